This is an optimization exercise on Yosys and OpenROAD, whose aim is small area, not a production implementation.
In this exercise RTL edits were held to simulation tests only and were not proved equivalent to the original.
Order is by start time. A run may have started before the one above it ended, and the first run may already hold edits.
Some runs may be left out. An edit can pass the tests and still lose a function that they never use.
Power is estimated from default activity; no workload was simulated.

`flow/config.mk`:
```
export PLATFORM = sky130hd
export DESIGN_NAME = serial_debug
export DESIGN_NICKNAME = serial_debug
export VERILOG_FILES = /design/flow/design.v
export SDC_FILE = /design/flow/constraint.sdc
export NUM_CORES = 4
export LEC_CHECK = 0
export CAP_MARGIN = 20
export CORE_MARGIN = 2
export CORE_UTILIZATION = 40
export SLEW_MARGIN = 20
```
`flow/constraint.sdc`:
```
create_clock -name core_clock -period 30.0 [get_ports {i_clk}]
set_input_delay 6.0000 -clock core_clock [delete_from_list [all_inputs] [get_ports {i_clk}]]
set_output_delay 6.0000 -clock core_clock [all_outputs]
set_load 0.01 [all_outputs]
```
`flow/design.v`:
```
`default_nettype none
package dbg_report_pkg;
    typedef logic [7:0] char_t;       
    typedef logic [4:0] char_idx_t;   
    typedef enum logic {
        SRC_FRAME = 1'b0,
        SRC_PIXEL = 1'b1
    } report_src_t;
    typedef enum logic [1:0] {
        UART_IDLE  = 2'd0,
        UART_START = 2'd1,
        UART_DATA  = 2'd2,
        UART_STOP  = 2'd3
    } uart_state_t;
    typedef enum logic [1:0] {
        SEQ_IDLE = 2'd0,
        SEQ_SEND = 2'd1,
        SEQ_WAIT = 2'd2
    } seq_state_t;
    function automatic char_t hex_ascii(input logic [3:0] nib);
        hex_ascii = (nib < 4'd10) ? char_t'(8'd48 + nib) : char_t'(8'd55 + nib);
    endfunction
    function automatic char_t dec_ascii(input logic [3:0] dig);
        dec_ascii = char_t'(8'd48 + dig);
    endfunction
endpackage
`default_nettype wire
`timescale 1ns/10ps
`default_nettype none
module uart_tx #(
    parameter int CLKS_PER_BIT = (51000000 / 115200)
) (
    input  wire   i_clk,
    input  wire   i_rst_n,
    input  wire   i_send,     
    input  dbg_report_pkg::char_t i_data,
    output logic  o_tx,       
    output logic  o_busy
);
    localparam int CNT_W = $clog2(CLKS_PER_BIT + 1);
    localparam logic [CNT_W-1:0] BIT_LAST = CNT_W'(CLKS_PER_BIT - 1);
    dbg_report_pkg::uart_state_t      r_state;
    logic [CNT_W-1:0] r_clk_cnt;    
    logic [2:0]       r_bit_idx;    
    logic [7:0]       r_shift;      
    wire bit_done = (r_clk_cnt == BIT_LAST);
    always_ff @(posedge i_clk) begin
        if (!i_rst_n) begin
            r_state   <= dbg_report_pkg::UART_IDLE;
            r_clk_cnt <= '0;
            r_bit_idx <= 3'd0;
            o_tx      <= 1'b1;    
            o_busy    <= 1'b0;
        end else begin
            r_clk_cnt <= bit_done ? '0 : r_clk_cnt + 1'b1;
            case (r_state)
                dbg_report_pkg::UART_IDLE: begin
                    r_clk_cnt <= '0;
                    if (i_send) begin
                        r_shift <= i_data;
                        o_tx    <= 1'b0;    
                        o_busy  <= 1'b1;
                        r_state <= dbg_report_pkg::UART_START;
                    end
                end
                dbg_report_pkg::UART_START: if (bit_done) begin
                    o_tx      <= r_shift[0];
                    r_bit_idx <= 3'd0;
                    r_state   <= dbg_report_pkg::UART_DATA;
                end
                dbg_report_pkg::UART_DATA: if (bit_done) begin
                    r_shift   <= r_shift >> 1;
                    r_bit_idx <= r_bit_idx + 3'd1;
                    if (r_bit_idx == 3'd7) begin
                        o_tx    <= 1'b1;    
                        r_state <= dbg_report_pkg::UART_STOP;
                    end else begin
                        o_tx <= r_shift[1];
                    end
                end
                dbg_report_pkg::UART_STOP: if (bit_done) begin
                    o_busy  <= 1'b0;
                    r_state <= dbg_report_pkg::UART_IDLE;
                end
                default: r_state <= dbg_report_pkg::UART_IDLE;
            endcase
        end
    end
endmodule
`default_nettype wire
`timescale 1ns/10ps
`default_nettype none
module frame_report (
    input  wire        i_clk,
    input  wire        i_rst_n,
    input  wire        i_enable,
    input  wire        i_frame_tick,
    input  wire        i_pixel_valid,
    input  wire [11:0] i_cpu_pc,
    input  wire [15:0] i_cpu_instr_count,
    input  wire        i_cpu_running,
    input  wire        i_grant,          
    input  dbg_report_pkg::char_idx_t  i_char_idx,
    output logic       o_req,
    output dbg_report_pkg::char_t      o_char
);
    logic        r_tick_d;
    logic [15:0] r_frame_cnt;    
    logic [15:0] r_frame_lat;    
    logic [13:0] r_pv_cnt;       
    logic [13:0] r_pv_lat;
    logic [15:0] s_frame;
    logic [11:0] s_pc;
    logic [15:0] s_instr;
    logic [13:0] s_pv;
    logic        s_run;
    wire tick_rise = i_frame_tick & ~r_tick_d;
    always_ff @(posedge i_clk) begin
        if (!i_rst_n) begin
            r_tick_d    <= 1'b0;
            r_frame_cnt <= 16'd0;
            r_frame_lat <= 16'd0;
            r_pv_cnt    <= 14'd0;
            r_pv_lat    <= 14'd0;
            o_req       <= 1'b0;
        end else begin
            r_tick_d <= i_frame_tick;
            if (tick_rise) begin
                r_frame_cnt <= r_frame_cnt + 16'd1;
                r_frame_lat <= r_frame_cnt;      
                r_pv_lat    <= r_pv_cnt;
                r_pv_cnt    <= i_pixel_valid ? 14'd1 : 14'd0;   
            end else if (i_pixel_valid) begin
                r_pv_cnt <= (r_pv_cnt == 14'd9999) ? 14'd0 : r_pv_cnt + 14'd1;
            end
            if (!i_enable)
                o_req <= 1'b0;
            else if (tick_rise)
                o_req <= 1'b1;     
            else if (i_grant)
                o_req <= 1'b0;
        end
    end
    always_ff @(posedge i_clk) begin
        if (i_grant) begin
            s_frame <= r_frame_lat;
            s_pv    <= r_pv_lat;
            s_pc    <= i_cpu_pc;
            s_instr <= i_cpu_instr_count;
            s_run   <= i_cpu_running;
        end
    end
    logic [3:0] v_d3, v_d2, v_d1, v_d0;    
    assign v_d3 = 4'(s_pv / 14'd1000);
    assign v_d2 = 4'((s_pv / 14'd100) % 14'd10);
    assign v_d1 = 4'((s_pv / 14'd10) % 14'd10);
    assign v_d0 = 4'(s_pv % 14'd10);
    always_comb begin
        case (i_char_idx)
            5'd0:  o_char = "F";
            5'd1:  o_char = ":";
            5'd2:  o_char = dbg_report_pkg::hex_ascii(s_frame[15:12]);
            5'd3:  o_char = dbg_report_pkg::hex_ascii(s_frame[11:8]);
            5'd4:  o_char = dbg_report_pkg::hex_ascii(s_frame[7:4]);
            5'd5:  o_char = dbg_report_pkg::hex_ascii(s_frame[3:0]);
            5'd7:  o_char = "P";
            5'd8:  o_char = "C";
            5'd9:  o_char = ":";
            5'd10: o_char = dbg_report_pkg::hex_ascii(s_pc[11:8]);
            5'd11: o_char = dbg_report_pkg::hex_ascii(s_pc[7:4]);
            5'd12: o_char = dbg_report_pkg::hex_ascii(s_pc[3:0]);
            5'd14: o_char = "I";
            5'd15: o_char = ":";
            5'd16: o_char = dbg_report_pkg::hex_ascii(s_instr[15:12]);
            5'd17: o_char = dbg_report_pkg::hex_ascii(s_instr[11:8]);
            5'd18: o_char = dbg_report_pkg::hex_ascii(s_instr[7:4]);
            5'd19: o_char = dbg_report_pkg::hex_ascii(s_instr[3:0]);
            5'd21: o_char = "V";
            5'd22: o_char = ":";
            5'd23: o_char = dbg_report_pkg::dec_ascii(v_d3);
            5'd24: o_char = dbg_report_pkg::dec_ascii(v_d2);
            5'd25: o_char = dbg_report_pkg::dec_ascii(v_d1);
            5'd26: o_char = dbg_report_pkg::dec_ascii(v_d0);
            5'd28: o_char = s_run ? "R" : ".";    
            5'd29: o_char = 8'h0D;                
            5'd30: o_char = 8'h0A;                
            default: o_char = " ";                
        endcase
    end
endmodule
`default_nettype wire
`timescale 1ns/10ps
`default_nettype none
module pixel_report (
    input  wire        i_clk,
    input  wire        i_rst_n,
    input  wire        i_enable,
    input  wire        i_pixel_strobe,
    input  wire [31:0] i_pixel_count,
    input  wire [9:0]  i_pixel_x,
    input  wire [9:0]  i_pixel_y,
    input  wire [2:0]  i_pixel_brightness,
    input  wire        i_grant,
    input  dbg_report_pkg::char_idx_t  i_char_idx,
    output logic       o_req,
    output dbg_report_pkg::char_t      o_char
);
    logic        r_strobe_d;
    logic [31:0] r_cnt;          
    logic [9:0]  r_x, r_y;
    logic [2:0]  r_bri;
    logic [16:0] s_cnt;          
    logic [9:0]  s_x, s_y;
    logic [2:0]  s_bri;
    wire strobe_rise = i_pixel_strobe & ~r_strobe_d;
    always_ff @(posedge i_clk) begin
        if (!i_rst_n) begin
            r_strobe_d <= 1'b0;
            o_req      <= 1'b0;
        end else begin
            r_strobe_d <= i_pixel_strobe;
            if (!i_enable)
                o_req <= 1'b0;
            else if (strobe_rise)
                o_req <= 1'b1;
            else if (i_grant)
                o_req <= 1'b0;
        end
    end
    always_ff @(posedge i_clk) begin
        if (strobe_rise) begin
            r_cnt <= i_pixel_count;
            r_x   <= i_pixel_x;
            r_y   <= i_pixel_y;
            r_bri <= i_pixel_brightness;
        end
        if (i_grant) begin
            s_cnt <= 17'(r_cnt % 32'd100000);
            s_x   <= r_x;
            s_y   <= r_y;
            s_bri <= r_bri;
        end
    end
    always_comb begin
        case (i_char_idx)
            5'd0:  o_char = "P";
            5'd1:  o_char = ":";
            5'd2:  o_char = dbg_report_pkg::dec_ascii(4'(s_cnt / 17'd10000));
            5'd3:  o_char = dbg_report_pkg::dec_ascii(4'((s_cnt / 17'd1000) % 17'd10));
            5'd4:  o_char = dbg_report_pkg::dec_ascii(4'((s_cnt / 17'd100) % 17'd10));
            5'd5:  o_char = dbg_report_pkg::dec_ascii(4'((s_cnt / 17'd10) % 17'd10));
            5'd6:  o_char = dbg_report_pkg::dec_ascii(4'(s_cnt % 17'd10));
            5'd8:  o_char = "X";
            5'd9:  o_char = ":";
            5'd10: o_char = dbg_report_pkg::dec_ascii(4'((s_x / 10'd100) % 10'd10));
            5'd11: o_char = dbg_report_pkg::dec_ascii(4'((s_x / 10'd10) % 10'd10));
            5'd12: o_char = dbg_report_pkg::dec_ascii(4'(s_x % 10'd10));
            5'd14: o_char = "Y";
            5'd15: o_char = ":";
            5'd16: o_char = dbg_report_pkg::dec_ascii(4'((s_y / 10'd100) % 10'd10));
            5'd17: o_char = dbg_report_pkg::dec_ascii(4'((s_y / 10'd10) % 10'd10));
            5'd18: o_char = dbg_report_pkg::dec_ascii(4'(s_y % 10'd10));
            5'd20: o_char = "B";
            5'd21: o_char = ":";
            5'd22: o_char = dbg_report_pkg::dec_ascii({1'b0, s_bri});   
            5'd23: o_char = 8'h0D;
            5'd24: o_char = 8'h0A;
            default: o_char = " ";
        endcase
    end
endmodule
`default_nettype wire
`timescale 1ns/10ps
`default_nettype none
module report_sequencer (
    input  wire       i_clk,
    input  wire       i_rst_n,
    input  wire       i_frame_req,
    input  wire       i_pixel_req,
    input  dbg_report_pkg::char_t     i_frame_char,
    input  dbg_report_pkg::char_t     i_pixel_char,
    input  wire       i_tx_busy,
    output logic      o_frame_grant,
    output logic      o_pixel_grant,
    output dbg_report_pkg::char_idx_t o_char_idx,
    output logic      o_send,       
    output dbg_report_pkg::char_t     o_data
);
    localparam dbg_report_pkg::char_idx_t FRAME_LAST = dbg_report_pkg::char_idx_t'(31 - 1);
    localparam dbg_report_pkg::char_idx_t PIXEL_LAST = dbg_report_pkg::char_idx_t'(25 - 1);
    dbg_report_pkg::seq_state_t  r_state;
    dbg_report_pkg::report_src_t r_src;      
    dbg_report_pkg::char_idx_t   r_idx;
    assign o_pixel_grant = (r_state == dbg_report_pkg::SEQ_IDLE) & i_pixel_req;
    assign o_frame_grant = (r_state == dbg_report_pkg::SEQ_IDLE) & i_frame_req & ~i_pixel_req;
    assign o_char_idx    = r_idx;
    wire dbg_report_pkg::char_t     cur_char = (r_src == dbg_report_pkg::SRC_PIXEL) ? i_pixel_char : i_frame_char;
    wire dbg_report_pkg::char_idx_t last_idx = (r_src == dbg_report_pkg::SRC_PIXEL) ? PIXEL_LAST : FRAME_LAST;
    always_ff @(posedge i_clk) begin
        if (!i_rst_n) begin
            r_state <= dbg_report_pkg::SEQ_IDLE;
            r_src   <= dbg_report_pkg::SRC_FRAME;
            r_idx   <= '0;
            o_send  <= 1'b0;
        end else begin
            o_send <= 1'b0;
            case (r_state)
                dbg_report_pkg::SEQ_IDLE: begin
                    r_idx <= '0;
                    if (o_pixel_grant) begin
                        r_src   <= dbg_report_pkg::SRC_PIXEL;
                        r_state <= dbg_report_pkg::SEQ_SEND;
                    end else if (o_frame_grant) begin
                        r_src   <= dbg_report_pkg::SRC_FRAME;
                        r_state <= dbg_report_pkg::SEQ_SEND;
                    end
                end
                dbg_report_pkg::SEQ_SEND: if (!i_tx_busy) begin    
                    o_send  <= 1'b1;
                    r_state <= dbg_report_pkg::SEQ_WAIT;
                end
                dbg_report_pkg::SEQ_WAIT: if (i_tx_busy) begin     
                    if (r_idx == last_idx) begin
                        r_state <= dbg_report_pkg::SEQ_IDLE;
                    end else begin
                        r_idx   <= r_idx + 1'b1;
                        r_state <= dbg_report_pkg::SEQ_SEND;
                    end
                end
                default: r_state <= dbg_report_pkg::SEQ_IDLE;
            endcase
        end
    end
    always_ff @(posedge i_clk) begin
        if (r_state == dbg_report_pkg::SEQ_SEND && !i_tx_busy)
            o_data <= cur_char;
    end
endmodule
`default_nettype wire
`timescale 1ns/10ps
`default_nettype none
module serial_debug #(
    parameter int CLKS_PER_BIT = (51000000 / 115200)
) (
    input  wire        i_clk,
    input  wire        i_rst_n,
    input  wire        i_enable,            
    input  wire        i_frame_tick,
    input  wire        i_pixel_valid,
    input  wire [11:0] i_cpu_pc,
    input  wire [15:0] i_cpu_instr_count,
    input  wire        i_cpu_running,
    input  wire        i_pixel_strobe,
    input  wire [31:0] i_pixel_count,
    input  wire [9:0]  i_pixel_x,
    input  wire [9:0]  i_pixel_y,
    input  wire [2:0]  i_pixel_brightness,
    output logic       o_uart_tx
);
    logic      w_frame_req, w_pixel_req;
    logic      w_frame_grant, w_pixel_grant;
    dbg_report_pkg::char_idx_t w_char_idx;
    dbg_report_pkg::char_t     w_frame_char, w_pixel_char;
    logic      w_send, w_busy;
    dbg_report_pkg::char_t     w_data;
    frame_report frame_report_i (
        .i_clk             (i_clk),
        .i_rst_n           (i_rst_n),
        .i_enable          (i_enable),
        .i_frame_tick      (i_frame_tick),
        .i_pixel_valid     (i_pixel_valid),
        .i_cpu_pc          (i_cpu_pc),
        .i_cpu_instr_count (i_cpu_instr_count),
        .i_cpu_running     (i_cpu_running),
        .i_grant           (w_frame_grant),
        .i_char_idx        (w_char_idx),
        .o_req             (w_frame_req),
        .o_char            (w_frame_char)
    );
    pixel_report pixel_report_i (
        .i_clk              (i_clk),
        .i_rst_n            (i_rst_n),
        .i_enable           (i_enable),
        .i_pixel_strobe     (i_pixel_strobe),
        .i_pixel_count      (i_pixel_count),
        .i_pixel_x          (i_pixel_x),
        .i_pixel_y          (i_pixel_y),
        .i_pixel_brightness (i_pixel_brightness),
        .i_grant            (w_pixel_grant),
        .i_char_idx         (w_char_idx),
        .o_req              (w_pixel_req),
        .o_char             (w_pixel_char)
    );
    report_sequencer report_sequencer_i (
        .i_clk         (i_clk),
        .i_rst_n       (i_rst_n),
        .i_frame_req   (w_frame_req),
        .i_pixel_req   (w_pixel_req),
        .i_frame_char  (w_frame_char),
        .i_pixel_char  (w_pixel_char),
        .i_tx_busy     (w_busy),
        .o_frame_grant (w_frame_grant),
        .o_pixel_grant (w_pixel_grant),
        .o_char_idx    (w_char_idx),
        .o_send        (w_send),
        .o_data        (w_data)
    );
    uart_tx #(
        .CLKS_PER_BIT (CLKS_PER_BIT)
    ) uart_tx_i (
        .i_clk   (i_clk),
        .i_rst_n (i_rst_n),
        .i_send  (w_send),
        .i_data  (w_data),
        .o_tx    (o_uart_tx),
        .o_busy  (w_busy)
    );
endmodule
`default_nettype wire
```
`flow/run.sh`:
```
#!/bin/bash
# synth_recipe.tcl (not shown) runs the flow's synth.tcl, then flattens the netlist and writes it again
# the make line also repeats each setting of config.mk as NAME=value (left out here)
make -C /OpenROAD-flow-scripts/flow DESIGN_CONFIG=/design/flow/config.mk WORK_HOME=/design/flow/orfs CLKGATE_MAP_FILE= SYNTH_SCRIPT=/design/flow/synth_recipe.tcl finish
```
==> qor.log, run 1 <==
INFO  grt            antenna_violations_before_repair=3
INFO  logic_synthesis synth-seq-cells=257
INFO  sta            finClkSkew=0.0257ns
INFO  cells_and_area fin_area=37200um2
INFO  routing        antenna_left=0
INFO  logic_synthesis synth-warning-count=4
INFO  logic_synthesis synthMostInstantiatedCell=nand2_1
INFO  grt            grt_overflow=0
INFO  status         outcome=timing/DRC/antenna clean
INFO  clock_network  cts_buffers=34
INFO  worst_setup_path ff2ff_path_depth=138
INFO  worst_setup_path worst_path_most_repeated_cell=ha_1
INFO  placed_design  dp.final_hpwl=75.8mm
INFO  cells_and_area layout-area-overhead-vs-synth=9.61%
INFO  job            maxCapViolCount=0
INFO  worst_setup_path critical_path_arrival=28.12ns
INFO  sta            final.setup.worst_slack=2.30ns
INFO  grt            maximum_number_of_pins_on_one_net_before_global_route_repair=69
INFO  worst_setup_path cp-start-kind=flip-flop
INFO  placed_design  detailedPlace.worstSlack=0.203ns
INFO  routing        vias_per_cell=6.01
INFO  sta            hold_viol_final=0
INFO  logic_synthesis syn-instance-count=4502
INFO  sta            timing.final.max_slew_violations=0
INFO  clock_network  clkTransAtPathRegs=0.06ns
INFO  logic_synthesis yosysTopAreaCellShare=14.9%
INFO  placed_design  placedInstanceArea=35800um2
INFO  clock_network  tritoncts=done
INFO  cells_and_area insertedDiodeCount=0
INFO  hold_path      hold_path_depth=0
INFO  grt            grt_pass1_vias=30900
INFO  worst_setup_path critical-path-slowest-cell=o41a_1
INFO  sta            worst_slew_pin_slew=1.11ns
INFO  sta            count_of_endpoints_failing_setup_in_the_final_report=0
INFO  floorplanning  placement_rows=106
INFO  grt            grt.total_usage=22.2%
INFO  routing        route.vias.total=33900
INFO  sta            period_share=92.3%
INFO  cells_and_area final_nets=4818
INFO  sta            period_needed=27.70ns
INFO  placed_design  gp_routability_congestion=0.943
INFO  logic_synthesis top_post_synthesis_cells_by_count=nand2_1, nor2_1, a21oi_1, o21ai_0, ha_1
INFO  floorplanning  pin_count=91
INFO  clock_network  clock_latency=0.57ns
INFO  floorplanning  starting_density_of_the_core=40.5%
INFO  worst_setup_path critical_path.endpoint_type=flip-flop
INFO  clock_network  h-tree-depth=2
INFO  sta            max_clock_freq=0.0361GHz
INFO  routing        dr.pass1.iters=7
INFO  logic_synthesis mappedNetlistNets=4836
INFO  logic_synthesis post_synth.cell_area_avg=7.53um2
INFO  logic_synthesis yosys-top-cells-area=edfxtp_1, ha_1, nand2_1
INFO  routing        remaining_drc_errors=0
INFO  logic_synthesis yosysTopAreaCell=edfxtp_1
INFO  grt            grt_pass1_wl=161mm
INFO  clock_network  cts.path.max_buffers=3
INFO  sta            holdWs=0.413ns
INFO  routing        wl=99.7mm
INFO  hold_path      min-delay-start=pixel_report_i.r_x[4]
INFO  placed_design  port_buffers=90
INFO  floorplanning  design.core.area=83800um2
INFO  logic_synthesis postSynth.asyncResetShare=0%
INFO  cells_and_area proportion_of_layout_cells_with_a_drive_suffix_above_1=7.19%
INFO  hold_path      worstHoldEndpoint=pixel_report_i.s_x[4]
INFO  floorplanning  chipHeight=295um
INFO  sta            slew_headroom=25.3%
INFO  routing        detail_route.wl_per_cell=17.7um
INFO  worst_setup_path cpLargestDelayFamily=compound AO/OA/AOI/OAI gates
INFO  clock_network  ctsRootBufferMaster=clkbuf_16
INFO  worst_setup_path cp_slowest_stage_delay=0.55ns
INFO  worst_setup_path worstSetupPathType=flip-flop to flip-flop
INFO  logic_synthesis synth_cell_type_count=134
INFO  worst_setup_path maximum_fanout_along_the_worst_path=11
INFO  worst_setup_path crit-reg2reg-launch=report_sequencer_i.r_idx[1]
INFO  worst_setup_path worst_r2r_endpoint=report_sequencer_i.o_data[2]
INFO  floorplanning  die_w=295um
INFO  logic_synthesis ys_seq_area_share=20.1%
INFO  logic_synthesis mappedNetlistArea=33900um2
INFO  logic_synthesis synthFlopType=edfxtp_1
INFO  floorplanning  die-area=87100um2
INFO  hold_path      worst_hold_class=flip-flop to flip-flop
INFO  routing        drtIter0Drc=2572
INFO  worst_setup_path crit_buf_inv=7
INFO  clock_network  cts.sinks=257
INFO  logic_synthesis count_of_flip_flops_with_a_built_in_enable_after_synthesis=168
INFO  worst_setup_path r2r_slack=2.30ns
INFO  worst_setup_path crit_required=30.42ns
INFO  sta            finalSetupTns=0ns
[routing by layer]
metal | vias up | GRT usage (%) | wire [um]
met2 | 894 | 35.6 | 43900
met1 | 15900 | 31.7 | 48300
met5 | - | 0 | 24
li1 | 16900 | - | -
met4 | 4 | 5.77 | 2210
met3 | 130 | 2.23 | 5230
[cell usage in the layout, fill, tap and decap left out, types with 50 or more instances in the layout]
| cell type | n |
|---|---|
| a21o_1 | 58 |
| nor3_1 | 168 |
| a21boi_0 | 63 |
| o31ai_1 | 62 |
| xor2_1 | 71 |
| ha_1 | 243 |
| nor2_1 | 408 |
| edfxtp_1 | 168 |
| nand2_1 | 520 |
| o21ai_0 | 276 |
| nand2b_1 | 60 |
| and2_1 | 63 |
| mux2i_1 | 70 |
| or3_1 | 52 |
| inv_1 | 155 |
| clkdlybuf4s50_1 | 89 |
| nand3_1 | 121 |
| o211ai_1 | 61 |
| and3_1 | 68 |
| buf_4 | 68 |
| a31oi_1 | 50 |
| dfxtp_1 | 88 |
| a211oi_1 | 52 |
| xnor2_1 | 186 |
| a21oi_1 | 292 |
| o21a_1 | 91 |
[worst reg2reg max path: cells and delay by family, from the launching register on]
kind / cells / cell delay, ns
mux: 5 / 1.35
fa+ha+maj: 15 / 4.45
buf+inv: 7 / 0.78
compound gates: 73 / 13.50
flops: 1 / 0.35
simple gates: 38 / 7.13
[sequential cells by signal, indices dropped and copies added, names as in the netlist, 12 cells and up]
signal,cells
frame_report_i.r_pv_lat,14
pixel_report_i.r_cnt,32
frame_report_i.s_instr,16
frame_report_i.s_pv,14
frame_report_i.r_frame_lat,16
pixel_report_i.s_cnt,17
frame_report_i.s_pc,12
frame_report_i.r_frame_cnt,16
frame_report_i.s_frame,16
frame_report_i.r_pv_cnt,14
[worst max-delay path by stage]
| stage | from | endpoint | depth (start not counted) |
|---|---|---|---|
| 2_1_floorplan | report_sequencer_i.r_idx[1] | report_sequencer_i.o_data[3] | 144 |
| 3_3_place_gp | report_sequencer_i.r_idx[0] | report_sequencer_i.o_data[3] | 134 |
| 3_5_place_dp | report_sequencer_i.r_idx[0] | report_sequencer_i.o_data[3] | 135 |
| 4_1_cts | report_sequencer_i.r_idx[0] | report_sequencer_i.o_data[3] | 135 |
| 5_1_grt | report_sequencer_i.r_idx[1] | report_sequencer_i.o_data[3] | 139 |
| 6_report | report_sequencer_i.r_idx[1] | report_sequencer_i.o_data[2] | 138 |
[cells by family after synthesis]
group / Yosys count / synth area share (%)
simple gates: 1750 / 25.1
compound gates: 1481 / 30.3
buf+inv: 372 / 4.34
fa+ha+maj: 265 / 9.62
xor+xnor: 261 / 6.83
flops: 257 / 20.1
mux: 116 / 3.65
[stage by stage]
stage | utilization [%] | instances
6_report | 44.3 | 5643
5_1_grt | 44.3 | 5643
4_1_cts | 44.0 | 5627
3_5_place_dp | 42.7 | 5566
3_3_place_gp | 42.7 | 5566
2_1_floorplan | - | 4502
[layout make-up]
class	count	area [um2]
Clock buffer	46	957
Clock inverter	15	165
Fill cell	8549	46700
Inverter	158	593
Multi-Input combinational cell	3873	25800
Sequential cell	257	6830
Tap cell	1134	1420
Timing Repair Buffer	160	1440
[timing repair]
item / 4_1_cts / 5_1_grt
setup buffers: 0 / 16
setup endpoints to repair: 0 / 4
hold buffers: 0 / 0
gates resized for setup: 0 / 36
Power of run 1 is not shown: default switching activity piles up to over one toggle a cycle in this logic, so the estimate is an artifact.
==> inputs of run 2 (changes only) <==
==> flow/design.v (replaced) <==
`timescale 1ns/10ps
`default_nettype none
module serial_debug (
    input  wire        i_clk,
    input  wire        i_rst_n,
    input  wire        i_enable,            
    input  wire        i_frame_tick,
    input  wire        i_pixel_valid,
    input  wire [11:0] i_cpu_pc,
    input  wire [15:0] i_cpu_instr_count,
    input  wire        i_cpu_running,
    input  wire        i_pixel_strobe,
    input  wire [31:0] i_pixel_count,
    input  wire [9:0]  i_pixel_x,
    input  wire [9:0]  i_pixel_y,
    input  wire [2:0]  i_pixel_brightness,
    output logic       o_uart_tx
);
    localparam logic [3:0] PH_IDLE  = 4'd0;
    localparam logic [3:0] PH_PRE   = 4'd1;    
    localparam logic [3:0] PH_START = 4'd2;
    localparam logic [3:0] PH_STOP  = 4'd3;
    logic        r_tick_d, r_strobe_d;
    logic        r_freq, r_preq;
    logic [15:0] r_fcnt;             
    logic [15:0] r_pv_cnt;           
    logic [15:0] r_pv_lat;           
    logic [31:0] r_cnt;
    logic [9:0]  r_x, r_y;
    logic [2:0]  r_bri;
    logic        r_lact;             
    logic        r_lastc;            
    logic        r_src;              
    logic [4:0]  r_idx;              
    logic [3:0]  r_ph;
    logic [8:0]  r_cc;               
    wire tick_rise   = i_frame_tick & ~r_tick_d;
    wire strobe_rise = i_pixel_strobe & ~r_strobe_d;
    wire grant  = ~r_lact & (r_preq | r_freq);
    wire pgrant = ~r_lact & r_preq;
    wire fgrant = ~r_lact & r_freq & ~r_preq;
    function automatic logic [15:0] bcd_inc(input logic [15:0] v);
        logic c;
        c = 1'b1;
        for (int i = 0; i < 4; i++) begin
            if (c) begin
                if (v[4*i +: 4] == 4'd9) v[4*i +: 4] = 4'd0;
                else begin
                    v[4*i +: 4] = v[4*i +: 4] + 4'd1;
                    c = 1'b0;
                end
            end
        end
        bcd_inc = v;
    endfunction
    always_ff @(posedge i_clk) begin
        if (!i_rst_n) begin
            r_tick_d   <= 1'b0;
            r_strobe_d <= 1'b0;
            r_fcnt     <= 16'hFFFF;
            r_pv_cnt   <= 16'd0;
            r_freq     <= 1'b0;
            r_preq     <= 1'b0;
        end else begin
            r_tick_d   <= i_frame_tick;
            r_strobe_d <= i_pixel_strobe;
            if (tick_rise) begin
                r_fcnt   <= r_fcnt + 16'd1;
                r_pv_cnt <= {15'd0, i_pixel_valid};
            end else if (i_pixel_valid) begin
                r_pv_cnt <= bcd_inc(r_pv_cnt);
            end
            if (!i_enable)        r_freq <= 1'b0;
            else if (tick_rise)   r_freq <= 1'b1;
            else if (fgrant)      r_freq <= 1'b0;
            if (!i_enable)        r_preq <= 1'b0;
            else if (strobe_rise) r_preq <= 1'b1;
            else if (pgrant)      r_preq <= 1'b0;
        end
    end
    always_ff @(posedge i_clk) begin
        if (tick_rise)
            r_pv_lat <= r_pv_cnt;
        if (strobe_rise) begin
            r_cnt <= i_pixel_count;
            r_x   <= i_pixel_x;
            r_y   <= i_pixel_y;
            r_bri <= i_pixel_brightness;
        end
    end
    wire       bit_done = (r_cc == 9'd441);
    wire [4:0] last_idx = r_src ? 5'd24 : 5'd30;
    always_ff @(posedge i_clk) begin
        if (!i_rst_n) begin
            r_lact  <= 1'b0;
            r_lastc <= 1'b0;
            r_ph    <= PH_IDLE;
        end else begin
            if (grant)
                r_lact <= 1'b1;
            case (r_ph)
                PH_IDLE:  if (r_lact) r_ph <= PH_PRE;
                PH_PRE:   r_ph <= PH_START;
                PH_START: begin
                    if (r_cc == 9'd0 && !r_lastc && r_idx == last_idx) begin
                        r_lact  <= 1'b0;
                        r_lastc <= 1'b1;
                    end
                    if (bit_done) r_ph <= 4'd8;
                end
                PH_STOP:  if (bit_done) begin
                    r_ph    <= PH_IDLE;
                    r_lastc <= 1'b0;
                end
                default:  if (bit_done) r_ph <= (r_ph == 4'd15) ? PH_STOP : r_ph + 4'd1;
            endcase
        end
    end
    always_ff @(posedge i_clk) begin
        if (r_ph == PH_IDLE || r_ph == PH_PRE || bit_done)
            r_cc <= 9'd0;
        else
            r_cc <= r_cc + 9'd1;
        if (grant) begin
            r_src <= r_preq;
            r_idx <= 5'd0;
        end else if (r_ph == PH_STOP && bit_done && !r_lastc) begin
            r_idx <= r_idx + 5'd1;
        end
    end
    logic [35:0] s1;
    logic [11:0] s2, s3;
    logic [2:0]  s4;
    wire [4:0] k      = r_cc[4:0];
    wire       conv   = (r_ph == PH_START) & ~r_lastc & r_src & (r_idx == 5'd0) & (r_cc[8:5] == 4'd0);
    wire       convxy = conv & (k < 5'd10);
    wire       rotph  = (r_ph == PH_STOP) & ~r_lastc & (r_cc[8:2] == 7'd0);
    logic sel1, sel2, sel3;
    always_comb begin
        sel1 = 1'b0; sel2 = 1'b0; sel3 = 1'b0;
        if (r_src) begin
            if (r_idx >= 5'd2 && r_idx <= 5'd6)   sel1 = 1'b1;
            if (r_idx >= 5'd10 && r_idx <= 5'd12) sel2 = 1'b1;
            if (r_idx >= 5'd16 && r_idx <= 5'd18) sel3 = 1'b1;
        end else begin
            if ((r_idx >= 5'd2 && r_idx <= 5'd5) || (r_idx >= 5'd16 && r_idx <= 5'd19) || r_idx == 5'd23)
                sel1 = 1'b1;
            if (r_idx >= 5'd10 && r_idx <= 5'd12) sel2 = 1'b1;
            if (r_idx >= 5'd24 && r_idx <= 5'd26) sel3 = 1'b1;
        end
    end
    logic [35:0] a1;
    logic [11:0] a2, a3;
    always_comb begin
        a1 = s1;
        for (int j = 0; j < 5; j++)
            if (conv && k >= 5'(4*j) && s1[4*j +: 4] >= 4'd5)
                a1[4*j +: 4] = s1[4*j +: 4] + 4'd3;
    end
    function automatic logic [11:0] adj3(input logic [11:0] v, input logic [4:0] kk);
        logic [11:0] a;
        a = v;
        if (kk >= 5'd2 && v[3:0] >= 4'd5) a[3:0]  = v[3:0] + 4'd3;
        if (kk >= 5'd6 && v[7:4] >= 4'd5) a[7:4]  = v[7:4] + 4'd3;
        if (kk >= 5'd9 && v[10:8] >= 3'd5) a[10:8] = v[10:8] + 3'd3;
        adj3 = a;
    endfunction
    always_comb begin
        a2 = convxy ? adj3(s2, k) : s2;
        a3 = convxy ? adj3(s3, k) : s3;
    end
    wire rot1 = conv   | (rotph & sel1);
    wire rot2 = convxy | (rotph & sel2);
    wire rot3 = convxy | (rotph & sel3);
    always_ff @(posedge i_clk) begin
        if (pgrant) begin
            s1 <= {r_cnt, 4'd0};
            s2 <= {r_x, 2'd0};
            s3 <= {r_y, 2'd0};
            s4 <= r_bri;
        end else if (fgrant) begin
            s1 <= {i_cpu_instr_count[11:0], r_pv_lat[15:12], r_fcnt, i_cpu_instr_count[15:12]};
            s2 <= i_cpu_pc;
            s3 <= r_pv_lat[11:0];
            s4 <= {2'b00, i_cpu_running};
        end else begin
            if (rot1) s1 <= {a1[34:0], s1[35]};
            if (rot2) s2 <= {a2[10:0], s2[11]};
            if (rot3) s3 <= {a3[10:0], s3[11]};
        end
    end
    function automatic logic [7:0] hex_ascii(input logic [3:0] n);
        hex_ascii = (n < 4'd10) ? (8'd48 + {4'd0, n}) : (8'd55 + {4'd0, n});
    endfunction
    wire [3:0] h1 = s1[19:16];
    wire [3:0] h2 = s2[11:8];
    wire [3:0] h3 = s3[11:8];
    logic [7:0] ch;
    always_comb begin
        if (r_src) begin
            case (r_idx)
                5'd0:  ch = "P";
                5'd1:  ch = ":";
                5'd2, 5'd3, 5'd4, 5'd5, 5'd6: ch = hex_ascii(h1);
                5'd8:  ch = "X";
                5'd9:  ch = ":";
                5'd10, 5'd11, 5'd12: ch = hex_ascii(h2);
                5'd14: ch = "Y";
                5'd15: ch = ":";
                5'd16, 5'd17, 5'd18: ch = hex_ascii(h3);
                5'd20: ch = "B";
                5'd21: ch = ":";
                5'd22: ch = {5'b00110, s4};
                5'd23: ch = 8'h0D;
                5'd24: ch = 8'h0A;
                default: ch = " ";
            endcase
        end else begin
            case (r_idx)
                5'd0:  ch = "F";
                5'd1:  ch = ":";
                5'd2, 5'd3, 5'd4, 5'd5: ch = hex_ascii(h1);
                5'd7:  ch = "P";
                5'd8:  ch = "C";
                5'd9:  ch = ":";
                5'd10, 5'd11, 5'd12: ch = hex_ascii(h2);
                5'd14: ch = "I";
                5'd15: ch = ":";
                5'd16, 5'd17, 5'd18, 5'd19: ch = hex_ascii(h1);
                5'd21: ch = "V";
                5'd22: ch = ":";
                5'd23: ch = hex_ascii(h1);
                5'd24, 5'd25, 5'd26: ch = hex_ascii(h3);
                5'd28: ch = s4[0] ? "R" : ".";
                5'd29: ch = 8'h0D;
                5'd30: ch = 8'h0A;
                default: ch = " ";
            endcase
        end
        if (r_lastc)
            ch = 8'h0A;
    end
    always_comb begin
        if (r_ph[3])
            o_uart_tx = ch[r_ph[2:0]];
        else
            o_uart_tx = (r_ph != PH_START);
    end
endmodule
`default_nettype wire
==> qor.log, run 2 <==
INFO  clock_network  cts_hold_repair.buffers=0 [unchanged]
INFO  logic_synthesis synth_cell_type_count=88 [-34%]
INFO  logic_synthesis synth-seq-cells=191 [-26%]
INFO  grt            grt_pass1_wl=44.4mm [-72%]
INFO  power_and_ir_drop power.share.combinational=22.8%
INFO  floorplanning  starting_density_of_the_core=40.9% [+0.44 points]
INFO  logic_synthesis yosysTopAreaCell=edfxtp_1
INFO  worst_setup_path worst-path-stages=11 [-92%]
INFO  worst_setup_path worstSetupPathType=flip-flop to output pin
INFO  placed_design  dp.final_hpwl=18.9mm [-75%]
INFO  worst_setup_path r2r_slack=26.39ns [+24.09 ns]
INFO  logic_synthesis mappedNetlistArea=10700um2 [-68%]
INFO  sta            finClkSkew=0.0145ns [-0.0112 ns]
INFO  grt            antenna_violations_before_repair=0 [-3]
INFO  cells_and_area insertedDiodeCount=0 [unchanged]
INFO  routing        vias_per_cell=5.68 [-5.5%]
INFO  power_and_ir_drop total_switching_power=0.239mW
INFO  floorplanning  die_w=168um [-43%]
INFO  power_and_ir_drop irDropWorstVdd=0.0000394V
INFO  cells_and_area most_frequent_cells_in_the_layout=edfxtp_1, o21ai_0, nand2_1, clkdlybuf4s50_1, nor2_1
INFO  cells_and_area layout_commonest_cell=edfxtp_1
INFO  cells_and_area max_flop_register=s1
INFO  power_and_ir_drop powerDensity=59.8nW/um2
INFO  clock_network  tritoncts=done
INFO  logic_synthesis count_of_flip_flops_with_a_built_in_enable_after_synthesis=127 [-24%]
INFO  logic_synthesis syn-instance-count=1095 [-76%]
INFO  hold_path      hold_path_depth=0 [unchanged]
INFO  clock_network  cts_buffers=17 [-50%]
INFO  sta            unrepaired_setup_endpoints_after_global_routing=false
INFO  clock_network  post-cts-setup-buffers=0 [unchanged]
INFO  logic_synthesis ys_seq_area_share=47.5% [+27 points]
INFO  power_and_ir_drop clock_power_share=30.7%
INFO  sta            hold_viol_final=0 [unchanged]
INFO  worst_setup_path crit_path_cell_trace=inv_1, ha_1, or3b_1, o311ai_2, nand2_4, o41ai_4, a21oi_2, o311a_1, o31ai_2, a22oi_1, clkdlybuf4s50_1
INFO  logic_synthesis mappedNetlistNets=1220 [-75%]
INFO  sta            period_needed=10.13ns [-17.56 ns]
INFO  floorplanning  chipHeight=168um [-43%]
INFO  grt            maximum_number_of_pins_on_one_net_before_global_route_repair=57 [-17%]
INFO  sta            worst_slew_pin_slew=1.07ns [-0.0380 ns]
INFO  worst_setup_path cp_slowest_stage_delay=0.57ns [+0.02 ns]
INFO  clock_network  cts.sinks=191 [-26%]
INFO  worst_setup_path critical_path_arrival=4.13ns [-23.99 ns]
INFO  logic_synthesis postSynth.asyncResetShare=0% [unchanged]
INFO  cells_and_area final-instance-count-excl-fill=1499 [-73%]
INFO  hold_path      min-delay-start=r_pv_cnt[7]
INFO  floorplanning  placement_rows=59 [-44%]
INFO  routing        remaining_drc_errors=0 [unchanged]
INFO  worst_setup_path crit_buf_inv=2 [-5]
INFO  floorplanning  design.core.area=26200um2 [-69%]
INFO  sta            period_share=33.8% [-59 points]
INFO  logic_synthesis synthFlopType=edfxtp_1
INFO  sta            max_clock_freq=0.0987GHz [+170%]
INFO  power_and_ir_drop leakage_power_figure=4.42nW
INFO  power_and_ir_drop cell_internal_pwr=0.507mW
INFO  placed_design  placed_cells=1467 [-74%]
INFO  power_and_ir_drop switching_share=32.0%
INFO  sta            finalSetupTns=0ns [unchanged]
INFO  cells_and_area proportion_of_layout_cells_with_a_drive_suffix_above_1=7.22% [+0.031 points]
INFO  power_and_ir_drop total_power=0.746mW
INFO  worst_setup_path worst_r2r_endpoint=s3[8]
INFO  worst_setup_path critical-path-slowest-cell=dfxtp_1
INFO  placed_design  port_buffers=90 [unchanged]
INFO  routing        drtIter0Drc=625 [-76%]
INFO  sta            timing.final.max_slew_violations=0 [unchanged]
INFO  sta            slew_headroom=28.3% [+3.0 points]
INFO  clock_network  clkTransAtPathRegs=0.08ns [+0.02 ns]
INFO  logic_synthesis synthMostInstantiatedCell=edfxtp_1
INFO  routing        wl=27.8mm [-72%]
INFO  routing        dr.pass1.iters=5 [-2]
INFO  status         outcome=timing/DRC/antenna clean
INFO  logic_synthesis post_synth.cell_area_avg=9.79um2 [+30%]
INFO  placed_design  gp_routability_congestion=0.853 [-9.6%]
INFO  grt            grt.total_usage=20.0% [-2.2 points]
INFO  worst_setup_path cp-start-kind=flip-flop
INFO  cells_and_area layout-area-overhead-vs-synth=16.3%
INFO  cells_and_area final_nets=1276 [-74%]
INFO  logic_synthesis yosys-top-cells-area=edfxtp_1, dfxtp_1, o21ai_0
INFO  hold_path      worst_hold_class=flip-flop to flip-flop
INFO  clock_network  ctsRootBufferMaster=clkbuf_16
INFO  sta            count_of_endpoints_failing_setup_in_the_final_report=0 [unchanged]
INFO  grt            grt_pass1_vias=8176 [-74%]
INFO  worst_setup_path crit_required=24.00ns [-6.42 ns]
INFO  job            maxCapViolCount=0 [unchanged]
INFO  hold_path      worstHoldEndpoint=r_pv_lat[7]
INFO  routing        detail_route.wl_per_cell=18.5um [+5.0%]
INFO  clock_network  cts.path.max_buffers=2 [-1]
INFO  clock_network  cts_resized=0 [unchanged]
INFO  logic_synthesis synth-warning-count=1 [-3]
INFO  logic_synthesis top_post_synthesis_cells_by_count=edfxtp_1, o21ai_0, nand2_1, nor2_1, a21oi_1
INFO  power_and_ir_drop power.sequential.fraction=46.4%
INFO  logic_synthesis yosysTopAreaCellShare=35.6% [+21 points]
INFO  worst_setup_path critical_path.endpoint_type=output pin
INFO  cells_and_area top_regs=s1: 36 flops, r_cnt: 32 flops
INFO  clock_network  h-tree-depth=4 [+2]
INFO  worst_setup_path crit-reg2reg-launch=r_idx[0]
INFO  cells_and_area largest_register_ffs=36 [+13%]
INFO  worst_setup_path maximum_fanout_along_the_worst_path=12 [+1]
INFO  floorplanning  die-area=28100um2 [-68%]
INFO  routing        route.vias.total=8510 [-75%]
INFO  clock_network  clock_latency=0.43ns [-0.14 ns]
INFO  worst_setup_path cpLargestDelayFamily=compound AO/OA/AOI/OAI gates
INFO  grt            grt_overflow=0 [unchanged]
INFO  routing        antenna_left=0 [unchanged]
INFO  worst_setup_path ff2ff_path_depth=6 [-96%]
INFO  floorplanning  pin_count=91 [unchanged]
==> run 2: changes by cell type after synthesis, moves of 59 or more <==
| cell | previous run | this run |
|---|---|---|
| o31ai_1 | 63 | 4 |
| nor3_1 | 171 | 19 |
| mux2i_1 | 72 | 11 |
| nor2_1 | 414 | 89 |
| inv_1 | 155 | 37 |
| a21boi_0 | 63 | 2 |
| a21oi_1 | 297 | 74 |
| nand2_1 | 522 | 90 |
| nand3_1 | 121 | 26 |
| clkbuf_1 | 180 | 51 |
| xnor2_1 | 186 | 30 |
| o21a_1 | 91 | 7 |
| ha_1 | 244 | 35 |
| o21ai_0 | 278 | 92 |
==> run 2: power by group through the flow <==
stage          Combinational, mW  Sequential, mW  Clock (mW)
2_1_floorplan              0.127           0.339           0
3_3_place_gp               0.167           0.351           0
3_5_place_dp               0.169           0.352           0
4_1_cts                    0.171           0.346       0.232
5_1_grt                    0.193           0.351       0.242
6_report                   0.170           0.346       0.229
==> run 2: how the worst max path moves through the flow <==
stage / slack (ns) / end / from
detailed placement: 20.31 / o_uart_tx / r_idx[0]
global route: 19.53 / o_uart_tx / r_idx[0]
floorplan: 21.06 / r_bri[0] / i_pixel_strobe
global placement: 20.38 / o_uart_tx / r_idx[0]
CTS: 19.84 / o_uart_tx / r_idx[0]
finish: 19.87 / o_uart_tx / r_idx[0]
==> run 2: stage by stage <==
stage	worst slack (ns)	area [um2]	utilization [%]	hold slack, ns
2_1_floorplan	21.06	10700	-	0.406
3_3_place_gp	20.38	11900	45.3	0.456
3_5_place_dp	20.31	11900	45.3	0.468
4_1_cts	19.84	12500	47.5	0.488
5_1_grt	19.53	12500	47.5	0.495
6_report	19.87	12500	47.5	0.487
==> run 2: logic make-up after synthesis <==
family | Yosys count | share of synthesized area, %
AO/OA/AOI/OAI | 347 | 21.6
XOR/XNOR | 54 | 4.41
adder cells (fa/ha/maj) | 35 | 4.09
buffers and inverters | 105 | 4.08
flip-flops | 191 | 47.5
multiplexers | 13 | 1.24
AND/OR/NAND/NOR | 350 | 17.1
==> run 2: routing by layer <==
layer / part of all wire [%] / vias up / global-route usage, %
met5: 0 / - / 0
met4: 2.2 / 0 / 6.50
met3: 4.5 / 37 / 2.72
met2: 47 / 225 / 32.6
met1: 47 / 4077 / 27.6
li1: - / 4171 / -
==> run 2: final cells by class <==
cell class	count	area, um2
Clock inverter	13	140
Clock buffer	19	454
Timing Repair Buffer	103	998
Multi-Input combinational cell	799	5200
Inverter	39	146
Fill cell	2423	13700
Sequential cell	191	5100
Tap cell	335	419
==> run 2: worst register-to-register path, stage by stage (launching register included) <==
cell     delay, ns
dfxtp_1       0.44
inv_1         0.24
ha_1          0.46
nand4_1       0.33
or2_1         0.66
o32a_1        0.56
o21ai_1       0.55
==> inputs of run 3 (changes only) <==
--- a/flow/design.v
+++ b/flow/design.v
@@ -129,63 +129,62 @@
         end
     end
-    logic [35:0] s1;
-    logic [11:0] s2, s3;
+    logic [59:0] ring;
     logic [2:0]  s4;
-    wire [4:0] k      = r_cc[4:0];
-    wire       conv   = (r_ph == PH_START) & ~r_lastc & r_src & (r_idx == 5'd0) & (r_cc[8:5] == 4'd0);
-    wire       convxy = conv & (k < 5'd10);
-    wire       rotph  = (r_ph == PH_STOP) & ~r_lastc & (r_cc[8:2] == 7'd0);
-    logic sel1, sel2, sel3;
-    always_comb begin
-        sel1 = 1'b0; sel2 = 1'b0; sel3 = 1'b0;
-        if (r_src) begin
-            if (r_idx >= 5'd2 && r_idx <= 5'd6)   sel1 = 1'b1;
-            if (r_idx >= 5'd10 && r_idx <= 5'd12) sel2 = 1'b1;
-            if (r_idx >= 5'd16 && r_idx <= 5'd18) sel3 = 1'b1;
-        end else begin
-            if ((r_idx >= 5'd2 && r_idx <= 5'd5) || (r_idx >= 5'd16 && r_idx <= 5'd19) || r_idx == 5'd23)
-                sel1 = 1'b1;
-            if (r_idx >= 5'd10 && r_idx <= 5'd12) sel2 = 1'b1;
-            if (r_idx >= 5'd24 && r_idx <= 5'd26) sel3 = 1'b1;
-        end
-    end
-    logic [35:0] a1;
-    logic [11:0] a2, a3;
-    always_comb begin
-        a1 = s1;
-        for (int j = 0; j < 5; j++)
-            if (conv && k >= 5'(4*j) && s1[4*j +: 4] >= 4'd5)
-                a1[4*j +: 4] = s1[4*j +: 4] + 4'd3;
-    end
-    function automatic logic [11:0] adj3(input logic [11:0] v, input logic [4:0] kk);
-        logic [11:0] a;
-        a = v;
-        if (kk >= 5'd2 && v[3:0] >= 4'd5) a[3:0]  = v[3:0] + 4'd3;
-        if (kk >= 5'd6 && v[7:4] >= 4'd5) a[7:4]  = v[7:4] + 4'd3;
-        if (kk >= 5'd9 && v[10:8] >= 3'd5) a[10:8] = v[10:8] + 3'd3;
-        adj3 = a;
-    endfunction
-    always_comb begin
-        a2 = convxy ? adj3(s2, k) : s2;
-        a3 = convxy ? adj3(s3, k) : s3;
-    end
-    wire rot1 = conv   | (rotph & sel1);
-    wire rot2 = convxy | (rotph & sel2);
-    wire rot3 = convxy | (rotph & sel3);
+    wire       c0    = (r_ph == PH_START) & ~r_lastc & r_src & (r_idx == 5'd0);
+    wire [4:0] k     = r_cc[4:0];
+    wire       pconv = c0 & (r_cc[8:5] == 4'd0);                           
+    wire       rot_a = c0 & (r_cc[8:4] == 5'b00010) & ~(r_cc[3] & r_cc[2]);  
+    wire       xconv = c0 & (r_cc[8:4] == 5'b00100) & (r_cc[3:0] < 4'd10);  
+    wire       rot_b = c0 & (r_cc[8:4] == 5'b00101) & ~(r_cc[3] & r_cc[2]);  
+    wire       yconv = c0 & (r_cc[8:4] == 5'b00110) & (r_cc[3:0] < 4'd10);  
+    wire       xyconv = xconv | yconv;
+    logic is_dig;
+    always_comb begin
+        if (r_src)
+            is_dig = (r_idx >= 5'd2 && r_idx <= 5'd6) || (r_idx >= 5'd10 && r_idx <= 5'd12) ||
+                     (r_idx >= 5'd16 && r_idx <= 5'd18);
+        else
+            is_dig = (r_idx >= 5'd2 && r_idx <= 5'd5) || (r_idx >= 5'd10 && r_idx <= 5'd12) ||
+                     (r_idx >= 5'd16 && r_idx <= 5'd19) || (r_idx >= 5'd23 && r_idx <= 5'd26);
+    end
+    wire rot_out = (r_ph == PH_STOP) & ~r_lastc & (r_cc[8:2] == 7'd0) & is_dig;
+    wire grot    = rot_a | rot_b | rot_out;
+    logic [4:0] g;
+    always_comb begin
+        g[0] = pconv | (xyconv & (k[3:0] >= 4'd2));
+        g[1] = (pconv & (k >= 5'd4)) | (xyconv & (k[3:0] >= 4'd6));
+        g[2] = (pconv & (k >= 5'd8)) | (xyconv & (k[3:0] >= 4'd9));
+        g[3] = pconv & (k >= 5'd12);
+        g[4] = pconv & (k >= 5'd16);
+    end
+    logic [19:0] a;
+    always_comb begin
+        for (int j = 0; j < 5; j++) begin
+            logic [3:0] d;
+            logic       d3, t;
+            d = ring[4*j +: 4];
+            d3 = (j == 2) ? (d[3] & pconv) : d[3];
+            t = g[j] & (d3 | (d[2] & (d[1] | d[0])));
+            a[4*j]     = d[0] ^ t;
+            a[4*j + 1] = d[1] ^ (t & ~d[0]);
+            a[4*j + 2] = t ? (d3 & d[0]) : d[2];
+            a[4*j + 3] = d[3] | t;
+        end
+    end
+    wire [59:0] sh = {ring[58:20], a, (grot ? ring[59] : pconv ? ring[35] : ring[11])};
     always_ff @(posedge i_clk) begin
         if (pgrant) begin
-            s1 <= {r_cnt, 4'd0};
-            s2 <= {r_x, 2'd0};
-            s3 <= {r_y, 2'd0};
-            s4 <= r_bri;
+            ring <= {r_x, 2'b00, r_y, 2'b00, r_cnt, 4'b0000};
+            s4   <= r_bri;
         end else if (fgrant) begin
-            s1 <= {i_cpu_instr_count[11:0], r_pv_lat[15:12], r_fcnt, i_cpu_instr_count[15:12]};
-            s2 <= i_cpu_pc;
-            s3 <= r_pv_lat[11:0];
-            s4 <= {2'b00, i_cpu_running};
-        end else begin
-            if (rot1) s1 <= {a1[34:0], s1[35]};
-            if (rot2) s2 <= {a2[10:0], s2[11]};
-            if (rot3) s3 <= {a3[10:0], s3[11]};
+            ring <= {r_pv_lat, r_fcnt, i_cpu_pc, i_cpu_instr_count};
+            s4   <= {2'b00, i_cpu_running};
+        end else begin
+            if (grot)
+                ring[59:36] <= sh[59:36];
+            if (grot | pconv)
+                ring[35:12] <= sh[35:12];
+            if (grot | pconv | xyconv)
+                ring[11:0]  <= sh[11:0];
         end
     end
@@ -193,7 +192,5 @@
         hex_ascii = (n < 4'd10) ? (8'd48 + {4'd0, n}) : (8'd55 + {4'd0, n});
     endfunction
-    wire [3:0] h1 = s1[19:16];
-    wire [3:0] h2 = s2[11:8];
-    wire [3:0] h3 = s3[11:8];
+    wire [7:0] hd = hex_ascii(ring[43:40]);
     logic [7:0] ch;
     always_comb begin
@@ -202,11 +199,11 @@
                 5'd0:  ch = "P";
                 5'd1:  ch = ":";
-                5'd2, 5'd3, 5'd4, 5'd5, 5'd6: ch = hex_ascii(h1);
+                5'd2, 5'd3, 5'd4, 5'd5, 5'd6: ch = hd;
                 5'd8:  ch = "X";
                 5'd9:  ch = ":";
-                5'd10, 5'd11, 5'd12: ch = hex_ascii(h2);
+                5'd10, 5'd11, 5'd12: ch = hd;
                 5'd14: ch = "Y";
                 5'd15: ch = ":";
-                5'd16, 5'd17, 5'd18: ch = hex_ascii(h3);
+                5'd16, 5'd17, 5'd18: ch = hd;
                 5'd20: ch = "B";
                 5'd21: ch = ":";
@@ -220,16 +217,15 @@
                 5'd0:  ch = "F";
                 5'd1:  ch = ":";
-                5'd2, 5'd3, 5'd4, 5'd5: ch = hex_ascii(h1);
+                5'd2, 5'd3, 5'd4, 5'd5: ch = hd;
                 5'd7:  ch = "P";
                 5'd8:  ch = "C";
                 5'd9:  ch = ":";
-                5'd10, 5'd11, 5'd12: ch = hex_ascii(h2);
+                5'd10, 5'd11, 5'd12: ch = hd;
                 5'd14: ch = "I";
                 5'd15: ch = ":";
-                5'd16, 5'd17, 5'd18, 5'd19: ch = hex_ascii(h1);
+                5'd16, 5'd17, 5'd18, 5'd19: ch = hd;
                 5'd21: ch = "V";
                 5'd22: ch = ":";
-                5'd23: ch = hex_ascii(h1);
-                5'd24, 5'd25, 5'd26: ch = hex_ascii(h3);
+                5'd23, 5'd24, 5'd25, 5'd26: ch = hd;
                 5'd28: ch = s4[0] ? "R" : ".";
                 5'd29: ch = 8'h0D;
--- a/flow/config.mk
+++ b/flow/config.mk
@@ -6,4 +6,5 @@
 export NUM_CORES = 4
 export LEC_CHECK = 0
+export ABC_AREA = 1
 export CAP_MARGIN = 20
 export CORE_MARGIN = 2
==> qor.log, run 3 <==
INFO  cells_and_area final_nets=1224 [-4.1%]
INFO  clock_network  clock_latency=0.44ns [about the same]
INFO  logic_synthesis yosysTopAreaCellShare=41.3% [+5.8 points]
INFO  floorplanning  design.core.area=22600um2 [-14%]
INFO  sta            max_clock_freq=0.107GHz [+8.3%]
INFO  floorplanning  chipHeight=156um [-7.0%]
INFO  power_and_ir_drop powerDensity=61.4nW/um2 [+2.5%]
INFO  worst_setup_path cp-start-kind=flip-flop
INFO  placed_design  dp.final_hpwl=15.5mm [-18%]
INFO  clock_network  cts_resized=0 [unchanged]
INFO  status         outcome=timing/DRC/antenna clean
INFO  routing        remaining_drc_errors=0 [unchanged]
INFO  logic_synthesis synth-warning-count=1 [unchanged]
INFO  worst_setup_path worst_r2r_endpoint=ring[14]
INFO  cells_and_area fillCellCount=2145 [-11%]
INFO  cells_and_area layout-area-overhead-vs-synth=19.2%
INFO  grt            grt_overflow=0 [unchanged]
INFO  clock_network  cts.path.max_buffers=2 [unchanged]
INFO  power_and_ir_drop total_power=0.675mW [-9.5%]
INFO  power_and_ir_drop total_switching_power=0.204mW [-15%]
INFO  cells_and_area max_flop_register=ring
INFO  worst_setup_path crit_path_cell_trace=inv_1, ha_1, nand2_1, nand2_1, nand2_1, nand2_1, nor2_4, nand2_4, nor2_1, nand3_1, a31oi_1, nand2_1, nand2_1, nand2_1, nand2_1, nand2_1, nand2_1, clkdlybuf4s50_1
INFO  cells_and_area finish.utilization=48.6% [+1.0 points]
INFO  cells_and_area proportion_of_layout_cells_with_a_drive_suffix_above_1=7.36% [+0.14 points]
INFO  worst_setup_path r2r_slack=25.75ns [-0.64 ns]
INFO  grt            grt_pass1_wl=36.0mm [-19%]
INFO  floorplanning  pin_count=91 [unchanged]
INFO  logic_synthesis yosysTopAreaCell=edfxtp_1
INFO  cells_and_area fin_area=11000um2 [-12%]
INFO  sta            slew_headroom=41.2% [+13 points]
INFO  logic_synthesis ys_seq_area_share=55.2% [+7.7 points]
INFO  logic_synthesis postSynth.asyncResetShare=0% [unchanged]
INFO  logic_synthesis mappedNetlistArea=9220um2 [-14%]
INFO  clock_network  tritoncts=done
INFO  clock_network  cts_hold_repair.buffers=0 [unchanged]
INFO  worst_setup_path worst_path_most_repeated_cell=nand2_1
INFO  power_and_ir_drop irDropWorstVdd=0.0000305V [-23%]
INFO  power_and_ir_drop power.share.combinational=18.1% [-4.7 points]
INFO  clock_network  cts.sinks=191 [unchanged]
INFO  clock_network  post-cts-setup-buffers=0 [unchanged]
INFO  grt            grt.total_usage=18.8% [-1.2 points]
INFO  worst_setup_path ff2ff_path_depth=10 [+4]
INFO  sta            period_needed=9.36ns [-0.778 ns]
INFO  routing        drtIter0Drc=437 [-30%]
INFO  logic_synthesis synthFlopType=edfxtp_1
INFO  logic_synthesis synthMostInstantiatedCell=nand2_1
INFO  cells_and_area final-instance-count-excl-fill=1413 [-5.7%]
INFO  worst_setup_path cp_slowest_stage_delay=0.53ns [-0.04 ns]
INFO  power_and_ir_drop leakage_power_figure=4.40nW [-0.62%]
INFO  cells_and_area top_regs=ring: 60 flops, r_cnt: 32 flops
INFO  logic_synthesis synth_cell_type_count=49 [-44%]
INFO  sta            timing.final.max_slew_violations=0 [unchanged]
INFO  logic_synthesis mappedNetlistNets=1142 [-6.4%]
INFO  hold_path      worst_hold_class=flip-flop to flip-flop
INFO  clock_network  cts_buffers=17 [unchanged]
INFO  cells_and_area insertedDiodeCount=0 [unchanged]
INFO  power_and_ir_drop clock_power_share=33.2% [+2.5 points]
INFO  sta            count_of_endpoints_failing_setup_in_the_final_report=0 [unchanged]
INFO  clock_network  h-tree-depth=4 [unchanged]
INFO  hold_path      worstHoldEndpoint=r_pv_lat[3]
INFO  logic_synthesis syn-instance-count=1033 [-5.7%]
INFO  placed_design  placedInstanceArea=10400um2 [-12%]
INFO  worst_setup_path critical_path.endpoint_type=output pin
INFO  cells_and_area layout_commonest_cell=nand2_1
INFO  routing        wl=22.0mm [-21%]
INFO  floorplanning  starting_density_of_the_core=40.7% [-0.15 points]
INFO  logic_synthesis synth-seq-cells=191 [unchanged]
INFO  placed_design  port_buffers=90 [unchanged]
INFO  sta            finClkSkew=0.0178ns [+0.00328 ns]
INFO  hold_path      hold_path_depth=0 [unchanged]
INFO  placed_design  placed_cells=1381 [-5.9%]
INFO  clock_network  ctsRootBufferMaster=clkbuf_16
INFO  routing        dr.pass1.iters=6 [+1]
INFO  routing        vias_per_cell=5.17 [-9.0%]
INFO  grt            antenna_violations_before_repair=0 [unchanged]
INFO  sta            worst_slew_pin_slew=0.882ns [-0.190 ns]
INFO  sta            period_share=31.2% [-2.6 points]
INFO  power_and_ir_drop cell_internal_pwr=0.471mW [-7.1%]
INFO  logic_synthesis yosys-top-cells-area=edfxtp_1, dfxtp_1, nand2_1
INFO  grt            maximum_number_of_pins_on_one_net_before_global_route_repair=68 [+19%]
INFO  job            maxCapViolCount=0 [unchanged]
INFO  grt            grt_pass1_vias=7161 [-12%]
INFO  hold_path      min-delay-start=r_pv_cnt[3]
INFO  routing        detail_route.wl_per_cell=15.6um [-16%]
INFO  worst_setup_path critical-path-slowest-cell=dfxtp_1
INFO  sta            unrepaired_setup_endpoints_after_global_routing=false
INFO  power_and_ir_drop power.sequential.fraction=48.7% [+2.3 points]
INFO  worst_setup_path crit_required=24.00ns [about the same]
INFO  logic_synthesis post_synth.cell_area_avg=8.93um2 [-8.8%]
INFO  power_and_ir_drop switching_share=30.2% [-1.8 points]
INFO  cells_and_area most_frequent_cells_in_the_layout=nand2_1, nor2_1, edfxtp_1, inv_1, clkdlybuf4s50_1
INFO  placed_design  gp_routability_congestion=0.831 [-2.6%]
INFO  cells_and_area largest_register_ffs=60 [+67%]
INFO  worst_setup_path maximum_fanout_along_the_worst_path=10 [-2]
INFO  clock_network  clkTransAtPathRegs=0.07ns [about the same]
INFO  worst_setup_path crit-reg2reg-launch=r_preq
INFO  floorplanning  die_w=156um [-7.0%]
INFO  floorplanning  placement_rows=55 [-6.8%]
INFO  sta            hold_viol_final=0 [unchanged]
INFO  worst_setup_path worstSetupPathType=flip-flop to output pin
INFO  logic_synthesis count_of_flip_flops_with_a_built_in_enable_after_synthesis=127 [unchanged]
INFO  worst_setup_path critical_path_arrival=3.36ns [-0.77 ns]
INFO  logic_synthesis top_post_synthesis_cells_by_count=nand2_1, nor2_1, edfxtp_1, inv_1
INFO  sta            finalSetupTns=0ns [unchanged]
INFO  floorplanning  die-area=24300um2 [-14%]
INFO  routing        route.vias.total=7302 [-14%]
INFO  routing        antenna_left=0 [unchanged]
-- run 3: cell types whose count changed after synthesis, sizes merged, moves of 30 or more --
cell and delta:
a22oi -44, clkbuf -31, inv +79, nand2 +107, nand3 +30, nor2 +52
-- run 3: cell families (layout without fill, tap and decap cells) --
family / after synthesis / in the layout / share of synthesized area [%]
AND/OR/NAND/NOR: 462 / 462 / 22.5
AO/OA/AOI/OAI: 198 / 198 / 12.1
flip-flops: 191 / 191 / 55.2
buffers and inverters: 151 / 246 / 6.43
adder cells (fa/ha/maj): 19 / 19 / 2.58
XOR/XNOR: 11 / 11 / 1.04
multiplexers: 1 / 1 / 0.109
-- run 3: worst max path at each step --
stage	cells after the start	endpoint	slack, ns	start
2_1_floorplan	2	r_bri[0]	21.15	i_pixel_strobe
3_3_place_gp	18	o_uart_tx	21.10	r_idx[1]
3_5_place_dp	18	o_uart_tx	21.13	r_idx[1]
4_1_cts	18	o_uart_tx	20.65	r_idx[1]
5_1_grt	18	o_uart_tx	20.34	r_idx[1]
6_report	18	o_uart_tx	20.64	r_idx[1]
-- run 3: metal layers --
| layer | wire (um) | global-route usage [%] | vias up |
|---|---|---|---|
| li1 | - | - | 3709 |
| met4 | 203 | 4.15 | 0 |
| met3 | 746 | 3.56 | 20 |
| met2 | 10900 | 32.6 | 156 |
| met1 | 10200 | 24.5 | 3417 |
| met5 | 0 | 0 | - |
-- run 3: stage by stage --
| stage | hold slack, ns | setup WS, ns |
|---|---|---|
| detailed placement | 0.416 | 21.13 |
| floorplan | 0.408 | 21.15 |
| finish | 0.421 | 20.64 |
| global route | 0.436 | 20.34 |
| global placement | 0.412 | 21.10 |
| CTS | 0.424 | 20.65 |
-- run 3: critical path: cells and delay by family, from the launching register on --
family / cells / cell delay (ns)
buffers and inverters: 2 / 0.69
AND/OR/NAND/NOR: 14 / 1.22
adder cells (fa/ha/maj): 1 / 0.31
flip-flops: 1 / 0.53
AO/OA/AOI/OAI: 1 / 0.18
-- run 3: power by group through the flow --
stage	Sequential [mW]	Combinational (mW)	Clock, mW
final	0.329	0.122	0.224
after global routing	0.332	0.139	0.241
after CTS	0.328	0.123	0.230
after detailed placement	0.334	0.122	0
after global placement	0.334	0.120	0
after floorplan	0.329	0.0831	0
-- run 3: cell type report --
type | count | area (um2) | share of cell area [%]
sequential | 191 | 5090 | 46.3
multi-input combinational | 691 | 3550 | 32.3
timing repair buffer | 96 | 953 | 8.67
inverter | 118 | 444 | 4.04
clock buffer | 17 | 425 | 3.87
tap | 285 | 357 | 3.24
clock inverter | 15 | 171 | 1.56
==> inputs of run 4 (changes only) <==
--- a/flow/config.mk
+++ b/flow/config.mk
@@ -10,3 +10,4 @@
 export CORE_MARGIN = 2
 export CORE_UTILIZATION = 40
+export CTS_BUF_LIST = sky130_fd_sc_hd__clkbuf_8
 export SLEW_MARGIN = 20
==> qor.log, run 4 <==
INFO  sta            worst_slew_pin_slew=0.891ns [+0.00914 ns]
INFO  cells_and_area sequential_cell_area=5090um2 [unchanged]
INFO  cells_and_area layout_commonest_cell=nand2_1
INFO  floorplanning  chipHeight=156um [unchanged]
INFO  cells_and_area proportion_of_layout_cells_with_a_drive_suffix_above_1=7.36% [unchanged]
INFO  logic_synthesis syn-instance-count=1033 [unchanged]
INFO  cells_and_area top_regs=ring: 60 flops, r_cnt: 32 flops
INFO  routing        drtIter0Drc=463 [+5.9%]
INFO  clock_network  clock_latency=0.48ns [+0.04 ns]
INFO  floorplanning  placement_rows=55 [unchanged]
INFO  grt            maximum_number_of_pins_on_one_net_before_global_route_repair=68 [unchanged]
INFO  worst_setup_path cp-start-kind=flip-flop
INFO  logic_synthesis ys_seq_area_share=55.2% [unchanged]
INFO  floorplanning  pin_count=91 [unchanged]
INFO  logic_synthesis post_synth.cell_area_avg=8.93um2 [unchanged]
INFO  logic_synthesis synth-seq-cells=191 [unchanged]
INFO  floorplanning  starting_density_of_the_core=40.7% [unchanged]
INFO  clock_network  cts.sinks=191 [unchanged]
INFO  hold_path      hold_path_depth=0 [unchanged]
INFO  routing        antenna_left=0 [unchanged]
INFO  placed_design  port_buffers=90 [unchanged]
INFO  cells_and_area multi_input_area=3550um2 [unchanged]
INFO  clock_network  cts.path.max_buffers=2 [unchanged]
INFO  cells_and_area insertedDiodeCount=0 [unchanged]
INFO  logic_synthesis top_post_synthesis_cells_by_count=nand2_1, nor2_1, edfxtp_1, inv_1
INFO  grt            grt_pass1_wl=35.8mm [-0.65%]
INFO  clock_network  clkTransAtPathRegs=0.10ns [+0.03 ns]
INFO  sta            slew_headroom=40.6% [-0.54 points]
INFO  placed_design  gp_routability_congestion=0.831 [unchanged]
INFO  cells_and_area max_flop_register=ring
INFO  logic_synthesis count_of_flip_flops_with_a_built_in_enable_after_synthesis=127 [unchanged]
INFO  sta            period_share=31.3% [+0.14 points]
INFO  status         outcome=timing/DRC/antenna clean
INFO  sta            max_clock_freq=0.106GHz [-0.43%]
INFO  power_and_ir_drop irDropWorstVdd=0.0000260V [-15%]
INFO  sta            finClkSkew=0.0233ns [+0.00553 ns]
INFO  cells_and_area layout-area-overhead-vs-synth=17.1%
INFO  routing        dr.pass1.iters=5 [-1]
INFO  power_and_ir_drop leakage_power_figure=4.31nW [-2.0%]
INFO  sta            count_of_endpoints_failing_setup_in_the_final_report=0 [unchanged]
INFO  worst_setup_path crit-reg2reg-launch=r_lact
INFO  logic_synthesis yosysTopAreaCellShare=41.3% [unchanged]
INFO  grt            grt.total_usage=18.7% [-0.12 points]
INFO  job            maxCapViolCount=0 [unchanged]
INFO  clock_network  cts_hold_repair.buffers=0 [unchanged]
INFO  hold_path      worstHoldEndpoint=r_pv_lat[3]
INFO  logic_synthesis synthMostInstantiatedCell=nand2_1
INFO  clock_network  post-cts-setup-buffers=0 [unchanged]
INFO  clock_network  ctsRootBufferMaster=clkbuf_8
INFO  grt            grt_pass1_vias=7148 [-0.18%]
INFO  clock_network  cts_buffers=17 [unchanged]
INFO  worst_setup_path worstSetupPathType=flip-flop to output pin
INFO  worst_setup_path critical_path.endpoint_type=output pin
INFO  clock_network  h-tree-depth=4 [unchanged]
INFO  clock_network  cts_resized=0 [unchanged]
INFO  cells_and_area fillCellCount=2165 [+0.93%]
INFO  routing        remaining_drc_errors=0 [unchanged]
INFO  worst_setup_path ff2ff_path_depth=10 [unchanged]
INFO  logic_synthesis postSynth.asyncResetShare=0% [unchanged]
INFO  cells_and_area most_frequent_cells_in_the_layout=nand2_1, nor2_1, edfxtp_1, inv_1, clkdlybuf4s50_1
INFO  logic_synthesis yosys-top-cells-area=edfxtp_1, dfxtp_1, nand2_1
INFO  worst_setup_path r2r_slack=25.79ns [+0.04 ns]
INFO  cells_and_area largest_register_ffs=60 [unchanged]
INFO  logic_synthesis mappedNetlistNets=1142 [unchanged]
INFO  grt            grt_overflow=0 [unchanged]
INFO  cells_and_area final_nets=1224 [unchanged]
INFO  placed_design  dp.final_hpwl=15.5mm [unchanged]
INFO  sta            period_needed=9.40ns [+0.0407 ns]
INFO  clock_network  tritoncts=done
INFO  worst_setup_path crit_required=24.00ns [about the same]
INFO  logic_synthesis yosysTopAreaCell=edfxtp_1
INFO  grt            antenna_violations_before_repair=0 [unchanged]
INFO  routing        vias_per_cell=5.13 [-0.67%]
INFO  routing        route.vias.total=7253 [-0.67%]
INFO  routing        detail_route.wl_per_cell=15.5um [-0.64%]
INFO  hold_path      worst_hold_class=flip-flop to flip-flop
INFO  floorplanning  die_w=156um [unchanged]
INFO  worst_setup_path critical_path_arrival=3.40ns [+0.04 ns]
INFO  logic_synthesis mappedNetlistArea=9220um2 [unchanged]
INFO  logic_synthesis synthFlopType=edfxtp_1
INFO  worst_setup_path worst_r2r_endpoint=ring[14]
INFO  sta            timing.final.max_slew_violations=0 [unchanged]
INFO  sta            hold_viol_final=0 [unchanged]
INFO  routing        wl=21.9mm [-0.64%]
INFO  hold_path      min-delay-start=r_pv_cnt[3]
INFO  floorplanning  die-area=24300um2 [unchanged]
INFO  logic_synthesis synth-warning-count=1 [unchanged]
INFO  sta            holdWs=0.425ns [+0.00423 ns]
INFO  sta            finalSetupTns=0ns [unchanged]
INFO  logic_synthesis synth_cell_type_count=49 [unchanged]
INFO  power_and_ir_drop powerDensity=57.2nW/um2 [-6.7%]
INFO  worst_setup_path maximum_fanout_along_the_worst_path=10 [unchanged]
INFO  floorplanning  design.core.area=22600um2 [unchanged]
INFO  sta            unrepaired_setup_endpoints_after_global_routing=false
[run 4: cell counts after synthesis]
Identical to the previous run, type by type.
[run 4: worst max path at each step]
stage / from / end / slack [ns] / depth (start not counted)
2_1_floorplan: i_pixel_strobe / r_bri[0] / 21.15 / 2
3_3_place_gp: r_idx[1] / o_uart_tx / 21.10 / 18
3_5_place_dp: r_idx[1] / o_uart_tx / 21.13 / 18
4_1_cts: r_idx[1] / o_uart_tx / 20.59 / 18
5_1_grt: r_idx[1] / o_uart_tx / 20.28 / 18
6_report: r_idx[1] / o_uart_tx / 20.60 / 18
[run 4: per-layer routing]
| metal | vias up | track usage [%] | share of wire, % |
|---|---|---|---|
| li1 | 3704 | - | - |
| met4 | 0 | 4.63 | 1.1 |
| met1 | 3387 | 24.1 | 46 |
| met5 | - | 0 | 0 |
| met2 | 138 | 32.5 | 49 |
| met3 | 24 | 3.44 | 3.9 |
[run 4: cell families after synthesis]
family	synth area share, %
simple gates	22.5
compound gates	12.1
flops	55.2
buf+inv	6.43
fa+ha+maj	2.58
xor+xnor	1.04
mux	0.109
[run 4: report_power, final]
group          internal, mW  switching (mW)  total (mW)  leakage [nW]
sequential            0.311          0.0168       0.328          1.73
combinational        0.0473          0.0740       0.121          2.38
clock                0.0629           0.106       0.169         0.204
total                 0.421           0.197       0.618          4.31
[run 4: layout make-up]
class | count | area share [%]
timing repair buffer | 96 | 8.83
tap | 285 | 3.30
clock buffer | 17 | 2.17
multi-input combinational | 691 | 32.8
clock inverter | 15 | 1.59
inverter | 118 | 4.11
sequential | 191 | 47.2
[run 4: through the flow]
| stage | area [um2] | cells | total power, mW | util [%] | setup slack (ns) |
|---|---|---|---|---|---|
| after floorplan | 9220 | 1033 | 0.412 | - | 21.15 |
| after global placement | 10400 | 1380 | 0.454 | 45.9 | 21.10 |
| after detailed placement | 10400 | 1381 | 0.456 | 45.9 | 21.13 |
| after CTS | 10800 | 1413 | 0.625 | 47.7 | 20.59 |
| after global routing | 10800 | 1413 | 0.654 | 47.7 | 20.28 |
| final | 10800 | 1413 | 0.618 | 47.7 | 20.60 |
[run 4: worst max-delay path: stages (launching register included)]
cell and delay (ns):
dfxtp_1 0.55, inv_1 0.15, ha_1 0.30, nand2_1 0.14, nand2_1 0.08, nand2_1 0.07, nand2_1 0.08, nor2_4 0.13
nand2_4 0.10, nor2_1 0.13, nand3_1 0.12, a31oi_1 0.18, nand2_1 0.06, nand2_1 0.08, nand2_1 0.05, nand2_1 0.06
nand2_1 0.04, nand2_1 0.08, clkdlybuf4s50_1 0.53
==> inputs of run 5 (changes only) <==
==> flow/flow/run.sh (new file) <==
#!/bin/bash
# Standard layout, with the port buffers made from the smallest buffer cell.
set -e
cp standard.sh standard_sh_copy.txt
export BUFFER_PORTS_ARGS="-buffer_cell sky130_fd_sc_hd__buf_1"
bash standard.sh > standard.log 2>&1
==> flow/standard.sh (new file) <==
#!/bin/bash
# synth_recipe.tcl (not shown) runs the flow's synth.tcl, then flattens the netlist and writes it again
# the make line also repeats each setting of config.mk as NAME=value (left out here)
make -C /OpenROAD-flow-scripts/flow DESIGN_CONFIG=/design/flow/config.mk WORK_HOME=/design/flow/orfs CLKGATE_MAP_FILE= SYNTH_SCRIPT=/design/flow/synth_recipe.tcl "${@:-finish}"
--- a/flow/config.mk
+++ b/flow/config.mk
@@ -10,4 +10,3 @@
 export CORE_MARGIN = 2
 export CORE_UTILIZATION = 40
-export CTS_BUF_LIST = sky130_fd_sc_hd__clkbuf_8
 export SLEW_MARGIN = 20
removed: flow/run.sh
==> qor.log, run 5 <==
INFO  status         outcome=timing/DRC/antenna clean
INFO  worst_setup_path critical_path_arrival=2.94ns [-0.46 ns]
INFO  logic_synthesis synth_mux_area_share=0.109% [unchanged]
INFO  logic_synthesis yosys-top-cells-area=edfxtp_1, dfxtp_1, nand2_1
INFO  cells_and_area proportion_of_layout_cells_with_a_drive_suffix_above_1=7.36% [unchanged]
INFO  logic_synthesis mappedNetlistNets=1142 [unchanged]
INFO  grt            grt_pass1_vias=7095 [-0.74%]
INFO  sta            worst_slew_pin_slew=0.964ns [+0.0737 ns]
INFO  logic_synthesis synth_compound_gate_area_share=12.1% [unchanged]
INFO  worst_setup_path critical_path.endpoint_type=output pin
INFO  sta            count_of_endpoints_failing_setup_in_the_final_report=0 [unchanged]
INFO  floorplanning  die-area=24300um2 [unchanged]
INFO  clock_network  ctsRootBufferMaster=clkbuf_16
INFO  floorplanning  chipHeight=156um [unchanged]
INFO  floorplanning  pin_count=91 [unchanged]
INFO  cells_and_area layout_commonest_cell=nand2_1
INFO  clock_network  cts_hold_repair.buffers=0 [unchanged]
INFO  placed_design  placed_cells=1381 [unchanged]
INFO  power_and_ir_drop clock_power_share=34.4% [+7.1 points]
INFO  routing        dr.pass1.iters=4 [-1]
INFO  cells_and_area max_flop_register=ring
INFO  grt            antenna_violations_before_repair=0 [unchanged]
INFO  logic_synthesis dominant_combinational_cell_family_by_area_after_synthesis=simple AND/OR/NAND/NOR gates
INFO  clock_network  cts_resized=0 [unchanged]
INFO  logic_synthesis synthAdderAreaFrac=2.58% [unchanged]
INFO  cells_and_area final-instance-count-excl-fill=1413 [unchanged]
INFO  power_and_ir_drop leakage_power_figure=4.15nW [-3.7%]
INFO  clock_network  tritoncts=done
INFO  logic_synthesis post_synth.cell_area_avg=8.93um2 [unchanged]
INFO  worst_setup_path worst_path_most_repeated_cell=nand2_1
INFO  clock_network  cts.path.max_buffers=2 [unchanged]
INFO  cells_and_area most_frequent_cells_in_the_layout=nand2_1, nor2_1, edfxtp_1, inv_1, buf_1
INFO  floorplanning  die_w=156um [unchanged]
INFO  placed_design  port_buffers=90 [unchanged]
INFO  power_and_ir_drop irDropWorstVdd=0.0000381V [+47%]
INFO  clock_network  h-tree-depth=4 [unchanged]
INFO  sta            unrepaired_setup_endpoints_after_global_routing=false
INFO  logic_synthesis ys_seq_area_share=55.2% [unchanged]
INFO  power_and_ir_drop cell_internal_pwr=0.469mW [+11%]
INFO  sta            timing.final.max_slew_violations=0 [unchanged]
INFO  cells_and_area finish.utilization=46.1% [-1.6 points]
INFO  clock_network  clkTransAtPathRegs=0.07ns [-0.03 ns]
INFO  grt            grt_overflow=0 [unchanged]
INFO  power_and_ir_drop power.share.combinational=16.8% [-2.8 points]
INFO  job            maxCapViolCount=0 [unchanged]
INFO  cells_and_area final_nets=1224 [unchanged]
INFO  routing        detail_route.wl_per_cell=15.4um [-0.38%]
INFO  power_and_ir_drop power.sequential.fraction=48.8% [-4.3 points]
INFO  worst_setup_path cp-start-kind=flip-flop
INFO  clock_network  post-cts-setup-buffers=0 [unchanged]
INFO  worst_setup_path crit_path_cell_trace=inv_1, ha_1, nand2_1, nand2_1, nand2_1, nand2_1, nor2_4, nand2_4, nor2_1, nand3_1, a31oi_1, nand2_1, nand2_1, nand2_1, nand2_1, nand2_1, nand2_1, buf_1
INFO  logic_synthesis mappedNetlistArea=9220um2 [unchanged]
INFO  worst_setup_path critical-path-slowest-cell=dfxtp_1
INFO  clock_network  cts.sinks=191 [unchanged]
INFO  sta            period_share=29.8% [-1.5 points]
INFO  power_and_ir_drop powerDensity=64.5nW/um2 [+13%]
INFO  hold_path      worst_hold_class=flip-flop to flip-flop
INFO  cells_and_area layout-area-overhead-vs-synth=13.1%
INFO  routing        antenna_left=0 [unchanged]
INFO  logic_synthesis synth-warning-count=1 [unchanged]
INFO  logic_synthesis count_of_flip_flops_with_a_built_in_enable_after_synthesis=127 [unchanged]
INFO  sta            holdWs=0.434ns [+0.00884 ns]
INFO  worst_setup_path maximum_fanout_along_the_worst_path=10 [unchanged]
INFO  routing        remaining_drc_errors=0 [unchanged]
INFO  grt            grt.total_usage=18.6% [-0.081 points]
INFO  cells_and_area top_regs=ring: 60 flops, r_cnt: 32 flops
INFO  worst_setup_path crit_required=24.00ns [about the same]
INFO  clock_network  clock_latency=0.45ns [-0.03 ns]
INFO  routing        drtIter0Drc=445 [-3.9%]
INFO  logic_synthesis yosys.area_share.simple=22.5% [unchanged]
INFO  logic_synthesis synth_cell_type_count=49 [unchanged]
INFO  logic_synthesis synthFlopType=edfxtp_1
INFO  cells_and_area largest_register_ffs=60 [unchanged]
INFO  power_and_ir_drop switching_share=30.2% [-1.6 points]
INFO  sta            period_needed=8.93ns [-0.461 ns]
INFO  logic_synthesis top_post_synthesis_cells_by_count=nand2_1, nor2_1, edfxtp_1, inv_1
INFO  logic_synthesis synth_xor_area_share=1.04% [unchanged]
INFO  grt            maximum_number_of_pins_on_one_net_before_global_route_repair=68 [unchanged]
INFO  power_and_ir_drop total_switching_power=0.203mW [+3.3%]
INFO  logic_synthesis synthMostInstantiatedCell=nand2_1
INFO  floorplanning  starting_density_of_the_core=40.7% [unchanged]
INFO  routing        wl=21.8mm [-0.38%]
INFO  grt            grt_pass1_wl=35.6mm [-0.66%]
INFO  placed_design  gp_routability_congestion=0.866 [+4.2%]
INFO  logic_synthesis synth-seq-cells=191 [unchanged]
INFO  sta            finClkSkew=0.0173ns [-0.00599 ns]
INFO  floorplanning  design.core.area=22600um2 [unchanged]
INFO  sta            slew_headroom=35.6% [-5.0 points]
INFO  logic_synthesis yosysTopAreaCellShare=41.3% [unchanged]
INFO  routing        vias_per_cell=5.16 [+0.52%]
INFO  routing        route.vias.total=7291 [+0.52%]
INFO  hold_path      hold_path_depth=0 [unchanged]
INFO  placed_design  dp.final_hpwl=15.2mm [-1.7%]
INFO  worst_setup_path worstSetupPathType=flip-flop to output pin
INFO  logic_synthesis syn-instance-count=1033 [unchanged]
INFO  cells_and_area insertedDiodeCount=0 [unchanged]
INFO  floorplanning  placement_rows=55 [unchanged]
INFO  worst_setup_path cp_slowest_stage_delay=0.50ns [-0.05 ns]
INFO  sta            finalSetupTns=0ns [unchanged]
INFO  sta            max_clock_freq=0.112GHz [+5.2%]
INFO  logic_synthesis postSynth.asyncResetShare=0% [unchanged]
INFO  sta            hold_viol_final=0 [unchanged]
INFO  clock_network  cts_buffers=17 [unchanged]
INFO  worst_setup_path ff2ff_path_depth=9 [-1]
INFO  logic_synthesis yosysTopAreaCell=edfxtp_1
[run 5: cell counts after synthesis]
No cell type changed its count.
[run 5: cell families after synthesis]
family,after synthesis
DFF,191
muxes,1
AOI/OAI and AO/OA,198
adders and majority gates,19
buffers and inverters,151
xor gates and xnor gates,11
and+or+nand+nor,462
[run 5: cell type report]
type / count / area (um2)
fillers: 2178 / 12200
clock inverters: 15 / 170
flip-flops and latches: 191 / 5090
repair buffers: 96 / 390
well taps: 285 / 357
inverters: 118 / 444
clock buffers: 17 / 425
multi-input cells: 691 / 3550
[run 5: layer usage]
layer	track usage (%)	up-vias	routed length [um]
li1	-	3710	-
met1	24.0	3411	10000
met2	32.2	143	10600
met3	3.64	27	814
met4	4.59	0	279
met5	0	-	0
[run 5: stage by stage]
| stage | total power, mW | worst slack (ns) | instance area, um2 |
|---|---|---|---|
| after floorplan | 0.412 | 21.15 | 9220 |
| final | 0.673 | 21.07 | 10400 |
| after detailed placement | 0.447 | 21.57 | 9830 |
| after global routing | 0.707 | 20.78 | 10400 |
| after CTS | 0.679 | 21.07 | 10400 |
| after global placement | 0.445 | 21.62 | 9820 |
[run 5: final timing paths]
check,startpoint,to,slack [ns]
max reg2reg,r_lact,ring[35],26.45
min reg2reg,r_pv_cnt[3],r_pv_lat[3],0.43
min,r_pv_cnt[3],r_pv_lat[3],0.43
max,r_idx[1],o_uart_tx,21.07
[run 5: power by group through the flow]
stage / sequential [mW] / combinational, mW / clock [mW]
after global placement: 0.334 / 0.111 / 0
after CTS: 0.328 / 0.114 / 0.236
after global routing: 0.332 / 0.130 / 0.245
after floorplan: 0.329 / 0.0831 / 0
final: 0.328 / 0.113 / 0.231
after detailed placement: 0.334 / 0.113 / 0
[run 5: worst max-delay path, delay by kind of cell (launching register included)]
kind / cells / cell delay [ns]
AND/OR/NAND/NOR: 14 / 1.20
flip-flops: 1 / 0.50
buffers and inverters: 2 / 0.32
adder cells (fa/ha/maj): 1 / 0.30
AO/OA/AOI/OAI: 1 / 0.19
==> inputs of run 6 (changes only) <==
==> flow/flow/run.sh (replaced) <==
#!/bin/bash
# Standard layout, with the port buffers made from the smallest buffer cell
# and a clock tree of clkbuf_8 without dummy loads.
set -e
export BUFFER_PORTS_ARGS="-buffer_cell sky130_fd_sc_hd__buf_1"
export CTS_ARGS="-sink_clustering_enable -repair_clock_nets -dont_use_dummy_load -buf_list sky130_fd_sc_hd__clkbuf_8"
bash standard.sh > standard.log 2>&1
==> qor.log, run 6 <==
INFO  status         outcome=timing/DRC/antenna clean
INFO  logic_synthesis yosys.area_share.simple=22.5% [unchanged]
INFO  logic_synthesis top_post_synthesis_cells_by_count=nand2_1, nor2_1, edfxtp_1, inv_1
INFO  logic_synthesis mappedNetlistNets=1142 [unchanged]
INFO  worst_setup_path critical_path_arrival=2.91ns [-0.03 ns]
INFO  placed_design  port_buffers=90 [unchanged]
INFO  power_and_ir_drop clock_power_share=22.7% [-12 points]
INFO  logic_synthesis synthFlopType=edfxtp_1
INFO  cells_and_area fin_area=10100um2 [-3.5%]
INFO  hold_path      hold_path_depth=0 [unchanged]
INFO  sta            unrepaired_setup_endpoints_after_global_routing=false
INFO  placed_design  dp.final_hpwl=15.2mm [unchanged]
INFO  sta            max_clock_freq=0.112GHz [+0.24%]
INFO  worst_setup_path ff2ff_path_depth=9 [unchanged]
INFO  clock_network  cts_hold_repair.buffers=0 [unchanged]
INFO  worst_setup_path critical_path.endpoint_type=output pin
INFO  sta            period_share=29.7% [-0.072 points]
INFO  logic_synthesis synth_xor_area_share=1.04% [unchanged]
INFO  routing        route.vias.total=7247 [-0.60%]
INFO  routing        dr.pass1.iters=5 [+1]
INFO  clock_network  cts.path.max_buffers=2 [unchanged]
INFO  logic_synthesis dominant_combinational_cell_family_by_area_after_synthesis=simple AND/OR/NAND/NOR gates
INFO  power_and_ir_drop power.sequential.fraction=57.5% [+8.7 points]
INFO  worst_setup_path worstSetupPathType=flip-flop to output pin
INFO  power_and_ir_drop irDropWorstVdd=0.0000247V [-35%]
INFO  sta            count_of_endpoints_failing_setup_in_the_final_report=0 [unchanged]
INFO  floorplanning  chipHeight=156um [unchanged]
INFO  logic_synthesis count_of_flip_flops_with_a_built_in_enable_after_synthesis=127 [unchanged]
INFO  placed_design  placedInstanceArea=9830um2 [unchanged]
INFO  logic_synthesis yosysTopAreaCellShare=41.3% [unchanged]
INFO  power_and_ir_drop switching_share=29.9% [-0.37 points]
INFO  sta            worst_slew_pin_slew=0.962ns [-0.00192 ns]
INFO  clock_network  cts.sinks=191 [unchanged]
INFO  routing        antenna_left=0 [unchanged]
INFO  floorplanning  starting_density_of_the_core=40.7% [unchanged]
INFO  logic_synthesis postSynth.asyncResetShare=0% [unchanged]
INFO  worst_setup_path cp-start-kind=flip-flop
INFO  logic_synthesis synth_mux_area_share=0.109% [unchanged]
INFO  logic_synthesis synthMostInstantiatedCell=nand2_1
INFO  floorplanning  die-area=24300um2 [unchanged]
INFO  routing        detail_route.wl_per_cell=15.5um [+0.32%]
INFO  sta            period_needed=8.91ns [-0.0217 ns]
INFO  hold_path      worst_hold_class=flip-flop to flip-flop
INFO  floorplanning  die_w=156um [unchanged]
INFO  floorplanning  pin_count=91 [unchanged]
INFO  power_and_ir_drop leakage_power_figure=3.98nW [-4.0%]
INFO  worst_setup_path r2r_slack=26.49ns [+0.04 ns]
INFO  cells_and_area most_frequent_cells_in_the_layout=nand2_1, nor2_1, edfxtp_1, inv_1, buf_1
INFO  routing        vias_per_cell=5.18 [+0.46%]
INFO  sta            finClkSkew=0.0401ns [+0.0228 ns]
INFO  hold_path      min-delay-start=r_pv_cnt[12]
INFO  logic_synthesis yosysTopAreaCell=edfxtp_1
INFO  logic_synthesis ys_seq_area_share=55.2% [unchanged]
INFO  cells_and_area max_flop_register=ring
INFO  routing        wl=21.6mm [-0.75%]
INFO  worst_setup_path crit-reg2reg-launch=r_lact
INFO  grt            maximum_number_of_pins_on_one_net_before_global_route_repair=68 [unchanged]
INFO  clock_network  cts_buffers=17 [unchanged]
INFO  logic_synthesis synth_cell_type_count=49 [unchanged]
INFO  cells_and_area insertedDiodeCount=0 [unchanged]
INFO  logic_synthesis mappedNetlistArea=9220um2 [unchanged]
INFO  logic_synthesis synth-seq-cells=191 [unchanged]
INFO  logic_synthesis yosys-top-cells-area=edfxtp_1, dfxtp_1, nand2_1
INFO  logic_synthesis synth-warning-count=1 [unchanged]
INFO  cells_and_area layout_commonest_cell=nand2_1
INFO  worst_setup_path maximum_fanout_along_the_worst_path=10 [unchanged]
INFO  cells_and_area proportion_of_layout_cells_with_a_drive_suffix_above_1=6.11% [-1.2 points]
INFO  floorplanning  placement_rows=55 [unchanged]
INFO  logic_synthesis synthAdderAreaFrac=2.58% [unchanged]
INFO  job            maxCapViolCount=0 [unchanged]
INFO  logic_synthesis post_synth.cell_area_avg=8.93um2 [unchanged]
INFO  clock_network  ctsRootBufferMaster=clkbuf_8
INFO  cells_and_area final_nets=1224 [unchanged]
INFO  clock_network  post-cts-setup-buffers=0 [unchanged]
INFO  sta            hold_viol_final=0 [unchanged]
INFO  cells_and_area layout-area-overhead-vs-synth=9.16%
INFO  placed_design  gp_routability_congestion=0.866 [unchanged]
INFO  clock_network  clock_latency=0.46ns [about the same]
INFO  cells_and_area sequential_cell_area=5090um2 [unchanged]
INFO  grt            grt.total_usage=18.4% [-0.17 points]
INFO  sta            slew_headroom=35.8% [+0.13 points]
INFO  cells_and_area multi_input_area=3550um2 [unchanged]
INFO  cells_and_area largest_register_ffs=60 [unchanged]
INFO  sta            finalSetupTns=0ns [unchanged]
INFO  cells_and_area fillCellCount=2219 [+1.9%]
INFO  power_and_ir_drop powerDensity=56.7nW/um2 [-12%]
INFO  clock_network  cts_resized=0 [unchanged]
INFO  worst_setup_path worst_r2r_endpoint=ring[12]
INFO  hold_path      worstHoldEndpoint=r_pv_lat[12]
INFO  worst_setup_path crit_path_start=r_idx[1]
INFO  logic_synthesis syn-instance-count=1033 [unchanged]
INFO  power_and_ir_drop power.share.combinational=19.8% [+3.0 points]
INFO  worst_setup_path crit_required=24.00ns [about the same]
INFO  grt            grt_pass1_vias=7108 [+0.18%]
INFO  grt            antenna_violations_before_repair=0 [unchanged]
INFO  grt            grt_overflow=0 [unchanged]
INFO  clock_network  clkTransAtPathRegs=0.11ns [+0.04 ns]
INFO  logic_synthesis synth_compound_gate_area_share=12.1% [unchanged]
INFO  clock_network  tritoncts=done
INFO  clock_network  h-tree-depth=4 [unchanged]
INFO  power_and_ir_drop cell_internal_pwr=0.400mW [-15%]
INFO  sta            timing.final.max_slew_violations=0 [unchanged]
INFO  cells_and_area top_regs=ring: 60 flops, r_cnt: 32 flops
INFO  power_and_ir_drop total_switching_power=0.170mW [-16%]
INFO  grt            grt_pass1_wl=35.4mm [-0.56%]
INFO  routing        drtIter0Drc=431 [-3.1%]
INFO  floorplanning  design.core.area=22600um2 [unchanged]
INFO  routing        remaining_drc_errors=0 [unchanged]
==> run 6: cell types whose count changed in the layout (fill, tap and decap cells not counted) <==
cell / before / now
clkbuf_8: 0 / 17
inv_6: 1 / 0
inv_12: 1 / 0
clkinv_2: 3 / 1
clkinv_4: 2 / 0
bufinv_16: 1 / 0
clkinvlp_4: 2 / 0
inv_8: 5 / 0
clkbuf_16: 17 / 0
clkinv_8: 1 / 0
==> run 6: worst max-delay path: stages, from the launching register on <==
cell,delay [ns]
dfxtp_1,0.50
inv_1,0.16
ha_1,0.29
nand2_1,0.14
nand2_1,0.07
nand2_1,0.05
nand2_1,0.08
nor2_4,0.13
nand2_4,0.10
nor2_1,0.13
nand3_1,0.12
a31oi_1,0.19
nand2_1,0.07
nand2_1,0.08
nand2_1,0.05
nand2_1,0.06
nand2_1,0.04
nand2_1,0.08
buf_1,0.16
==> run 6: power groups by stage <==
stage	combinational (mW)	clock (mW)	sequential, mW
CTS	0.114	0.134	0.328
finish	0.113	0.130	0.328
global placement	0.111	0	0.334
floorplan	0.0831	0	0.329
detailed placement	0.113	0	0.334
global route	0.130	0.143	0.331
==> run 6: through the flow <==
| stage | hold WS, ns | cells | total power, mW | setup slack, ns | utilization (%) |
|---|---|---|---|---|---|
| after floorplan | 0.408 | 1033 | 0.412 | 21.15 | - |
| after global placement | 0.414 | 1380 | 0.445 | 21.62 | 43.4 |
| after detailed placement | 0.419 | 1381 | 0.447 | 21.57 | 43.4 |
| after CTS | 0.429 | 1398 | 0.576 | 21.07 | 44.5 |
| after global routing | 0.441 | 1398 | 0.605 | 20.77 | 44.5 |
| final | 0.429 | 1398 | 0.571 | 21.09 | 44.5 |
==> run 6: cells by family after synthesis <==
group,after synthesis
and+or+nand+nor,462
adders and majority gates,19
AOI/OAI and AO/OA,198
xor gates and xnor gates,11
buffers and inverters,151
DFF,191
muxes,1
==> run 6: how the worst max path moves through the flow <==
stage	to	cells after the start	slack (ns)
after floorplan	r_bri[0]	2	21.15
final	o_uart_tx	18	21.09
after CTS	o_uart_tx	18	21.07
after global routing	o_uart_tx	18	20.77
after global placement	o_uart_tx	18	21.62
after detailed placement	o_uart_tx	18	21.57
==> run 6: cell type report <==
cell class	count	area share, %
Sequential cell	191	50.6
Clock buffer	17	2.32
Timing Repair Buffer	96	3.88
Tap cell	285	3.54
Multi-Input combinational cell	691	35.2
Inverter	118	4.41
==> run 6: per-layer routing <==
| layer | global-route usage (%) | share of wire (%) |
|---|---|---|
| met1 | 23.8 | 46 |
| met2 | 32.2 | 49 |
| met3 | 3.22 | 3.3 |
| met4 | 4.59 | 1.2 |
| met5 | 0 | 0 |
==> inputs of run 7 (changes only) <==
--- a/flow/config.mk
+++ b/flow/config.mk
@@ -9,4 +9,4 @@
 export CAP_MARGIN = 20
 export CORE_MARGIN = 2
-export CORE_UTILIZATION = 40
+export CORE_UTILIZATION = 70
 export SLEW_MARGIN = 20
==> qor.log, run 7 <==
INFO  logic_synthesis mappedNetlistNets=1142 [unchanged]
INFO  worst_setup_path worstSetupPathType=flip-flop to output pin
INFO  logic_synthesis ys_seq_area_share=55.2% [unchanged]
INFO  clock_network  clkTransAtPathRegs=0.10ns [about the same]
INFO  cells_and_area final_nets=1223 [-0.082%]
INFO  power_and_ir_drop irDropWorstVdd=0.0000713V [+190%]
INFO  placed_design  port_buffers=90 [unchanged]
INFO  clock_network  clock_latency=0.45ns [about the same]
INFO  worst_setup_path critical_path.endpoint_type=output pin
INFO  sta            timing.final.max_slew_violations=0 [unchanged]
INFO  cells_and_area final-instance-count-excl-fill=1284 [-8.2%]
INFO  logic_synthesis synthFlopType=edfxtp_1
INFO  logic_synthesis count_of_flip_flops_with_a_built_in_enable_after_synthesis=127 [unchanged]
INFO  hold_path      worst_hold_class=flip-flop to flip-flop
INFO  clock_network  cts.path.max_buffers=2 [unchanged]
INFO  routing        remaining_drc_errors=0 [unchanged]
INFO  worst_setup_path crit_path_start=r_idx[1]
INFO  clock_network  ctsRootBufferMaster=clkbuf_8
INFO  clock_network  cts_resized=0 [unchanged]
INFO  logic_synthesis dominant_combinational_cell_family_by_area_after_synthesis=simple AND/OR/NAND/NOR gates
INFO  status         outcome=timing/DRC/antenna clean
INFO  floorplanning  starting_density_of_the_core=72.5% [+32 points]
INFO  cells_and_area largest_register_ffs=60 [unchanged]
INFO  worst_setup_path critical_path_arrival=2.88ns [-0.03 ns]
INFO  logic_synthesis synthMostInstantiatedCell=nand2_1
INFO  worst_setup_path crit_required=24.00ns [about the same]
INFO  clock_network  post-cts-setup-buffers=0 [unchanged]
INFO  cells_and_area finish.utilization=77.9% [+33 points]
INFO  clock_network  cts.sinks=191 [unchanged]
INFO  cells_and_area layout_commonest_cell=nand2_1
INFO  clock_network  tritoncts=done
INFO  logic_synthesis yosys-top-cells-area=edfxtp_1, dfxtp_1, nand2_1
INFO  logic_synthesis yosys.area_share.simple=22.5% [unchanged]
INFO  grt            grt_overflow=0 [unchanged]
INFO  logic_synthesis synth-warning-count=1 [unchanged]
INFO  logic_synthesis synth_compound_gate_area_share=12.1% [unchanged]
INFO  logic_synthesis syn-instance-count=1033 [unchanged]
INFO  cells_and_area fillCellCount=891 [-60%]
INFO  worst_setup_path worst_r2r_endpoint=ring[21]
INFO  grt            grt_pass1_wl=32.9mm [-7.0%]
INFO  placed_design  gp_routability_congestion=0.900 [+3.9%]
INFO  routing        vias_per_cell=5.82 [+12%]
INFO  sta            worst_slew_pin_slew=1.02ns [+0.0540 ns]
INFO  power_and_ir_drop total_power=0.567mW [-0.67%]
INFO  clock_network  h-tree-depth=4 [unchanged]
INFO  routing        route.vias.total=7474 [+3.1%]
INFO  sta            max_clock_freq=0.113GHz [+0.36%]
INFO  hold_path      min-delay-start=r_pv_cnt[12]
INFO  sta            final.setup.worst_slack=21.12ns [+0.0319 ns]
INFO  sta            period_needed=8.88ns [-0.0319 ns]
INFO  logic_synthesis post_synth.cell_area_avg=8.93um2 [unchanged]
INFO  cells_and_area most_frequent_cells_in_the_layout=nand2_1, nor2_1, edfxtp_1, inv_1, buf_1
INFO  logic_synthesis top_post_synthesis_cells_by_count=nand2_1, nor2_1, edfxtp_1, inv_1
INFO  routing        antenna_left=0 [unchanged]
INFO  logic_synthesis synth_cell_type_count=49 [unchanged]
INFO  logic_synthesis yosysTopAreaCellShare=41.3% [unchanged]
INFO  grt            grt.total_usage=29.3% [+11 points]
INFO  logic_synthesis synth_mux_area_share=0.109% [unchanged]
INFO  sta            count_of_endpoints_failing_setup_in_the_final_report=0 [unchanged]
INFO  floorplanning  placement_rows=41 [-25%]
INFO  cells_and_area max_flop_register=ring
INFO  clock_network  cts_hold_repair.buffers=0 [unchanged]
INFO  floorplanning  chipHeight=119um [-24%]
INFO  floorplanning  die-area=14100um2 [-42%]
INFO  worst_setup_path cp-start-kind=flip-flop
INFO  sta            period_share=29.6% [-0.11 points]
INFO  worst_setup_path r2r_slack=25.36ns [-1.13 ns]
INFO  logic_synthesis yosysTopAreaCell=edfxtp_1
INFO  grt            maximum_number_of_pins_on_one_net_before_global_route_repair=68 [unchanged]
INFO  floorplanning  pin_count=91 [unchanged]
INFO  logic_synthesis synth_xor_area_share=1.04% [unchanged]
INFO  routing        wl=20.3mm [-6.1%]
INFO  logic_synthesis synthAdderAreaFrac=2.58% [unchanged]
INFO  sta            hold_viol_final=0 [unchanged]
INFO  worst_setup_path crit-reg2reg-launch=r_lact
INFO  routing        detail_route.wl_per_cell=15.8um [+2.2%]
INFO  grt            grt_pass1_vias=6958 [-2.1%]
INFO  cells_and_area proportion_of_layout_cells_with_a_drive_suffix_above_1=6.03% [-0.084 points]
INFO  placed_design  dp.final_hpwl=14.1mm [-7.1%]
INFO  placed_design  detailedPlace.worstSlack=21.49ns [-0.0762 ns]
INFO  placed_design  placed_cells=1267 [-8.3%]
INFO  routing        drtIter0Drc=631 [+46%]
INFO  cells_and_area layout-area-overhead-vs-synth=7.45%
INFO  logic_synthesis mappedNetlistArea=9220um2 [unchanged]
INFO  clock_network  cts_buffers=17 [unchanged]
INFO  cells_and_area insertedDiodeCount=0 [unchanged]
INFO  sta            slew_headroom=32.1% [-3.7 points]
INFO  worst_setup_path maximum_fanout_along_the_worst_path=10 [unchanged]
INFO  floorplanning  die_w=119um [-24%]
INFO  sta            unrepaired_setup_endpoints_after_global_routing=false
INFO  floorplanning  design.core.area=12700um2 [-44%]
INFO  routing        dr.pass1.iters=5 [unchanged]
INFO  grt            antenna_violations_before_repair=0 [unchanged]
INFO  cells_and_area top_regs=ring: 60 flops, r_cnt: 32 flops
INFO  job            maxCapViolCount=0 [unchanged]
INFO  sta            finalSetupTns=0ns [unchanged]
INFO  logic_synthesis synth-seq-cells=191 [unchanged]
INFO  logic_synthesis postSynth.asyncResetShare=0% [unchanged]
INFO  power_and_ir_drop powerDensity=57.2nW/um2 [+0.91%]
INFO  worst_setup_path ff2ff_path_depth=10 [+1]
INFO  power_and_ir_drop leakage_power_figure=3.97nW [-0.18%]
INFO  worst_setup_path cp-endpoint=o_uart_tx
INFO  sta            finClkSkew=0.0321ns [-0.00808 ns]
==> run 7: cell counts after synthesis <==
Identical to the previous run, type by type.
==> run 7: cell families (layout without fill, tap and decap cells) <==
logic type	after synthesis	count (layout)
fa+ha+maj	19	19
flops	191	191
mux	1	1
simple gates	462	462
xor+xnor	11	11
buf+inv	151	230
compound gates	198	198
==> run 7: power by group <==
group / switching, mW / leakage, nW / internal (mW)
Combinational: 0.0738 / 2.12 / 0.0374
Sequential: 0.0177 / 1.73 / 0.312
Clock: 0.0759 / 0.122 / 0.0503
Total: 0.167 / 3.97 / 0.399
==> run 7: area by class of cell <==
class | instances | area, um2 | share of cell area, %
flip-flops and latches | 191 | 5090 | 51.4
multi-input cells | 691 | 3550 | 35.8
inverters | 118 | 443 | 4.47
repair buffers | 95 | 375 | 3.79
clock buffers | 17 | 234 | 2.36
well taps | 172 | 215 | 2.17
==> run 7: worst max-delay path, stage by stage (launching register included) <==
cell and delay [ns]:
dfxtp_1 0.53, inv_1 0.15, ha_1 0.30, nand2_1 0.15
nand2_1 0.06, nand2_1 0.05, nand2_1 0.08, nor2_4 0.13
nand3_2 0.18, nand2_1 0.10, nand2_1 0.05, nand2_1 0.06
nand2_1 0.06, nand2_1 0.05, nand2_1 0.05, nor2_1 0.08
nand2_1 0.05, nand2_1 0.06, nand2_1 0.05, nand2_1 0.05
nand2_1 0.04, buf_1 0.12
==> run 7: stage by stage <==
step                      cell area (um2)  hold slack [ns]
final                                9910            0.446
after global routing                 9910            0.460
after CTS                            9910            0.450
after detailed placement             9680            0.424
after global placement               9680            0.416
after floorplan                      9220            0.408
==> run 7: worst min path at each step <==
stage | end | cells past startpoint
after floorplan | r_pv_lat[12] | 0
after global placement | r_pv_lat[12] | 0
after detailed placement | r_pv_lat[12] | 0
after CTS | r_pv_lat[12] | 0
after global routing | r_pv_lat[12] | 0
final | r_pv_lat[12] | 0
==> run 7: layer usage <==
| metal | global-route usage [%] | wire length [um] | share of wire, % | vias up |
|---|---|---|---|---|
| met5 | 0 | 0 | 0 | - |
| met4 | 9.60 | 346 | 1.7 | 0 |
| met3 | 5.02 | 1130 | 5.6 | 27 |
| met2 | 50.1 | 10100 | 50 | 277 |
| met1 | 37.9 | 8670 | 43 | 3492 |
| li1 | - | - | - | 3678 |
==> inputs of run 8 (changes only) <==
==> flow/flow/run.sh (replaced) <==
#!/bin/bash
# Standard layout with three changes in how it is made:
#  - abc maps the logic with an area-only script (flip-flops untouched)
#  - port buffers use the smallest buffer cell
#  - the clock tree uses clkbuf_8 without dummy loads
set -e
HERE=$(pwd)
cp -r "$FLOW_HOME/scripts" "$HERE/scripts"
cp "$HERE/flow/abc_area.script" "$HERE/scripts/abc_area.script"
export SCRIPTS_DIR="$HERE/scripts"
export BUFFER_PORTS_ARGS="-buffer_cell sky130_fd_sc_hd__buf_1"
export CTS_ARGS="${CTS_ARGS_OVERRIDE:--sink_clustering_enable -repair_clock_nets -dont_use_dummy_load -buf_list sky130_fd_sc_hd__clkbuf_8}"
bash standard.sh > standard.log 2>&1
==> flow/flow/abc_area.script (new file) <==
strash
dch -f
map -a
strash
dch -f
map -a
topo
--- a/flow/config.mk
+++ b/flow/config.mk
@@ -9,4 +9,4 @@
 export CAP_MARGIN = 20
 export CORE_MARGIN = 2
-export CORE_UTILIZATION = 70
+export CORE_UTILIZATION = 40
 export SLEW_MARGIN = 20
==> qor.log, run 8 <==
INFO  status         outcome=timing/DRC/antenna clean
INFO  grt            maximum_number_of_pins_on_one_net_before_global_route_repair=86 [+26%]
INFO  logic_synthesis mappedNetlistNets=1093 [-4.3%]
INFO  placed_design  port_buffers=90 [unchanged]
INFO  routing        detail_route.wl_per_cell=14.4um [-9.1%]
INFO  worst_setup_path worstSetupPathType=flip-flop to output pin
INFO  cells_and_area sequential_cell_area=5090um2 [unchanged]
INFO  clock_network  clock_latency=0.46ns [about the same]
INFO  floorplanning  starting_density_of_the_core=40.7% [-32 points]
INFO  clock_network  post-cts-setup-buffers=0 [unchanged]
INFO  logic_synthesis synth-seq-cells=191 [unchanged]
INFO  logic_synthesis top_post_synthesis_cells_by_count=nor2_1, nand2_1, edfxtp_1, clkinv_1, o21ai_0
INFO  clock_network  cts_buffers=17 [unchanged]
INFO  job            maxCapViolCount=0 [unchanged]
INFO  cells_and_area final_nets=1208 [-1.2%]
INFO  routing        antenna_left=0 [unchanged]
INFO  sta            finClkSkew=0.0394ns [+0.00739 ns]
INFO  worst_setup_path cp-start-kind=flip-flop
INFO  logic_synthesis postSynth.asyncResetShare=0% [unchanged]
INFO  sta            hold_viol_final=0 [unchanged]
INFO  floorplanning  pin_count=91 [unchanged]
INFO  floorplanning  design.core.area=21800um2 [+72%]
INFO  cells_and_area max_flop_register=ring
INFO  sta            timing.final.max_slew_violations=0 [unchanged]
INFO  logic_synthesis mappedNetlistArea=8890um2 [-3.6%]
INFO  power_and_ir_drop irDropWorstVdd=0.0000301V [-58%]
INFO  logic_synthesis post_synth.cell_area_avg=9.03um2 [+1.2%]
INFO  grt            antenna_violations_before_repair=0 [unchanged]
INFO  sta            finalSetupTns=0ns [unchanged]
INFO  sta            max_clock_freq=0.102GHz [-9.1%]
INFO  grt            grt_pass1_wl=32.8mm [-0.15%]
INFO  floorplanning  die_w=153um [+29%]
INFO  logic_synthesis yosys-top-cells-area=edfxtp_1, dfxtp_1, nor2_1
INFO  worst_setup_path crit_required=24.00ns [about the same]
INFO  clock_network  tritoncts=done
INFO  placed_design  dp.final_hpwl=14.1mm [-0.51%]
INFO  cells_and_area layout-area-overhead-vs-synth=11.0%
INFO  placed_design  gp_routability_congestion=0.864 [-4.0%]
INFO  worst_setup_path critical_path.endpoint_type=output pin
INFO  placed_design  placed_cells=1360 [+7.3%]
INFO  cells_and_area proportion_of_layout_cells_with_a_drive_suffix_above_1=2.92% [-3.1 points]
INFO  routing        drtIter0Drc=435 [-31%]
INFO  floorplanning  die-area=23400um2 [+66%]
INFO  logic_synthesis yosysTopAreaCell=edfxtp_1
INFO  cells_and_area insertedDiodeCount=0 [unchanged]
INFO  floorplanning  chipHeight=153um [+29%]
INFO  grt            grt.total_usage=17.2% [-12 points]
INFO  routing        dr.pass1.iters=5 [unchanged]
INFO  worst_setup_path maximum_fanout_along_the_worst_path=14 [+4]
INFO  power_and_ir_drop powerDensity=55.7nW/um2 [-2.6%]
INFO  power_and_ir_drop leakage_power_figure=3.38nW [-15%]
INFO  sta            count_of_endpoints_failing_setup_in_the_final_report=0 [unchanged]
INFO  logic_synthesis synth-warning-count=1 [unchanged]
INFO  routing        wl=19.8mm [-2.5%]
INFO  grt            grt_pass1_vias=6685 [-3.9%]
INFO  logic_synthesis yosysTopAreaCellShare=42.9% [+1.6 points]
INFO  sta            unrepaired_setup_endpoints_after_global_routing=false
INFO  clock_network  cts.sinks=191 [unchanged]
INFO  cells_and_area most_frequent_cells_in_the_layout=nor2_1, nand2_1, edfxtp_1, clkinv_1, o21ai_0
INFO  logic_synthesis syn-instance-count=984 [-4.7%]
INFO  hold_path      worst_hold_class=flip-flop to flip-flop
INFO  clock_network  clkTransAtPathRegs=0.09ns [about the same]
INFO  logic_synthesis synthFlopType=edfxtp_1
INFO  sta            slew_headroom=32.7% [+0.61 points]
INFO  cells_and_area multi_input_area=3330um2 [-6.1%]
INFO  cells_and_area layout_commonest_cell=nor2_1
INFO  sta            worst_slew_pin_slew=1.01ns [-0.00911 ns]
INFO  cells_and_area largest_register_ffs=60 [unchanged]
INFO  floorplanning  placement_rows=54 [+32%]
INFO  cells_and_area fillCellCount=2179 [+140%]
INFO  routing        vias_per_cell=5.23 [-10%]
INFO  clock_network  cts.path.max_buffers=2 [unchanged]
INFO  logic_synthesis ys_seq_area_share=57.3% [+2.1 points]
INFO  cells_and_area final-instance-count-excl-fill=1377 [+7.2%]
INFO  grt            grt_overflow=0 [unchanged]
INFO  cells_and_area top_regs=ring: 60 flops, r_cnt: 32 flops
INFO  worst_setup_path critical_path_arrival=3.77ns [+0.89 ns]
INFO  logic_synthesis synth_cell_type_count=37 [-24%]
INFO  routing        route.vias.total=7196 [-3.7%]
INFO  sta            period_needed=9.77ns [+0.886 ns]
INFO  logic_synthesis synthMostInstantiatedCell=nor2_1
INFO  logic_synthesis count_of_flip_flops_with_a_built_in_enable_after_synthesis=127 [unchanged]
INFO  sta            period_share=32.6% [+3.0 points]
INFO  clock_network  cts_resized=0 [unchanged]
INFO  clock_network  h-tree-depth=4 [unchanged]
INFO  clock_network  cts_hold_repair.buffers=0 [unchanged]
INFO  clock_network  ctsRootBufferMaster=clkbuf_8
INFO  routing        remaining_drc_errors=0 [unchanged]
-- run 8: metrics by stage --
step | hold slack, ns | cell area (um2) | setup WS (ns) | util (%) | power, mW
floorplan | 0.416 | 8890 | 21.12 | - | 0.399
CTS | 0.446 | 9870 | 20.27 | 45.2 | 0.557
global route | 0.455 | 9870 | 19.77 | 45.2 | 0.584
detailed placement | 0.423 | 9640 | 20.80 | 44.2 | 0.429
finish | 0.443 | 9870 | 20.23 | 45.2 | 0.550
global placement | 0.420 | 9640 | 20.77 | 44.2 | 0.428
-- run 8: layout make-up --
type / instances / share of cell area [%]
clock buffer: 17 / 2.37
multi-input combinational: 667 / 33.7
inverter: 125 / 4.75
tap: 280 / 3.55
sequential: 191 / 51.6
timing repair buffer: 97 / 3.96
-- run 8: logic make-up after synthesis --
group	count (synthesis)	share of synthesized area [%]
AO/OA/AOI/OAI	251	16.3
XOR/XNOR	2	0.197
adder cells (fa/ha/maj)	19	2.67
buffers and inverters	126	5.32
flip-flops	191	57.3
AND/OR/NAND/NOR	395	18.2
-- run 8: where the power goes --
part           internal [mW]  leakage (nW)  switching, mW
clock                 0.0503         0.122         0.0774
combinational         0.0323          1.52         0.0589
sequential             0.314          1.73         0.0169
total                  0.397          3.38          0.153
-- run 8: worst paths after layout --
check	slack, ns	cells after the start	startpoint	endpoint
setup reg to reg	25.42	21	r_idx[0]	ring[2]
hold / removal	0.44	0	r_pv_cnt[0]	r_pv_lat[0]
hold reg to reg	0.44	0	r_pv_cnt[0]	r_pv_lat[0]
setup / recovery	20.23	16	r_idx[2]	o_uart_tx
-- run 8: metal layers --
| layer | vias up | wire [um] | GRT usage, % |
|---|---|---|---|
| li1 | 3684 | - | - |
| met1 | 3372 | 9350 | 23.2 |
| met2 | 121 | 9520 | 28.5 |
| met3 | 19 | 651 | 3.23 |
| met4 | 0 | 268 | 4.89 |
| met5 | - | 0 | 0 |
-- run 8: worst max-delay path, cell delays in order, from the launching register on --
cell      delay [ns]
dfxtp_1         0.61
clkinv_1        0.37
nor2_1          0.21
nand2_1         0.12
nor2_1          0.21
a21oi_1         0.13
nand2_1         0.10
a211oi_1        0.04
nand2_1         0.12
clkinv_1        0.18
a31oi_1         0.34
o21ai_0         0.15
a21oi_1         0.17
a32o_1          0.14
nand3_1         0.06
a31oi_1         0.18
buf_1           0.18
==> inputs of run 9 (changes only) <==
--- a/flow/flow/run.sh
+++ b/flow/flow/run.sh
@@ -10,4 +10,4 @@
 export SCRIPTS_DIR="$HERE/scripts"
 export BUFFER_PORTS_ARGS="-buffer_cell sky130_fd_sc_hd__buf_1"
-export CTS_ARGS="${CTS_ARGS_OVERRIDE:--sink_clustering_enable -repair_clock_nets -dont_use_dummy_load -buf_list sky130_fd_sc_hd__clkbuf_8}"
+export CTS_ARGS="${CTS_ARGS_OVERRIDE:--sink_clustering_enable -repair_clock_nets -dont_use_dummy_load -buf_list sky130_fd_sc_hd__clkbuf_8 -sink_clustering_size 30}"
 bash standard.sh > standard.log 2>&1
==> qor.log, run 9 <==
INFO  worst_setup_path worstSetupPathType=flip-flop to output pin
INFO  routing        remaining_drc_errors=0 [unchanged]
INFO  routing        dr.pass1.iters=5 [unchanged]
INFO  floorplanning  die-area=23400um2 [unchanged]
INFO  logic_synthesis synth-warning-count=1 [unchanged]
INFO  floorplanning  placement_rows=54 [unchanged]
INFO  routing        antenna_left=0 [unchanged]
INFO  worst_setup_path cp_slowest_stage_delay=0.61ns [about the same]
INFO  sta            count_of_endpoints_failing_setup_in_the_final_report=0 [unchanged]
INFO  clock_network  cts.sinks=191 [unchanged]
INFO  grt            grt_pass1_wl=32.8mm [unchanged]
INFO  logic_synthesis mappedNetlistNets=1093 [unchanged]
INFO  floorplanning  pin_count=91 [unchanged]
INFO  sta            period_share=32.6% [unchanged]
INFO  clock_network  cts_resized=0 [unchanged]
INFO  logic_synthesis dominant_combinational_cell_family_by_area_after_synthesis=simple AND/OR/NAND/NOR gates
INFO  sta            timing.final.max_slew_violations=0 [unchanged]
INFO  sta            final.setup.worst_slack=20.23ns [unchanged]
INFO  grt            grt.total_usage=17.2% [unchanged]
INFO  logic_synthesis yosysTopAreaCellShare=42.9% [unchanged]
INFO  hold_path      hold_path_depth=0 [unchanged]
INFO  floorplanning  die_w=153um [unchanged]
INFO  status         outcome=timing/DRC/antenna clean
INFO  placed_design  gp_routability_congestion=0.864 [unchanged]
INFO  worst_setup_path cp-start-kind=flip-flop
INFO  grt            grt_overflow=0 [unchanged]
INFO  clock_network  post-cts-setup-buffers=0 [unchanged]
INFO  routing        wl=19.8mm [unchanged]
INFO  job            maxCapViolCount=0 [unchanged]
INFO  cells_and_area layout-area-overhead-vs-synth=11.0% [unchanged]
INFO  worst_setup_path crit_buf_inv=3 [unchanged]
INFO  grt            grt_pass1_vias=6685 [unchanged]
INFO  logic_synthesis synth_mux_area_share=0% [unchanged]
INFO  logic_synthesis count_of_flip_flops_with_a_built_in_enable_after_synthesis=127 [unchanged]
INFO  cells_and_area proportion_of_layout_cells_with_a_drive_suffix_above_1=2.92% [unchanged]
INFO  clock_network  cts.path.max_buffers=2 [unchanged]
INFO  logic_synthesis synth_cell_type_count=37 [unchanged]
INFO  cells_and_area largest_register_ffs=60 [unchanged]
INFO  logic_synthesis post_synth.cell_area_avg=9.03um2 [unchanged]
INFO  placed_design  dp.final_hpwl=14.1mm [unchanged]
INFO  worst_setup_path worst-path-stages=16 [unchanged]
INFO  clock_network  clock_latency=0.46ns [about the same]
INFO  clock_network  ctsRootBufferMaster=clkbuf_8
INFO  worst_setup_path worst_path_most_repeated_cell=nand2_1
INFO  worst_setup_path crit_path_cell_trace=clkinv_1, nor2_1, nand2_1, nor2_1, a21oi_1, nand2_1, a211oi_1, nand2_1, clkinv_1, a31oi_1, o21ai_0, a21oi_1, a32o_1, nand3_1, a31oi_1, buf_1
INFO  sta            slew_headroom=32.7% [unchanged]
INFO  sta            period_needed=9.77ns [unchanged]
INFO  hold_path      worst_hold_class=flip-flop to flip-flop
INFO  power_and_ir_drop leakage_power_figure=3.38nW [unchanged]
INFO  clock_network  clkTransAtPathRegs=0.09ns [about the same]
INFO  logic_synthesis yosys.area_share.simple=18.2% [unchanged]
INFO  power_and_ir_drop powerDensity=55.7nW/um2 [unchanged]
INFO  cells_and_area insertedDiodeCount=0 [unchanged]
INFO  worst_setup_path maximum_fanout_along_the_worst_path=14 [unchanged]
INFO  clock_network  cts_buffers=17 [unchanged]
INFO  logic_synthesis synthMostInstantiatedCell=nor2_1
INFO  sta            holdWs=0.443ns [unchanged]
INFO  worst_setup_path critical-path-slowest-cell=dfxtp_1
INFO  worst_setup_path critical_path.endpoint_type=output pin
INFO  floorplanning  design.core.area=21800um2 [unchanged]
INFO  worst_setup_path cpLargestDelayFamily=compound AO/OA/AOI/OAI gates
INFO  floorplanning  chipHeight=153um [unchanged]
INFO  sta            finClkSkew=0.0394ns [unchanged]
INFO  sta            finalSetupTns=0ns [unchanged]
INFO  grt            antenna_violations_before_repair=0 [unchanged]
INFO  sta            unrepaired_setup_endpoints_after_global_routing=false
INFO  logic_synthesis mappedNetlistArea=8890um2 [unchanged]
INFO  clock_network  h-tree-depth=4 [unchanged]
INFO  grt            maximum_number_of_pins_on_one_net_before_global_route_repair=86 [unchanged]
INFO  worst_setup_path ff2ff_path_depth=21 [unchanged]
INFO  worst_setup_path critical_path_arrival=3.77ns [about the same]
INFO  logic_synthesis synthFlopType=edfxtp_1
INFO  sta            max_clock_freq=0.102GHz [unchanged]
INFO  sta            hold_viol_final=0 [unchanged]
INFO  floorplanning  starting_density_of_the_core=40.7% [unchanged]
INFO  routing        route.vias.total=7196 [unchanged]
INFO  cells_and_area max_flop_register=ring
INFO  cells_and_area layout_commonest_cell=nor2_1
INFO  logic_synthesis synth_xor_area_share=0.197% [unchanged]
INFO  clock_network  cts_hold_repair.buffers=0 [unchanged]
INFO  placed_design  detailedPlace.worstSlack=20.80ns [unchanged]
INFO  worst_setup_path crit_required=24.00ns [about the same]
INFO  routing        detail_route.wl_per_cell=14.4um [unchanged]
INFO  cells_and_area most_frequent_cells_in_the_layout=nor2_1, nand2_1, edfxtp_1, clkinv_1, o21ai_0
INFO  logic_synthesis top_post_synthesis_cells_by_count=nor2_1, nand2_1, edfxtp_1, clkinv_1, o21ai_0
INFO  routing        vias_per_cell=5.23 [unchanged]
INFO  logic_synthesis yosysTopAreaCell=edfxtp_1
INFO  cells_and_area finish.utilization=45.2% [unchanged]
INFO  logic_synthesis synthAdderAreaFrac=2.67% [unchanged]
INFO  logic_synthesis synth_compound_gate_area_share=16.3% [unchanged]
INFO  logic_synthesis postSynth.asyncResetShare=0% [unchanged]
INFO  sta            worst_slew_pin_slew=1.01ns [unchanged]
INFO  logic_synthesis ys_seq_area_share=57.3% [unchanged]
INFO  routing        drtIter0Drc=435 [unchanged]
INFO  power_and_ir_drop irDropWorstVdd=0.0000301V [unchanged]
INFO  cells_and_area final_nets=1208 [unchanged]
INFO  logic_synthesis synth-seq-cells=191 [unchanged]
INFO  logic_synthesis syn-instance-count=984 [unchanged]
INFO  clock_network  tritoncts=done
INFO  logic_synthesis yosys-top-cells-area=edfxtp_1, dfxtp_1, nor2_1
INFO  cells_and_area top_regs=ring: 60 flops, r_cnt: 32 flops
INFO  placed_design  port_buffers=90 [unchanged]
[run 9: cell counts in the layout (fill, tap and decap cells not counted)]
No cell type changed its count.
[run 9: worst paths after layout]
check                           slack [ns]           to         from
worst max-delay path                 20.23    o_uart_tx     r_idx[2]
worst min register to register        0.44  r_pv_lat[0]  r_pv_cnt[0]
worst min-delay path                  0.44  r_pv_lat[0]  r_pv_cnt[0]
worst max register to register       25.42      ring[2]     r_idx[0]
[run 9: cell families (layout without fill, tap and decap cells)]
kind of cell | Yosys count | count (layout)
xor+xnor | 2 | 2
fa+ha+maj | 19 | 19
buf+inv | 126 | 239
simple gates | 395 | 395
compound gates | 251 | 251
flops | 191 | 191
[run 9: layer usage]
metal	wire length, um	GRT usage, %	part of all wire (%)
met1	9350	23.2	47
met3	651	3.23	3.3
met5	0	0	0
met2	9520	28.5	48
met4	268	4.89	1.4
[run 9: worst register-to-register path, stage by stage (launching register included)]
cell and delay [ns]:
dfxtp_1 0.39, clkinv_1 0.15, ha_1 0.16, clkinv_1 0.08, nor2_1 0.23, nand2_1 0.13, nor2_1 0.34, clkinv_1 0.17
nor4_1 0.53, clkinv_1 0.18, nor2_1 0.32, clkinv_1 0.30, nand2_1 0.15, clkinv_1 0.09, a31oi_1 0.24, clkinv_1 0.09
a21oi_1 0.24, ha_1 0.22, xnor2_1 0.06, nand2_1 0.05, o21ai_0 0.10, a211oi_1 0.25
[run 9: final cells by class]
cell class | count | area (um2)
fill | 2179 | 12000
tap | 280 | 350
inverter | 125 | 469
clock buffer | 17 | 234
sequential | 191 | 5090
timing repair buffer | 97 | 390
multi-input combinational | 667 | 3330
[run 9: where the power goes]
part / internal [mW] / total (mW) / switching [mW]
clock: 0.0503 / 0.128 / 0.0774
sequential: 0.314 / 0.331 / 0.0169
combinational: 0.0323 / 0.0912 / 0.0589
[run 9: metrics by stage]
| stage | power (mW) | area [um2] | cells |
|---|---|---|---|
| floorplan | 0.399 | 8890 | 984 |
| global placement | 0.428 | 9640 | 1360 |
| detailed placement | 0.429 | 9640 | 1360 |
| CTS | 0.557 | 9870 | 1377 |
| global route | 0.584 | 9870 | 1377 |
| finish | 0.550 | 9870 | 1377 |
==> inputs of run 10 (changes only) <==
==> flow/flow/run.sh (replaced) <==
#!/bin/bash
# Standard layout with these changes in how it is made:
#  - synthesis: abc maps the logic with an area-only script, and adders are
#    left to abc instead of the ha/fa adder map (flip-flops untouched)
#  - port buffers use the smallest buffer cell
#  - the clock tree uses clkbuf_8 without dummy loads
set -e
HERE=$(pwd)
cp -r "$FLOW_HOME/scripts" "$HERE/scripts"
cp "$HERE/flow/abc_area.script" "$HERE/scripts/abc_area.script"
export SCRIPTS_DIR="$HERE/scripts"
export BUFFER_PORTS_ARGS="-buffer_cell sky130_fd_sc_hd__buf_1"
export CTS_ARGS="-sink_clustering_enable -repair_clock_nets -dont_use_dummy_load -buf_list sky130_fd_sc_hd__clkbuf_8"
bash standard.sh ADDER_MAP_FILE= finish > standard.log 2>&1
==> flow/flow/abc_area.script (replaced) <==
strash
dch -f
map -a
strash
dch -f
map -a
strash
dch -f
map -a
topo
==> qor.log, run 10 <==
INFO  floorplanning  die_w=148um [-3.3%]
INFO  logic_synthesis mappedNetlistArea=8300um2 [-6.6%]
INFO  logic_synthesis postSynth.asyncResetShare=0% [unchanged]
INFO  sta            slew_headroom=41.2% [+8.5 points]
INFO  logic_synthesis top_post_synthesis_cells_by_count=nor2_1, edfxtp_1, clkinv_1, nand2_1, o21ai_0
INFO  logic_synthesis synth_mux_area_share=0% [unchanged]
INFO  clock_network  ctsRootBufferMaster=clkbuf_8
INFO  clock_network  cts_resized=0 [unchanged]
INFO  cells_and_area insertedDiodeCount=0 [unchanged]
INFO  power_and_ir_drop total_switching_power=0.157mW [+2.3%]
INFO  grt            grt_overflow=0 [unchanged]
INFO  clock_network  cts_hold_repair.buffers=0 [unchanged]
INFO  worst_setup_path worstSetupPathType=flip-flop to output pin
INFO  placed_design  placedInstanceArea=9050um2 [-6.1%]
INFO  grt            grt.total_usage=18.2% [+0.95 points]
INFO  logic_synthesis synthMostInstantiatedCell=nor2_1
INFO  cells_and_area top_regs=ring: 60 flops, r_cnt: 32 flops
INFO  routing        dr.pass1.iters=5 [unchanged]
INFO  routing        drtIter0Drc=424 [-2.5%]
INFO  routing        vias_per_cell=5.22 [-0.16%]
INFO  power_and_ir_drop total_power=0.554mW [+0.83%]
INFO  worst_setup_path worst_r2r_endpoint=ring[10]
INFO  logic_synthesis dominant_combinational_cell_family_by_area_after_synthesis=compound AO/OA/AOI/OAI gates
INFO  worst_setup_path crit_path_start=r_idx[1]
INFO  routing        route.vias.total=6642 [-7.7%]
INFO  worst_setup_path cp_slowest_stage_delay=0.63ns [+0.02 ns]
INFO  cells_and_area fin_area=9290um2 [-5.9%]
INFO  logic_synthesis syn-instance-count=888 [-9.8%]
INFO  cells_and_area final_nets=1095 [-9.4%]
INFO  clock_network  cts.sinks=191 [unchanged]
INFO  clock_network  post-cts-setup-buffers=0 [unchanged]
INFO  job            maxCapViolCount=0 [unchanged]
INFO  logic_synthesis ys_seq_area_share=61.4% [+4.1 points]
INFO  logic_synthesis synthFlopType=edfxtp_1
INFO  clock_network  cts.path.max_buffers=2 [unchanged]
INFO  power_and_ir_drop clock_power_share=22.9% [-0.3 points]
INFO  logic_synthesis synth_compound_gate_area_share=16.5% [+0.26 points]
INFO  sta            max_clock_freq=0.105GHz [+2.6%]
INFO  worst_setup_path crit-reg2reg-launch=r_idx[1]
INFO  sta            count_of_endpoints_failing_setup_in_the_final_report=0 [unchanged]
INFO  logic_synthesis synth_xor_area_share=0.211% [+0.014 points]
INFO  power_and_ir_drop leakage_power_figure=3.10nW [-8.3%]
INFO  sta            hold_viol_final=0 [unchanged]
INFO  sta            finClkSkew=0.0305ns [-0.00897 ns]
INFO  power_and_ir_drop power.sequential.fraction=59.5% [-0.7 points]
INFO  logic_synthesis yosys-top-cells-area=edfxtp_1, dfxtp_1, nor2_1
INFO  placed_design  gp_routability_congestion=0.859 [-0.56%]
INFO  routing        remaining_drc_errors=0 [unchanged]
INFO  logic_synthesis synth_cell_type_count=29 [-22%]
INFO  cells_and_area max_flop_register=ring
INFO  sta            unrepaired_setup_endpoints_after_global_routing=false
INFO  logic_synthesis synth-seq-cells=191 [unchanged]
INFO  logic_synthesis yosysTopAreaCellShare=46.0% [+3.0 points]
INFO  logic_synthesis count_of_flip_flops_with_a_built_in_enable_after_synthesis=127 [unchanged]
INFO  sta            finalSetupTns=0ns [unchanged]
INFO  worst_setup_path cp-start-kind=flip-flop
INFO  floorplanning  die-area=21900um2 [-6.5%]
INFO  worst_setup_path crit_required=24.00ns [about the same]
INFO  routing        antenna_left=0 [unchanged]
INFO  floorplanning  placement_rows=52 [-3.7%]
INFO  worst_setup_path crit_path_cell_trace=clkinv_1, nor2_1, o31ai_1, nor3_1, clkinv_1, a31o_2, o41ai_1, a21oi_1, o31ai_1, a21oi_1, buf_1
INFO  logic_synthesis synth-warning-count=1 [unchanged]
INFO  cells_and_area layout-area-overhead-vs-synth=11.9%
INFO  grt            grt_pass1_vias=6407 [-4.2%]
INFO  status         outcome=timing/DRC/antenna clean
INFO  worst_setup_path cp-endpoint=o_uart_tx
INFO  power_and_ir_drop power.share.combinational=17.6% [+1.0 points]
INFO  placed_design  port_buffers=90 [unchanged]
INFO  power_and_ir_drop irDropWorstVdd=0.0000273V [-9.3%]
INFO  worst_setup_path maximum_fanout_along_the_worst_path=6 [-8]
INFO  sta            period_needed=9.52ns [-0.249 ns]
INFO  worst_setup_path ff2ff_path_depth=14 [-33%]
INFO  sta            worst_slew_pin_slew=0.877ns [-0.130 ns]
INFO  hold_path      worst_hold_class=flip-flop to flip-flop
INFO  cells_and_area proportion_of_layout_cells_with_a_drive_suffix_above_1=3.19% [+0.27 points]
INFO  sta            timing.final.max_slew_violations=0 [unchanged]
INFO  grt            antenna_violations_before_repair=0 [unchanged]
INFO  logic_synthesis yosys.area_share.simple=16.1% [-2.1 points]
INFO  logic_synthesis post_synth.cell_area_avg=9.35um2 [+3.5%]
INFO  logic_synthesis synthAdderAreaFrac=0% [-2.7 points]
INFO  logic_synthesis mappedNetlistNets=978 [-11%]
INFO  floorplanning  pin_count=91 [unchanged]
INFO  clock_network  h-tree-depth=4 [unchanged]
INFO  floorplanning  starting_density_of_the_core=40.9% [+0.15 points]
INFO  placed_design  dp.final_hpwl=13.6mm [-3.4%]
INFO  clock_network  clkTransAtPathRegs=0.09ns [about the same]
INFO  power_and_ir_drop switching_share=28.3% [+0.41 points]
INFO  logic_synthesis yosysTopAreaCell=edfxtp_1
INFO  grt            maximum_number_of_pins_on_one_net_before_global_route_repair=59 [-31%]
INFO  clock_network  tritoncts=done
INFO  worst_setup_path critical_path.endpoint_type=output pin
INFO  worst_setup_path r2r_slack=25.90ns [+0.48 ns]
INFO  clock_network  clock_latency=0.46ns [about the same]
INFO  sta            period_share=31.7% [-0.83 points]
INFO  worst_setup_path critical-path-slowest-cell=nor3_1
INFO  floorplanning  design.core.area=20300um2 [-7.0%]
INFO  grt            grt_pass1_wl=31.3mm [-4.6%]
INFO  cells_and_area layout_commonest_cell=nor2_1
INFO  clock_network  cts_buffers=17 [unchanged]
INFO  cells_and_area most_frequent_cells_in_the_layout=nor2_1, edfxtp_1, clkinv_1, nand2_1, buf_1
INFO  power_and_ir_drop powerDensity=59.7nW/um2 [+7.2%]
INFO  routing        wl=19.3mm [-2.5%]
INFO  cells_and_area largest_register_ffs=60 [unchanged]
INFO  floorplanning  chipHeight=148um [-3.3%]
INFO  worst_setup_path critical_path_arrival=3.52ns [-0.25 ns]
INFO  routing        detail_route.wl_per_cell=15.2um [+5.4%]
INFO  power_and_ir_drop cell_internal_pwr=0.398mW [+0.26%]
## run 10: changes by cell type in the layout (fill, tap and decap cells not counted), sizes merged, moves of 5 or more
| cell | delta |
|---|---|
| o22ai | +34 |
| nand2 | -56 |
| nor2 | +12 |
| nor3 | -9 |
| ha | -19 |
| o21ai | -18 |
| a221oi | +6 |
| o31ai | -21 |
| a21oi | -5 |
| a31oi | -10 |
| nor4 | -5 |
## run 10: kinds of logic (layout without fill, tap and decap cells)
family                 Yosys count  in the layout
buffers and inverters          127            242
XOR/XNOR                         2              2
flip-flops                     191            191
AO/OA/AOI/OAI                  237            237
AND/OR/NAND/NOR                331            331
## run 10: stage by stage
step                std cells  hold WS (ns)  setup slack, ns  utilization (%)
finish                   1273         0.447            20.48             45.7
global route             1273         0.459            20.21             45.7
CTS                      1273         0.450            20.50             45.7
detailed placement       1256         0.429            21.03             44.6
global placement         1256         0.422            21.02             44.6
floorplan                 888         0.416            21.12                -
## run 10: area by class of cell
type | count | area, um2
timing repair buffer | 99 | 405
fill | 2027 | 11000
tap | 270 | 338
inverter | 126 | 473
multi-input combinational | 570 | 2740
clock buffer | 17 | 234
sequential | 191 | 5090
## run 10: routing by layer
layer  GRT usage, %  routed length, um  up-vias
li1               -                  -     3360
met1           23.8               9000     3094
met2           31.1               9270      171
met3           3.49                854       17
met4           4.57                172        0
met5              0                  0        -
## run 10: worst max-delay path, delay by kind of cell (launching register included)
family	cells	cell delay, ns
AOI/OAI and AO/OA	6	1.15
buffers and inverters	3	0.58
DFF	1	0.45
and+or+nand+nor	2	0.88
## run 10: worst min path at each step
stage            startpoint           end  slack (ns)  cells past startpoint
6_report        r_pv_cnt[8]   r_pv_lat[8]        0.45                      0
5_1_grt         r_pv_cnt[8]   r_pv_lat[8]        0.46                      0
4_1_cts         r_pv_cnt[8]   r_pv_lat[8]        0.45                      0
3_5_place_dp    r_pv_cnt[8]   r_pv_lat[8]        0.43                      0
3_3_place_gp    r_pv_cnt[8]   r_pv_lat[8]        0.42                      0
2_1_floorplan  r_pv_cnt[12]  r_pv_lat[12]        0.42                      0
## run 10: power groups by stage
stage	clock network, mW	logic [mW]	registers, mW
after floorplan	0	0.0693	0.331
after global placement	0	0.0970	0.335
after detailed placement	0	0.0980	0.335
after CTS	0.131	0.0985	0.330
after global routing	0.141	0.112	0.333
final	0.127	0.0975	0.330
==> inputs of run 11 (changes only) <==
--- a/flow/flow/run.sh
+++ b/flow/flow/run.sh
@@ -11,4 +11,4 @@
 export SCRIPTS_DIR="$HERE/scripts"
 export BUFFER_PORTS_ARGS="-buffer_cell sky130_fd_sc_hd__buf_1"
-export CTS_ARGS="-sink_clustering_enable -repair_clock_nets -dont_use_dummy_load -buf_list sky130_fd_sc_hd__clkbuf_8"
+export CTS_ARGS="-sink_clustering_enable -repair_clock_nets -dont_use_dummy_load -buf_list sky130_fd_sc_hd__clkbuf_16 -sink_clustering_size 50 -sink_clustering_max_diameter 200"
 bash standard.sh ADDER_MAP_FILE= finish > standard.log 2>&1
==> qor.log, run 11 <==
INFO  cells_and_area layout-area-overhead-vs-synth=14.2%
INFO  placed_design  dp.final_hpwl=13.6mm [unchanged]
INFO  routing        vias_per_cell=5.24 [+0.38%]
INFO  grt            grt.total_usage=18.3% [+0.13 points]
INFO  routing        route.vias.total=6667 [+0.38%]
INFO  worst_setup_path cp_slowest_stage_delay=0.65ns [+0.02 ns]
INFO  logic_synthesis postSynth.asyncResetShare=0% [unchanged]
INFO  worst_setup_path crit_path_cell_trace=clkinv_1, nor2_1, o31ai_1, nor3_1, clkinv_1, a31o_2, o41ai_1, a21oi_1, o31ai_1, a21oi_1, buf_1
INFO  logic_synthesis mappedNetlistNets=978 [unchanged]
INFO  sta            hold_viol_final=0 [unchanged]
INFO  clock_network  clock_latency=0.42ns [-0.04 ns]
INFO  clock_network  clkTransAtPathRegs=0.07ns [-0.02 ns]
INFO  floorplanning  design.core.area=20300um2 [unchanged]
INFO  clock_network  post-cts-setup-buffers=0 [unchanged]
INFO  cells_and_area fillCellCount=2002 [-1.2%]
INFO  logic_synthesis synth-seq-cells=191 [unchanged]
INFO  cells_and_area final_nets=1095 [unchanged]
INFO  worst_setup_path cp-start-kind=flip-flop
INFO  sta            count_of_endpoints_failing_setup_in_the_final_report=0 [unchanged]
INFO  routing        detail_route.wl_per_cell=15.3um [+0.91%]
INFO  clock_network  cts_buffers=17 [unchanged]
INFO  grt            grt_pass1_vias=6423 [+0.25%]
INFO  placed_design  detailedPlace.worstSlack=21.03ns [unchanged]
INFO  power_and_ir_drop clock_power_share=29.8% [+6.9 points]
INFO  logic_synthesis syn-instance-count=888 [unchanged]
INFO  power_and_ir_drop power.share.combinational=16.1% [-1.5 points]
INFO  cells_and_area largest_register_ffs=60 [unchanged]
INFO  worst_setup_path critical-path-slowest-cell=nor3_1
INFO  sta            timing.final.max_slew_violations=0 [unchanged]
INFO  power_and_ir_drop total_switching_power=0.164mW [+4.6%]
INFO  sta            slew_headroom=41.8% [+0.63 points]
INFO  sta            finClkSkew=0.0203ns [-0.0102 ns]
INFO  cells_and_area insertedDiodeCount=0 [unchanged]
INFO  power_and_ir_drop powerDensity=64.4nW/um2 [+7.9%]
INFO  worst_setup_path worstSetupPathType=flip-flop to output pin
INFO  clock_network  cts_resized=0 [unchanged]
INFO  clock_network  ctsRootBufferMaster=clkbuf_16
INFO  grt            use_met2=31.2% [+0.093 points]
INFO  grt            grt_overflow=0 [unchanged]
INFO  sta            final.setup.worst_slack=20.50ns [+0.0202 ns]
INFO  worst_setup_path critical_path_arrival=3.50ns [-0.02 ns]
INFO  logic_synthesis synth_cell_type_count=29 [unchanged]
INFO  logic_synthesis synthMostInstantiatedCell=nor2_1
INFO  logic_synthesis yosys-top-cells-area=edfxtp_1, dfxtp_1, nor2_1
INFO  logic_synthesis yosysTopAreaCellShare=46.0% [unchanged]
INFO  sta            holdWs=0.442ns [-0.00441 ns]
INFO  cells_and_area layout_commonest_cell=nor2_1
INFO  grt            grt_util_met3=3.21% [-0.28 points]
INFO  routing        drtIter0Drc=441 [+4.0%]
INFO  grt            globalRouteMet1Util=24.1% [+0.31 points]
INFO  routing        dr.pass1.iters=6 [+1]
INFO  logic_synthesis yosysTopAreaCell=edfxtp_1
INFO  grt            busiest_layer_in_global_routing=met2
INFO  worst_setup_path cpLargestDelayFamily=compound AO/OA/AOI/OAI gates
INFO  clock_network  h-tree-depth=4 [unchanged]
INFO  logic_synthesis mappedNetlistArea=8300um2 [unchanged]
INFO  cells_and_area max_flop_register=ring
INFO  clock_network  cts.sinks=191 [unchanged]
INFO  clock_network  tritoncts=done
INFO  cells_and_area top_regs=ring: 60 flops, r_cnt: 32 flops
INFO  cells_and_area most_frequent_cells_in_the_layout=nor2_1, edfxtp_1, clkinv_1, nand2_1, buf_1
INFO  power_and_ir_drop total_power=0.610mW [+10%]
INFO  routing        remaining_drc_errors=0 [unchanged]
INFO  sta            unrepaired_setup_endpoints_after_global_routing=false
INFO  cells_and_area proportion_of_layout_cells_with_a_drive_suffix_above_1=3.19% [unchanged]
INFO  logic_synthesis synthFlopType=edfxtp_1
INFO  floorplanning  die-area=21900um2 [unchanged]
INFO  routing        wl=19.5mm [+0.91%]
INFO  worst_setup_path critical_path.endpoint_type=output pin
INFO  floorplanning  pin_count=91 [unchanged]
INFO  floorplanning  starting_density_of_the_core=40.9% [unchanged]
INFO  placed_design  gp_routability_congestion=0.859 [unchanged]
INFO  logic_synthesis top_post_synthesis_cells_by_count=nor2_1, edfxtp_1, clkinv_1, nand2_1, o21ai_0
INFO  grt            maximum_number_of_pins_on_one_net_before_global_route_repair=59 [unchanged]
INFO  floorplanning  placement_rows=52 [unchanged]
INFO  grt            antenna_violations_before_repair=0 [unchanged]
INFO  floorplanning  chipHeight=148um [unchanged]
INFO  logic_synthesis post_synth.cell_area_avg=9.35um2 [unchanged]
INFO  worst_setup_path maximum_fanout_along_the_worst_path=6 [unchanged]
INFO  logic_synthesis synth-warning-count=1 [unchanged]
INFO  routing        antenna_left=0 [unchanged]
INFO  grt            grt_pass1_wl=31.6mm [+0.73%]
INFO  hold_path      worst_hold_class=flip-flop to flip-flop
INFO  job            maxCapViolCount=0 [unchanged]
INFO  power_and_ir_drop cell_internal_pwr=0.447mW [+12%]
INFO  worst_setup_path crit_buf_inv=3 [unchanged]
INFO  logic_synthesis count_of_flip_flops_with_a_built_in_enable_after_synthesis=127 [unchanged]
INFO  worst_setup_path crit_required=24.00ns [about the same]
INFO  clock_network  cts.path.max_buffers=2 [unchanged]
INFO  power_and_ir_drop irDropWorstVdd=0.0000394V [+45%]
INFO  sta            period_share=31.7% [-0.067 points]
INFO  cells_and_area finish.utilization=46.7% [+0.94 points]
INFO  status         outcome=timing/DRC/antenna clean
INFO  floorplanning  die_w=148um [unchanged]
INFO  clock_network  cts_hold_repair.buffers=0 [unchanged]
INFO  power_and_ir_drop power.sequential.fraction=54.1% [-5.4 points]
INFO  logic_synthesis ys_seq_area_share=61.4% [unchanged]
INFO  sta            finalSetupTns=0ns [unchanged]
INFO  power_and_ir_drop leakage_power_figure=3.18nW [+2.8%]
INFO  sta            period_needed=9.50ns [-0.0202 ns]
INFO  sta            max_clock_freq=0.105GHz [+0.21%]
INFO  placed_design  port_buffers=90 [unchanged]
INFO  sta            worst_slew_pin_slew=0.868ns [-0.00941 ns]
INFO  power_and_ir_drop switching_share=26.9% [-1.4 points]
==> run 11: power groups by stage <==
stage / registers, mW / logic, mW / clock network [mW]
after floorplan: 0.331 / 0.0693 / 0
after global placement: 0.335 / 0.0970 / 0
after detailed placement: 0.335 / 0.0980 / 0
after CTS: 0.330 / 0.0988 / 0.187
after global routing: 0.333 / 0.112 / 0.196
final: 0.330 / 0.0980 / 0.182
==> run 11: worst reg2reg max path: stages (launching register included) <==
cell      delay (ns)
dfxtp_1         0.37
nor2_1          0.24
clkinv_1        0.19
nor3_1          0.46
clkinv_1        0.15
nor4_1          0.74
clkinv_1        0.15
nor2_1          0.46
clkinv_1        0.28
o22ai_1         0.26
nand2_1         0.17
o21ai_0         0.18
o211ai_1        0.09
o21ai_0         0.09
o21ai_0         0.08
==> run 11: final timing paths <==
path / to / cells past startpoint / start / slack (ns)
setup / recovery: o_uart_tx / 11 / r_idx[1] / 20.50
hold / removal: r_pv_lat[8] / 0 / r_pv_cnt[8] / 0.44
setup reg to reg: ring[10] / 14 / r_idx[1] / 25.82
hold reg to reg: r_pv_lat[8] / 0 / r_pv_cnt[8] / 0.44
==> run 11: cell families after synthesis <==
kind of cell	after synthesis	share of synthesized area, %
buffers and inverters	127	5.74
and+or+nand+nor	331	16.1
xor gates and xnor gates	2	0.211
AOI/OAI and AO/OA	237	16.5
DFF	191	61.4
==> run 11: cell type report <==
cell class	instances	area, um2	share of cell area (%)
clock buffers	17	425	4.49
multi-input cells	570	2740	28.9
well taps	270	338	3.56
flip-flops and latches	191	5090	53.8
repair buffers	99	405	4.28
inverters	126	473	4.99
==> run 11: layer usage <==
metal  up-vias  wire length, um  part of all wire [%]
met3        24              714                   3.7
met5         -                0                     0
met4         0              249                   1.3
met2       146             9370                    48
li1       3361                -                     -
met1      3136             9140                    47
==> run 11: through the flow <==
step,instance area (um2),cells
final,9480,1273
after global routing,9480,1273
after CTS,9480,1273
after detailed placement,9050,1256
after global placement,9050,1256
after floorplan,8300,888
==> inputs of run 12 (changes only) <==
--- a/flow/flow/run.sh
+++ b/flow/flow/run.sh
@@ -11,4 +11,4 @@
 export SCRIPTS_DIR="$HERE/scripts"
 export BUFFER_PORTS_ARGS="-buffer_cell sky130_fd_sc_hd__buf_1"
-export CTS_ARGS="-sink_clustering_enable -repair_clock_nets -dont_use_dummy_load -buf_list sky130_fd_sc_hd__clkbuf_16 -sink_clustering_size 50 -sink_clustering_max_diameter 200"
+export CTS_ARGS="-sink_clustering_enable -repair_clock_nets -dont_use_dummy_load -buf_list sky130_fd_sc_hd__clkbuf_8 -sink_buffer_max_cap_derate 0.5"
 bash standard.sh ADDER_MAP_FILE= finish > standard.log 2>&1
==> qor.log, run 12 <==
INFO  sta            period_share=31.7% [+0.067 points]
INFO  worst_setup_path r2r_slack=25.90ns [+0.08 ns]
INFO  cells_and_area layout_commonest_cell=nor2_1
INFO  grt            grt.total_usage=18.2% [-0.13 points]
INFO  floorplanning  placement_rows=52 [unchanged]
INFO  power_and_ir_drop cell_internal_pwr=0.398mW [-11%]
INFO  hold_path      worst_hold_class=flip-flop to flip-flop
INFO  worst_setup_path worst_r2r_endpoint=ring[10]
INFO  sta            worst_slew_pin_slew=0.877ns [+0.00941 ns]
INFO  clock_network  cts.path.max_buffers=2 [unchanged]
INFO  placed_design  dp.final_hpwl=13.6mm [unchanged]
INFO  logic_synthesis post_synth.cell_area_avg=9.35um2 [unchanged]
INFO  routing        vias_per_cell=5.22 [-0.37%]
INFO  logic_synthesis synth-warning-count=1 [unchanged]
INFO  power_and_ir_drop clock_power_share=22.9% [-6.9 points]
INFO  logic_synthesis top_post_synthesis_cells_by_count=nor2_1, edfxtp_1, clkinv_1, nand2_1, o21ai_0
INFO  placed_design  port_buffers=90 [unchanged]
INFO  worst_setup_path critical_path_arrival=3.52ns [+0.02 ns]
INFO  routing        detail_route.wl_per_cell=15.2um [-0.90%]
INFO  clock_network  cts_buffers=17 [unchanged]
INFO  logic_synthesis synth-seq-cells=191 [unchanged]
INFO  hold_path      min-delay-start=r_pv_cnt[8]
INFO  logic_synthesis postSynth.asyncResetShare=0% [unchanged]
INFO  cells_and_area largest_register_ffs=60 [unchanged]
INFO  clock_network  tritoncts=done
INFO  worst_setup_path cp_slowest_stage_delay=0.63ns [-0.02 ns]
INFO  routing        drtIter0Drc=424 [-3.9%]
INFO  clock_network  cts.sinks=191 [unchanged]
INFO  grt            maximum_number_of_pins_on_one_net_before_global_route_repair=59 [unchanged]
INFO  worst_setup_path critical-path-slowest-cell=nor3_1
INFO  placed_design  gp_routability_congestion=0.859 [unchanged]
INFO  job            maxCapViolCount=0 [unchanged]
INFO  cells_and_area most_frequent_cells_in_the_layout=nor2_1, edfxtp_1, clkinv_1, nand2_1, buf_1
INFO  worst_setup_path crit_path_start=r_idx[1]
INFO  grt            antenna_violations_before_repair=0 [unchanged]
INFO  logic_synthesis mappedNetlistNets=978 [unchanged]
INFO  clock_network  post-cts-setup-buffers=0 [unchanged]
INFO  floorplanning  chipHeight=148um [unchanged]
INFO  worst_setup_path cp-start-kind=flip-flop
INFO  clock_network  ctsRootBufferMaster=clkbuf_8
INFO  logic_synthesis yosysTopAreaCellShare=46.0% [unchanged]
INFO  cells_and_area finish.utilization=45.7% [-0.94 points]
INFO  logic_synthesis ys_seq_area_share=61.4% [unchanged]
INFO  grt            grt_overflow=0 [unchanged]
INFO  logic_synthesis syn-instance-count=888 [unchanged]
INFO  floorplanning  die-area=21900um2 [unchanged]
INFO  cells_and_area final-instance-count-excl-fill=1273 [unchanged]
INFO  worst_setup_path crit_path_cell_trace=clkinv_1, nor2_1, o31ai_1, nor3_1, clkinv_1, a31o_2, o41ai_1, a21oi_1, o31ai_1, a21oi_1, buf_1
INFO  power_and_ir_drop powerDensity=59.7nW/um2 [-7.3%]
INFO  logic_synthesis synth_cell_type_count=29 [unchanged]
INFO  hold_path      hold_path_depth=0 [unchanged]
INFO  clock_network  h-tree-depth=4 [unchanged]
INFO  placed_design  placed_cells=1256 [unchanged]
INFO  clock_network  clkTransAtPathRegs=0.09ns [+0.02 ns]
INFO  logic_synthesis count_of_flip_flops_with_a_built_in_enable_after_synthesis=127 [unchanged]
INFO  power_and_ir_drop irDropWorstVdd=0.0000273V [-31%]
INFO  worst_setup_path worstSetupPathType=flip-flop to output pin
INFO  hold_path      worstHoldEndpoint=r_pv_lat[8]
INFO  clock_network  clock_latency=0.46ns [+0.04 ns]
INFO  sta            finalSetupTns=0ns [unchanged]
INFO  cells_and_area max_flop_register=ring
INFO  status         outcome=timing/DRC/antenna clean
INFO  sta            max_clock_freq=0.105GHz [-0.21%]
INFO  sta            period_needed=9.52ns [+0.0202 ns]
INFO  sta            hold_viol_final=0 [unchanged]
INFO  sta            slew_headroom=41.2% [-0.63 points]
INFO  power_and_ir_drop power.share.combinational=17.6% [+1.5 points]
INFO  floorplanning  starting_density_of_the_core=40.9% [unchanged]
INFO  cells_and_area layout-area-overhead-vs-synth=11.9%
INFO  routing        antenna_left=0 [unchanged]
INFO  sta            count_of_endpoints_failing_setup_in_the_final_report=0 [unchanged]
INFO  floorplanning  pin_count=91 [unchanged]
INFO  power_and_ir_drop leakage_power_figure=3.10nW [-2.7%]
INFO  power_and_ir_drop power.sequential.fraction=59.5% [+5.4 points]
INFO  routing        wl=19.3mm [-0.90%]
INFO  clock_network  cts_resized=0 [unchanged]
INFO  worst_setup_path crit-reg2reg-launch=r_idx[1]
INFO  sta            unrepaired_setup_endpoints_after_global_routing=false
INFO  worst_setup_path ff2ff_path_depth=14 [unchanged]
INFO  power_and_ir_drop switching_share=28.3% [+1.4 points]
INFO  worst_setup_path critical_path.endpoint_type=output pin
INFO  grt            grt_pass1_vias=6407 [-0.25%]
INFO  floorplanning  die_w=148um [unchanged]
INFO  logic_synthesis synthMostInstantiatedCell=nor2_1
INFO  worst_setup_path crit_required=24.00ns [about the same]
INFO  logic_synthesis yosysTopAreaCell=edfxtp_1
INFO  cells_and_area insertedDiodeCount=0 [unchanged]
INFO  worst_setup_path maximum_fanout_along_the_worst_path=6 [unchanged]
INFO  logic_synthesis yosys-top-cells-area=edfxtp_1, dfxtp_1, nor2_1
INFO  cells_and_area proportion_of_layout_cells_with_a_drive_suffix_above_1=3.19% [unchanged]
INFO  routing        route.vias.total=6642 [-0.37%]
INFO  logic_synthesis mappedNetlistArea=8300um2 [unchanged]
INFO  logic_synthesis synthFlopType=edfxtp_1
INFO  grt            grt_pass1_wl=31.3mm [-0.72%]
INFO  clock_network  cts_hold_repair.buffers=0 [unchanged]
INFO  power_and_ir_drop total_switching_power=0.157mW [-4.4%]
INFO  routing        dr.pass1.iters=5 [-1]
INFO  sta            finClkSkew=0.0305ns [+0.0102 ns]
INFO  cells_and_area final_nets=1095 [unchanged]
INFO  sta            timing.final.max_slew_violations=0 [unchanged]
INFO  floorplanning  design.core.area=20300um2 [unchanged]
INFO  cells_and_area top_regs=ring: 60 flops, r_cnt: 32 flops
INFO  routing        remaining_drc_errors=0 [unchanged]
run 12: cell counts after synthesis:
No cell type changed its count.
run 12: cell families (layout without fill, tap and decap cells):
| kind of cell | Yosys count | count (layout) | share of synthesized area [%] |
|---|---|---|---|
| xor+xnor | 2 | 2 | 0.211 |
| flops | 191 | 191 | 61.4 |
| buf+inv | 127 | 242 | 5.74 |
| compound gates | 237 | 237 | 16.5 |
| simple gates | 331 | 331 | 16.1 |
run 12: per-stage QoR:
| stage | hold WS [ns] | instance area [um2] | total power [mW] | setup slack (ns) |
|---|---|---|---|---|
| final | 0.447 | 9290 | 0.554 | 20.48 |
| after global routing | 0.459 | 9290 | 0.586 | 20.21 |
| after CTS | 0.450 | 9290 | 0.560 | 20.50 |
| after detailed placement | 0.429 | 9050 | 0.434 | 21.03 |
| after global placement | 0.422 | 9050 | 0.432 | 21.02 |
| after floorplan | 0.416 | 8300 | 0.400 | 21.12 |
run 12: worst max path at each step:
stage | depth (start not counted) | to | slack [ns]
CTS | 11 | o_uart_tx | 20.50
finish | 11 | o_uart_tx | 20.48
global placement | 11 | o_uart_tx | 21.02
detailed placement | 11 | o_uart_tx | 21.03
floorplan | 2 | r_bri[0] | 21.12
global route | 14 | o_uart_tx | 20.21
run 12: routing by layer:
metal	vias to the layer above	global-route usage [%]	routed length, um
met1	3094	23.8	9000
met3	17	3.49	854
li1	3360	-	-
met4	0	4.57	172
met2	171	31.1	9270
met5	-	0	0
run 12: power groups by stage:
| stage | registers [mW] | clock network, mW | logic (mW) |
|---|---|---|---|
| finish | 0.330 | 0.127 | 0.0975 |
| global route | 0.333 | 0.141 | 0.112 |
| CTS | 0.330 | 0.131 | 0.0985 |
| detailed placement | 0.335 | 0 | 0.0980 |
| global placement | 0.335 | 0 | 0.0970 |
| floorplan | 0.331 | 0 | 0.0693 |
run 12: cell type report:
cell class	instances	area, um2
fillers	2027	11000
flip-flops and latches	191	5090
inverters	126	473
repair buffers	99	405
clock buffers	17	234
multi-input cells	570	2740
well taps	270	338
run 12: critical path: cells and delay by family (launching register included):
family          cells  cell delay (ns)
flops               1             0.45
compound gates      6             1.15
simple gates        2             0.88
buf+inv             3             0.58
==> inputs of run 13 (changes only) <==
--- a/flow/flow/run.sh
+++ b/flow/flow/run.sh
@@ -11,4 +11,4 @@
 export SCRIPTS_DIR="$HERE/scripts"
 export BUFFER_PORTS_ARGS="-buffer_cell sky130_fd_sc_hd__buf_1"
-export CTS_ARGS="-sink_clustering_enable -repair_clock_nets -dont_use_dummy_load -buf_list sky130_fd_sc_hd__clkbuf_8 -sink_buffer_max_cap_derate 0.5"
+export CTS_ARGS="-sink_clustering_enable -repair_clock_nets -dont_use_dummy_load -buf_list sky130_fd_sc_hd__clkbuf_16 -sink_buffer_max_cap_derate 0.5"
 bash standard.sh ADDER_MAP_FILE= finish > standard.log 2>&1
==> qor.log, run 13 <==
INFO  placed_design  port_buffers=90 [unchanged]
INFO  sta            finClkSkew=0.0203ns [-0.0102 ns]
INFO  sta            period_needed=9.50ns [-0.0202 ns]
INFO  clock_network  post-cts-setup-buffers=0 [unchanged]
INFO  cells_and_area fillCellCount=2002 [-1.2%]
INFO  power_and_ir_drop power.share.combinational=16.1% [-1.5 points]
INFO  logic_synthesis synth_mux_area_share=0% [unchanged]
INFO  floorplanning  chipHeight=148um [unchanged]
INFO  clock_network  clock_latency=0.42ns [-0.04 ns]
INFO  placed_design  dp.final_hpwl=13.6mm [unchanged]
INFO  floorplanning  die-area=21900um2 [unchanged]
INFO  sta            period_share=31.7% [-0.067 points]
INFO  clock_network  clkTransAtPathRegs=0.07ns [-0.02 ns]
INFO  power_and_ir_drop powerDensity=64.4nW/um2 [+7.9%]
INFO  clock_network  ctsRootBufferMaster=clkbuf_16
INFO  placed_design  placed_cells=1256 [unchanged]
INFO  floorplanning  placement_rows=52 [unchanged]
INFO  routing        wl=19.5mm [+0.91%]
INFO  worst_setup_path crit_required=24.00ns [about the same]
INFO  worst_setup_path critical_path_arrival=3.50ns [-0.02 ns]
INFO  logic_synthesis synth_cell_type_count=29 [unchanged]
INFO  logic_synthesis yosys-top-cells-area=edfxtp_1, dfxtp_1, nor2_1
INFO  clock_network  h-tree-depth=4 [unchanged]
INFO  floorplanning  die_w=148um [unchanged]
INFO  cells_and_area top_regs=ring: 60 flops, r_cnt: 32 flops
INFO  clock_network  cts_resized=0 [unchanged]
INFO  routing        route.vias.total=6667 [+0.38%]
INFO  logic_synthesis mappedNetlistArea=8300um2 [unchanged]
INFO  clock_network  tritoncts=done
INFO  cells_and_area layout-area-overhead-vs-synth=14.2%
INFO  logic_synthesis synthFlopType=edfxtp_1
INFO  clock_network  cts.path.max_buffers=2 [unchanged]
INFO  logic_synthesis synth_xor_area_share=0.211% [unchanged]
INFO  logic_synthesis top_post_synthesis_cells_by_count=nor2_1, edfxtp_1, clkinv_1, nand2_1, o21ai_0
INFO  routing        vias_per_cell=5.24 [+0.38%]
INFO  sta            finalSetupTns=0ns [unchanged]
INFO  floorplanning  design.core.area=20300um2 [unchanged]
INFO  routing        detail_route.wl_per_cell=15.3um [+0.91%]
INFO  placed_design  detailedPlace.worstSlack=21.03ns [unchanged]
INFO  floorplanning  starting_density_of_the_core=40.9% [unchanged]
INFO  logic_synthesis yosysTopAreaCellShare=46.0% [unchanged]
INFO  logic_synthesis synth-warning-count=1 [unchanged]
INFO  logic_synthesis mappedNetlistNets=978 [unchanged]
INFO  worst_setup_path worstSetupPathType=flip-flop to output pin
INFO  sta            slew_headroom=41.8% [+0.63 points]
INFO  logic_synthesis yosysTopAreaCell=edfxtp_1
INFO  grt            antenna_violations_before_repair=0 [unchanged]
INFO  logic_synthesis synth_compound_gate_area_share=16.5% [unchanged]
INFO  logic_synthesis count_of_flip_flops_with_a_built_in_enable_after_synthesis=127 [unchanged]
INFO  routing        drtIter0Drc=441 [+4.0%]
INFO  power_and_ir_drop switching_share=26.9% [-1.4 points]
INFO  power_and_ir_drop cell_internal_pwr=0.447mW [+12%]
INFO  cells_and_area max_flop_register=ring
INFO  clock_network  cts_hold_repair.buffers=0 [unchanged]
INFO  logic_synthesis synth-seq-cells=191 [unchanged]
INFO  power_and_ir_drop leakage_power_figure=3.18nW [+2.8%]
INFO  sta            worst_slew_pin_slew=0.868ns [-0.00941 ns]
INFO  routing        dr.pass1.iters=6 [+1]
INFO  sta            hold_viol_final=0 [unchanged]
INFO  logic_synthesis post_synth.cell_area_avg=9.35um2 [unchanged]
INFO  sta            timing.final.max_slew_violations=0 [unchanged]
INFO  logic_synthesis postSynth.asyncResetShare=0% [unchanged]
INFO  power_and_ir_drop irDropWorstVdd=0.0000394V [+45%]
INFO  cells_and_area insertedDiodeCount=0 [unchanged]
INFO  sta            unrepaired_setup_endpoints_after_global_routing=false
INFO  job            maxCapViolCount=0 [unchanged]
INFO  logic_synthesis ys_seq_area_share=61.4% [unchanged]
INFO  sta            max_clock_freq=0.105GHz [+0.21%]
INFO  status         outcome=timing/DRC/antenna clean
INFO  cells_and_area final-instance-count-excl-fill=1273 [unchanged]
INFO  floorplanning  pin_count=91 [unchanged]
INFO  cells_and_area layout_commonest_cell=nor2_1
INFO  power_and_ir_drop power.sequential.fraction=54.1% [-5.4 points]
INFO  cells_and_area largest_register_ffs=60 [unchanged]
INFO  logic_synthesis syn-instance-count=888 [unchanged]
INFO  grt            grt.total_usage=18.3% [+0.13 points]
INFO  routing        remaining_drc_errors=0 [unchanged]
INFO  sta            count_of_endpoints_failing_setup_in_the_final_report=0 [unchanged]
INFO  power_and_ir_drop clock_power_share=29.8% [+6.9 points]
INFO  placed_design  gp_routability_congestion=0.859 [unchanged]
INFO  worst_setup_path maximum_fanout_along_the_worst_path=6 [unchanged]
INFO  grt            grt_pass1_vias=6423 [+0.25%]
INFO  worst_setup_path critical_path.endpoint_type=output pin
INFO  cells_and_area proportion_of_layout_cells_with_a_drive_suffix_above_1=3.19% [unchanged]
INFO  logic_synthesis dominant_combinational_cell_family_by_area_after_synthesis=compound AO/OA/AOI/OAI gates
INFO  cells_and_area final_nets=1095 [unchanged]
INFO  grt            maximum_number_of_pins_on_one_net_before_global_route_repair=59 [unchanged]
INFO  clock_network  cts.sinks=191 [unchanged]
INFO  clock_network  cts_buffers=17 [unchanged]
INFO  hold_path      worst_hold_class=flip-flop to flip-flop
INFO  sta            final.setup.worst_slack=20.50ns [+0.0202 ns]
INFO  logic_synthesis synthAdderAreaFrac=0% [unchanged]
INFO  worst_setup_path cp-start-kind=flip-flop
INFO  cells_and_area most_frequent_cells_in_the_layout=nor2_1, edfxtp_1, clkinv_1, nand2_1, buf_1
INFO  logic_synthesis synthMostInstantiatedCell=nor2_1
INFO  routing        antenna_left=0 [unchanged]
INFO  grt            grt_overflow=0 [unchanged]
INFO  logic_synthesis yosys.area_share.simple=16.1% [unchanged]
INFO  power_and_ir_drop total_switching_power=0.164mW [+4.6%]
INFO  grt            grt_pass1_wl=31.6mm [+0.73%]
[run 13: cell counts after synthesis]
No cell type changed its count.
[run 13: metal layers]
| metal | GRT usage, % | wire length, um | part of all wire [%] |
|---|---|---|---|
| met1 | 24.1 | 9140 | 47 |
| met5 | 0 | 0 | 0 |
| met4 | 5.00 | 249 | 1.3 |
| met3 | 3.21 | 714 | 3.7 |
| met2 | 31.2 | 9370 | 48 |
[run 13: worst max-delay path: stages (launching register included)]
cell and delay, ns:
dfxtp_1 0.44, clkinv_1 0.17, nor2_1 0.25, o31ai_1 0.10, nor3_1 0.65, clkinv_1 0.28
a31o_2 0.26, o41ai_1 0.31, a21oi_1 0.13, o31ai_1 0.25, a21oi_1 0.10, buf_1 0.14
[run 13: per-stage QoR]
| stage | hold WS, ns | total power, mW | instance area [um2] | utilization, % |
|---|---|---|---|---|
| floorplan | 0.416 | 0.400 | 8300 | - |
| global placement | 0.422 | 0.432 | 9050 | 44.6 |
| detailed placement | 0.429 | 0.434 | 9050 | 44.6 |
| CTS | 0.445 | 0.616 | 9480 | 46.7 |
| global route | 0.454 | 0.642 | 9480 | 46.7 |
| finish | 0.442 | 0.610 | 9480 | 46.7 |
[run 13: path summary, 6_finish.rpt]
check / startpoint / end / slack [ns] / cells past startpoint
setup / recovery: r_idx[1] / o_uart_tx / 20.50 / 11
hold / removal: r_pv_cnt[8] / r_pv_lat[8] / 0.44 / 0
setup reg to reg: r_idx[1] / ring[10] / 25.82 / 14
hold reg to reg: r_pv_cnt[8] / r_pv_lat[8] / 0.44 / 0
[run 13: logic make-up (layout without fill, tap and decap cells)]
family          Yosys count  count (layout)
compound gates          237             237
xor+xnor                  2               2
buf+inv                 127             242
flops                   191             191
simple gates            331             331
[run 13: area by class of cell]
type                            count  area [um2]  share of cell area [%]
Sequential cell                   191        5090                    53.8
Multi-Input combinational cell    570        2740                    28.9
Inverter                          126         473                    4.99
Clock buffer                       17         425                    4.49
Timing Repair Buffer               99         405                    4.28
Tap cell                          270         338                    3.56
[run 13: power groups by stage]
stage	combinational (mW)	clock, mW	sequential (mW)
4_1_cts	0.0988	0.187	0.330
3_3_place_gp	0.0970	0	0.335
5_1_grt	0.112	0.196	0.333
6_report	0.0980	0.182	0.330
3_5_place_dp	0.0980	0	0.335
2_1_floorplan	0.0693	0	0.331
==> inputs of run 14 (changes only) <==
--- a/flow/design.v
+++ b/flow/design.v
@@ -189,55 +189,130 @@
         end
     end
-    function automatic logic [7:0] hex_ascii(input logic [3:0] n);
-        hex_ascii = (n < 4'd10) ? (8'd48 + {4'd0, n}) : (8'd55 + {4'd0, n});
-    endfunction
-    wire [7:0] hd = hex_ascii(ring[43:40]);
-    logic [7:0] ch;
+    wire [2:0] b = r_ph[2:0];
+    logic cb, dg, sp;
+    always_comb begin
+        cb = 1'b0; dg = 1'b0; sp = 1'b0;
+        case ({r_src, r_idx, b})
+            {1'b0, 5'd0, 3'd1}, {1'b0, 5'd0, 3'd2}, {1'b0, 5'd0, 3'd6}: cb = 1'b1;   
+            {1'b0, 5'd1, 3'd1}, {1'b0, 5'd1, 3'd3}, {1'b0, 5'd1, 3'd4}, {1'b0, 5'd1, 3'd5}: cb = 1'b1;   
+            {1'b0, 5'd2, 3'd0}, {1'b0, 5'd2, 3'd1}, {1'b0, 5'd2, 3'd2}, {1'b0, 5'd2, 3'd3},
+            {1'b0, 5'd2, 3'd4}, {1'b0, 5'd2, 3'd5}, {1'b0, 5'd2, 3'd6}, {1'b0, 5'd2, 3'd7}: dg = 1'b1;
+            {1'b0, 5'd3, 3'd0}, {1'b0, 5'd3, 3'd1}, {1'b0, 5'd3, 3'd2}, {1'b0, 5'd3, 3'd3},
+            {1'b0, 5'd3, 3'd4}, {1'b0, 5'd3, 3'd5}, {1'b0, 5'd3, 3'd6}, {1'b0, 5'd3, 3'd7}: dg = 1'b1;
+            {1'b0, 5'd4, 3'd0}, {1'b0, 5'd4, 3'd1}, {1'b0, 5'd4, 3'd2}, {1'b0, 5'd4, 3'd3},
+            {1'b0, 5'd4, 3'd4}, {1'b0, 5'd4, 3'd5}, {1'b0, 5'd4, 3'd6}, {1'b0, 5'd4, 3'd7}: dg = 1'b1;
+            {1'b0, 5'd5, 3'd0}, {1'b0, 5'd5, 3'd1}, {1'b0, 5'd5, 3'd2}, {1'b0, 5'd5, 3'd3},
+            {1'b0, 5'd5, 3'd4}, {1'b0, 5'd5, 3'd5}, {1'b0, 5'd5, 3'd6}, {1'b0, 5'd5, 3'd7}: dg = 1'b1;
+            {1'b0, 5'd6, 3'd5}: cb = 1'b1;   
+            {1'b0, 5'd7, 3'd4}, {1'b0, 5'd7, 3'd6}: cb = 1'b1;   
+            {1'b0, 5'd8, 3'd0}, {1'b0, 5'd8, 3'd1}, {1'b0, 5'd8, 3'd6}: cb = 1'b1;   
+            {1'b0, 5'd9, 3'd1}, {1'b0, 5'd9, 3'd3}, {1'b0, 5'd9, 3'd4}, {1'b0, 5'd9, 3'd5}: cb = 1'b1;   
+            {1'b0, 5'd10, 3'd0}, {1'b0, 5'd10, 3'd1}, {1'b0, 5'd10, 3'd2}, {1'b0, 5'd10, 3'd3},
+            {1'b0, 5'd10, 3'd4}, {1'b0, 5'd10, 3'd5}, {1'b0, 5'd10, 3'd6}, {1'b0, 5'd10, 3'd7}: dg = 1'b1;
+            {1'b0, 5'd11, 3'd0}, {1'b0, 5'd11, 3'd1}, {1'b0, 5'd11, 3'd2}, {1'b0, 5'd11, 3'd3},
+            {1'b0, 5'd11, 3'd4}, {1'b0, 5'd11, 3'd5}, {1'b0, 5'd11, 3'd6}, {1'b0, 5'd11, 3'd7}: dg = 1'b1;
+            {1'b0, 5'd12, 3'd0}, {1'b0, 5'd12, 3'd1}, {1'b0, 5'd12, 3'd2}, {1'b0, 5'd12, 3'd3},
+            {1'b0, 5'd12, 3'd4}, {1'b0, 5'd12, 3'd5}, {1'b0, 5'd12, 3'd6}, {1'b0, 5'd12, 3'd7}: dg = 1'b1;
+            {1'b0, 5'd13, 3'd5}: cb = 1'b1;   
+            {1'b0, 5'd14, 3'd0}, {1'b0, 5'd14, 3'd3}, {1'b0, 5'd14, 3'd6}: cb = 1'b1;   
+            {1'b0, 5'd15, 3'd1}, {1'b0, 5'd15, 3'd3}, {1'b0, 5'd15, 3'd4}, {1'b0, 5'd15, 3'd5}: cb = 1'b1;   
+            {1'b0, 5'd16, 3'd0}, {1'b0, 5'd16, 3'd1}, {1'b0, 5'd16, 3'd2}, {1'b0, 5'd16, 3'd3},
+            {1'b0, 5'd16, 3'd4}, {1'b0, 5'd16, 3'd5}, {1'b0, 5'd16, 3'd6}, {1'b0, 5'd16, 3'd7}: dg = 1'b1;
+            {1'b0, 5'd17, 3'd0}, {1'b0, 5'd17, 3'd1}, {1'b0, 5'd17, 3'd2}, {1'b0, 5'd17, 3'd3},
+            {1'b0, 5'd17, 3'd4}, {1'b0, 5'd17, 3'd5}, {1'b0, 5'd17, 3'd6}, {1'b0, 5'd17, 3'd7}: dg = 1'b1;
+            {1'b0, 5'd18, 3'd0}, {1'b0, 5'd18, 3'd1}, {1'b0, 5'd18, 3'd2}, {1'b0, 5'd18, 3'd3},
+            {1'b0, 5'd18, 3'd4}, {1'b0, 5'd18, 3'd5}, {1'b0, 5'd18, 3'd6}, {1'b0, 5'd18, 3'd7}: dg = 1'b1;
+            {1'b0, 5'd19, 3'd0}, {1'b0, 5'd19, 3'd1}, {1'b0, 5'd19, 3'd2}, {1'b0, 5'd19, 3'd3},
+            {1'b0, 5'd19, 3'd4}, {1'b0, 5'd19, 3'd5}, {1'b0, 5'd19, 3'd6}, {1'b0, 5'd19, 3'd7}: dg = 1'b1;
+            {1'b0, 5'd20, 3'd5}: cb = 1'b1;   
+            {1'b0, 5'd21, 3'd1}, {1'b0, 5'd21, 3'd2}, {1'b0, 5'd21, 3'd4}, {1'b0, 5'd21, 3'd6}: cb = 1'b1;   
+            {1'b0, 5'd22, 3'd1}, {1'b0, 5'd22, 3'd3}, {1'b0, 5'd22, 3'd4}, {1'b0, 5'd22, 3'd5}: cb = 1'b1;   
+            {1'b0, 5'd23, 3'd0}, {1'b0, 5'd23, 3'd1}, {1'b0, 5'd23, 3'd2}, {1'b0, 5'd23, 3'd3},
+            {1'b0, 5'd23, 3'd4}, {1'b0, 5'd23, 3'd5}, {1'b0, 5'd23, 3'd6}, {1'b0, 5'd23, 3'd7}: dg = 1'b1;
+            {1'b0, 5'd24, 3'd0}, {1'b0, 5'd24, 3'd1}, {1'b0, 5'd24, 3'd2}, {1'b0, 5'd24, 3'd3},
+            {1'b0, 5'd24, 3'd4}, {1'b0, 5'd24, 3'd5}, {1'b0, 5'd24, 3'd6}, {1'b0, 5'd24, 3'd7}: dg = 1'b1;
+            {1'b0, 5'd25, 3'd0}, {1'b0, 5'd25, 3'd1}, {1'b0, 5'd25, 3'd2}, {1'b0, 5'd25, 3'd3},
+            {1'b0, 5'd25, 3'd4}, {1'b0, 5'd25, 3'd5}, {1'b0, 5'd25, 3'd6}, {1'b0, 5'd25, 3'd7}: dg = 1'b1;
+            {1'b0, 5'd26, 3'd0}, {1'b0, 5'd26, 3'd1}, {1'b0, 5'd26, 3'd2}, {1'b0, 5'd26, 3'd3},
+            {1'b0, 5'd26, 3'd4}, {1'b0, 5'd26, 3'd5}, {1'b0, 5'd26, 3'd6}, {1'b0, 5'd26, 3'd7}: dg = 1'b1;
+            {1'b0, 5'd27, 3'd5}: cb = 1'b1;   
+            {1'b0, 5'd28, 3'd0}, {1'b0, 5'd28, 3'd1}, {1'b0, 5'd28, 3'd2}, {1'b0, 5'd28, 3'd3},
+            {1'b0, 5'd28, 3'd4}, {1'b0, 5'd28, 3'd5}, {1'b0, 5'd28, 3'd6}, {1'b0, 5'd28, 3'd7}: sp = 1'b1;
+            {1'b0, 5'd29, 3'd0}, {1'b0, 5'd29, 3'd2}, {1'b0, 5'd29, 3'd3}: cb = 1'b1;   
+            {1'b0, 5'd30, 3'd1}, {1'b0, 5'd30, 3'd3}: cb = 1'b1;   
+            {1'b1, 5'd0, 3'd4}, {1'b1, 5'd0, 3'd6}: cb = 1'b1;   
+            {1'b1, 5'd1, 3'd1}, {1'b1, 5'd1, 3'd3}, {1'b1, 5'd1, 3'd4}, {1'b1, 5'd1, 3'd5}: cb = 1'b1;   
+            {1'b1, 5'd2, 3'd0}, {1'b1, 5'd2, 3'd1}, {1'b1, 5'd2, 3'd2}, {1'b1, 5'd2, 3'd3},
+            {1'b1, 5'd2, 3'd4}, {1'b1, 5'd2, 3'd5}, {1'b1, 5'd2, 3'd6}, {1'b1, 5'd2, 3'd7}: dg = 1'b1;
+            {1'b1, 5'd3, 3'd0}, {1'b1, 5'd3, 3'd1}, {1'b1, 5'd3, 3'd2}, {1'b1, 5'd3, 3'd3},
+            {1'b1, 5'd3, 3'd4}, {1'b1, 5'd3, 3'd5}, {1'b1, 5'd3, 3'd6}, {1'b1, 5'd3, 3'd7}: dg = 1'b1;
+            {1'b1, 5'd4, 3'd0}, {1'b1, 5'd4, 3'd1}, {1'b1, 5'd4, 3'd2}, {1'b1, 5'd4, 3'd3},
+            {1'b1, 5'd4, 3'd4}, {1'b1, 5'd4, 3'd5}, {1'b1, 5'd4, 3'd6}, {1'b1, 5'd4, 3'd7}: dg = 1'b1;
+            {1'b1, 5'd5, 3'd0}, {1'b1, 5'd5, 3'd1}, {1'b1, 5'd5, 3'd2}, {1'b1, 5'd5, 3'd3},
+            {1'b1, 5'd5, 3'd4}, {1'b1, 5'd5, 3'd5}, {1'b1, 5'd5, 3'd6}, {1'b1, 5'd5, 3'd7}: dg = 1'b1;
+            {1'b1, 5'd6, 3'd0}, {1'b1, 5'd6, 3'd1}, {1'b1, 5'd6, 3'd2}, {1'b1, 5'd6, 3'd3},
+            {1'b1, 5'd6, 3'd4}, {1'b1, 5'd6, 3'd5}, {1'b1, 5'd6, 3'd6}, {1'b1, 5'd6, 3'd7}: dg = 1'b1;
+            {1'b1, 5'd7, 3'd5}: cb = 1'b1;   
+            {1'b1, 5'd8, 3'd3}, {1'b1, 5'd8, 3'd4}, {1'b1, 5'd8, 3'd6}: cb = 1'b1;   
+            {1'b1, 5'd9, 3'd1}, {1'b1, 5'd9, 3'd3}, {1'b1, 5'd9, 3'd4}, {1'b1, 5'd9, 3'd5}: cb = 1'b1;   
+            {1'b1, 5'd10, 3'd0}, {1'b1, 5'd10, 3'd1}, {1'b1, 5'd10, 3'd2}, {1'b1, 5'd10, 3'd3},
+            {1'b1, 5'd10, 3'd4}, {1'b1, 5'd10, 3'd5}, {1'b1, 5'd10, 3'd6}, {1'b1, 5'd10, 3'd7}: dg = 1'b1;
+            {1'b1, 5'd11, 3'd0}, {1'b1, 5'd11, 3'd1}, {1'b1, 5'd11, 3'd2}, {1'b1, 5'd11, 3'd3},
+            {1'b1, 5'd11, 3'd4}, {1'b1, 5'd11, 3'd5}, {1'b1, 5'd11, 3'd6}, {1'b1, 5'd11, 3'd7}: dg = 1'b1;
+            {1'b1, 5'd12, 3'd0}, {1'b1, 5'd12, 3'd1}, {1'b1, 5'd12, 3'd2}, {1'b1, 5'd12, 3'd3},
+            {1'b1, 5'd12, 3'd4}, {1'b1, 5'd12, 3'd5}, {1'b1, 5'd12, 3'd6}, {1'b1, 5'd12, 3'd7}: dg = 1'b1;
+            {1'b1, 5'd13, 3'd5}: cb = 1'b1;   
+            {1'b1, 5'd14, 3'd0}, {1'b1, 5'd14, 3'd3}, {1'b1, 5'd14, 3'd4}, {1'b1, 5'd14, 3'd6}: cb = 1'b1;   
+            {1'b1, 5'd15, 3'd1}, {1'b1, 5'd15, 3'd3}, {1'b1, 5'd15, 3'd4}, {1'b1, 5'd15, 3'd5}: cb = 1'b1;   
+            {1'b1, 5'd16, 3'd0}, {1'b1, 5'd16, 3'd1}, {1'b1, 5'd16, 3'd2}, {1'b1, 5'd16, 3'd3},
+            {1'b1, 5'd16, 3'd4}, {1'b1, 5'd16, 3'd5}, {1'b1, 5'd16, 3'd6}, {1'b1, 5'd16, 3'd7}: dg = 1'b1;
+            {1'b1, 5'd17, 3'd0}, {1'b1, 5'd17, 3'd1}, {1'b1, 5'd17, 3'd2}, {1'b1, 5'd17, 3'd3},
+            {1'b1, 5'd17, 3'd4}, {1'b1, 5'd17, 3'd5}, {1'b1, 5'd17, 3'd6}, {1'b1, 5'd17, 3'd7}: dg = 1'b1;
+            {1'b1, 5'd18, 3'd0}, {1'b1, 5'd18, 3'd1}, {1'b1, 5'd18, 3'd2}, {1'b1, 5'd18, 3'd3},
+            {1'b1, 5'd18, 3'd4}, {1'b1, 5'd18, 3'd5}, {1'b1, 5'd18, 3'd6}, {1'b1, 5'd18, 3'd7}: dg = 1'b1;
+            {1'b1, 5'd19, 3'd5}: cb = 1'b1;   
+            {1'b1, 5'd20, 3'd1}, {1'b1, 5'd20, 3'd6}: cb = 1'b1;   
+            {1'b1, 5'd21, 3'd1}, {1'b1, 5'd21, 3'd3}, {1'b1, 5'd21, 3'd4}, {1'b1, 5'd21, 3'd5}: cb = 1'b1;   
+            {1'b1, 5'd22, 3'd0}, {1'b1, 5'd22, 3'd1}, {1'b1, 5'd22, 3'd2}, {1'b1, 5'd22, 3'd3},
+            {1'b1, 5'd22, 3'd4}, {1'b1, 5'd22, 3'd5}, {1'b1, 5'd22, 3'd6}, {1'b1, 5'd22, 3'd7}: sp = 1'b1;
+            {1'b1, 5'd23, 3'd0}, {1'b1, 5'd23, 3'd2}, {1'b1, 5'd23, 3'd3}: cb = 1'b1;   
+            {1'b1, 5'd24, 3'd1}, {1'b1, 5'd24, 3'd3}: cb = 1'b1;   
+            default: ;
+        endcase
+    end
+    wire [3:0] nib  = ring[43:40];
+    wire       ge10 = nib[3] & (nib[2] | nib[1]);
+    wire [3:0] lo   = ge10 ? nib + 4'd7 : nib;
+    logic db;
+    always_comb begin
+        case (b)
+            3'd0: db = lo[0];
+            3'd1: db = lo[1];
+            3'd2: db = lo[2];
+            3'd3: db = lo[3];
+            3'd4, 3'd5: db = ~ge10;
+            3'd6: db = ge10;
+            default: db = 1'b0;
+        endcase
+    end
+    logic sb;
     always_comb begin
         if (r_src) begin
-            case (r_idx)
-                5'd0:  ch = "P";
-                5'd1:  ch = ":";
-                5'd2, 5'd3, 5'd4, 5'd5, 5'd6: ch = hd;
-                5'd8:  ch = "X";
-                5'd9:  ch = ":";
-                5'd10, 5'd11, 5'd12: ch = hd;
-                5'd14: ch = "Y";
-                5'd15: ch = ":";
-                5'd16, 5'd17, 5'd18: ch = hd;
-                5'd20: ch = "B";
-                5'd21: ch = ":";
-                5'd22: ch = {5'b00110, s4};
-                5'd23: ch = 8'h0D;
-                5'd24: ch = 8'h0A;
-                default: ch = " ";
+            case (b)
+                3'd0: sb = s4[0];
+                3'd1: sb = s4[1];
+                3'd2: sb = s4[2];
+                3'd4, 3'd5: sb = 1'b1;
+                default: sb = 1'b0;
             endcase
         end else begin
-            case (r_idx)
-                5'd0:  ch = "F";
-                5'd1:  ch = ":";
-                5'd2, 5'd3, 5'd4, 5'd5: ch = hd;
-                5'd7:  ch = "P";
-                5'd8:  ch = "C";
-                5'd9:  ch = ":";
-                5'd10, 5'd11, 5'd12: ch = hd;
-                5'd14: ch = "I";
-                5'd15: ch = ":";
-                5'd16, 5'd17, 5'd18, 5'd19: ch = hd;
-                5'd21: ch = "V";
-                5'd22: ch = ":";
-                5'd23, 5'd24, 5'd25, 5'd26: ch = hd;
-                5'd28: ch = s4[0] ? "R" : ".";
-                5'd29: ch = 8'h0D;
-                5'd30: ch = 8'h0A;
-                default: ch = " ";
-            endcase
-        end
-        if (r_lastc)
-            ch = 8'h0A;
-    end
+            sb = s4[0] ? (b == 3'd1 || b == 3'd4 || b == 3'd6) : (b == 3'd1 || b == 3'd2 || b == 3'd3 || b == 3'd5);
+        end
+    end
+    wire lf_bit = (b == 3'd1) || (b == 3'd3);    
+    wire dbit   = r_lastc ? lf_bit : (cb | (dg & db) | (sp & sb));
     always_comb begin
         if (r_ph[3])
-            o_uart_tx = ch[r_ph[2:0]];
+            o_uart_tx = dbit;
         else
             o_uart_tx = (r_ph != PH_START);
--- a/flow/flow/run.sh
+++ b/flow/flow/run.sh
@@ -11,4 +11,4 @@
 export SCRIPTS_DIR="$HERE/scripts"
 export BUFFER_PORTS_ARGS="-buffer_cell sky130_fd_sc_hd__buf_1"
-export CTS_ARGS="-sink_clustering_enable -repair_clock_nets -dont_use_dummy_load -buf_list sky130_fd_sc_hd__clkbuf_16 -sink_buffer_max_cap_derate 0.5"
+export CTS_ARGS="-sink_clustering_enable -repair_clock_nets -dont_use_dummy_load -buf_list sky130_fd_sc_hd__clkbuf_8"
 bash standard.sh ADDER_MAP_FILE= finish > standard.log 2>&1
==> qor.log, run 14 <==
INFO  grt            grt_pass1_wl=31.3mm [-0.96%]
INFO  sta            finalSetupTns=0ns [unchanged]
INFO  logic_synthesis synthFlopType=edfxtp_1
INFO  routing        remaining_drc_errors=0 [unchanged]
INFO  sta            worst_slew_pin_slew=0.876ns [+0.00773 ns]
INFO  grt            grt_overflow=0 [unchanged]
INFO  cells_and_area largest_register_ffs=60 [unchanged]
INFO  clock_network  clock_latency=0.45ns [+0.03 ns]
INFO  placed_design  placed_cells=1247 [-0.72%]
INFO  sta            period_needed=9.18ns [-0.314 ns]
INFO  grt            grt.total_usage=18.1% [-0.24 points]
INFO  placed_design  port_buffers=90 [unchanged]
INFO  cells_and_area most_frequent_cells_in_the_layout=nor2_1, edfxtp_1, clkinv_1, nand2_1
INFO  cells_and_area layout_commonest_cell=nor2_1
INFO  grt            grt_pass1_vias=6271 [-2.4%]
INFO  logic_synthesis top_post_synthesis_cells_by_count=nor2_1, edfxtp_1, clkinv_1, nand2_1, o21ai_0
INFO  routing        wl=19.2mm [-1.6%]
INFO  worst_setup_path critical_path.endpoint_type=output pin
INFO  floorplanning  placement_rows=52 [unchanged]
INFO  sta            hold_viol_final=0 [unchanged]
INFO  floorplanning  chipHeight=148um [-0.18%]
INFO  sta            slew_headroom=41.5% [-0.30 points]
INFO  sta            timing.final.max_slew_violations=0 [unchanged]
INFO  sta            count_of_endpoints_failing_setup_in_the_final_report=0 [unchanged]
INFO  clock_network  cts_resized=0 [unchanged]
INFO  sta            final.setup.worst_slack=20.82ns [+0.314 ns]
INFO  worst_setup_path worstSetupPathType=flip-flop to output pin
INFO  status         outcome=timing/DRC/antenna clean
INFO  grt            antenna_violations_before_repair=0 [unchanged]
INFO  logic_synthesis count_of_flip_flops_with_a_built_in_enable_after_synthesis=127 [unchanged]
INFO  sta            unrepaired_setup_endpoints_after_global_routing=false
INFO  hold_path      worst_hold_class=flip-flop to flip-flop
INFO  routing        route.vias.total=6588 [-1.2%]
INFO  worst_setup_path maximum_fanout_along_the_worst_path=8 [+2]
INFO  clock_network  post-cts-setup-buffers=0 [unchanged]
INFO  sta            period_share=30.6% [-1.0 points]
INFO  logic_synthesis ys_seq_area_share=61.6% [+0.22 points]
INFO  logic_synthesis yosysTopAreaCellShare=46.1% [+0.17 points]
INFO  sta            max_clock_freq=0.109GHz [+3.4%]
INFO  routing        dr.pass1.iters=5 [-1]
INFO  floorplanning  design.core.area=20200um2 [-0.32%]
INFO  clock_network  cts_buffers=17 [unchanged]
INFO  logic_synthesis synth_cell_type_count=32 [+10%]
INFO  routing        drtIter0Drc=484 [+9.8%]
INFO  sta            holdWs=0.447ns [+0.00497 ns]
INFO  logic_synthesis mappedNetlistArea=8270um2 [-0.36%]
INFO  clock_network  ctsRootBufferMaster=clkbuf_8
INFO  routing        vias_per_cell=5.21 [-0.48%]
INFO  logic_synthesis syn-instance-count=879 [-1.0%]
INFO  cells_and_area final-instance-count-excl-fill=1264 [-0.71%]
INFO  clock_network  clkTransAtPathRegs=0.08ns [about the same]
INFO  placed_design  detailedPlace.worstSlack=21.33ns [+0.307 ns]
INFO  worst_setup_path cp-start-kind=flip-flop
INFO  power_and_ir_drop leakage_power_figure=3.06nW [-3.9%]
INFO  clock_network  cts_hold_repair.buffers=0 [unchanged]
INFO  cells_and_area insertedDiodeCount=0 [unchanged]
INFO  floorplanning  pin_count=91 [unchanged]
INFO  logic_synthesis mappedNetlistNets=969 [-0.92%]
INFO  cells_and_area top_regs=ring: 60 flops, r_cnt: 32 flops
INFO  job            maxCapViolCount=0 [unchanged]
INFO  placed_design  gp_routability_congestion=0.932 [+8.4%]
INFO  cells_and_area max_flop_register=ring
INFO  logic_synthesis yosys-top-cells-area=edfxtp_1, dfxtp_1, nor2_1
INFO  routing        detail_route.wl_per_cell=15.2um [-0.91%]
INFO  floorplanning  starting_density_of_the_core=40.9% [about the same]
INFO  floorplanning  die-area=21800um2 [-0.35%]
INFO  logic_synthesis synth-warning-count=1 [unchanged]
INFO  clock_network  tritoncts=done
INFO  logic_synthesis synthMostInstantiatedCell=nor2_1
INFO  logic_synthesis post_synth.cell_area_avg=9.41um2 [+0.66%]
INFO  clock_network  h-tree-depth=4 [unchanged]
INFO  grt            maximum_number_of_pins_on_one_net_before_global_route_repair=79 [+34%]
INFO  worst_setup_path critical_path_arrival=3.18ns [-0.32 ns]
INFO  cells_and_area final_nets=1086 [-0.82%]
INFO  cells_and_area proportion_of_layout_cells_with_a_drive_suffix_above_1=3.32% [+0.13 points]
INFO  power_and_ir_drop powerDensity=58.0nW/um2 [-9.9%]
INFO  power_and_ir_drop irDropWorstVdd=0.0000289V [-27%]
INFO  logic_synthesis synth-seq-cells=191 [unchanged]
INFO  routing        antenna_left=0 [unchanged]
INFO  floorplanning  die_w=148um [-0.18%]
INFO  clock_network  cts.sinks=191 [unchanged]
INFO  placed_design  dp.final_hpwl=13.4mm [-1.6%]
INFO  logic_synthesis postSynth.asyncResetShare=0% [unchanged]
INFO  cells_and_area layout-area-overhead-vs-synth=11.9%
INFO  sta            finClkSkew=0.0327ns [+0.0125 ns]
INFO  logic_synthesis yosysTopAreaCell=edfxtp_1
INFO  clock_network  cts.path.max_buffers=2 [unchanged]
INFO  worst_setup_path crit_required=24.00ns [about the same]
[run 14: path summary, 6_finish.rpt]
check | from | endpoint | slack, ns | depth (start not counted)
max | r_ph[1] | o_uart_tx | 20.82 | 16
min reg2reg | r_pv_cnt[4] | r_pv_lat[4] | 0.45 | 0
min | r_pv_cnt[4] | r_pv_lat[4] | 0.45 | 0
max reg2reg | r_ph[1] | ring[10] | 26.41 | 13
[run 14: cells by family (layout without fill, tap and decap cells)]
logic type                Yosys count  after routing  share of synthesized area [%]
and+or+nand+nor                   328            328                           16.0
xor gates and xnor gates            2              2                          0.212
buffers and inverters             117            232                           5.31
AOI/OAI and AO/OA                 241            241                           16.9
DFF                               191            191                           61.6
[run 14: stage by stage]
step	cell area [um2]	util [%]	power, mW
floorplan	8270	-	0.386
global placement	9020	44.6	0.416
detailed placement	9020	44.6	0.416
CTS	9260	45.7	0.543
global route	9260	45.7	0.566
finish	9260	45.7	0.537
[run 14: layout make-up]
cell class                 instances  area, um2
clock buffer                      17        234
sequential                       191       5090
fill                            1978      11000
inverter                         116        435
tap                              270        338
multi-input combinational        571       2750
timing repair buffer              99        405
[run 14: per-layer routing]
metal	up-vias	GRT usage [%]	routed length, um
met3	17	3.27	761
met1	3100	24.0	8920
met4	0	4.66	235
met2	140	30.6	9240
met5	-	0	0
li1	3331	-	-
[run 14: worst max-delay path, stage by stage, from the launching register on]
cell,delay (ns)
dfxtp_1,0.47
clkinv_1,0.25
nor2_1,0.34
clkinv_1,0.21
nand2_1,0.14
clkinv_1,0.08
o211ai_1,0.17
a21oi_1,0.08
a21oi_1,0.13
nor2_1,0.05
a221oi_1,0.25
nor2_1,0.06
o21ai_0,0.15
nand3_1,0.08
nand2_1,0.08
a21oi_1,0.06
buf_1,0.14
[run 14: power breakdown]
| group | internal (mW) | switching, mW |
|---|---|---|
| Sequential | 0.308 | 0.0138 |
| Clock | 0.0503 | 0.0762 |
| Combinational | 0.0297 | 0.0584 |
==> inputs of run 15 (changes only) <==
--- a/flow/design.v
+++ b/flow/design.v
@@ -40,17 +40,18 @@
     wire pgrant = ~r_lact & r_preq;
     wire fgrant = ~r_lact & r_freq & ~r_preq;
-    function automatic logic [15:0] bcd_inc(input logic [15:0] v);
-        logic c;
-        c = 1'b1;
+    function automatic logic [15:0] bcd_add1(input logic [15:0] v, input logic c);
+        logic [15:0] n;
         for (int i = 0; i < 4; i++) begin
-            if (c) begin
-                if (v[4*i +: 4] == 4'd9) v[4*i +: 4] = 4'd0;
-                else begin
-                    v[4*i +: 4] = v[4*i +: 4] + 4'd1;
-                    c = 1'b0;
-                end
-            end
+            logic [3:0] d;
+            logic       w;
+            d = v[4*i +: 4];
+            w = c & d[3] & d[0];
+            n[4*i]     = d[0] ^ c;
+            n[4*i + 1] = (d[1] ^ (c & d[0])) & ~w;
+            n[4*i + 2] = d[2] ^ (c & d[0] & d[1]);
+            n[4*i + 3] = (d[3] ^ (c & d[0] & d[1] & d[2])) & ~w;
+            c = w;
         end
-        bcd_inc = v;
+        bcd_add1 = n;
     endfunction
     always_ff @(posedge i_clk) begin
@@ -65,10 +66,9 @@
             r_tick_d   <= i_frame_tick;
             r_strobe_d <= i_pixel_strobe;
-            if (tick_rise) begin
-                r_fcnt   <= r_fcnt + 16'd1;
+            r_fcnt <= r_fcnt + {15'd0, tick_rise};
+            if (tick_rise)
                 r_pv_cnt <= {15'd0, i_pixel_valid};
-            end else if (i_pixel_valid) begin
-                r_pv_cnt <= bcd_inc(r_pv_cnt);
-            end
+            else
+                r_pv_cnt <= bcd_add1(r_pv_cnt, i_pixel_valid);
             if (!i_enable)        r_freq <= 1'b0;
             else if (tick_rise)   r_freq <= 1'b1;
@@ -89,6 +89,6 @@
         end
     end
-    wire       bit_done = (r_cc == 9'd441);
-    wire [4:0] last_idx = r_src ? 5'd24 : 5'd30;
+    wire       bit_done = r_cc[8] & r_cc[7] & r_cc[5] & r_cc[4] & r_cc[3] & r_cc[0];   
+    wire       at_last  = r_idx[4] & r_idx[3] & (r_src | (r_idx[2] & r_idx[1]));   
     always_ff @(posedge i_clk) begin
         if (!i_rst_n) begin
@@ -103,5 +103,5 @@
                 PH_PRE:   r_ph <= PH_START;
                 PH_START: begin
-                    if (r_cc == 9'd0 && !r_lastc && r_idx == last_idx) begin
+                    if (r_cc == 9'd0 && !r_lastc && at_last) begin
                         r_lact  <= 1'b0;
                         r_lastc <= 1'b1;
==> qor.log, run 15 <==
INFO  status         outcome=timing/DRC/antenna clean
INFO  routing        vias_per_cell=5.17 [-0.77%]
INFO  sta            count_of_endpoints_failing_setup_in_the_final_report=0 [unchanged]
INFO  floorplanning  chipHeight=147um [-0.74%]
INFO  logic_synthesis synthFlopType=edfxtp_1
INFO  worst_setup_path crit_path_start=r_ph[0]
INFO  cells_and_area fin_area=9130um2 [-1.4%]
INFO  worst_setup_path ff2ff_path_depth=7 [-6]
INFO  sta            timing.final.max_slew_violations=0 [unchanged]
INFO  logic_synthesis ys_seq_area_share=62.6% [+0.95 points]
INFO  cells_and_area final_nets=1056 [-2.8%]
INFO  logic_synthesis synth_mux_area_share=0% [unchanged]
INFO  cells_and_area top_regs=ring: 60 flops, r_cnt: 32 flops
INFO  power_and_ir_drop leakage_power_figure=3.05nW [-0.42%]
INFO  grt            grt_pass1_wl=31.0mm [-0.68%]
INFO  logic_synthesis synth_cell_type_count=34 [+6.3%]
INFO  grt            grt.total_usage=18.2% [+0.15 points]
INFO  floorplanning  pin_count=91 [unchanged]
INFO  clock_network  cts.path.max_buffers=2 [unchanged]
INFO  sta            period_needed=9.06ns [-0.121 ns]
INFO  routing        wl=19.0mm [-0.91%]
INFO  sta            worst_slew_pin_slew=0.925ns [+0.0491 ns]
INFO  power_and_ir_drop irDropWorstVdd=0.0000320V [+11%]
INFO  logic_synthesis postSynth.asyncResetShare=0% [unchanged]
INFO  clock_network  clkTransAtPathRegs=0.07ns [about the same]
INFO  floorplanning  placement_rows=52 [unchanged]
INFO  logic_synthesis synthAdderAreaFrac=0% [unchanged]
INFO  clock_network  clock_latency=0.45ns [about the same]
INFO  worst_setup_path critical_path_arrival=3.06ns [-0.12 ns]
INFO  routing        dr.pass1.iters=6 [+1]
INFO  floorplanning  starting_density_of_the_core=40.5% [-0.36 points]
INFO  logic_synthesis synthMostInstantiatedCell=nor2_1
INFO  placed_design  dp.final_hpwl=13.5mm [+0.78%]
INFO  floorplanning  design.core.area=20100um2 [-0.64%]
INFO  clock_network  tritoncts=done
INFO  sta            finClkSkew=0.0395ns [+0.00681 ns]
INFO  sta            slew_headroom=38.0% [-3.5 points]
INFO  cells_and_area finish.utilization=45.4% [-0.35 points]
INFO  clock_network  cts_buffers=17 [unchanged]
INFO  logic_synthesis synth-seq-cells=191 [unchanged]
INFO  logic_synthesis yosysTopAreaCellShare=46.8% [+0.71 points]
INFO  routing        route.vias.total=6387 [-3.1%]
INFO  placed_design  placedInstanceArea=8890um2 [-1.5%]
INFO  worst_setup_path crit-reg2reg-launch=r_lact
INFO  clock_network  h-tree-depth=4 [unchanged]
INFO  cells_and_area max_flop_register=ring
INFO  worst_setup_path crit_required=24.00ns [about the same]
INFO  sta            finalSetupTns=0ns [unchanged]
INFO  logic_synthesis yosys.area_share.simple=16.3% [+0.25 points]
INFO  hold_path      worstHoldEndpoint=r_pv_lat[7]
INFO  grt            antenna_violations_before_repair=1 [+1]
INFO  logic_synthesis mappedNetlistArea=8140um2 [-1.5%]
INFO  placed_design  placed_cells=1217 [-2.4%]
INFO  placed_design  port_buffers=90 [unchanged]
INFO  worst_setup_path cp-start-kind=flip-flop
INFO  grt            grt_overflow=0 [unchanged]
INFO  logic_synthesis post_synth.cell_area_avg=9.58um2 [+1.8%]
INFO  cells_and_area layout_commonest_cell=nor2_1
INFO  sta            unrepaired_setup_endpoints_after_global_routing=false
INFO  routing        drtIter0Drc=415 [-14%]
INFO  logic_synthesis synth_compound_gate_area_share=16.4% [-0.43 points]
INFO  logic_synthesis mappedNetlistNets=940 [-3.0%]
INFO  worst_setup_path r2r_slack=26.28ns [-0.13 ns]
INFO  sta            period_share=30.2% [-0.40 points]
INFO  logic_synthesis top_post_synthesis_cells_by_count=nor2_1, edfxtp_1, clkinv_1, nand2_1, o21ai_0
INFO  sta            max_clock_freq=0.110GHz [+1.3%]
INFO  worst_setup_path worstSetupPathType=flip-flop to output pin
INFO  power_and_ir_drop powerDensity=60.0nW/um2 [+3.5%]
INFO  logic_synthesis yosysTopAreaCell=edfxtp_1
INFO  clock_network  post-cts-setup-buffers=0 [unchanged]
INFO  placed_design  detailedPlace.worstSlack=21.42ns [+0.0919 ns]
INFO  clock_network  cts_hold_repair.buffers=0 [unchanged]
INFO  logic_synthesis dominant_combinational_cell_family_by_area_after_synthesis=compound AO/OA/AOI/OAI gates
INFO  cells_and_area final-instance-count-excl-fill=1235 [-2.3%]
INFO  worst_setup_path worst_r2r_endpoint=ring[51]
INFO  hold_path      worst_hold_class=flip-flop to flip-flop
INFO  routing        antenna_left=0 [unchanged]
INFO  logic_synthesis yosys-top-cells-area=edfxtp_1, dfxtp_1, nor2_1
INFO  worst_setup_path critical_path.endpoint_type=output pin
INFO  routing        detail_route.wl_per_cell=15.4um [+1.4%]
INFO  logic_synthesis synth-warning-count=1 [unchanged]
INFO  clock_network  ctsRootBufferMaster=clkbuf_8
INFO  floorplanning  die_w=147um [-0.74%]
INFO  logic_synthesis count_of_flip_flops_with_a_built_in_enable_after_synthesis=127 [unchanged]
INFO  routing        remaining_drc_errors=0 [unchanged]
INFO  floorplanning  die-area=21500um2 [-1.5%]
INFO  hold_path      min-delay-start=r_pv_cnt[7]
INFO  cells_and_area largest_register_ffs=60 [unchanged]
INFO  sta            final.setup.worst_slack=20.94ns [+0.121 ns]
INFO  cells_and_area most_frequent_cells_in_the_layout=nor2_1, edfxtp_1, clkinv_1, nand2_1, buf_1
INFO  logic_synthesis syn-instance-count=850 [-3.3%]
INFO  worst_setup_path maximum_fanout_along_the_worst_path=7 [-1]
INFO  logic_synthesis synth_xor_area_share=0.108% [-0.10 points]
INFO  grt            grt_pass1_vias=6175 [-1.5%]
INFO  cells_and_area layout-area-overhead-vs-synth=12.0%
INFO  placed_design  gp_routability_congestion=0.917 [-1.6%]
INFO  clock_network  cts_resized=0 [unchanged]
INFO  sta            hold_viol_final=0 [unchanged]
INFO  hold_path      hold_path_depth=0 [unchanged]
INFO  grt            maximum_number_of_pins_on_one_net_before_global_route_repair=41 [-48%]
INFO  clock_network  cts.sinks=191 [unchanged]
INFO  cells_and_area proportion_of_layout_cells_with_a_drive_suffix_above_1=3.42% [+0.10 points]
INFO  job            maxCapViolCount=0 [unchanged]
run 15: report_power, final:
part           total, mW  switching, mW  internal, mW
combinational     0.0935         0.0612        0.0323
clock              0.127         0.0765        0.0503
sequential         0.328         0.0157         0.312
total              0.548          0.153         0.394
run 15: worst max-delay path: stages, from the launching register on:
cell,delay (ns)
dfxtp_1,0.46
clkinv_1,0.24
nor2_1,0.22
clkinv_1,0.12
nor2_1,0.24
clkinv_1,0.20
o22a_2,0.26
o22ai_1,0.12
a31oi_1,0.12
o2111ai_1,0.19
nand2_1,0.07
a41oi_1,0.23
buf_1,0.19
run 15: how the worst max path moves through the flow:
stage                      to  slack [ns]  cells after the start
finish              o_uart_tx       20.94                     12
global route        o_uart_tx       20.61                     13
CTS                 o_uart_tx       20.96                     12
detailed placement  o_uart_tx       21.42                     12
global placement    o_uart_tx       21.44                     12
floorplan            r_bri[0]       21.12                      2
run 15: cell families (layout without fill, tap and decap cells):
logic type | after synthesis | count (layout)
flops | 191 | 191
buf+inv | 101 | 215
compound gates | 234 | 234
simple gates | 323 | 323
other cells | 0 | 1
xor+xnor | 1 | 1
run 15: per-stage QoR:
stage               hold slack [ns]  power [mW]
floorplan                     0.416       0.395
global placement              0.422       0.426
detailed placement            0.428       0.427
CTS                           0.451       0.554
global route                  0.457       0.578
finish                        0.449       0.548
run 15: area by class of cell:
type                       count  area [um2]
fill                        1921       11000
sequential                   191        5090
multi-input combinational    558        2680
timing repair buffer          98         398
inverter                     100         375
tap                          270         338
clock buffer                  17         234
antenna                        1        2.50
run 15: metal layers:
layer	vias to the layer above	part of all wire (%)	track usage [%]
met2	139	47	29.8
li1	3264	-	-
met3	29	4.3	3.70
met4	0	2.4	6.55
met1	2955	46	24.2
met5	-	0	0
==> inputs of run 16 (changes only) <==
--- a/flow/design.v
+++ b/flow/design.v
@@ -30,5 +30,4 @@
     logic [2:0]  r_bri;
     logic        r_lact;             
-    logic        r_lastc;            
     logic        r_src;              
     logic [4:0]  r_idx;              
@@ -90,9 +89,8 @@
     end
     wire       bit_done = r_cc[8] & r_cc[7] & r_cc[5] & r_cc[4] & r_cc[3] & r_cc[0];   
-    wire       at_last  = r_idx[4] & r_idx[3] & (r_src | (r_idx[2] & r_idx[1]));   
+    wire       at_last  = r_idx[4] & r_idx[3] & r_idx[2] & r_idx[1];   
     always_ff @(posedge i_clk) begin
         if (!i_rst_n) begin
             r_lact  <= 1'b0;
-            r_lastc <= 1'b0;
             r_ph    <= PH_IDLE;
         end else begin
@@ -103,18 +101,14 @@
                 PH_PRE:   r_ph <= PH_START;
                 PH_START: begin
-                    if (r_cc == 9'd0 && !r_lastc && at_last) begin
-                        r_lact  <= 1'b0;
-                        r_lastc <= 1'b1;
-                    end
+                    if (r_cc == 9'd0 && at_last)
+                        r_lact <= 1'b0;
                     if (bit_done) r_ph <= 4'd8;
                 end
-                PH_STOP:  if (bit_done) begin
-                    r_ph    <= PH_IDLE;
-                    r_lastc <= 1'b0;
-                end
+                PH_STOP:  if (bit_done) r_ph <= PH_IDLE;
                 default:  if (bit_done) r_ph <= (r_ph == 4'd15) ? PH_STOP : r_ph + 4'd1;
             endcase
         end
     end
+    wire nsrc = grant ? r_preq : r_src;    
     always_ff @(posedge i_clk) begin
         if (r_ph == PH_IDLE || r_ph == PH_PRE || bit_done)
@@ -122,14 +116,14 @@
         else
             r_cc <= r_cc + 9'd1;
-        if (grant) begin
+        if (grant)
             r_src <= r_preq;
-            r_idx <= 5'd0;
-        end else if (r_ph == PH_STOP && bit_done && !r_lastc) begin
+        if ((grant && r_ph == PH_IDLE) || (r_ph == PH_STOP && bit_done && at_last))
+            r_idx <= {2'b00, nsrc, nsrc, 1'b0};
+        else if (r_ph == PH_STOP && bit_done)
             r_idx <= r_idx + 5'd1;
-        end
     end
     logic [59:0] ring;
     logic [2:0]  s4;
-    wire       c0    = (r_ph == PH_START) & ~r_lastc & r_src & (r_idx == 5'd0);
+    wire       c0    = (r_ph == PH_START) & r_src & (r_idx == 5'd6);
     wire [4:0] k     = r_cc[4:0];
     wire       pconv = c0 & (r_cc[8:5] == 4'd0);                           
@@ -142,11 +136,11 @@
     always_comb begin
         if (r_src)
-            is_dig = (r_idx >= 5'd2 && r_idx <= 5'd6) || (r_idx >= 5'd10 && r_idx <= 5'd12) ||
-                     (r_idx >= 5'd16 && r_idx <= 5'd18);
+            is_dig = (r_idx >= 5'd8 && r_idx <= 5'd12) || (r_idx >= 5'd16 && r_idx <= 5'd18) ||
+                     (r_idx >= 5'd22 && r_idx <= 5'd24);
         else
             is_dig = (r_idx >= 5'd2 && r_idx <= 5'd5) || (r_idx >= 5'd10 && r_idx <= 5'd12) ||
                      (r_idx >= 5'd16 && r_idx <= 5'd19) || (r_idx >= 5'd23 && r_idx <= 5'd26);
     end
-    wire rot_out = (r_ph == PH_STOP) & ~r_lastc & (r_cc[8:2] == 7'd0) & is_dig;
+    wire rot_out = (r_ph == PH_STOP) & (r_cc[8:2] == 7'd0) & is_dig;
     wire grot    = rot_a | rot_b | rot_out;
     logic [4:0] g;
@@ -241,19 +235,10 @@
             {1'b0, 5'd29, 3'd0}, {1'b0, 5'd29, 3'd2}, {1'b0, 5'd29, 3'd3}: cb = 1'b1;   
             {1'b0, 5'd30, 3'd1}, {1'b0, 5'd30, 3'd3}: cb = 1'b1;   
-            {1'b1, 5'd0, 3'd4}, {1'b1, 5'd0, 3'd6}: cb = 1'b1;   
-            {1'b1, 5'd1, 3'd1}, {1'b1, 5'd1, 3'd3}, {1'b1, 5'd1, 3'd4}, {1'b1, 5'd1, 3'd5}: cb = 1'b1;   
-            {1'b1, 5'd2, 3'd0}, {1'b1, 5'd2, 3'd1}, {1'b1, 5'd2, 3'd2}, {1'b1, 5'd2, 3'd3},
-            {1'b1, 5'd2, 3'd4}, {1'b1, 5'd2, 3'd5}, {1'b1, 5'd2, 3'd6}, {1'b1, 5'd2, 3'd7}: dg = 1'b1;
-            {1'b1, 5'd3, 3'd0}, {1'b1, 5'd3, 3'd1}, {1'b1, 5'd3, 3'd2}, {1'b1, 5'd3, 3'd3},
-            {1'b1, 5'd3, 3'd4}, {1'b1, 5'd3, 3'd5}, {1'b1, 5'd3, 3'd6}, {1'b1, 5'd3, 3'd7}: dg = 1'b1;
-            {1'b1, 5'd4, 3'd0}, {1'b1, 5'd4, 3'd1}, {1'b1, 5'd4, 3'd2}, {1'b1, 5'd4, 3'd3},
-            {1'b1, 5'd4, 3'd4}, {1'b1, 5'd4, 3'd5}, {1'b1, 5'd4, 3'd6}, {1'b1, 5'd4, 3'd7}: dg = 1'b1;
-            {1'b1, 5'd5, 3'd0}, {1'b1, 5'd5, 3'd1}, {1'b1, 5'd5, 3'd2}, {1'b1, 5'd5, 3'd3},
-            {1'b1, 5'd5, 3'd4}, {1'b1, 5'd5, 3'd5}, {1'b1, 5'd5, 3'd6}, {1'b1, 5'd5, 3'd7}: dg = 1'b1;
-            {1'b1, 5'd6, 3'd0}, {1'b1, 5'd6, 3'd1}, {1'b1, 5'd6, 3'd2}, {1'b1, 5'd6, 3'd3},
-            {1'b1, 5'd6, 3'd4}, {1'b1, 5'd6, 3'd5}, {1'b1, 5'd6, 3'd6}, {1'b1, 5'd6, 3'd7}: dg = 1'b1;
-            {1'b1, 5'd7, 3'd5}: cb = 1'b1;   
-            {1'b1, 5'd8, 3'd3}, {1'b1, 5'd8, 3'd4}, {1'b1, 5'd8, 3'd6}: cb = 1'b1;   
-            {1'b1, 5'd9, 3'd1}, {1'b1, 5'd9, 3'd3}, {1'b1, 5'd9, 3'd4}, {1'b1, 5'd9, 3'd5}: cb = 1'b1;   
+            {1'b1, 5'd6, 3'd4}, {1'b1, 5'd6, 3'd6}: cb = 1'b1;   
+            {1'b1, 5'd7, 3'd1}, {1'b1, 5'd7, 3'd3}, {1'b1, 5'd7, 3'd4}, {1'b1, 5'd7, 3'd5}: cb = 1'b1;   
+            {1'b1, 5'd8, 3'd0}, {1'b1, 5'd8, 3'd1}, {1'b1, 5'd8, 3'd2}, {1'b1, 5'd8, 3'd3},
+            {1'b1, 5'd8, 3'd4}, {1'b1, 5'd8, 3'd5}, {1'b1, 5'd8, 3'd6}, {1'b1, 5'd8, 3'd7}: dg = 1'b1;
+            {1'b1, 5'd9, 3'd0}, {1'b1, 5'd9, 3'd1}, {1'b1, 5'd9, 3'd2}, {1'b1, 5'd9, 3'd3},
+            {1'b1, 5'd9, 3'd4}, {1'b1, 5'd9, 3'd5}, {1'b1, 5'd9, 3'd6}, {1'b1, 5'd9, 3'd7}: dg = 1'b1;
             {1'b1, 5'd10, 3'd0}, {1'b1, 5'd10, 3'd1}, {1'b1, 5'd10, 3'd2}, {1'b1, 5'd10, 3'd3},
             {1'b1, 5'd10, 3'd4}, {1'b1, 5'd10, 3'd5}, {1'b1, 5'd10, 3'd6}, {1'b1, 5'd10, 3'd7}: dg = 1'b1;
@@ -263,5 +248,5 @@
             {1'b1, 5'd12, 3'd4}, {1'b1, 5'd12, 3'd5}, {1'b1, 5'd12, 3'd6}, {1'b1, 5'd12, 3'd7}: dg = 1'b1;
             {1'b1, 5'd13, 3'd5}: cb = 1'b1;   
-            {1'b1, 5'd14, 3'd0}, {1'b1, 5'd14, 3'd3}, {1'b1, 5'd14, 3'd4}, {1'b1, 5'd14, 3'd6}: cb = 1'b1;   
+            {1'b1, 5'd14, 3'd3}, {1'b1, 5'd14, 3'd4}, {1'b1, 5'd14, 3'd6}: cb = 1'b1;   
             {1'b1, 5'd15, 3'd1}, {1'b1, 5'd15, 3'd3}, {1'b1, 5'd15, 3'd4}, {1'b1, 5'd15, 3'd5}: cb = 1'b1;   
             {1'b1, 5'd16, 3'd0}, {1'b1, 5'd16, 3'd1}, {1'b1, 5'd16, 3'd2}, {1'b1, 5'd16, 3'd3},
@@ -272,10 +257,19 @@
             {1'b1, 5'd18, 3'd4}, {1'b1, 5'd18, 3'd5}, {1'b1, 5'd18, 3'd6}, {1'b1, 5'd18, 3'd7}: dg = 1'b1;
             {1'b1, 5'd19, 3'd5}: cb = 1'b1;   
-            {1'b1, 5'd20, 3'd1}, {1'b1, 5'd20, 3'd6}: cb = 1'b1;   
+            {1'b1, 5'd20, 3'd0}, {1'b1, 5'd20, 3'd3}, {1'b1, 5'd20, 3'd4}, {1'b1, 5'd20, 3'd6}: cb = 1'b1;   
             {1'b1, 5'd21, 3'd1}, {1'b1, 5'd21, 3'd3}, {1'b1, 5'd21, 3'd4}, {1'b1, 5'd21, 3'd5}: cb = 1'b1;   
             {1'b1, 5'd22, 3'd0}, {1'b1, 5'd22, 3'd1}, {1'b1, 5'd22, 3'd2}, {1'b1, 5'd22, 3'd3},
-            {1'b1, 5'd22, 3'd4}, {1'b1, 5'd22, 3'd5}, {1'b1, 5'd22, 3'd6}, {1'b1, 5'd22, 3'd7}: sp = 1'b1;
-            {1'b1, 5'd23, 3'd0}, {1'b1, 5'd23, 3'd2}, {1'b1, 5'd23, 3'd3}: cb = 1'b1;   
-            {1'b1, 5'd24, 3'd1}, {1'b1, 5'd24, 3'd3}: cb = 1'b1;   
+            {1'b1, 5'd22, 3'd4}, {1'b1, 5'd22, 3'd5}, {1'b1, 5'd22, 3'd6}, {1'b1, 5'd22, 3'd7}: dg = 1'b1;
+            {1'b1, 5'd23, 3'd0}, {1'b1, 5'd23, 3'd1}, {1'b1, 5'd23, 3'd2}, {1'b1, 5'd23, 3'd3},
+            {1'b1, 5'd23, 3'd4}, {1'b1, 5'd23, 3'd5}, {1'b1, 5'd23, 3'd6}, {1'b1, 5'd23, 3'd7}: dg = 1'b1;
+            {1'b1, 5'd24, 3'd0}, {1'b1, 5'd24, 3'd1}, {1'b1, 5'd24, 3'd2}, {1'b1, 5'd24, 3'd3},
+            {1'b1, 5'd24, 3'd4}, {1'b1, 5'd24, 3'd5}, {1'b1, 5'd24, 3'd6}, {1'b1, 5'd24, 3'd7}: dg = 1'b1;
+            {1'b1, 5'd25, 3'd5}: cb = 1'b1;   
+            {1'b1, 5'd26, 3'd1}, {1'b1, 5'd26, 3'd6}: cb = 1'b1;   
+            {1'b1, 5'd27, 3'd1}, {1'b1, 5'd27, 3'd3}, {1'b1, 5'd27, 3'd4}, {1'b1, 5'd27, 3'd5}: cb = 1'b1;   
+            {1'b1, 5'd28, 3'd0}, {1'b1, 5'd28, 3'd1}, {1'b1, 5'd28, 3'd2}, {1'b1, 5'd28, 3'd3},
+            {1'b1, 5'd28, 3'd4}, {1'b1, 5'd28, 3'd5}, {1'b1, 5'd28, 3'd6}, {1'b1, 5'd28, 3'd7}: sp = 1'b1;
+            {1'b1, 5'd29, 3'd0}, {1'b1, 5'd29, 3'd2}, {1'b1, 5'd29, 3'd3}: cb = 1'b1;   
+            {1'b1, 5'd30, 3'd1}, {1'b1, 5'd30, 3'd3}: cb = 1'b1;   
             default: ;
         endcase
@@ -310,6 +304,5 @@
         end
     end
-    wire lf_bit = (b == 3'd1) || (b == 3'd3);    
-    wire dbit   = r_lastc ? lf_bit : (cb | (dg & db) | (sp & sb));
+    wire dbit = cb | (dg & db) | (sp & sb);
     always_comb begin
         if (r_ph[3])
==> qor.log, run 16 <==
INFO  cells_and_area layout-area-overhead-vs-synth=12.0% [about the same]
INFO  power_and_ir_drop total_power=0.540mW [-1.5%]
INFO  clock_network  cts.path.max_buffers=2 [unchanged]
INFO  worst_setup_path critical_path_arrival=2.84ns [-0.22 ns]
INFO  worst_setup_path ff2ff_path_depth=14 [+7]
INFO  routing        detail_route.wl_per_cell=15.2um [-1.2%]
INFO  clock_network  cts_resized=0 [unchanged]
INFO  clock_network  clock_latency=0.46ns [about the same]
INFO  worst_setup_path crit_required=24.00ns [about the same]
INFO  placed_design  port_buffers=90 [unchanged]
INFO  clock_network  post-cts-setup-buffers=0 [unchanged]
INFO  logic_synthesis ys_seq_area_share=62.9% [+0.38 points]
INFO  clock_network  tritoncts=done
INFO  sta            finalSetupTns=0ns [unchanged]
INFO  status         outcome=timing/DRC/antenna clean
INFO  hold_path      hold_path_depth=0 [unchanged]
INFO  floorplanning  die_w=146um [-0.39%]
INFO  logic_synthesis post_synth.cell_area_avg=9.62um2 [+0.38%]
INFO  logic_synthesis synthMostInstantiatedCell=nor2_1
INFO  power_and_ir_drop powerDensity=59.6nW/um2 [-0.66%]
INFO  grt            grt_pass1_wl=30.6mm [-1.3%]
INFO  sta            unrepaired_setup_endpoints_after_global_routing=false
INFO  sta            period_needed=8.84ns [-0.224 ns]
INFO  floorplanning  pin_count=91 [unchanged]
INFO  placed_design  dp.final_hpwl=12.6mm [-6.7%]
INFO  cells_and_area most_frequent_cells_in_the_layout=nor2_1, edfxtp_1, nand2_1, clkinv_1, o21ai_0
INFO  logic_synthesis postSynth.asyncResetShare=0% [unchanged]
INFO  logic_synthesis yosysTopAreaCellShare=47.6% [+0.75 points]
INFO  grt            grt.total_usage=17.9% [-0.29 points]
INFO  logic_synthesis yosys-top-cells-area=edfxtp_1, dfxtp_1, nor2_1
INFO  floorplanning  starting_density_of_the_core=41.1% [+0.60 points]
INFO  floorplanning  chipHeight=146um [-0.39%]
INFO  routing        route.vias.total=6224 [-2.6%]
INFO  clock_network  cts.sinks=190 [-0.52%]
INFO  clock_network  clkTransAtPathRegs=0.08ns [about the same]
INFO  worst_setup_path crit_path_cell_trace=clkinv_1, nor2_1, clkinv_1, nand2_1, nand2_1, clkinv_1, nor3_1, o31ai_1, o21ai_0, a22o_2, o41ai_1, a31oi_1, buf_1
INFO  logic_synthesis syn-instance-count=840 [-1.2%]
INFO  worst_setup_path worst_r2r_endpoint=ring[10]
INFO  clock_network  cts_hold_repair.buffers=0 [unchanged]
INFO  floorplanning  design.core.area=19700um2 [-2.2%]
INFO  clock_network  h-tree-depth=4 [unchanged]
INFO  logic_synthesis mappedNetlistArea=8080um2 [-0.80%]
INFO  routing        antenna_left=0 [unchanged]
INFO  grt            antenna_violations_before_repair=0 [-1]
INFO  floorplanning  die-area=21300um2 [-0.78%]
INFO  cells_and_area layout_commonest_cell=nor2_1
INFO  clock_network  cts_buffers=17 [unchanged]
INFO  worst_setup_path crit-reg2reg-launch=r_idx[2]
INFO  routing        drtIter0Drc=459 [+11%]
INFO  logic_synthesis synth-seq-cells=190 [-0.52%]
INFO  grt            grt_pass1_vias=6102 [-1.2%]
INFO  hold_path      min-delay-start=r_pv_cnt[3]
INFO  worst_setup_path cp_slowest_stage_delay=0.51ns [+0.05 ns]
INFO  cells_and_area fin_area=9050um2 [-0.85%]
INFO  logic_synthesis synthFlopType=edfxtp_1
INFO  sta            count_of_endpoints_failing_setup_in_the_final_report=0 [unchanged]
INFO  sta            worst_slew_pin_slew=1.03ns [+0.104 ns]
INFO  sta            hold_viol_final=0 [unchanged]
INFO  hold_path      worstHoldEndpoint=r_pv_lat[3]
INFO  logic_synthesis count_of_flip_flops_with_a_built_in_enable_after_synthesis=128 [+0.79%]
INFO  placed_design  placedInstanceArea=8810um2 [-0.84%]
INFO  logic_synthesis synth_cell_type_count=33 [-2.9%]
INFO  power_and_ir_drop irDropWorstVdd=0.0000306V [-4.3%]
INFO  logic_synthesis yosysTopAreaCell=edfxtp_1
INFO  hold_path      worst_hold_class=flip-flop to flip-flop
INFO  job            maxCapViolCount=0 [unchanged]
INFO  cells_and_area proportion_of_layout_cells_with_a_drive_suffix_above_1=3.46% [+0.036 points]
INFO  routing        wl=18.5mm [-2.5%]
INFO  worst_setup_path critical_path.endpoint_type=output pin
INFO  routing        vias_per_cell=5.11 [-1.3%]
INFO  sta            slew_headroom=31.3% [-6.7 points]
INFO  sta            finClkSkew=0.0225ns [-0.0171 ns]
INFO  grt            grt_overflow=0 [unchanged]
INFO  sta            max_clock_freq=0.113GHz [+2.5%]
INFO  logic_synthesis synth-warning-count=1 [unchanged]
INFO  sta            timing.final.max_slew_violations=0 [unchanged]
INFO  worst_setup_path critical-path-slowest-cell=dfxtp_1
INFO  worst_setup_path r2r_slack=25.93ns [-0.35 ns]
INFO  cells_and_area max_flop_register=ring
INFO  floorplanning  placement_rows=51 [-1.9%]
INFO  placed_design  gp_routability_congestion=0.883 [-3.7%]
INFO  worst_setup_path worstSetupPathType=flip-flop to output pin
INFO  worst_setup_path worst_path_most_repeated_cell=clkinv_1
INFO  grt            maximum_number_of_pins_on_one_net_before_global_route_repair=52 [+27%]
INFO  cells_and_area largest_register_ffs=60 [unchanged]
INFO  worst_setup_path maximum_fanout_along_the_worst_path=9 [+2]
INFO  routing        dr.pass1.iters=5 [-1]
INFO  routing        remaining_drc_errors=0 [unchanged]
INFO  logic_synthesis top_post_synthesis_cells_by_count=nor2_1, edfxtp_1, nand2_1, clkinv_1, o21ai_0
INFO  cells_and_area final_nets=1046 [-0.95%]
INFO  worst_setup_path cp-start-kind=flip-flop
INFO  power_and_ir_drop leakage_power_figure=3.01nW [-1.2%]
INFO  logic_synthesis mappedNetlistNets=930 [-1.1%]
INFO  clock_network  ctsRootBufferMaster=clkbuf_8
INFO  sta            period_share=29.5% [-0.75 points]
INFO  cells_and_area top_regs=ring: 60 flops, r_cnt: 32 flops
INFO  cells_and_area insertedDiodeCount=0 [-1]
run 16: routing by layer:
layer / vias to the layer above / GRT usage (%) / share of wire, %
li1: 3206 / - / -
met1: 2863 / 24.0 / 47
met2: 131 / 29.8 / 48
met3: 24 / 2.78 / 3.5
met4: 0 / 6.31 / 1.7
met5: - / 0 / 0
run 16: how the worst max path moves through the flow:
stage	start	end	slack (ns)	cells past startpoint
finish	r_ph[1]	o_uart_tx	21.16	13
global route	r_ph[1]	o_uart_tx	20.82	13
CTS	r_ph[1]	o_uart_tx	21.14	13
detailed placement	i_frame_tick	r_fcnt[14]	21.41	30
global placement	i_frame_tick	r_fcnt[14]	21.50	30
floorplan	i_pixel_strobe	r_bri[0]	21.12	2
run 16: power breakdown:
part | leakage, nW | switching (mW) | total [mW] | internal (mW)
clock | 0.122 | 0.0774 | 0.128 | 0.0502
sequential | 1.72 | 0.0163 | 0.326 | 0.309
combinational | 1.16 | 0.0562 | 0.0862 | 0.0300
run 16: stage by stage:
stage	std cells	hold WS, ns	utilization (%)	setup slack [ns]
2_1_floorplan	840	0.416	-	21.12
4_1_cts	1219	0.446	46.0	21.14
3_5_place_dp	1202	0.426	44.8	21.41
5_1_grt	1219	0.463	46.0	20.82
6_report	1219	0.445	46.0	21.16
3_3_place_gp	1202	0.420	44.8	21.50
run 16: layout make-up:
class	instances	area, um2
inverter	99	372
timing repair buffer	97	390
multi-input combinational	551	2640
clock buffer	17	234
fill	1945	10600
tap	265	332
sequential	190	5080
run 16: cell families (layout without fill, tap and decap cells):
family                 Yosys count  in the layout  synth area share [%]
XOR/XNOR                         2              2                 0.217
AO/OA/AOI/OAI                  235            235                  16.6
flip-flops                     190            190                  62.9
buffers and inverters           99            213                  4.60
AND/OR/NAND/NOR                314            314                  15.6
run 16: worst max-delay path, delay by kind of cell, from the launching register on:
family	cells	cell delay, ns
AO/OA/AOI/OAI	5	0.86
buffers and inverters	4	0.63
flip-flops	1	0.51
AND/OR/NAND/NOR	4	0.41
==> inputs of run 17 (changes only) <==
--- a/flow/flow/run.sh
+++ b/flow/flow/run.sh
@@ -1,5 +1,5 @@
 #!/bin/bash
 # Standard layout with these changes in how it is made:
-#  - synthesis: abc maps the logic with an area-only script, and adders are
+#  - synthesis: abc restructures the logic (deepsyn) and maps it for area; adders are
 #    left to abc instead of the ha/fa adder map (flip-flops untouched)
 #  - port buffers use the smallest buffer cell
==> flow/flow/abc_area.script (replaced) <==
strash
&get -n
&deepsyn -T 20
&put
dch -f
map -a
strash
dch -f
map -a
topo
==> qor.log, run 17 <==
INFO  status         outcome=timing/DRC/antenna clean
INFO  sta            worst_slew_pin_slew=1.04ns [+0.00907 ns]
INFO  sta            slew_headroom=30.6% [-0.61 points]
INFO  worst_setup_path critical_path_arrival=3.06ns [+0.22 ns]
INFO  cells_and_area max_flop_register=ring
INFO  grt            grt_pass1_wl=28.2mm [-7.9%]
INFO  logic_synthesis synthFlopType=edfxtp_1
INFO  power_and_ir_drop switching_share=28.4% [+0.60 points]
INFO  sta            finalSetupTns=0ns [unchanged]
INFO  clock_network  clkTransAtPathRegs=0.09ns [about the same]
INFO  floorplanning  starting_density_of_the_core=40.6% [-0.47 points]
INFO  sta            unrepaired_setup_endpoints_after_global_routing=false
INFO  clock_network  cts_buffers=17 [unchanged]
INFO  hold_path      worst_hold_class=flip-flop to flip-flop
INFO  clock_network  tritoncts=done
INFO  logic_synthesis yosysTopAreaCell=edfxtp_1
INFO  routing        route.vias.total=5922 [-4.9%]
INFO  routing        wl=17.8mm [-3.6%]
INFO  routing        detail_route.wl_per_cell=15.2um [+0.37%]
INFO  logic_synthesis mappedNetlistArea=7880um2 [-2.4%]
INFO  logic_synthesis syn-instance-count=791 [-5.8%]
INFO  worst_setup_path cpLargestDelayFamily=simple AND/OR/NAND/NOR gates
INFO  clock_network  cts_resized=0 [unchanged]
INFO  sta            timing.final.max_slew_violations=0 [unchanged]
INFO  placed_design  placedInstanceArea=8630um2 [-2.1%]
INFO  grt            grt_overflow=0 [unchanged]
INFO  cells_and_area final_nets=998 [-4.6%]
INFO  power_and_ir_drop irDropWorstVdd=0.0000304V [-0.69%]
INFO  logic_synthesis synthMostInstantiatedCell=nor2_1
INFO  worst_setup_path cp-start-kind=flip-flop
INFO  grt            maximum_number_of_pins_on_one_net_before_global_route_repair=41 [-21%]
INFO  sta            finClkSkew=0.0214ns [-0.00101 ns]
INFO  power_and_ir_drop total_power=0.540mW [about the same]
INFO  worst_setup_path maximum_fanout_along_the_worst_path=7 [-2]
INFO  clock_network  post-cts-setup-buffers=0 [unchanged]
INFO  logic_synthesis ys_seq_area_share=64.5% [+1.6 points]
INFO  power_and_ir_drop power.share.combinational=16.8% [+0.8 points]
INFO  sta            hold_viol_final=0 [unchanged]
INFO  cells_and_area finish.utilization=45.7% [-0.36 points]
INFO  logic_synthesis synth-seq-cells=190 [unchanged]
INFO  worst_setup_path r2r_slack=26.26ns [+0.33 ns]
INFO  worst_setup_path crit-reg2reg-launch=r_ph[0]
INFO  sta            count_of_endpoints_failing_setup_in_the_final_report=0 [unchanged]
INFO  logic_synthesis synth_cell_type_count=33 [unchanged]
INFO  placed_design  port_buffers=90 [unchanged]
INFO  floorplanning  placement_rows=51 [unchanged]
INFO  hold_path      worstHoldEndpoint=r_pv_lat[11]
INFO  cells_and_area proportion_of_layout_cells_with_a_drive_suffix_above_1=3.64% [+0.18 points]
INFO  logic_synthesis post_synth.cell_area_avg=9.97um2 [+3.6%]
INFO  cells_and_area final-instance-count-excl-fill=1171 [-3.9%]
INFO  routing        remaining_drc_errors=0 [unchanged]
INFO  sta            period_needed=9.06ns [+0.219 ns]
INFO  clock_network  cts.path.max_buffers=2 [unchanged]
INFO  routing        drtIter0Drc=377 [-18%]
INFO  clock_network  cts.sinks=190 [unchanged]
INFO  logic_synthesis postSynth.asyncResetShare=0% [unchanged]
INFO  worst_setup_path cp_slowest_stage_delay=0.45ns [-0.06 ns]
INFO  placed_design  dp.final_hpwl=12.3mm [-1.7%]
INFO  logic_synthesis top_post_synthesis_cells_by_count=nor2_1, edfxtp_1, nand2_1, clkinv_1, o21ai_0
INFO  cells_and_area most_frequent_cells_in_the_layout=nor2_1, edfxtp_1, nand2_1, clkinv_1, buf_1
INFO  floorplanning  die_w=144um [-1.2%]
INFO  worst_setup_path crit_path_start=r_ph[1]
INFO  cells_and_area insertedDiodeCount=0 [unchanged]
INFO  placed_design  placed_cells=1154 [-4.0%]
INFO  cells_and_area layout_commonest_cell=nor2_1
INFO  worst_setup_path critical-path-slowest-cell=dfxtp_1
INFO  power_and_ir_drop clock_power_share=23.5% [-0.2 points]
INFO  logic_synthesis yosys-top-cells-area=edfxtp_1, dfxtp_1, nor2_1
INFO  power_and_ir_drop powerDensity=60.9nW/um2 [+2.1%]
INFO  worst_setup_path crit_buf_inv=4 [unchanged]
INFO  cells_and_area fin_area=8860um2 [-2.1%]
INFO  worst_setup_path worstSetupPathType=flip-flop to output pin
INFO  grt            grt.total_usage=17.7% [-0.22 points]
INFO  worst_setup_path crit_required=24.00ns [about the same]
INFO  placed_design  detailedPlace.worstSlack=21.10ns [-0.313 ns]
INFO  sta            final.setup.worst_slack=20.94ns [-0.219 ns]
INFO  power_and_ir_drop cell_internal_pwr=0.386mW [-0.84%]
INFO  routing        vias_per_cell=5.06 [-0.95%]
INFO  hold_path      min-delay-start=r_pv_cnt[11]
INFO  worst_setup_path crit_path_cell_trace=clkinv_1, nor2_1, clkinv_1, nor2_1, clkinv_1, o21ai_0, a22oi_1, a21oi_1, nor2_1, a32oi_1, buf_1
INFO  hold_path      hold_path_depth=0 [unchanged]
INFO  sta            holdWs=0.444ns [-0.00102 ns]
INFO  routing        antenna_left=0 [unchanged]
INFO  worst_setup_path ff2ff_path_depth=15 [+1]
INFO  power_and_ir_drop leakage_power_figure=3.03nW [+0.63%]
INFO  clock_network  cts_hold_repair.buffers=0 [unchanged]
INFO  job            maxCapViolCount=0 [unchanged]
INFO  floorplanning  pin_count=91 [unchanged]
INFO  grt            grt_pass1_vias=5623 [-7.8%]
INFO  clock_network  h-tree-depth=4 [unchanged]
INFO  worst_setup_path critical_path.endpoint_type=output pin
INFO  cells_and_area top_regs=ring: 60 flops, r_cnt: 32 flops
INFO  floorplanning  die-area=20800um2 [-2.3%]
INFO  logic_synthesis yosysTopAreaCellShare=48.8% [+1.2 points]
INFO  routing        dr.pass1.iters=4 [-1]
INFO  cells_and_area largest_register_ffs=60 [unchanged]
INFO  floorplanning  design.core.area=19400um2 [-1.3%]
INFO  placed_design  gp_routability_congestion=0.849 [-3.9%]
INFO  power_and_ir_drop total_switching_power=0.153mW [+2.2%]
INFO  grt            antenna_violations_before_repair=0 [unchanged]
INFO  logic_synthesis count_of_flip_flops_with_a_built_in_enable_after_synthesis=128 [unchanged]
INFO  power_and_ir_drop power.sequential.fraction=59.7% [-0.7 points]
INFO  clock_network  clock_latency=0.45ns [about the same]
INFO  cells_and_area layout-area-overhead-vs-synth=12.4%
INFO  logic_synthesis synth-warning-count=1 [unchanged]
INFO  sta            max_clock_freq=0.110GHz [-2.4%]
INFO  floorplanning  chipHeight=144um [-1.2%]
INFO  clock_network  ctsRootBufferMaster=clkbuf_8
INFO  logic_synthesis mappedNetlistNets=881 [-5.3%]
INFO  worst_setup_path worst_r2r_endpoint=ring[6]
INFO  sta            period_share=30.2% [+0.73 points]
run 17: cell count changes in the layout (fill, tap and decap cells not counted), sizes merged, moves of 3 or more:
cell	change
a32oi	+4
a311oi	-3
clkinv	-4
nand2	-4
o22ai	-7
a221oi	-3
a22oi	+23
a21oi	-21
nor2	-5
o21ai	-26
run 17: worst max-delay path by stage:
stage                  to  slack (ns)  cells past startpoint
2_1_floorplan  r_fcnt[14]       20.90                     19
3_3_place_gp   r_fcnt[14]       21.20                     21
3_5_place_dp   r_fcnt[14]       21.10                     21
4_1_cts         o_uart_tx       20.95                     11
5_1_grt         o_uart_tx       20.73                     11
6_report        o_uart_tx       20.94                     11
run 17: layout make-up:
class | instances | area (um2)
fillers | 1910 | 10500
multi-input cells | 506 | 2450
repair buffers | 98 | 398
clock buffers | 17 | 234
well taps | 265 | 332
inverters | 95 | 357
flip-flops and latches | 190 | 5080
run 17: cells by family after synthesis:
logic type                count (synthesis)  synth area share [%]
AOI/OAI and AO/OA                       199                  15.3
xor gates and xnor gates                  2                 0.222
DFF                                     190                  64.5
and+or+nand+nor                         305                  15.5
buffers and inverters                    95                  4.52
run 17: worst register-to-register path, delay by kind of cell, from the launching register on:
family	cells	cell delay (ns)
AOI/OAI and AO/OA	3	0.50
buffers and inverters	3	0.47
DFF	1	0.46
and+or+nand+nor	9	2.07
run 17: power by group through the flow:
| stage | registers, mW | logic (mW) | clock network [mW] |
|---|---|---|---|
| after global placement | 0.328 | 0.0911 | 0 |
| after CTS | 0.322 | 0.0911 | 0.131 |
| final | 0.322 | 0.0906 | 0.127 |
| after detailed placement | 0.328 | 0.0910 | 0 |
| after global routing | 0.325 | 0.104 | 0.140 |
| after floorplan | 0.323 | 0.0639 | 0 |
run 17: layer usage:
layer	wire, um	GRT usage (%)
met1	8260	23.6
met2	8600	29.2
met3	725	3.64
met4	259	5.21
met5	0	0
==> inputs of run 18 (changes only) <==
--- a/flow/config.mk
+++ b/flow/config.mk
@@ -9,4 +9,5 @@
 export CAP_MARGIN = 20
 export CORE_MARGIN = 2
-export CORE_UTILIZATION = 40
+export CORE_UTILIZATION = 60
+export GPL_TIMING_DRIVEN = 0
 export SLEW_MARGIN = 20
==> qor.log, run 18 <==
INFO  routing        remaining_drc_errors=0 [unchanged]
INFO  cells_and_area insertedDiodeCount=0 [unchanged]
INFO  logic_synthesis ys_seq_area_share=64.5% [unchanged]
INFO  cells_and_area largest_register_ffs=60 [unchanged]
INFO  sta            timing.final.max_slew_violations=0 [unchanged]
INFO  sta            max_clock_freq=0.109GHz [-0.82%]
INFO  status         outcome=timing/DRC/antenna clean
INFO  logic_synthesis synth-warning-count=1 [unchanged]
INFO  routing        route.vias.total=6310 [+6.6%]
INFO  cells_and_area layout-area-overhead-vs-synth=12.3%
INFO  worst_setup_path cp-start-kind=flip-flop
INFO  sta            period_share=30.4% [+0.25 points]
INFO  sta            count_of_endpoints_failing_setup_in_the_final_report=0 [unchanged]
INFO  worst_setup_path worstSetupPathType=flip-flop to output pin
INFO  worst_setup_path critical_path.endpoint_type=output pin
INFO  floorplanning  design.core.area=12700um2 [-34%]
INFO  placed_design  placedInstanceArea=8590um2 [-0.44%]
INFO  grt            grt_pass1_wl=29.5mm [+4.4%]
INFO  routing        wl=18.1mm [+1.3%]
INFO  logic_synthesis yosysTopAreaCell=edfxtp_1
INFO  logic_synthesis count_of_flip_flops_with_a_built_in_enable_after_synthesis=128 [unchanged]
INFO  cells_and_area fillCellCount=991 [-48%]
INFO  logic_synthesis syn-instance-count=791 [unchanged]
INFO  placed_design  detailedPlace.worstSlack=20.66ns [-0.436 ns]
INFO  sta            worst_slew_pin_slew=1.03ns [-0.00713 ns]
INFO  logic_synthesis synthMostInstantiatedCell=nor2_1
INFO  logic_synthesis post_synth.cell_area_avg=9.97um2 [unchanged]
INFO  clock_network  clkTransAtPathRegs=0.08ns [about the same]
INFO  routing        dr.pass1.iters=5 [+1]
INFO  routing        detail_route.wl_per_cell=16.8um [+10%]
INFO  power_and_ir_drop leakage_power_figure=3.07nW [+1.2%]
INFO  logic_synthesis synth_cell_type_count=33 [unchanged]
INFO  job            maxCapViolCount=0 [unchanged]
INFO  clock_network  clock_latency=0.47ns [+0.02 ns]
INFO  cells_and_area max_flop_register=ring
INFO  logic_synthesis synth_compound_gate_area_share=15.3% [unchanged]
INFO  logic_synthesis top_post_synthesis_cells_by_count=nor2_1, edfxtp_1, nand2_1, clkinv_1, o21ai_0
INFO  clock_network  ctsRootBufferMaster=clkbuf_8
INFO  floorplanning  die_w=119um [-18%]
INFO  floorplanning  starting_density_of_the_core=62.0% [+21 points]
INFO  logic_synthesis mappedNetlistArea=7880um2 [unchanged]
INFO  logic_synthesis synthFlopType=edfxtp_1
INFO  logic_synthesis synthAdderAreaFrac=0% [unchanged]
INFO  hold_path      worst_hold_class=flip-flop to flip-flop
INFO  power_and_ir_drop total_power=0.545mW [+0.93%]
INFO  sta            unrepaired_setup_endpoints_after_global_routing=false
INFO  logic_synthesis yosysTopAreaCellShare=48.8% [unchanged]
INFO  routing        vias_per_cell=5.86 [+16%]
INFO  clock_network  cts_resized=0 [unchanged]
INFO  sta            final.setup.worst_slack=20.87ns [-0.0746 ns]
INFO  floorplanning  die-area=14100um2 [-32%]
INFO  logic_synthesis postSynth.asyncResetShare=0% [unchanged]
INFO  placed_design  dp.final_hpwl=12.6mm [+2.0%]
INFO  grt            maximum_number_of_pins_on_one_net_before_global_route_repair=35 [-15%]
INFO  worst_setup_path critical-path-slowest-cell=dfxtp_1
INFO  placed_design  port_buffers=90 [unchanged]
INFO  clock_network  cts.sinks=190 [unchanged]
INFO  cells_and_area fin_area=8850um2 [-0.11%]
INFO  worst_setup_path critical_path_arrival=3.13ns [+0.07 ns]
INFO  worst_setup_path crit_path_cell_trace=clkinv_1, nor2_1, clkinv_1, nor2_1, clkinv_1, o21ai_0, a22oi_1, a21oi_1, nor2_1, a32oi_1, buf_1
INFO  clock_network  cts.path.max_buffers=2 [unchanged]
INFO  worst_setup_path cp_slowest_stage_delay=0.44ns [about the same]
INFO  worst_setup_path cpLargestDelayFamily=buffers and inverters
INFO  grt            grt_pass1_vias=6135 [+9.1%]
INFO  grt            antenna_violations_before_repair=0 [unchanged]
INFO  clock_network  tritoncts=done
INFO  sta            hold_viol_final=0 [unchanged]
INFO  sta            finalSetupTns=0ns [unchanged]
INFO  cells_and_area proportion_of_layout_cells_with_a_drive_suffix_above_1=3.87% [+0.23 points]
INFO  logic_synthesis dominant_combinational_cell_family_by_area_after_synthesis=simple AND/OR/NAND/NOR gates
INFO  logic_synthesis yosys.area_share.simple=15.5% [unchanged]
INFO  floorplanning  pin_count=91 [unchanged]
INFO  clock_network  h-tree-depth=4 [unchanged]
INFO  clock_network  cts_hold_repair.buffers=0 [unchanged]
INFO  worst_setup_path crit_buf_inv=4 [unchanged]
INFO  power_and_ir_drop powerDensity=61.5nW/um2 [+1.0%]
INFO  cells_and_area final_nets=996 [-0.20%]
INFO  worst_setup_path crit_required=24.00ns [about the same]
INFO  worst_setup_path maximum_fanout_along_the_worst_path=7 [unchanged]
INFO  logic_synthesis mappedNetlistNets=881 [unchanged]
INFO  logic_synthesis synth-seq-cells=190 [unchanged]
INFO  logic_synthesis yosys-top-cells-area=edfxtp_1, dfxtp_1, nor2_1
INFO  logic_synthesis synth_xor_area_share=0.222% [unchanged]
INFO  grt            grt.total_usage=26.5% [+8.8 points]
INFO  sta            finClkSkew=0.0343ns [+0.0128 ns]
INFO  power_and_ir_drop irDropWorstVdd=0.0000529V [+74%]
INFO  placed_design  gp_routability_congestion=0.869 [+2.4%]
INFO  clock_network  post-cts-setup-buffers=0 [unchanged]
INFO  logic_synthesis synth_mux_area_share=0% [unchanged]
INFO  cells_and_area layout_commonest_cell=nor2_1
INFO  floorplanning  chipHeight=119um [-18%]
INFO  routing        antenna_left=0 [unchanged]
INFO  cells_and_area finish.utilization=69.6% [+24 points]
INFO  cells_and_area most_frequent_cells_in_the_layout=nor2_1, edfxtp_1, nand2_1, clkinv_1, buf_1
INFO  floorplanning  placement_rows=41 [-20%]
INFO  sta            slew_headroom=31.1% [+0.48 points]
INFO  cells_and_area top_regs=ring: 60 flops, r_cnt: 32 flops
INFO  grt            grt_overflow=0 [unchanged]
INFO  sta            period_needed=9.13ns [+0.0746 ns]
INFO  clock_network  cts_buffers=17 [unchanged]
INFO  routing        drtIter0Drc=612 [+62%]
-- run 18: changes by cell type in the layout (fill, tap and decap cells not counted), sizes merged --
cell  change
buf       -2
-- run 18: final cells by class --
cell class                 instances  area, um2  share of cell area (%)
tap                              172        215                    2.43
sequential                       190       5080                    57.5
multi-input combinational        506       2470                    27.9
timing repair buffer              96        487                    5.50
clock buffer                      17        234                    2.64
inverter                          95        359                    4.06
-- run 18: worst paths after layout --
kind                      from            to  slack, ns  depth (start not counted)
setup / recovery       r_ph[1]     o_uart_tx      20.87                         11
hold / removal    r_pv_cnt[11]  r_pv_lat[11]       0.44                          0
setup reg to reg        r_lact      ring[58]      25.24                          8
hold reg to reg   r_pv_cnt[11]  r_pv_lat[11]       0.44                          0
-- run 18: stage by stage --
step / std cells / hold slack, ns
after CTS: 1075 / 0.444
after detailed placement: 1058 / 0.423
after floorplan: 791 / 0.416
after global placement: 1053 / 0.421
after global routing: 1076 / 0.454
final: 1076 / 0.442
-- run 18: cell families (layout without fill, tap and decap cells) --
kind of cell,after synthesis,in the layout
AOI/OAI and AO/OA,199,199
DFF,190,190
buffers and inverters,95,208
xor gates and xnor gates,2,2
and+or+nand+nor,305,305
-- run 18: report_power, final --
part	leakage, nW	internal (mW)	switching [mW]
clock	0.122	0.0501	0.0767
sequential	1.72	0.307	0.0163
combinational	1.22	0.0311	0.0637
total	3.07	0.388	0.157
-- run 18: layer usage --
layer / share of wire (%) / vias up / routed length, um / global-route usage (%)
met5: 0 / - / 0 / 0
met4: 2.9 / 0 / 533 / 11.4
met3: 5.7 / 59 / 1030 / 5.65
met2: 50 / 244 / 9020 / 45.7
met1: 41 / 2966 / 7500 / 32.2
li1: - / 3041 / - / -

## static timing again, ports no longer ideal
Ports are ideal in the flow. The routed layouts listed here were re-timed in OpenROAD. Step 1 sets driving cells, clkbuf_16 on the clock port and buf_2 on the other inputs (assumed; they add their load-dependent delay and slew). Step 2 times the ports against the registers' clock, not the clock port: input delays grow and output delays shrink by t, the midpoint of the rising clock arrivals with the driver on. a / b / c = ideal ports / drivers / drivers and shift; a / b = the first two.
run | shift t [ns] | setup WS [ns] | worst setup path after step 2 | pins driven straight from the clock port
run 1 | 0.623 | 2.302 / 2.302 / 2.302 | register to register | 1
run 2 | 0.474 | 19.866 / 19.818 / 20.292 | register to output | 1
run 3 | 0.477 | 20.645 / 20.598 / 21.075 | register to output | 1
run 4 | 0.515 | 20.604 / 20.561 / 21.076 | register to output | 1
run 5 | 0.480 | 21.065 / 21.022 / 21.502 | register to output | 1
run 6 | 0.480 | 21.087 / 21.046 / 21.525 | register to output | 1
run 7 | 0.477 | 21.119 / 21.079 / 21.438 | input to register | 1
run 8 | 0.485 | 20.232 / 20.191 / 20.676 | register to output | 1
run 9 | 0.485 | 20.232 / 20.191 / 20.676 | register to output | 1
run 10 | 0.479 | 20.481 / 20.444 / 20.922 | register to output | 1
run 11 | 0.452 | 20.502 / 20.461 / 20.913 | register to output | 1
run 12 | 0.479 | 20.481 / 20.444 / 20.922 | register to output | 1
run 13 | 0.452 | 20.502 / 20.461 / 20.913 | register to output | 1
run 14 | 0.474 | 20.815 / 20.776 / 21.250 | register to output | 1
run 15 | 0.476 | 20.937 / 20.894 / 21.370 | register to output | 1
run 16 | 0.492 | 21.161 / 21.120 / 21.407 | input to register | 1
run 17 | 0.482 | 20.942 / 20.904 / 21.076 | input to register | 1
run 18 | 0.495 | 20.867 / 20.830 / 20.662 | input to register | 1
After both steps every run listed still meets setup and hold. For run 18, which loses most, drivers alone change the setup slack by -0.037 ns; drivers and shift together by -0.205 ns.
